From an optimization exercise on the open Yosys and OpenROAD flow, aimed at small area and a short achievable clock period; shortcuts taken in it are not production practice.
Where RTL was checked, it was by simulation tests only, not by an equivalence proof against the original.
Runs are listed by start time; runs that overlapped did not see each other's results, and the first one shown may already differ from the original design.
Some runs may be left out. An edit can pass the tests and still lose a function that they never use.
The RTL of runs 2 to 14 was laid out without a check of its function.
Power figures rest on the tool's default switching activity, not on a simulated workload.

==> design.v <==
`timescale 1ns/1ps
package ex_isa_pkg;
	localparam logic [6:0] OPC_OP     = 7'b0110011;
	localparam logic [6:0] OPC_OP_IMM = 7'b0010011;
	localparam logic [6:0] OPC_BRANCH = 7'b1100011;
	localparam logic [6:0] OPC_JAL    = 7'b1101111;
	localparam logic [6:0] OPC_JALR   = 7'b1100111;
	localparam logic [6:0] OPC_LUI    = 7'b0110111;
	localparam logic [6:0] OPC_AUIPC  = 7'b0010111;
	localparam logic [2:0] F3_ADD_SUB = 3'b000;
	localparam logic [2:0] F3_SLL     = 3'b001;
	localparam logic [2:0] F3_SLT     = 3'b010;
	localparam logic [2:0] F3_SLTU    = 3'b011;
	localparam logic [2:0] F3_XOR     = 3'b100;
	localparam logic [2:0] F3_SR      = 3'b101;
	localparam logic [2:0] F3_OR      = 3'b110;
	localparam logic [2:0] F3_AND     = 3'b111;
	localparam logic [2:0] F3_BEQ  = 3'b000;
	localparam logic [2:0] F3_BNE  = 3'b001;
	localparam logic [2:0] F3_BLT  = 3'b100;
	localparam logic [2:0] F3_BGE  = 3'b101;
	localparam logic [2:0] F3_BLTU = 3'b110;
	localparam logic [2:0] F3_BGEU = 3'b111;
	typedef struct packed {
		logic [6:0] funct7;
		logic [4:0] rs2;
		logic [4:0] rs1;
		logic [2:0] funct3;
		logic [4:0] rd;
		logic [6:0] opcode;
	} inst_r_t;
	typedef struct packed {
		logic [11:0] imm12;
		logic [4:0]  rs1;
		logic [2:0]  funct3;
		logic [4:0]  rd;
		logic [6:0]  opcode;
	} inst_i_t;
	typedef union packed {
		inst_r_t r;
		inst_i_t i;
	} inst_u;
	typedef enum logic [3:0] {
		ALU_NONE, ALU_ADD, ALU_SUB, ALU_SLL, ALU_SLT, ALU_SLTU,
		ALU_XOR, ALU_SRL, ALU_SRA, ALU_OR, ALU_AND
	} alu_op_e;
	typedef enum logic [2:0] {
		BR_NONE, BR_EQ, BR_NE, BR_LT, BR_GE, BR_LTU, BR_GEU, BR_ALWAYS
	} br_op_e;
endpackage
`timescale 1ns/1ps
package ex_pipe_pkg;
	localparam int XLEN       = 64;
	localparam int SHAMT_W    = 6;
	localparam int REG_ADDR_W = 5;
	typedef struct packed {
		logic                  valid;
		logic [3:0]            alu_op;
		logic [2:0]            br_op;
		logic                  wr_en;
		logic [REG_ADDR_W-1:0] rd;
		logic [XLEN-1:0]       op1;
		logic [XLEN-1:0]       op2;
		logic [XLEN-1:0]       jump_base;
		logic [XLEN-1:0]       jump_offset;
	} ex_req_t;
	typedef struct packed {
		logic                  valid;
		logic                  wr_en;
		logic [REG_ADDR_W-1:0] rd;
		logic [XLEN-1:0]       data;
	} ex_wb_t;
	typedef struct packed {
		logic            en;
		logic [XLEN-1:0] addr;
	} ex_jump_t;
endpackage
`timescale 1ns/1ps
module ex_decode (
	input  logic                               clk,
	input  logic                               rst_i,
	input  logic                               valid_i,
	input  ex_isa_pkg::inst_u                  inst_i,
	input  logic [ex_pipe_pkg::XLEN-1:0]       op1_i,
	input  logic [ex_pipe_pkg::XLEN-1:0]       op2_i,
	input  logic [ex_pipe_pkg::XLEN-1:0]       jump_base_i,
	input  logic [ex_pipe_pkg::XLEN-1:0]       jump_offset_i,
	input  logic                               wr_en_i,
	input  logic [ex_pipe_pkg::REG_ADDR_W-1:0] rd_i,
	output ex_pipe_pkg::ex_req_t               req_o
);
	logic [3:0] alu_op;
	logic [2:0] br_op;
	function automatic logic [3:0] alu_decode(input logic [2:0] f3, input logic sub_en,
			input logic sra_en);
		logic [3:0] op;
		op = ex_isa_pkg::ALU_NONE;
		case (f3)
			ex_isa_pkg::F3_ADD_SUB: op = sub_en ? ex_isa_pkg::ALU_SUB : ex_isa_pkg::ALU_ADD;
			ex_isa_pkg::F3_SLL:     op = ex_isa_pkg::ALU_SLL;
			ex_isa_pkg::F3_SLT:     op = ex_isa_pkg::ALU_SLT;
			ex_isa_pkg::F3_SLTU:    op = ex_isa_pkg::ALU_SLTU;
			ex_isa_pkg::F3_XOR:     op = ex_isa_pkg::ALU_XOR;
			ex_isa_pkg::F3_SR:      op = sra_en ? ex_isa_pkg::ALU_SRA : ex_isa_pkg::ALU_SRL;
			ex_isa_pkg::F3_OR:      op = ex_isa_pkg::ALU_OR;
			ex_isa_pkg::F3_AND:     op = ex_isa_pkg::ALU_AND;
		endcase
		alu_decode = op;
	endfunction
	always_comb begin
		alu_op = ex_isa_pkg::ALU_NONE;
		br_op  = ex_isa_pkg::BR_NONE;
		case (inst_i.r.opcode)
			ex_isa_pkg::OPC_OP: alu_op = alu_decode(inst_i.r.funct3, inst_i.r.funct7[5], inst_i.r.funct7[5]);
			ex_isa_pkg::OPC_OP_IMM: alu_op = alu_decode(inst_i.i.funct3, 1'b0, inst_i.i.imm12[10]);
			ex_isa_pkg::OPC_BRANCH: begin
				case (inst_i.r.funct3)
					ex_isa_pkg::F3_BEQ:  br_op = ex_isa_pkg::BR_EQ;
					ex_isa_pkg::F3_BNE:  br_op = ex_isa_pkg::BR_NE;
					ex_isa_pkg::F3_BLT:  br_op = ex_isa_pkg::BR_LT;
					ex_isa_pkg::F3_BGE:  br_op = ex_isa_pkg::BR_GE;
					ex_isa_pkg::F3_BLTU: br_op = ex_isa_pkg::BR_LTU;
					ex_isa_pkg::F3_BGEU: br_op = ex_isa_pkg::BR_GEU;
					default: br_op = ex_isa_pkg::BR_NONE;
				endcase
			end
			ex_isa_pkg::OPC_JAL, ex_isa_pkg::OPC_JALR: begin
				alu_op = ex_isa_pkg::ALU_ADD;
				br_op  = ex_isa_pkg::BR_ALWAYS;
			end
			ex_isa_pkg::OPC_LUI, ex_isa_pkg::OPC_AUIPC: alu_op = ex_isa_pkg::ALU_ADD;
			default: begin
				alu_op = ex_isa_pkg::ALU_NONE;
				br_op  = ex_isa_pkg::BR_NONE;
			end
		endcase
	end
	always_ff @(posedge clk) begin
		if (rst_i) begin
			req_o.valid <= 1'b0;
		end else begin
			req_o.valid <= valid_i;
		end
		if (valid_i) begin
			req_o.alu_op      <= alu_op;
			req_o.br_op       <= br_op;
			req_o.wr_en       <= wr_en_i;
			req_o.rd          <= rd_i;
			req_o.op1         <= op1_i;
			req_o.op2         <= op2_i;
			req_o.jump_base   <= jump_base_i;
			req_o.jump_offset <= jump_offset_i;
		end
	end
endmodule
`timescale 1ns/1ps
module ex_alu (
	input  logic                 clk,
	input  logic                 rst_i,
	input  ex_pipe_pkg::ex_req_t req_i,
	output ex_pipe_pkg::ex_wb_t  wb_o
);
	logic [ex_pipe_pkg::XLEN-1:0]    result;
	logic [ex_pipe_pkg::SHAMT_W-1:0] shamt;
	logic               lt_s;
	logic               lt_u;
	assign shamt = req_i.op2[ex_pipe_pkg::SHAMT_W-1:0];
	assign lt_s  = $signed(req_i.op1) < $signed(req_i.op2);
	assign lt_u  = req_i.op1 < req_i.op2;
	always_comb begin
		case (req_i.alu_op)
			ex_isa_pkg::ALU_ADD:  result = req_i.op1 + req_i.op2;
			ex_isa_pkg::ALU_SUB:  result = req_i.op1 - req_i.op2;
			ex_isa_pkg::ALU_SLL:  result = req_i.op1 << shamt;
			ex_isa_pkg::ALU_SLT:  result = {{(ex_pipe_pkg::XLEN-1){1'b0}}, lt_s};
			ex_isa_pkg::ALU_SLTU: result = {{(ex_pipe_pkg::XLEN-1){1'b0}}, lt_u};
			ex_isa_pkg::ALU_XOR:  result = req_i.op1 ^ req_i.op2;
			ex_isa_pkg::ALU_SRL:  result = req_i.op1 >> shamt;
			ex_isa_pkg::ALU_SRA:  result = $unsigned($signed(req_i.op1) >>> shamt);
			ex_isa_pkg::ALU_OR:   result = req_i.op1 | req_i.op2;
			ex_isa_pkg::ALU_AND:  result = req_i.op1 & req_i.op2;
			default:  result = '0;
		endcase
	end
	always_ff @(posedge clk) begin
		if (rst_i) begin
			wb_o.valid <= 1'b0;
			wb_o.wr_en <= 1'b0;
		end else begin
			wb_o.valid <= req_i.valid;
			wb_o.wr_en <= req_i.valid & req_i.wr_en;
		end
		if (req_i.valid) begin
			wb_o.rd   <= req_i.rd;
			wb_o.data <= result;
		end
	end
endmodule
`timescale 1ns/1ps
module ex_branch (
	input  logic                  clk,
	input  logic                  rst_i,
	input  ex_pipe_pkg::ex_req_t  req_i,
	output ex_pipe_pkg::ex_jump_t jmp_o
);
	logic            taken;
	logic [ex_pipe_pkg::XLEN-1:0] target;
	assign target = req_i.jump_base + req_i.jump_offset;
	always_comb begin
		case (req_i.br_op)
			ex_isa_pkg::BR_EQ:     taken = req_i.op1 == req_i.op2;
			ex_isa_pkg::BR_NE:     taken = req_i.op1 != req_i.op2;
			ex_isa_pkg::BR_LT:     taken = $signed(req_i.op1) < $signed(req_i.op2);
			ex_isa_pkg::BR_GE:     taken = $signed(req_i.op1) >= $signed(req_i.op2);
			ex_isa_pkg::BR_LTU:    taken = req_i.op1 < req_i.op2;
			ex_isa_pkg::BR_GEU:    taken = req_i.op1 >= req_i.op2;
			ex_isa_pkg::BR_ALWAYS: taken = 1'b1;
			default:   taken = 1'b0;
		endcase
	end
	always_ff @(posedge clk) begin
		if (rst_i) begin
			jmp_o.en <= 1'b0;
		end else begin
			jmp_o.en <= req_i.valid & taken;
		end
		if (req_i.valid) begin
			jmp_o.addr <= taken ? target : '0;
		end
	end
endmodule
`timescale 1ns/1ps
module ex_stage (
	input  logic                               clk,
	input  logic                               rst_i,
	input  logic                               valid_i,
	input  logic [31:0]                        inst_i,
	input  logic [ex_pipe_pkg::XLEN-1:0]       op1_i,
	input  logic [ex_pipe_pkg::XLEN-1:0]       op2_i,
	input  logic [ex_pipe_pkg::XLEN-1:0]       jump_base_i,
	input  logic [ex_pipe_pkg::XLEN-1:0]       jump_offset_i,
	input  logic                               reg_wr_en_i,
	input  logic [ex_pipe_pkg::REG_ADDR_W-1:0] reg_wr_addr_i,
	output logic                               out_valid_o,
	output logic                               reg_wr_en_o,
	output logic [ex_pipe_pkg::REG_ADDR_W-1:0] reg_wr_addr_o,
	output logic [ex_pipe_pkg::XLEN-1:0]       reg_wr_data_o,
	output logic                               jump_en_o,
	output logic [ex_pipe_pkg::XLEN-1:0]       jump_addr_o
);
	ex_pipe_pkg::ex_req_t  req;
	ex_pipe_pkg::ex_wb_t   wb;
	ex_pipe_pkg::ex_jump_t jmp;
	ex_decode u_decode (
		.clk           (clk),
		.rst_i         (rst_i),
		.valid_i       (valid_i),
		.inst_i        (inst_i),
		.op1_i         (op1_i),
		.op2_i         (op2_i),
		.jump_base_i   (jump_base_i),
		.jump_offset_i (jump_offset_i),
		.wr_en_i       (reg_wr_en_i),
		.rd_i          (reg_wr_addr_i),
		.req_o         (req)
	);
	ex_alu u_alu (
		.clk   (clk),
		.rst_i (rst_i),
		.req_i (req),
		.wb_o  (wb)
	);
	ex_branch u_branch (
		.clk   (clk),
		.rst_i (rst_i),
		.req_i (req),
		.jmp_o (jmp)
	);
	assign out_valid_o   = wb.valid;
	assign reg_wr_en_o   = wb.wr_en;
	assign reg_wr_addr_o = wb.rd;
	assign reg_wr_data_o = wb.data;
	assign jump_en_o     = jmp.en;
	assign jump_addr_o   = jmp.addr;
endmodule
==> run.sh <==
#!/bin/bash
# synth_recipe.tcl (not shown) runs the flow's synth.tcl, then flattens the netlist and writes it again
# the make line also repeats each setting of config.mk as NAME=value (left out here)
make -C /OpenROAD-flow-scripts/flow DESIGN_CONFIG=/design/flow/config.mk WORK_HOME=/design/flow/orfs CLKGATE_MAP_FILE= SYNTH_SCRIPT=/design/flow/synth_recipe.tcl finish
==> config.mk <==
export PLATFORM = sky130hd
export DESIGN_NAME = ex_stage
export DESIGN_NICKNAME = ex_stage
export VERILOG_FILES = /design/flow/design.v
export SDC_FILE = /design/flow/constraint.sdc
export NUM_CORES = 4
export LEC_CHECK = 0
export CAP_MARGIN = 20
export CORE_MARGIN = 2
export CORE_UTILIZATION = 40
export SLEW_MARGIN = 20
==> constraint.sdc <==
create_clock -name core_clock -period 5.0 [get_ports {clk}]
set_input_delay 1.0000 -clock core_clock [delete_from_list [all_inputs] [get_ports {clk}]]
set_output_delay 1.0000 -clock core_clock [all_outputs]
set_load 0.01 [all_outputs]
==> out/qor.csv, run 1 <==
stage;metric;value;unit
outcome;status;complete, no violations;
timing;slew margin rel.;25.9;%
route;Vias;35400;
timing;unrepaired setup endpoints after global routing;false;
logic_synthesis;syn_nets;4484;
critical_path;flop2flop setup slack;0.27;ns
hold_path;Hold EP;u_alu.wb_o[68]$_DFFE_PP_;
critical_path;crit path capture type;register;
critical_path;Worst Setup Path Type;register to register;
final_layout;layout net count;4905;
logic_synthesis;mux share of post-synthesis cell area;11.1;%
final_layout;Area growth, synth to finish;22.7;%
logic_synthesis;Yosys reg bits;406;
critical_path;reg2reg start;u_decode.req_o[215]$_DFFE_PP_;
floorplanning;Die Height;302;µm
final_layout;share of post-route cells with drive strength above 1;11.0;%
route;residual DRC count;0;
critical_path;critical path fanouts, max;17;
clocking;H-tree levels;2;
logic_synthesis;synth cell count leaders;nor2_1 (531), edfxtp_1 (402), a21oi_1 (365), nand2_1 (306), ha_1 (256);
final_layout;post-route cell area;43600;µm²
timing;Least-Margin Pin Slew;1.11;ns
logic_synthesis;Netlist cell types;86;
grt;initial antenna violation count;21;
clocking;CTS Sinks;406;
critical_path;Data arrival, critical path;5.20;ns
logic_synthesis;dominant cell type by area after synthesis;edfxtp_1;
floorplanning;core box area;88200;µm²
grt;GRT Total Usage;34.0;%
floorplanning;total die area;91300;µm²
route;DR iter-0 viols;4319;
clocking;clock root buffer;clkbuf_16;
floorplanning;num ports;433;
grt;first-pass GRT wire length;228000;µm
clocking;CTS Buffer Depth;3;
timing;Achievable Freq;0.211;GHz
power_and_ir_drop;pwr/cell area;307;nW/µm²
power_and_ir_drop;Static Leak;16.8;nW
route;final wirelength;160000;µm
logic_synthesis;main flop type after synthesis;edfxtp_1;
logic_synthesis;sequential cell area fraction in the yosys report;34.2;%
logic_synthesis;compound-cell area share of the yosys netlist;23.8;%
floorplanning;starting density of the core;40.3;%
route;post-DR wirelength/cell;28.7;µm
place;Post-DP Area;42000;µm²
place;RD Place Congestion;1.05;
power_and_ir_drop;Final Power;13.4;mW
timing;Finish-stage setup viols;0;
timing;final hold slack;0.421;ns
logic_synthesis;post-synth top area share;33.9;%
clocking;total CTS buffers;47;
timing;crit path time final;4.73;ns
place;IO Port Bufs;411;
grt;remaining global-route overflow;0;
critical_path;CP Launch Type;register;
critical_path;Reg2Reg Depth;16;
route;Antenna Nets Post-Route;0;
timing;accumulated negative setup slack;0;ns
logic_synthesis;Synth Area per Inst;9.05;µm²
clocking;cts hold-fix bufs;0;
clocking;Worst-path clk slew;0.06;ns
place;half-perimeter wire length after placement;123000;µm
clocking;post-CTS sizing;0;
job;Max Cap Violations;0;
clocking;CTS tree;built;
floorplanning;site row count;109;
logic_synthesis;mapped cell area;35600;µm²
logic_synthesis;count leader, synth;nor2_1;
logic_synthesis;main combinational cell family by area after synthesis;compound AO/OA/AOI/OAI gates;
logic_synthesis;post-synthesis xor/xnor area fraction;1.72;%
hold_path;min-delay worst type;register to register;
clocking;Skew-Pair Late Insertion Delay;0.67;ns
grt;vias in the first global route;33300;
logic_synthesis;Simple-Gate Fraction of Synth Area;14.8;%
logic_synthesis;Post-synth ARST share;0;%
critical_path;worst path required time;5.47;ns
floorplanning;Die Wd;302;µm
timing;Setup Skew;0.0546;ns
logic_synthesis;adder-cell share of the synthesized area;9.18;%
timing;fin crit share;94.7;%
critical_path;Crit Reg-Reg Endpoint;u_branch.jmp_o[11]$_SDFFCE_PN0P_;
timing;fin. max-slew vios;0;
logic_synthesis;leading post-synthesis cells by cell area;edfxtp_1 (34%), ha_1 (9.0%), mux4_2 (7.6%);
grt;largest net degree at the start of global routing;133;
route;DRT Pass-1 Iters;8;
route;drt via density;6.37;
timing;final hold vios;0;
hold_path;Hold Startpoint;u_decode.req_o[260]$_DFFE_PP_;
clocking;Setup Fix Bufs, Post-CTS;0;
power_and_ir_drop;maximum vdd drop;0.000286;V
logic_synthesis;Post-synth EDFFs;402;
hold_path;Worst Hold Depth;0;
logic_synthesis;Syn Inst Count;3928;
logic_synthesis;Yosys warning count;3;
critical_path;worst setup path startpoint;u_decode.req_o[215]$_DFFE_PP_;
==> registers in the layout, summed over array words and instances (netlist names) <==
signal          cells
u_branch.jmp_o     65
u_decode.req_o    270
u_alu.wb_o         71
==> per-stage QoR <==
stage / instances / util [%] / setup WS [ns]
6_report: 5557 / 49.4 / 0.265
5_1_grt: 5552 / 49.4 / 0.0443
4_1_cts: 5551 / 49.4 / 0.283
3_5_place_dp: 5465 / 47.6 / 0.300
3_3_place_gp: 5465 / 47.6 / 0.388
2_1_floorplan: 3928 / - / 0.0174
==> layout make-up <==
class | instances | area, µm²
fill | 8458 | 44600
multi-input combinational | 3041 | 21600
sequential | 406 | 12200
timing repair buffer | 635 | 5990
tap | 1165 | 1460
clock buffer | 60 | 1280
inverter | 218 | 821
clock inverter | 26 | 309
antenna | 6 | 15.0
==> worst max path at each step <==
stage                                            end  slack [ns]  depth (start not counted)
finish              u_branch.jmp_o[11]$_SDFFCE_PN0P_        0.27                         16
floorplan                   u_alu.wb_o[52]$_DFFE_PP_        0.02                         19
global route         u_branch.jmp_o[6]$_SDFFCE_PN0P_        0.04                         18
CTS                 u_branch.jmp_o[11]$_SDFFCE_PN0P_        0.28                         18
detailed placement  u_branch.jmp_o[11]$_SDFFCE_PN0P_        0.30                         18
global placement    u_branch.jmp_o[11]$_SDFFCE_PN0P_        0.39                         18
==> layout by cell type (no fill, tap or decap), drive strengths merged, types with 48 or more instances in the layout <==
| master | instances |
|---|---|
| a211oi | 52 |
| a21o | 64 |
| a21oi | 365 |
| a221oi | 64 |
| buf | 225 |
| clkbuf | 60 |
| clkdlybuf4s50 | 410 |
| edfxtp | 402 |
| ha | 256 |
| inv | 218 |
| mux2i | 107 |
| mux4 | 120 |
| nand2 | 306 |
| nand3 | 65 |
| nand4 | 55 |
| nor2 | 531 |
| nor3 | 64 |
| o211ai | 56 |
| o21ai | 249 |
| o21bai | 52 |
| xnor2 | 48 |
==> kinds of logic (layout without fill, tap and decap cells) <==
kind of cell,count (synthesis),in the layout
compound gates,1280,1280
xor+xnor,70,70
fa+ha+maj,259,259
buf+inv,481,939
flops,406,406
mux,243,243
other cells,0,6
simple gates,1189,1189
==> critical path: stages, from the launching register on <==
cell	delay [ns]
edfxtp_1	0.40
inv_1	0.16
ha_1	0.27
or4_1	0.62
nand4b_1	0.33
nor2_1	0.17
o21ai_0	0.17
nand4_1	0.34
a31oi_1	0.14
buf_4	0.18
o211ai_1	0.48
mux2i_1	0.24
o311ai_0	0.13
or2_2	0.37
buf_12	0.17
buf_12	0.16
nor3b_1	0.19
==> where the power goes <==
part	leakage [nW]	internal [mW]	switching, mW
Combinational	12.2	2.12	3.35
Clock	0.763	2.07	1.47
Sequential	3.85	4.15	0.211
==> per-layer routing <==
metal | up-vias | share of wire, % | wire length (µm) | GRT usage (%)
met2 | 2092 | 44 | 70300 | 52.2
met3 | 355 | 11 | 17100 | 8.64
met1 | 17200 | 40 | 64200 | 45.3
met5 | - | 0.14 | 216 | 0
li1 | 15700 | - | - | -
met4 | 30 | 4.9 | 7810 | 14.9
==> run 2: changes to the inputs <==
==> design.v (replaced) <==
`timescale 1ns/1ps
package ex_isa_pkg;
	localparam logic [6:0] OPC_OP     = 7'b0110011;
	localparam logic [6:0] OPC_OP_IMM = 7'b0010011;
	localparam logic [6:0] OPC_BRANCH = 7'b1100011;
	localparam logic [6:0] OPC_JAL    = 7'b1101111;
	localparam logic [6:0] OPC_JALR   = 7'b1100111;
	localparam logic [6:0] OPC_LUI    = 7'b0110111;
	localparam logic [6:0] OPC_AUIPC  = 7'b0010111;
	localparam logic [2:0] F3_ADD_SUB = 3'b000;
	localparam logic [2:0] F3_SLL     = 3'b001;
	localparam logic [2:0] F3_SLT     = 3'b010;
	localparam logic [2:0] F3_SLTU    = 3'b011;
	localparam logic [2:0] F3_XOR     = 3'b100;
	localparam logic [2:0] F3_SR      = 3'b101;
	localparam logic [2:0] F3_OR      = 3'b110;
	localparam logic [2:0] F3_AND     = 3'b111;
	localparam logic [2:0] F3_BEQ  = 3'b000;
	localparam logic [2:0] F3_BNE  = 3'b001;
	localparam logic [2:0] F3_BLT  = 3'b100;
	localparam logic [2:0] F3_BGE  = 3'b101;
	localparam logic [2:0] F3_BLTU = 3'b110;
	localparam logic [2:0] F3_BGEU = 3'b111;
	typedef struct packed {
		logic [6:0] funct7;
		logic [4:0] rs2;
		logic [4:0] rs1;
		logic [2:0] funct3;
		logic [4:0] rd;
		logic [6:0] opcode;
	} inst_r_t;
	typedef struct packed {
		logic [11:0] imm12;
		logic [4:0]  rs1;
		logic [2:0]  funct3;
		logic [4:0]  rd;
		logic [6:0]  opcode;
	} inst_i_t;
	typedef union packed {
		inst_r_t r;
		inst_i_t i;
	} inst_u;
	typedef enum logic [3:0] {
		ALU_NONE, ALU_ADD, ALU_SUB, ALU_SLL, ALU_SLT, ALU_SLTU,
		ALU_XOR, ALU_SRL, ALU_SRA, ALU_OR, ALU_AND
	} alu_op_e;
	typedef enum logic [2:0] {
		BR_NONE, BR_EQ, BR_NE, BR_LT, BR_GE, BR_LTU, BR_GEU, BR_ALWAYS
	} br_op_e;
endpackage
`timescale 1ns/1ps
package ex_pipe_pkg;
	localparam int XLEN       = 64;
	localparam int SHAMT_W    = 6;
	localparam int REG_ADDR_W = 5;
	typedef struct packed {
		logic                  valid;
		logic [3:0]            alu_op;
		logic [2:0]            br_op;
		logic                  wr_en;
		logic [REG_ADDR_W-1:0] rd;
		logic [XLEN-1:0]       op1;
		logic [XLEN-1:0]       op2;
		logic [XLEN-1:0]       jump_base;
		logic [XLEN-1:0]       jump_offset;
	} ex_req_t;
	typedef struct packed {
		logic                  valid;
		logic                  wr_en;
		logic [REG_ADDR_W-1:0] rd;
		logic [XLEN-1:0]       data;
	} ex_wb_t;
	typedef struct packed {
		logic            en;
		logic [XLEN-1:0] addr;
	} ex_jump_t;
endpackage
`timescale 1ns/1ps
`timescale 1ns/1ps
module ex_prefix #(
	parameter int W    = 64,
	parameter int ARCH = 0
) (
	input  logic [W-1:0] g,
	input  logic [W-1:0] p,
	input  logic         cin,
	output logic [W-1:0] c
);
	localparam int L = $clog2(W);
	logic [W-1:0] gl [0:2*L];
	logic [W-1:0] pl [0:2*L];
	always_comb begin
		for (int l = 0; l <= 2*L; l++) begin
			gl[l] = '0;
			pl[l] = '0;
		end
		gl[0]    = g;
		pl[0]    = p;
		gl[0][0] = g[0] | (p[0] & cin);
		if (ARCH == 0) begin
			for (int l = 0; l < L; l++) begin
				gl[l+1] = gl[l];
				pl[l+1] = pl[l];
				for (int i = 0; i < W; i++) begin
					if (((i >> l) & 1) == 1) begin
						gl[l+1][i] = gl[l][i] | (pl[l][i] & gl[l][((i >> l) << l) - 1]);
						pl[l+1][i] = pl[l][i] & pl[l][((i >> l) << l) - 1];
					end
				end
			end
			c = gl[L];
		end else if (ARCH == 1) begin
			for (int l = 0; l < L; l++) begin
				gl[l+1] = gl[l];
				pl[l+1] = pl[l];
				for (int i = 0; i < W; i++) begin
					if (i >= (1 << l)) begin
						gl[l+1][i] = gl[l][i] | (pl[l][i] & gl[l][i - (1 << l)]);
						pl[l+1][i] = pl[l][i] & pl[l][i - (1 << l)];
					end
				end
			end
			c = gl[L];
		end else begin
			for (int l = 0; l < L; l++) begin
				gl[l+1] = gl[l];
				pl[l+1] = pl[l];
				for (int i = 0; i < W; i++) begin
					if ((i % (2 << l)) == (2 << l) - 1) begin
						gl[l+1][i] = gl[l][i] | (pl[l][i] & gl[l][i - (1 << l)]);
						pl[l+1][i] = pl[l][i] & pl[l][i - (1 << l)];
					end
				end
			end
			for (int l = L - 2; l >= 0; l--) begin
				gl[2*L-1-l] = gl[2*L-2-l];
				pl[2*L-1-l] = pl[2*L-2-l];
				for (int i = 0; i < W; i++) begin
					if ((i % (2 << l)) == (1 << l) - 1 && i >= (2 << l)) begin
						gl[2*L-1-l][i] = gl[2*L-2-l][i] | (pl[2*L-2-l][i] & gl[2*L-2-l][i - (1 << l)]);
						pl[2*L-1-l][i] = pl[2*L-2-l][i] & pl[2*L-2-l][i - (1 << l)];
					end
				end
			end
			c = gl[2*L-1];
		end
	end
endmodule
`timescale 1ns/1ps
`timescale 1ns/1ps
module ex_stage (
	input  logic        clk,
	input  logic        rst_i,
	input  logic        valid_i,
	input  logic [31:0] inst_i,
	input  logic [63:0] op1_i,
	input  logic [63:0] op2_i,
	input  logic [63:0] jump_base_i,
	input  logic [63:0] jump_offset_i,
	input  logic        reg_wr_en_i,
	input  logic [4:0]  reg_wr_addr_i,
	output logic        out_valid_o,
	output logic        reg_wr_en_o,
	output logic [4:0]  reg_wr_addr_o,
	output logic [63:0] reg_wr_data_o,
	output logic        jump_en_o,
	output logic [63:0] jump_addr_o
);
	parameter int ADD_ARCH = 0;
	parameter int TGT_ARCH = 0;
	logic [6:0] opc;
	logic [2:0] f3;
	logic       b30;
	logic       is_op, is_opi, is_alu, is_br, is_jmp, is_add;
	assign opc    = inst_i[6:0];
	assign f3     = inst_i[14:12];
	assign b30    = inst_i[30];
	assign is_op  = opc == 7'b0110011;
	assign is_opi = opc == 7'b0010011;
	assign is_alu = is_op | is_opi;
	assign is_br  = opc == 7'b1100011;
	assign is_jmp = (opc == 7'b1101111) | (opc == 7'b1100111);
	assign is_add = is_jmp | (opc == 7'b0110111) | (opc == 7'b0010111);
	logic op_sum, op_sub, op_slt, op_sltu, op_sh, op_sll, op_sra, op_lg;
	assign op_sum  = is_add | (is_alu & (f3 == 3'b000));
	assign op_sub  = is_op & (f3 == 3'b000) & b30;
	assign op_slt  = is_alu & (f3 == 3'b010);
	assign op_sltu = is_alu & (f3 == 3'b011);
	assign op_sh   = is_alu & (f3[1:0] == 2'b01);
	assign op_sll  = is_alu & (f3 == 3'b001);
	assign op_sra  = is_alu & (f3 == 3'b101) & b30;
	assign op_lg   = is_alu & f3[2] & (f3[1:0] != 2'b01);
	logic br_cmp, br_eq, br_inv, br_sgn;
	assign br_cmp = is_br & (f3[2:1] != 2'b01);
	assign br_eq  = ~f3[2];
	assign br_inv = f3[0];
	assign br_sgn = ~f3[1];
	logic        inv_b, flip;
	logic [63:0] x, y;
	assign inv_b = op_sub | op_slt | op_sltu | is_br;
	assign flip  = op_slt | (is_br & br_sgn);
	always_comb begin
		for (int i = 0; i < 64; i++) x[i] = op_sll ? op1_i[63-i] : op1_i[i];
		x[63] = x[63] ^ flip;
		y     = op_sh ? 64'd0 : (op2_i ^ {64{inv_b}});
		y[63] = y[63] ^ flip;
	end
	logic        v1, we1;
	logic [4:0]  rd1;
	logic [63:0] p1, g1;
	logic        cin1, sum1, lt1, sll1, lgp1, lgg1;
	logic [5:0]  sh1;
	logic        fill1;
	logic        jmp1, cmp1, eq1, inv1;
	logic [63:0] tgt1;
	logic [63:0] tgt_c;
	ex_prefix #(.W(64), .ARCH(TGT_ARCH)) u_tgt (
		.g   (jump_base_i & jump_offset_i),
		.p   (jump_base_i ^ jump_offset_i),
		.cin (1'b0),
		.c   (tgt_c)
	);
	always_ff @(posedge clk) begin
		v1    <= ~rst_i & valid_i;
		we1   <= ~rst_i & valid_i & reg_wr_en_i;
		rd1   <= reg_wr_addr_i;
		p1    <= x ^ y;
		g1    <= x & y;
		cin1  <= inv_b;
		sum1  <= op_sum;
		lt1   <= op_slt | op_sltu;
		sll1  <= op_sll;
		lgp1  <= op_sh | (op_lg & ~f3[0]);
		lgg1  <= op_lg & f3[1];
		sh1   <= op_sh ? op2_i[5:0] : 6'd0;
		fill1 <= op_sra & op1_i[63];
		jmp1  <= is_jmp;
		cmp1  <= br_cmp;
		eq1   <= br_eq;
		inv1  <= br_inv;
		tgt1  <= (jump_base_i ^ jump_offset_i) ^ {tgt_c[62:0], 1'b0};
	end
	logic [63:0] c, sum;
	ex_prefix #(.W(64), .ARCH(ADD_ARCH)) u_add (
		.g   (g1),
		.p   (p1),
		.cin (cin1),
		.c   (c)
	);
	assign sum = p1 ^ {c[62:0], cin1};
	logic lt, eq, taken;
	assign lt    = ~c[63];
	assign eq    = &p1;
	assign taken = jmp1 | (cmp1 & ((eq1 ? eq : lt) ^ inv1));
	logic [63:0] shr, shres;
	logic signed [64:0] sh_ext;
	assign sh_ext = $signed({fill1, p1}) >>> sh1;
	always_comb begin
		for (int i = 0; i < 64; i++) shres[i] = sll1 ? sh_ext[63-i] : sh_ext[i];
	end
	logic [63:0] result;
	always_comb begin
		result = ({64{sum1}} & sum) | ({64{lgp1}} & shres) | ({64{lgg1}} & g1);
		result[0] = result[0] | (lt1 & lt);
	end
	always_ff @(posedge clk) begin
		out_valid_o   <= ~rst_i & v1;
		reg_wr_en_o   <= ~rst_i & we1;
		jump_en_o     <= ~rst_i & v1 & taken;
		reg_wr_addr_o <= rd1;
		reg_wr_data_o <= result;
		jump_addr_o   <= taken ? tgt1 : '0;
	end
endmodule
==> flow/run.sh (new file) <==
#!/bin/bash
# Standard layout, with plain buf_1 cells as the port buffers.
bash standard.sh BUFFER_PORTS_ARGS="-buffer_cell sky130_fd_sc_hd__buf_1" > standard.log 2>&1
==> standard.sh (new file) <==
#!/bin/bash
# synth_recipe.tcl (not shown) runs the flow's synth.tcl, then flattens the netlist and writes it again
# the make line also repeats each setting of config.mk as NAME=value (left out here)
make -C /OpenROAD-flow-scripts/flow DESIGN_CONFIG=/design/flow/config.mk WORK_HOME=/design/flow/orfs CLKGATE_MAP_FILE= SYNTH_SCRIPT=/design/flow/synth_recipe.tcl "${@:-finish}"
removed: run.sh
==> run 2 against run 1 <==
  * Cell count shrank 35%
  * Highest routed layer unchanged
  * Non-clock buffer count decreased by 184
  * Largest power group is now sequential cells
  * Design area shrank 41%
==> out/qor.csv, run 2 <==
stage;metric;value;unit;change
logic_synthesis;mapped cell area;22500;µm²;-37%
logic_synthesis;synth cell count leaders;dfxtp_1 (352), nand2_1 (276), nor2_1 (264), a21oi_1 (198), clkbuf_1 (135);;
route;DR iter-0 viols;1956;;-55%
final_layout;post-layout util;46.9;%;-2.6 points
final_layout;Multi-input gate area;14400;µm²;-34%
final_layout;Fillers;5403;;-36%
timing;Least-Margin Pin Slew;1.06;ns;-0.0491 ns
timing;fin. max-slew vios;0;;unchanged
clocking;CTS tree;built;;
timing;Achievable Freq;0.236;GHz;+12%
place;RD Place Congestion;0.960;;-8.1%
critical_path;critical path fanouts, max;79;;+62
final_layout;share of post-route cells with drive strength above 1;12.7;%;+1.7 points
grt;largest net degree at the start of global routing;93;;-30%
final_layout;most frequent cells in the layout;buf_1 (411), dfxtp_1 (344), nand2_1 (276);;
timing;crit path time final;4.25;ns;-0.490 ns
timing;accumulated negative setup slack;0;ns;unchanged
route;Antenna Nets Post-Route;0;;unchanged
route;final wirelength;81700;µm;-49%
final_layout;register area;7060;µm²;-42%
critical_path;Data arrival, critical path;4.65;ns;-0.55 ns
floorplanning;core box area;55300;µm²;-37%
route;top routing layer used;met5;;
place;half-perimeter wire length after placement;62600;µm;-49%
clocking;Worst-path clk slew;0.06;ns;about the same
hold_path;min-delay worst type;register to register;;
route;DRT Pass-1 Iters;10;;+2
grt;first-pass GRT wire length;120000;µm;-47%
clocking;CTS Sinks;352;;-13%
clocking;H-tree levels;2;;unchanged
clocking;Setup Fix Bufs, Post-CTS;0;;unchanged
grt;GRT Total Usage;27.3;%;-6.7 points
logic_synthesis;sequential cell area fraction in the yosys report;31.4;%;-2.8 points
clocking;Skew-Pair Late Insertion Delay;0.59;ns;-0.08 ns
logic_synthesis;main flop type after synthesis;dfxtp_1;;
logic_synthesis;Yosys warning count;4;;+1
logic_synthesis;Yosys reg bits;352;;-13%
timing;unrepaired setup endpoints after global routing;false;;
logic_synthesis;Post-synth ARST share;0;%;unchanged
power_and_ir_drop;maximum vdd drop;0.000230;V;-20%
job;Max Cap Violations;0;;unchanged
timing;final hold vios;0;;unchanged
power_and_ir_drop;pwr/cell area;301;nW/µm²;-1.8%
floorplanning;total die area;58100;µm²;-36%
logic_synthesis;Synth Area per Inst;8.85;µm²;-2.3%
final_layout;post-route cell area;25900;µm²;-41%
timing;slew margin rel.;29.1;%;+3.3 points
place;Post-DP Area;24500;µm²;-42%
route;Vias;21000;;-41%
logic_synthesis;leading post-synthesis cells by cell area;dfxtp_1 (31%), ha_1 (7.4%), mux4_2 (7.2%);;
critical_path;Worst Setup Path Type;register to register;;
timing;final hold slack;0.325;ns;-0.0963 ns
power_and_ir_drop;Static Leak;10.3;nW;-39%
floorplanning;Die Height;241;µm;-20%
logic_synthesis;Syn Inst Count;2539;;-35%
logic_synthesis;post-synth top area share;31.4;%;-2.6 points
floorplanning;Die Wd;241;µm;-20%
timing;fin crit share;84.9;%;-9.8 points
place;IO Port Bufs;411;;unchanged
route;post-DR wirelength/cell;22.5;µm;-22%
logic_synthesis;Netlist cell types;75;;-13%
route;WL met3;6770;µm;-60%
grt;remaining global-route overflow;0;;unchanged
floorplanning;num ports;433;;unchanged
logic_synthesis;Post-synth EDFFs;0;;-100%
route;met2 wire len;38800;µm;-45%
logic_synthesis;syn_nets;2975;;-34%
final_layout;layout net count;3283;;-33%
final_layout;commonest non-fill, non-tap cell in the layout;buf_1;;
grt;initial antenna violation count;13;;-38%
grt;vias in the first global route;20300;;-39%
critical_path;CP Launch Type;register;;
timing;Setup Skew;0.0361;ns;-0.0186 ns
final_layout;Area growth, synth to finish;15.4;%;
outcome;status;complete, no violations;;
clocking;cts hold-fix bufs;0;;unchanged
logic_synthesis;dominant cell type by area after synthesis;dfxtp_1;;
power_and_ir_drop;Final Power;7.81;mW;-42%
logic_synthesis;count leader, synth;dfxtp_1;;
clocking;clock root buffer;clkbuf_16;;
floorplanning;site row count;86;;-21%
route;residual DRC count;0;;unchanged
timing;Finish-stage setup viols;0;;unchanged
clocking;total CTS buffers;41;;-13%
floorplanning;starting density of the core;40.6;%;+0.30 points
critical_path;worst path required time;5.40;ns;-0.07 ns
critical_path;crit path capture type;register;;
route;drt via density;5.78;;-9.3%
clocking;CTS Buffer Depth;3;;unchanged
route;post-route met1 wirelength;32600;µm;-49%
clocking;post-CTS sizing;0;;unchanged
run 2: cells by family after synthesis:
kind of cell               synth area share, %
AOI/OAI and AO/OA                         20.3
and+or+nand+nor                           15.1
buffers and inverters                     4.89
DFF                                       31.4
muxes                                     14.5
adders and majority gates                 7.94
xor gates and xnor gates                  5.93
run 2: path summary, 6_finish.rpt:
check            startpoint                         end  slack [ns]  depth (start not counted)
max           p1[0]$_DFF_P_  jump_addr_o[26]$_SDFF_PN0_        0.75                         15
min          rd1[1]$_DFF_P_    reg_wr_addr_o[1]$_DFF_P_        0.32                          0
max reg2reg   p1[0]$_DFF_P_  jump_addr_o[26]$_SDFF_PN0_        0.75                         15
min reg2reg  rd1[1]$_DFF_P_    reg_wr_addr_o[1]$_DFF_P_        0.32                          0
run 2: final cells by class:
type / count / share of cell area (%)
clock inverters: 12 / 0.565
inverters: 78 / 1.13
multi-input cells: 1923 / 55.4
flip-flops and latches: 352 / 27.2
repair buffers: 451 / 7.30
diodes: 7 / 0.0676
clock buffers: 63 / 4.74
well taps: 748 / 3.61
run 2: stage by stage:
stage	setup slack (ns)	std cells
CTS	0.819	3627
finish	0.755	3634
global placement	0.634	3552
global route	0.603	3629
detailed placement	0.628	3552
floorplan	1.34	2539
run 2: where the power goes:
part	switching, mW	leakage (nW)	total [mW]	internal [mW]
logic	0.853	6.74	1.48	0.624
clock network	1.24	0.674	3.01	1.77
registers	0.289	2.91	3.33	3.04
run 2: critical path, cell delays in order, from the launching register on:
cell and delay [ns]:
dfxtp_1 0.33, ha_1 0.18, or2_2 0.27, ha_1 0.19, o211ai_1 0.15, nand2_1 0.14, a221o_1 0.48, a31o_2 0.36
a211oi_2 0.30, inv_2 0.19, a21oi_4 0.26, o21a_4 0.23, o211ai_4 0.11, buf_4 0.44, nand4_1 0.25, o211ai_2 0.10
run 2: layer usage:
layer / GRT usage [%] / up-vias
li1: - / 9843
met1: 33.5 / 10100
met2: 45.8 / 905
met3: 6.97 / 191
met4: 10.9 / 12
met5: 0 / -
==> run 3: changes to the inputs <==
==> run.sh (new file) <==
#!/bin/bash
# synth_recipe.tcl (not shown) runs the flow's synth.tcl, then flattens the netlist and writes it again
# the make line also repeats each setting of config.mk as NAME=value (left out here)
make -C /OpenROAD-flow-scripts/flow DESIGN_CONFIG=/design/flow/config.mk WORK_HOME=/design/flow/orfs CLKGATE_MAP_FILE= SYNTH_SCRIPT=/design/flow/synth_recipe.tcl finish
--- a/config.mk
+++ b/config.mk
@@ -9,3 +9,4 @@
 export CORE_MARGIN = 2
 export CORE_UTILIZATION = 40
+export SETUP_SLACK_MARGIN = 2.0
 export SLEW_MARGIN = 20
removed: flow/run.sh
removed: standard.sh
==> run 3 against run 2 <==
  * Utilization is 11 points higher
  * Design area is 24% higher
  * Highest routed layer unchanged
  * Clock power is about 10% higher
==> out/qor.csv, run 3 <==
stage;metric;value;unit;change
power_and_ir_drop;cell-internal power;6.15;mW;+13%
outcome;status;complete, no violations;;
critical_path;Data arrival, critical path;4.04;ns;-0.61 ns
logic_synthesis;adder-cell share of the synthesized area;7.94;%;unchanged
logic_synthesis;syn_nets;2975;;unchanged
final_layout;post-layout util;58.1;%;+11 points
place;dpl cells;3546;;-0.17%
clocking;CTS Sinks;352;;unchanged
clocking;clock root buffer;clkbuf_16;;
grt;vias in the first global route;21600;;+6.7%
floorplanning;starting density of the core;40.6;%;unchanged
critical_path;worst path bufs/invs;4;;+2
critical_path;Top delay family on crit path;compound AO/OA/AOI/OAI gates;;
place;Setup WS pre-CTS;0.698;ns;+0.0699 ns
clocking;Worst-path clk slew;0.06;ns;about the same
logic_synthesis;Post-synth ARST share;0;%;unchanged
logic_synthesis;Syn Inst Count;2539;;unchanged
logic_synthesis;dominant cell type by area after synthesis;dfxtp_1;;
logic_synthesis;synth cell count leaders;dfxtp_1 (352), nand2_1 (276), nor2_1 (264), a21oi_1 (198), clkbuf_1 (135);;
critical_path;CP Launch Type;register;;
grt;largest net degree at the start of global routing;87;;-6.5%
logic_synthesis;count leader, synth;dfxtp_1;;
grt;GRT Total Usage;30.8;%;+3.5 points
route;DRT Pass-1 Iters;7;;-3
final_layout;commonest non-fill, non-tap cell in the layout;dfxtp_1;;
logic_synthesis;post-synth top area share;31.4;%;unchanged
timing;fin. max-slew vios;0;;unchanged
critical_path;crit path capture type;register;;
timing;final hold slack;0.326;ns;+0.000727 ns
final_layout;Final Non-Filler Cells;3778;;+4.0%
logic_synthesis;Simple-Gate Fraction of Synth Area;15.1;%;unchanged
logic_synthesis;Yosys reg bits;352;;unchanged
logic_synthesis;compound-cell area share of the yosys netlist;20.3;%;unchanged
power_and_ir_drop;NetSw;2.62;mW;+10%
clocking;H-tree levels;2;;unchanged
timing;accumulated negative setup slack;0;ns;unchanged
route;DR iter-0 viols;1942;;-0.72%
grt;first-pass GRT wire length;134000;µm;+12%
critical_path;Worst path max stage delay;0.46;ns;-0.02 ns
hold_path;Worst Hold Depth;0;;unchanged
logic_synthesis;post-synthesis xor/xnor area fraction;5.93;%;unchanged
logic_synthesis;sequential cell area fraction in the yosys report;31.4;%;unchanged
timing;crit path time final;3.59;ns;-0.656 ns
timing;slew margin rel.;34.3;%;+5.1 points
grt;remaining global-route overflow;0;;unchanged
logic_synthesis;main flop type after synthesis;dfxtp_1;;
timing;Setup Skew;0.0262;ns;-0.00983 ns
floorplanning;site row count;86;;unchanged
final_layout;most frequent cells in the layout;dfxtp_1 (341), clkdlybuf4s50_1 (336), nand2_1 (263);;
critical_path;CP Cell Sequence;ha_2 > or2_4 > ha_4 > o211ai_1 > nand2_1 > a221o_2 > a31o_4 > a211oi_4 > inv_2 > a21oi_4 > buf_12 > o21a_4 > o211ai_4 > buf_6 > clkbuf_16 > nand4_1 > o211ai_2;;
timing;Achievable Freq;0.279;GHz;+18%
critical_path;critical path's slowest cell;a221o_2;;
floorplanning;num ports;433;;unchanged
power_and_ir_drop;Switching Share;29.9;%;-0.62 points
grt;initial antenna violation count;14;;+1
final_layout;post-route cell area;32200;µm²;+24%
hold_path;Hold EP;reg_wr_addr_o[0]$_DFF_P_;;
critical_path;flop2flop setup slack;1.41;ns;+0.66 ns
power_and_ir_drop;pwr/cell area;273;nW/µm²;-9.5%
critical_path;Crit Reg-Reg Endpoint;jump_addr_o[8]$_SDFF_PN0_;;
floorplanning;core box area;55300;µm²;unchanged
final_layout;share of post-route cells with drive strength above 1;24.5;%;+12 points
timing;setup ws final;1.41;ns;+0.656 ns
critical_path;worst path required time;5.45;ns;+0.05 ns
logic_synthesis;Post-synth EDFFs;0;;unchanged
clocking;CTS tree;built;;
place;RD Place Congestion;0.965;;+0.50%
critical_path;Worst Setup Path Type;register to register;;
power_and_ir_drop;Clock Power Share;37.8;%;-0.7 points
clocking;Skew-Pair Late Insertion Delay;0.60;ns;about the same
route;Antenna Nets Post-Route;0;;unchanged
place;half-perimeter wire length after placement;65300;µm;+4.2%
route;residual DRC count;0;;unchanged
power_and_ir_drop;Static Leak;13.2;nW;+28%
route;post-DR wirelength/cell;24.9;µm;+11%
critical_path;Reg2Reg Depth;17;;+2
final_layout;Area growth, synth to finish;43.2;%;
logic_synthesis;Yosys warning count;4;;unchanged
hold_path;Hold Startpoint;rd1[0]$_DFF_P_;;
job;Max Cap Violations;0;;unchanged
logic_synthesis;mapped cell area;22500;µm²;unchanged
logic_synthesis;main combinational cell family by area after synthesis;compound AO/OA/AOI/OAI gates;;
floorplanning;Die Wd;241;µm;unchanged
timing;Finish-stage setup viols;0;;unchanged
timing;final hold vios;0;;unchanged
route;final wirelength;94300;µm;+15%
timing;fin crit share;71.8;%;-13 points
route;drt via density;5.92;;+2.3%
place;Post-DP Area;27300;µm²;+11%
logic_synthesis;mux share of post-synthesis cell area;14.5;%;unchanged
place;IO Port Bufs;411;;unchanged
floorplanning;Die Height;241;µm;unchanged
critical_path;reg2reg start;p1[0]$_DFF_P_;;
logic_synthesis;leading post-synthesis cells by cell area;dfxtp_1 (31%), ha_1 (7.4%), mux4_2 (7.2%);;
hold_path;min-delay worst type;register to register;;
floorplanning;total die area;58100;µm²;unchanged
logic_synthesis;Synth Area per Inst;8.85;µm²;unchanged
critical_path;critical path fanouts, max;8;;-90%
power_and_ir_drop;Flop pwr share;38.1;%;-4.5 points
timing;unrepaired setup endpoints after global routing;true;;
clocking;cts hold-fix bufs;0;;unchanged
clocking;CTS Buffer Depth;3;;unchanged
final_layout;Fillers;4859;;-10%
route;Vias;22300;;+6.4%
final_layout;layout net count;3430;;+4.5%
power_and_ir_drop;Final Power;8.77;mW;+12%
power_and_ir_drop;maximum vdd drop;0.000231;V;+0.24%
power_and_ir_drop;logic gate share of total power;24.1;%;+5.2 points
clocking;total CTS buffers;41;;unchanged
timing;Least-Margin Pin Slew;0.984;ns;-0.0793 ns
logic_synthesis;Netlist cell types;75;;unchanged
## run 3: how the worst max path moves through the flow
stage	depth (start not counted)	from	endpoint	slack [ns]
final	17	p1[0]$_DFF_P_	jump_addr_o[8]$_SDFF_PN0_	1.41
after global routing	16	p1[0]$_DFF_P_	reg_wr_data_o[30]$_DFF_P_	1.34
after CTS	14	p1[0]$_DFF_P_	reg_wr_data_o[58]$_DFF_P_	1.46
after detailed placement	14	jump_base_i[0]	tgt1[60]$_DFF_P_	0.70
after global placement	14	jump_base_i[0]	tgt1[60]$_DFF_P_	0.70
after floorplan	13	jump_base_i[0]	tgt1[60]$_DFF_P_	1.64
## run 3: cell type report
type                    count  area, µm²  area share (%)
well taps                 748        936            2.91
diodes                      4       10.0          0.0311
clock buffers              57       1200            3.72
multi-input cells        1923      16000            49.8
clock inverters            18        299           0.930
flip-flops and latches    352       7070            22.0
inverters                  78        295           0.918
repair buffers            598       6330            19.7
## run 3: cells by family after synthesis
kind of cell               after synthesis
adders and majority gates              139
muxes                                  224
DFF                                    352
xor gates and xnor gates               152
and+or+nand+nor                        763
AOI/OAI and AO/OA                      645
buffers and inverters                  264
## run 3: worst register-to-register path, cell delays in order, from the launching register on
cell and delay (ns):
dfxtp_2 0.32, ha_2 0.16, or2_4 0.23, ha_4 0.15, o211ai_1 0.15, nand2_1 0.13
a221o_2 0.46, a31o_4 0.30, a211oi_4 0.23, inv_2 0.10, a21oi_4 0.15, buf_12 0.15
o21a_4 0.16, o211ai_4 0.17, buf_6 0.22, clkbuf_16 0.19, nand4_1 0.11, o211ai_2 0.10
## run 3: power groups by stage
stage / clock network [mW] / logic, mW / registers (mW)
after detailed placement: 0 / 1.64 / 3.37
after global placement: 0 / 1.63 / 3.36
after global routing: 3.47 / 2.26 / 3.36
final: 3.32 / 2.12 / 3.34
after floorplan: 0 / 1.06 / 3.25
after CTS: 3.37 / 1.90 / 3.32
## run 3: timing repair
item,in CTS,in global routing
pin swaps,114,133
setup endpoints to repair,302,246
setup buffers,70,62
cloned,17,4
resized for setup,236,233
## run 3: per-layer routing
metal	up-vias	wire, µm	track usage [%]
li1	10200	-	-
met1	10900	37300	38.5
met2	1002	45100	51.1
met3	238	7260	6.79
met4	16	4450	13.4
met5	-	103	0
==> run 4: changes to the inputs <==
--- a/design.v
+++ b/design.v
@@ -167,6 +167,9 @@
 	output logic [63:0] jump_addr_o
 );
+	parameter int LO       = 32;
 	parameter int ADD_ARCH = 0;
+	parameter int LO_ARCH  = 0;
 	parameter int TGT_ARCH = 0;
+	localparam int HI = 64 - LO;
 	logic [6:0] opc;
 	logic [2:0] f3;
@@ -182,5 +185,6 @@
 	assign is_jmp = (opc == 7'b1101111) | (opc == 7'b1100111);
 	assign is_add = is_jmp | (opc == 7'b0110111) | (opc == 7'b0010111);
-	logic op_sum, op_sub, op_slt, op_sltu, op_sh, op_sll, op_sra, op_lg;
+	logic op_sum, op_sub, op_slt, op_sltu, op_sh, op_sll, op_sra;
+	logic op_xor, op_or, op_and;
 	assign op_sum  = is_add | (is_alu & (f3 == 3'b000));
 	assign op_sub  = is_op & (f3 == 3'b000) & b30;
@@ -190,28 +194,51 @@
 	assign op_sll  = is_alu & (f3 == 3'b001);
 	assign op_sra  = is_alu & (f3 == 3'b101) & b30;
-	assign op_lg   = is_alu & f3[2] & (f3[1:0] != 2'b01);
-	logic br_cmp, br_eq, br_inv, br_sgn;
+	assign op_xor  = is_alu & (f3 == 3'b100);
+	assign op_or   = is_alu & (f3 == 3'b110);
+	assign op_and  = is_alu & (f3 == 3'b111);
+	logic br_cmp;
 	assign br_cmp = is_br & (f3[2:1] != 2'b01);
-	assign br_eq  = ~f3[2];
-	assign br_inv = f3[0];
-	assign br_sgn = ~f3[1];
-	logic        inv_b, flip;
-	logic [63:0] x, y;
+	logic        inv_b, flip, fill;
+	logic [63:0] x, xs, y;
+	logic [2:0]  pre;
 	assign inv_b = op_sub | op_slt | op_sltu | is_br;
-	assign flip  = op_slt | (is_br & br_sgn);
+	assign flip  = op_slt | (is_br & ~f3[1]);
+	assign fill  = op_sra & op1_i[63];
+	assign pre   = op_sh ? op2_i[5:3] : 3'd0;
 	always_comb begin
-		for (int i = 0; i < 64; i++) x[i] = op_sll ? op1_i[63-i] : op1_i[i];
+		for (int i = 0; i < 64; i++) xs[i] = op_sll ? op1_i[63-i] : op1_i[i];
+		if (pre[0]) xs = {{8{fill}},  xs[63:8]};
+		if (pre[1]) xs = {{16{fill}}, xs[63:16]};
+		if (pre[2]) xs = {{32{fill}}, xs[63:32]};
+		x     = op1_i;
 		x[63] = x[63] ^ flip;
-		y     = op_sh ? 64'd0 : (op2_i ^ {64{inv_b}});
+		y     = op2_i ^ {64{inv_b}};
 		y[63] = y[63] ^ flip;
 	end
-	logic        v1, we1;
-	logic [4:0]  rd1;
-	logic [63:0] p1, g1;
-	logic        cin1, sum1, lt1, sll1, lgp1, lgg1;
-	logic [5:0]  sh1;
-	logic        fill1;
-	logic        jmp1, cmp1, eq1, inv1;
-	logic [63:0] tgt1;
+	logic [63:0] p, g;
+	assign p = x ^ y;
+	assign g = x & y;
+	logic [LO-1:0] a_lo, b_lo, pa, ga, ps, gs, ca, cs, sum_lo;
+	logic          c_lo;
+	assign a_lo = op1_i[LO-1:0];
+	assign b_lo = op2_i[LO-1:0];
+	assign pa   = a_lo ^ b_lo;
+	assign ga   = a_lo & b_lo;
+	assign ps   = ~pa;
+	assign gs   = a_lo & ~b_lo;
+	ex_prefix #(.W(LO), .ARCH(LO_ARCH)) u_add_lo (
+		.g   (ga),
+		.p   (pa),
+		.cin (1'b0),
+		.c   (ca)
+	);
+	ex_prefix #(.W(LO), .ARCH(LO_ARCH)) u_sub_lo (
+		.g   (gs),
+		.p   (ps),
+		.cin (1'b1),
+		.c   (cs)
+	);
+	assign sum_lo = inv_b ? (ps ^ {cs[LO-2:0], 1'b1}) : (pa ^ {ca[LO-2:0], 1'b0});
+	assign c_lo   = inv_b ? cs[LO-1] : ca[LO-1];
 	logic [63:0] tgt_c;
 	ex_prefix #(.W(64), .ARCH(TGT_ARCH)) u_tgt (
@@ -221,46 +248,60 @@
 		.c   (tgt_c)
 	);
+	logic        v1, we1;
+	logic [4:0]  rd1;
+	logic [63:0] p1, g1;
+	logic        c1, eqlo1;
+	logic        shlo1, shhi1, sumhi1, lgg1, lt1, sll1, fill1;
+	logic [2:0]  sh1;
+	logic        jmp1, cmp1, eq1, inv1;
+	logic [63:0] tgt1;
 	always_ff @(posedge clk) begin
-		v1    <= ~rst_i & valid_i;
-		we1   <= ~rst_i & valid_i & reg_wr_en_i;
-		rd1   <= reg_wr_addr_i;
-		p1    <= x ^ y;
-		g1    <= x & y;
-		cin1  <= inv_b;
-		sum1  <= op_sum;
-		lt1   <= op_slt | op_sltu;
-		sll1  <= op_sll;
-		lgp1  <= op_sh | (op_lg & ~f3[0]);
-		lgg1  <= op_lg & f3[1];
-		sh1   <= op_sh ? op2_i[5:0] : 6'd0;
-		fill1 <= op_sra & op1_i[63];
-		jmp1  <= is_jmp;
-		cmp1  <= br_cmp;
-		eq1   <= br_eq;
-		inv1  <= br_inv;
-		tgt1  <= (jump_base_i ^ jump_offset_i) ^ {tgt_c[62:0], 1'b0};
-	end
-	logic [63:0] c, sum;
-	ex_prefix #(.W(64), .ARCH(ADD_ARCH)) u_add (
-		.g   (g1),
-		.p   (p1),
-		.cin (cin1),
-		.c   (c)
+		v1     <= ~rst_i & valid_i;
+		we1    <= ~rst_i & valid_i & reg_wr_en_i;
+		rd1    <= reg_wr_addr_i;
+		p1     <= op_sh ? xs : {p[63:LO], op_sum ? sum_lo : pa};
+		g1     <= {g[63:LO], ga};
+		c1     <= c_lo;
+		eqlo1  <= a_lo == b_lo;
+		shlo1  <= op_sh | op_xor | op_or | op_sum;
+		shhi1  <= op_sh | op_xor | op_or;
+		sumhi1 <= op_sum;
+		lgg1   <= op_or | op_and;
+		lt1    <= op_slt | op_sltu;
+		sll1   <= op_sll;
+		fill1  <= fill;
+		sh1    <= op_sh ? op2_i[2:0] : 3'd0;
+		jmp1   <= is_jmp;
+		cmp1   <= br_cmp;
+		eq1    <= ~f3[2];
+		inv1   <= f3[0];
+		tgt1   <= (jump_base_i ^ jump_offset_i) ^ {tgt_c[62:0], 1'b0};
+	end
+	logic [HI-1:0] c_hi, sum_hi;
+	ex_prefix #(.W(HI), .ARCH(ADD_ARCH)) u_add_hi (
+		.g   (g1[63:LO]),
+		.p   (p1[63:LO]),
+		.cin (c1),
+		.c   (c_hi)
 	);
-	assign sum = p1 ^ {c[62:0], cin1};
+	assign sum_hi = p1[63:LO] ^ {c_hi[HI-2:0], c1};
 	logic lt, eq, taken;
-	assign lt    = ~c[63];
-	assign eq    = &p1;
+	assign lt    = ~c_hi[HI-1];
+	assign eq    = eqlo1 & (&p1[63:LO]);
 	assign taken = jmp1 | (cmp1 & ((eq1 ? eq : lt) ^ inv1));
 	logic [63:0] shr, shres;
-	logic signed [64:0] sh_ext;
-	assign sh_ext = $signed({fill1, p1}) >>> sh1;
 	always_comb begin
-		for (int i = 0; i < 64; i++) shres[i] = sll1 ? sh_ext[63-i] : sh_ext[i];
+		shr = p1;
+		if (sh1[0]) shr = {{1{fill1}}, shr[63:1]};
+		if (sh1[1]) shr = {{2{fill1}}, shr[63:2]};
+		if (sh1[2]) shr = {{4{fill1}}, shr[63:4]};
+		for (int i = 0; i < 64; i++) shres[i] = sll1 ? shr[63-i] : shr[i];
 	end
 	logic [63:0] result;
 	always_comb begin
-		result = ({64{sum1}} & sum) | ({64{lgp1}} & shres) | ({64{lgg1}} & g1);
-		result[0] = result[0] | (lt1 & lt);
+		result[LO-1:0] = ({LO{shlo1}} & shres[LO-1:0]) | ({LO{lgg1}} & g1[LO-1:0]);
+		result[63:LO]  = ({HI{shhi1}} & shres[63:LO]) | ({HI{lgg1}} & g1[63:LO]) |
+		                 ({HI{sumhi1}} & sum_hi);
+		result[0]      = result[0] | (lt1 & lt);
 	end
 	always_ff @(posedge clk) begin
==> flow/run.sh (new file) <==
#!/bin/bash
# Standard layout, with plain buf_1 cells as the port buffers.
bash standard.sh BUFFER_PORTS_ARGS="-buffer_cell sky130_fd_sc_hd__buf_1" > standard.log 2>&1
==> standard.sh (new file) <==
#!/bin/bash
# synth_recipe.tcl (not shown) runs the flow's synth.tcl, then flattens the netlist and writes it again
# the make line also repeats each setting of config.mk as NAME=value (left out here)
make -C /OpenROAD-flow-scripts/flow DESIGN_CONFIG=/design/flow/config.mk WORK_HOME=/design/flow/orfs CLKGATE_MAP_FILE= SYNTH_SCRIPT=/design/flow/synth_recipe.tcl "${@:-finish}"
--- a/config.mk
+++ b/config.mk
@@ -9,4 +9,4 @@
 export CORE_MARGIN = 2
 export CORE_UTILIZATION = 40
-export SETUP_SLACK_MARGIN = 2.0
+export SETUP_SLACK_MARGIN = 2.5
 export SLEW_MARGIN = 20
removed: run.sh
==> run 4 against run 3 <==
  * Still clean
  * Wire length grew 5.1%
  * Register-to-register slack better by 0.55 ns
  * Synthesized cell count fell by 3.3%
  * Utilization hardly changed
  * First-iteration DRC count grew 31%
  * Largest cell class unchanged
  * Highest routed layer unchanged
==> out/qor.csv, run 4 <==
stage;metric;value;unit;change
timing;Achievable Freq;0.290;GHz;+4.1%
timing;accumulated negative setup slack;0;ns;unchanged
grt;largest net degree at the start of global routing;109;;+25%
route;DR iter-0 viols;2543;;+31%
clocking;Worst-path clk slew;0.06;ns;about the same
logic_synthesis;synth cell count leaders;dfxtp_1 (351), nor2_1 (213), o21ai_0 (195), ha_1 (164), a21oi_1 (158);;
place;half-perimeter wire length after placement;69500;µm;+6.4%
final_layout;share of post-route cells with drive strength above 1;29.0;%;+4.5 points
floorplanning;num ports;433;;unchanged
clocking;H-tree levels;2;;unchanged
grt;initial antenna violation count;13;;-1
logic_synthesis;syn_nets;2931;;-1.5%
logic_synthesis;Syn Inst Count;2454;;-3.3%
route;Vias;22500;;+0.69%
critical_path;reg2reg start;c1$_DFF_P_;;
clocking;CTS Sinks;351;;-0.28%
floorplanning;total die area;56300;µm²;-3.1%
grt;vias in the first global route;20900;;-3.2%
final_layout;Area growth, synth to finish;43.7;%;
floorplanning;core box area;53800;µm²;-2.7%
timing;fin crit share;68.9;%;-2.8 points
critical_path;Worst Setup Path Type;primary input to register;;
critical_path;Crit Reg-Reg Endpoint;jump_addr_o[8]$_SDFF_PN0_;;
final_layout;post-layout util;58.1;%;about the same
power_and_ir_drop;NetSw;2.54;mW;-3.3%
route;post-DR wirelength/cell;26.5;µm;+6.1%
critical_path;critical path fanouts, max;5;;-3
floorplanning;Die Wd;237;µm;-1.5%
logic_synthesis;count leader, synth;dfxtp_1;;
timing;crit path time final;3.45;ns;-0.142 ns
power_and_ir_drop;logic gate share of total power;23.8;%;-0.3 points
outcome;status;complete, no violations;;
hold_path;Worst Hold Depth;0;;unchanged
clocking;CTS Buffer Depth;3;;unchanged
power_and_ir_drop;maximum vdd drop;0.000262;V;+13%
hold_path;min-delay worst type;register to register;;
timing;final hold vios;0;;unchanged
timing;slew margin rel.;29.2;%;-5.1 points
job;Max Cap Violations;0;;unchanged
floorplanning;site row count;85;;-1.2%
critical_path;Reg2Reg Depth;16;;-1
clocking;Skew-Pair Late Insertion Delay;0.58;ns;-0.02 ns
critical_path;crit path capture type;register;;
route;drt via density;6.01;;+1.6%
logic_synthesis;sequential cell area fraction in the yosys report;32.3;%;+0.91 points
logic_synthesis;Post-synth ARST share;0;%;unchanged
power_and_ir_drop;pwr/cell area;267;nW/µm²;-2.0%
logic_synthesis;main flop type after synthesis;dfxtp_1;;
logic_synthesis;Yosys reg bits;351;;-0.28%
route;Antenna Nets Post-Route;0;;unchanged
route;residual DRC count;0;;unchanged
logic_synthesis;Synth Area per Inst;8.87;µm²;+0.25%
hold_path;Hold EP;reg_wr_addr_o[3]$_DFF_P_;;
final_layout;layout net count;3488;;+1.7%
timing;Finish-stage setup viols;0;;unchanged
power_and_ir_drop;Flop pwr share;38.2;%;about the same
timing;Least-Margin Pin Slew;1.06;ns;+0.0786 ns
logic_synthesis;dominant cell type by area after synthesis;dfxtp_1;;
floorplanning;starting density of the core;40.4;%;-0.17 points
floorplanning;Die Height;237;µm;-1.5%
logic_synthesis;mapped cell area;21800;µm²;-3.1%
timing;fin. max-slew vios;0;;unchanged
logic_synthesis;Netlist cell types;83;;+11%
clocking;total CTS buffers;41;;unchanged
place;IO Port Bufs;411;;unchanged
hold_path;Hold Startpoint;rd1[3]$_DFF_P_;;
logic_synthesis;post-synth top area share;32.3;%;+0.91 points
route;final wirelength;99100;µm;+5.1%
grt;first-pass GRT wire length;136000;µm;+1.3%
grt;remaining global-route overflow;0;;unchanged
critical_path;Data arrival, critical path;3.85;ns;-0.19 ns
clocking;CTS tree;built;;
grt;GRT Total Usage;32.6;%;+1.7 points
power_and_ir_drop;Static Leak;12.6;nW;-4.6%
power_and_ir_drop;Clock Power Share;38.0;%;+0.2 points
final_layout;most frequent cells in the layout;buf_1 (371), dfxtp_1 (345), nor2_1 (179);;
timing;Setup Skew;0.0254;ns;-0.000879 ns
critical_path;CP Launch Type;primary input;;
critical_path;worst path required time;5.41;ns;-0.04 ns
logic_synthesis;Yosys warning count;7;;+3
logic_synthesis;Post-synth EDFFs;0;;unchanged
clocking;cts hold-fix bufs;0;;unchanged
route;DRT Pass-1 Iters;7;;unchanged
timing;unrepaired setup endpoints after global routing;true;;
logic_synthesis;leading post-synthesis cells by cell area;dfxtp_1 (32%), ha_1 (9.4%), mux4_2 (5.8%);;
clocking;clock root buffer;clkbuf_16;;
critical_path;flop2flop setup slack;1.96;ns;+0.55 ns
timing;final hold slack;0.328;ns;+0.00272 ns
final_layout;commonest non-fill, non-tap cell in the layout;buf_1;;
power_and_ir_drop;Switching Share;30.3;%;+0.42 points
place;RD Place Congestion;0.959;;-0.60%
power_and_ir_drop;cell-internal power;5.83;mW;-5.2%
==> run 4: changes by cell type after synthesis, moves of 45 or more <==
cell	change
o211ai_1	+45
nand2_1	-137
xor2_1	-59
and2_1	+62
mux2_2	-72
nand4_1	-66
o211ai_2	-65
nor2_1	-51
o21ai_0	+65
==> run 4: cell type report <==
| cell class | count | area, µm² |
|---|---|---|
| Multi-Input combinational cell | 1833 | 16600 |
| Sequential cell | 351 | 7040 |
| Timing Repair inverter | 6 | 93.8 |
| Fill cell | 4675 | 22500 |
| Clock inverter | 23 | 290 |
| Inverter | 118 | 504 |
| Antenna cell | 4 | 10.0 |
| Timing Repair Buffer | 660 | 4710 |
| Tap cell | 696 | 871 |
| Clock buffer | 53 | 1160 |
==> run 4: logic make-up (layout without fill, tap and decap cells) <==
family / Yosys count / after routing / synth area share, %
compound gates: 740 / 742 / 22.5
fa+ha+maj: 180 / 180 / 10.9
buf+inv: 272 / 860 / 4.82
mux: 154 / 154 / 10.4
simple gates: 626 / 626 / 13.8
flops: 351 / 351 / 32.3
other cells: 0 / 4 / 0
xor+xnor: 131 / 131 / 5.27
==> run 4: what timing repair did <==
action | 4_1_cts | 5_1_grt
setup endpoints to repair | 260 | 212
pin swaps | 162 | 155
gates cloned | 20 | 14
resized for setup | 376 | 267
setup buffers | 98 | 84
==> run 4: power groups by stage <==
stage	combinational (mW)	sequential (mW)	clock, mW
after floorplan	1.04	3.18	0
after global placement	1.55	3.24	0
final	1.99	3.20	3.17
after CTS	1.79	3.19	3.23
after global routing	2.12	3.22	3.35
after detailed placement	1.57	3.24	0
==> run 4: metal layers <==
layer | part of all wire, % | GRT usage, %
met2 | 44 | 49.8
met3 | 9.5 | 7.28
met4 | 7.0 | 19.3
met5 | 0.034 | 0
met1 | 40 | 42.2
==> run 4: worst max-delay path, cell delays in order <==
cell and delay, ns:
buf_2 0.26, ha_2 0.32, nand2b_1 0.13, a21oi_1 0.07, nor3_2 0.25, o311ai_2 0.15
buf_4 0.18, a31oi_4 0.22, a41oi_4 0.20, o21a_1 0.26, a2111oi_2 0.35, xor2_1 0.34
o21ai_1 0.11
==> run 4: worst max-delay path by stage <==
stage,from,end,slack (ns),cells past startpoint
floorplan,op2_i[4],p1[27]$_DFF_P_,1.30,15
global placement,op1_i[0],p1[27]$_DFF_P_,0.59,13
detailed placement,op1_i[0],p1[27]$_DFF_P_,0.58,13
CTS,op1_i[0],p1[30]$_DFF_P_,1.56,13
global route,op1_i[6],p1[31]$_DFF_P_,1.47,13
finish,op1_i[6],p1[31]$_DFF_P_,1.55,13
==> run 4: per-stage QoR <==
stage / area [µm²] / setup slack [ns] / instances / power (mW)
after global routing: 31300 / 1.47 / 3741 / 8.69
after floorplan: 22900 / 1.30 / 2454 / 4.22
after detailed placement: 24700 / 0.580 / 3448 / 4.82
after global placement: 24700 / 0.588 / 3448 / 4.79
final: 31300 / 1.55 / 3744 / 8.36
after CTS: 29100 / 1.56 / 3642 / 8.21
==> run 5: changes to the inputs <==
--- a/design.v
+++ b/design.v
@@ -170,4 +170,5 @@
 	parameter int ADD_ARCH = 0;
 	parameter int LO_ARCH  = 0;
+	parameter int CMP_ARCH = 0;
 	parameter int TGT_ARCH = 0;
 	localparam int HI = 64 - LO;
@@ -197,13 +198,32 @@
 	assign op_or   = is_alu & (f3 == 3'b110);
 	assign op_and  = is_alu & (f3 == 3'b111);
-	logic br_cmp;
-	assign br_cmp = is_br & (f3[2:1] != 2'b01);
-	logic        inv_b, flip, fill;
-	logic [63:0] x, xs, y;
+	logic [63:0] cmp_c;
+	logic        lt_u, lt_s, eq, taken;
+	ex_prefix #(.W(64), .ARCH(CMP_ARCH)) u_cmp (
+		.g   (~op1_i & op2_i),
+		.p   (~(op1_i ^ op2_i)),
+		.cin (1'b0),
+		.c   (cmp_c)
+	);
+	assign lt_u = cmp_c[63];
+	assign lt_s = (op1_i[63] ^ op2_i[63]) ? op1_i[63] : lt_u;
+	assign eq   = op1_i == op2_i;
+	always_comb begin
+		case (f3)
+			3'b000:  taken = eq;
+			3'b001:  taken = ~eq;
+			3'b100:  taken = lt_s;
+			3'b101:  taken = ~lt_s;
+			3'b110:  taken = lt_u;
+			3'b111:  taken = ~lt_u;
+			default: taken = 1'b0;
+		endcase
+		taken = (is_br & taken) | is_jmp;
+	end
+	logic        fill;
+	logic [63:0] xs, y;
 	logic [2:0]  pre;
-	assign inv_b = op_sub | op_slt | op_sltu | is_br;
-	assign flip  = op_slt | (is_br & ~f3[1]);
-	assign fill  = op_sra & op1_i[63];
-	assign pre   = op_sh ? op2_i[5:3] : 3'd0;
+	assign fill = op_sra & op1_i[63];
+	assign pre  = op_sh ? op2_i[5:3] : 3'd0;
 	always_comb begin
 		for (int i = 0; i < 64; i++) xs[i] = op_sll ? op1_i[63-i] : op1_i[i];
@@ -211,12 +231,9 @@
 		if (pre[1]) xs = {{16{fill}}, xs[63:16]};
 		if (pre[2]) xs = {{32{fill}}, xs[63:32]};
-		x     = op1_i;
-		x[63] = x[63] ^ flip;
-		y     = op2_i ^ {64{inv_b}};
-		y[63] = y[63] ^ flip;
+		y = op2_i ^ {64{op_sub}};
 	end
 	logic [63:0] p, g;
-	assign p = x ^ y;
-	assign g = x & y;
+	assign p = op1_i ^ y;
+	assign g = op1_i & y;
 	logic [LO-1:0] a_lo, b_lo, pa, ga, ps, gs, ca, cs, sum_lo;
 	logic          c_lo;
@@ -239,6 +256,6 @@
 		.c   (cs)
 	);
-	assign sum_lo = inv_b ? (ps ^ {cs[LO-2:0], 1'b1}) : (pa ^ {ca[LO-2:0], 1'b0});
-	assign c_lo   = inv_b ? cs[LO-1] : ca[LO-1];
+	assign sum_lo = op_sub ? (ps ^ {cs[LO-2:0], 1'b1}) : (pa ^ {ca[LO-2:0], 1'b0});
+	assign c_lo   = op_sub ? cs[LO-1] : ca[LO-1];
 	logic [63:0] tgt_c;
 	ex_prefix #(.W(64), .ARCH(TGT_ARCH)) u_tgt (
@@ -251,8 +268,7 @@
 	logic [4:0]  rd1;
 	logic [63:0] p1, g1;
-	logic        c1, eqlo1;
-	logic        shlo1, shhi1, sumhi1, lgg1, lt1, sll1, fill1;
+	logic        c1, ltb1, tk1;
+	logic        shlo1, shhi1, sumhi1, lgg1, sll1, fill1;
 	logic [2:0]  sh1;
-	logic        jmp1, cmp1, eq1, inv1;
 	logic [63:0] tgt1;
 	always_ff @(posedge clk) begin
@@ -263,17 +279,13 @@
 		g1     <= {g[63:LO], ga};
 		c1     <= c_lo;
-		eqlo1  <= a_lo == b_lo;
+		ltb1   <= (op_slt & lt_s) | (op_sltu & lt_u);
+		tk1    <= taken;
 		shlo1  <= op_sh | op_xor | op_or | op_sum;
 		shhi1  <= op_sh | op_xor | op_or;
 		sumhi1 <= op_sum;
 		lgg1   <= op_or | op_and;
-		lt1    <= op_slt | op_sltu;
 		sll1   <= op_sll;
 		fill1  <= fill;
 		sh1    <= op_sh ? op2_i[2:0] : 3'd0;
-		jmp1   <= is_jmp;
-		cmp1   <= br_cmp;
-		eq1    <= ~f3[2];
-		inv1   <= f3[0];
 		tgt1   <= (jump_base_i ^ jump_offset_i) ^ {tgt_c[62:0], 1'b0};
 	end
@@ -286,8 +298,4 @@
 	);
 	assign sum_hi = p1[63:LO] ^ {c_hi[HI-2:0], c1};
-	logic lt, eq, taken;
-	assign lt    = ~c_hi[HI-1];
-	assign eq    = eqlo1 & (&p1[63:LO]);
-	assign taken = jmp1 | (cmp1 & ((eq1 ? eq : lt) ^ inv1));
 	logic [63:0] shr, shres;
 	always_comb begin
@@ -303,13 +311,13 @@
 		result[63:LO]  = ({HI{shhi1}} & shres[63:LO]) | ({HI{lgg1}} & g1[63:LO]) |
 		                 ({HI{sumhi1}} & sum_hi);
-		result[0]      = result[0] | (lt1 & lt);
+		result[0]      = result[0] | ltb1;
 	end
 	always_ff @(posedge clk) begin
 		out_valid_o   <= ~rst_i & v1;
 		reg_wr_en_o   <= ~rst_i & we1;
-		jump_en_o     <= ~rst_i & v1 & taken;
+		jump_en_o     <= ~rst_i & v1 & tk1;
 		reg_wr_addr_o <= rd1;
 		reg_wr_data_o <= result;
-		jump_addr_o   <= taken ? tgt1 : '0;
+		jump_addr_o   <= tk1 ? tgt1 : '0;
 	end
 endmodule
--- a/config.mk
+++ b/config.mk
@@ -9,4 +9,4 @@
 export CORE_MARGIN = 2
 export CORE_UTILIZATION = 40
-export SETUP_SLACK_MARGIN = 2.5
+export SETUP_SLACK_MARGIN = 2.3
 export SLEW_MARGIN = 20
==> run 5 against run 4 <==
  * Clock power barely moved
  * Sequential share of layout area rose by 0.64 points
  * Clock skew fell by 0.012 ns
  * Utilization fell by 5.7 points
  * Worst hold slack got worse by 0.0040 ns
  * Synthesized cell count rose by 3.1%
  * Still clean
  * Largest power group unchanged
==> out/qor.csv, run 5 <==
stage;metric;value;unit;change
logic_synthesis;sequential cell area fraction in the yosys report;30.1;%;-2.2 points
route;post-DR wirelength/cell;23.2;µm;-12%
clocking;total CTS buffers;41;;unchanged
route;Antenna Nets Post-Route;0;;unchanged
logic_synthesis;Netlist cell types;89;;+7.2%
outcome;status;complete, no violations;;
critical_path;Worst path max stage delay;0.44;ns;+0.09 ns
power_and_ir_drop;Switching Share;29.8;%;-0.53 points
clocking;H-tree levels;2;;unchanged
hold_path;Worst Hold Depth;0;;unchanged
final_layout;layout net count;3556;;+1.9%
floorplanning;num ports;433;;unchanged
clocking;CTS tree;built;;
power_and_ir_drop;Flop pwr share;38.1;%;about the same
route;drt via density;5.69;;-5.3%
logic_synthesis;main flop type after synthesis;dfxtp_1;;
power_and_ir_drop;maximum vdd drop;0.000221;V;-15%
final_layout;post-layout util;52.5;%;-5.7 points
final_layout;Area growth, synth to finish;30.5;%;
timing;Finish-stage setup viols;0;;unchanged
floorplanning;site row count;88;;+3.5%
final_layout;Final Non-Filler Cells;3819;;+2.0%
critical_path;Worst Setup Path Type;primary input to register;;
critical_path;flop2flop setup slack;2.14;ns;+0.18 ns
logic_synthesis;Post-synth ARST share;0;%;unchanged
clocking;cts hold-fix bufs;0;;unchanged
place;dpl cells;3604;;+4.5%
power_and_ir_drop;pwr/cell area;274;nW/µm²;+2.6%
critical_path;Crit Reg-Reg Endpoint;reg_wr_data_o[63]$_DFF_P_;;
critical_path;CP Launch Type;primary input;;
clocking;clock root buffer;clkbuf_16;;
timing;final hold vios;0;;unchanged
route;DRT Pass-1 Iters;8;;+1
logic_synthesis;mapped cell area;23100;µm²;+6.0%
critical_path;worst path bufs/invs;2;;unchanged
logic_synthesis;count leader, synth;dfxtp_1;;
timing;accumulated negative setup slack;0;ns;unchanged
final_layout;commonest non-fill, non-tap cell in the layout;buf_1;;
critical_path;worst path required time;5.44;ns;+0.03 ns
logic_synthesis;Yosys reg bits;347;;-1.1%
route;final wirelength;88500;µm;-11%
grt;initial antenna violation count;18;;+5
critical_path;reg2reg start;p1[32]$_DFF_P_;;
place;RD Place Congestion;0.957;;-0.21%
hold_path;Hold EP;reg_wr_addr_o[0]$_DFF_P_;;
clocking;CTS Sinks;347;;-1.1%
route;Vias;21700;;-3.4%
timing;setup ws final;1.66;ns;+0.111 ns
timing;crit path time final;3.34;ns;-0.111 ns
timing;slew margin rel.;48.4;%;+19 points
floorplanning;total die area;59600;µm²;+5.9%
logic_synthesis;Syn Inst Count;2530;;+3.1%
place;half-perimeter wire length after placement;66700;µm;-4.0%
job;Max Cap Violations;0;;unchanged
route;residual DRC count;0;;unchanged
logic_synthesis;Synth Area per Inst;9.11;µm²;+2.8%
power_and_ir_drop;NetSw;2.46;mW;-3.0%
final_layout;most frequent cells in the layout;buf_1 (342), dfxtp_1 (339), nor2_1 (190);;
logic_synthesis;dominant cell type by area after synthesis;dfxtp_1;;
critical_path;critical path fanouts, max;4;;-1
timing;unrepaired setup endpoints after global routing;true;;
final_layout;share of post-route cells with drive strength above 1;24.5;%;-4.5 points
timing;Least-Margin Pin Slew;0.774;ns;-0.288 ns
grt;first-pass GRT wire length;129000;µm;-5.5%
critical_path;CP Cell Sequence;buf_12 > ha_4 > inv_2 > fa_2 > o21ba_4 > o21bai_4 > a211oi_4 > nor4_4 > o211ai_4 > a21o_1 > o311a_1 > a211oi_2 > xor2_1 > o21ai_1;;
timing;Setup Skew;0.0138;ns;-0.0115 ns
critical_path;Reg2Reg Depth;15;;-1
clocking;Worst-path clk slew;0.06;ns;about the same
power_and_ir_drop;Static Leak;12.6;nW;+0.41%
power_and_ir_drop;cell-internal power;5.80;mW;-0.55%
hold_path;min-delay worst type;register to register;;
logic_synthesis;synth cell count leaders;dfxtp_1 (347), ha_1 (227), nor2_1 (207), o21ai_0 (194), nand2_1 (192);;
clocking;Skew-Pair Late Insertion Delay;0.57;ns;about the same
hold_path;Hold Startpoint;rd1[0]$_DFF_P_;;
grt;vias in the first global route;21200;;+1.1%
clocking;CTS Buffer Depth;3;;unchanged
timing;Achievable Freq;0.300;GHz;+3.3%
floorplanning;core box area;57400;µm²;+6.6%
power_and_ir_drop;Clock Power Share;38.0;%;about the same
timing;fin crit share;66.7;%;-2.2 points
floorplanning;Die Height;244;µm;+2.9%
critical_path;Top delay family on crit path;compound AO/OA/AOI/OAI gates;;
critical_path;Data arrival, critical path;3.78;ns;-0.07 ns
grt;largest net degree at the start of global routing;74;;-32%
logic_synthesis;Yosys warning count;7;;unchanged
power_and_ir_drop;logic gate share of total power;23.9;%;about the same
grt;GRT Total Usage;28.4;%;-4.2 points
critical_path;crit path capture type;register;;
logic_synthesis;leading post-synthesis cells by cell area;dfxtp_1 (30%), ha_1 (12%), mux4_2 (11%);;
floorplanning;starting density of the core;40.2;%;-0.24 points
logic_synthesis;syn_nets;3070;;+4.7%
floorplanning;Die Wd;244;µm;+2.9%
timing;fin. max-slew vios;0;;unchanged
place;Setup WS pre-CTS;0.677;ns;+0.0973 ns
grt;remaining global-route overflow;0;;unchanged
route;DR iter-0 viols;1910;;-25%
logic_synthesis;Post-synth EDFFs;0;;unchanged
logic_synthesis;post-synth top area share;30.1;%;-2.2 points
critical_path;critical path's slowest cell;nor4_4;;
place;IO Port Bufs;411;;unchanged
-- run 5: final cells by class --
cell class	count	area [µm²]
Sequential cell	347	6970
Antenna cell	6	15.0
Timing Repair inverter	1	11.3
Tap cell	765	957
Timing Repair Buffer	583	3410
Inverter	172	708
Clock inverter	17	231
Multi-Input combinational cell	1870	16600
Clock buffer	58	1180
Fill cell	5324	27300
-- run 5: repair_timing --
action | CTS | global route
setup endpoints to repair | 133 | 131
gates cloned | 5 | 2
setup buffers | 85 | 42
resized for setup | 306 | 171
pin swaps | 124 | 101
-- run 5: logic make-up (layout without fill, tap and decap cells) --
| family | count (synthesis) | count (layout) | synth area share [%] |
|---|---|---|---|
| buf+inv | 318 | 831 | 5.40 |
| fa+ha+maj | 243 | 243 | 13.7 |
| compound gates | 636 | 636 | 17.9 |
| other cells | 0 | 6 | 0 |
| simple gates | 662 | 667 | 13.5 |
| flops | 347 | 347 | 30.1 |
| xor+xnor | 122 | 122 | 4.63 |
| mux | 202 | 202 | 14.7 |
-- run 5: worst max path at each step --
stage | from | end | cells after the start
after floorplan | op1_i[1] | p1[16]$_DFF_P_ | 13
after global placement | op1_i[0] | p1[28]$_DFF_P_ | 14
after detailed placement | op1_i[2] | p1[26]$_DFF_P_ | 13
after CTS | op1_i[0] | p1[26]$_DFF_P_ | 14
after global routing | op1_i[0] | p1[17]$_DFF_P_ | 17
final | op1_i[0] | p1[26]$_DFF_P_ | 14
-- run 5: power groups by stage --
stage	Combinational (mW)	Sequential [mW]	Clock (mW)
after CTS	1.82	3.14	3.21
after global placement	1.57	3.19	0
after global routing	2.13	3.16	3.31
final	1.97	3.14	3.14
after detailed placement	1.60	3.20	0
after floorplan	1.09	3.13	0
-- run 5: layer usage --
metal  share of wire [%]  global-route usage, %  wire length (µm)
met4                 4.9                   13.7              4320
met5                0.16                      0               139
met2                  47                   45.9             41400
met1                  40                   35.7             35200
met3                 8.4                   6.42              7450
-- run 5: per-stage QoR --
| step | hold WS, ns | area [µm²] | total power [mW] |
|---|---|---|---|
| 6_report | 0.324 | 30100 | 8.26 |
| 5_1_grt | 0.335 | 30100 | 8.61 |
| 2_1_floorplan | 0.310 | 23700 | 4.22 |
| 3_3_place_gp | 0.310 | 25800 | 4.76 |
| 3_5_place_dp | 0.314 | 25800 | 4.80 |
| 4_1_cts | 0.327 | 29100 | 8.17 |
==> run 6: changes to the inputs <==
--- a/design.v
+++ b/design.v
@@ -167,10 +167,7 @@
 	output logic [63:0] jump_addr_o
 );
-	parameter int LO       = 32;
 	parameter int ADD_ARCH = 0;
-	parameter int LO_ARCH  = 0;
-	parameter int CMP_ARCH = 0;
+	parameter int SUB_ARCH = 0;
 	parameter int TGT_ARCH = 0;
-	localparam int HI = 64 - LO;
 	logic [6:0] opc;
 	logic [2:0] f3;
@@ -186,8 +183,8 @@
 	assign is_jmp = (opc == 7'b1101111) | (opc == 7'b1100111);
 	assign is_add = is_jmp | (opc == 7'b0110111) | (opc == 7'b0010111);
-	logic op_sum, op_sub, op_slt, op_sltu, op_sh, op_sll, op_sra;
+	logic op_add, op_sub, op_slt, op_sltu, op_sh, op_sll, op_sra;
 	logic op_xor, op_or, op_and;
-	assign op_sum  = is_add | (is_alu & (f3 == 3'b000));
 	assign op_sub  = is_op & (f3 == 3'b000) & b30;
+	assign op_add  = is_add | (is_alu & (f3 == 3'b000) & ~op_sub);
 	assign op_slt  = is_alu & (f3 == 3'b010);
 	assign op_sltu = is_alu & (f3 == 3'b011);
@@ -198,15 +195,27 @@
 	assign op_or   = is_alu & (f3 == 3'b110);
 	assign op_and  = is_alu & (f3 == 3'b111);
-	logic [63:0] cmp_c;
-	logic        lt_u, lt_s, eq, taken;
-	ex_prefix #(.W(64), .ARCH(CMP_ARCH)) u_cmp (
-		.g   (~op1_i & op2_i),
-		.p   (~(op1_i ^ op2_i)),
+	logic [63:0] a, b;
+	assign a = op1_i;
+	assign b = op2_i;
+	logic [63:0] add_c, sum;
+	ex_prefix #(.W(64), .ARCH(ADD_ARCH)) u_add (
+		.g   (a & b),
+		.p   (a ^ b),
 		.cin (1'b0),
-		.c   (cmp_c)
+		.c   (add_c)
 	);
-	assign lt_u = cmp_c[63];
-	assign lt_s = (op1_i[63] ^ op2_i[63]) ? op1_i[63] : lt_u;
-	assign eq   = op1_i == op2_i;
+	assign sum = (a ^ b) ^ {add_c[62:0], 1'b0};
+	logic [63:0] bor, diff;
+	ex_prefix #(.W(64), .ARCH(SUB_ARCH)) u_sub (
+		.g   (~a & b),
+		.p   (~(a ^ b)),
+		.cin (1'b0),
+		.c   (bor)
+	);
+	assign diff = (a ^ b) ^ {bor[62:0], 1'b0};
+	logic lt_u, lt_s, eq, taken;
+	assign lt_u = bor[63];
+	assign lt_s = (a[63] ^ b[63]) ? a[63] : lt_u;
+	assign eq   = a == b;
 	always_comb begin
 		case (f3)
@@ -222,40 +231,21 @@
 	end
 	logic        fill;
-	logic [63:0] xs, y;
+	logic [63:0] xs;
 	logic [2:0]  pre;
-	assign fill = op_sra & op1_i[63];
-	assign pre  = op_sh ? op2_i[5:3] : 3'd0;
+	assign fill = op_sra & a[63];
+	assign pre  = b[5:3];
 	always_comb begin
-		for (int i = 0; i < 64; i++) xs[i] = op_sll ? op1_i[63-i] : op1_i[i];
+		for (int i = 0; i < 64; i++) xs[i] = op_sll ? a[63-i] : a[i];
 		if (pre[0]) xs = {{8{fill}},  xs[63:8]};
 		if (pre[1]) xs = {{16{fill}}, xs[63:16]};
 		if (pre[2]) xs = {{32{fill}}, xs[63:32]};
-		y = op2_i ^ {64{op_sub}};
 	end
-	logic [63:0] p, g;
-	assign p = op1_i ^ y;
-	assign g = op1_i & y;
-	logic [LO-1:0] a_lo, b_lo, pa, ga, ps, gs, ca, cs, sum_lo;
-	logic          c_lo;
-	assign a_lo = op1_i[LO-1:0];
-	assign b_lo = op2_i[LO-1:0];
-	assign pa   = a_lo ^ b_lo;
-	assign ga   = a_lo & b_lo;
-	assign ps   = ~pa;
-	assign gs   = a_lo & ~b_lo;
-	ex_prefix #(.W(LO), .ARCH(LO_ARCH)) u_add_lo (
-		.g   (ga),
-		.p   (pa),
-		.cin (1'b0),
-		.c   (ca)
-	);
-	ex_prefix #(.W(LO), .ARCH(LO_ARCH)) u_sub_lo (
-		.g   (gs),
-		.p   (ps),
-		.cin (1'b1),
-		.c   (cs)
-	);
-	assign sum_lo = op_sub ? (ps ^ {cs[LO-2:0], 1'b1}) : (pa ^ {ca[LO-2:0], 1'b0});
-	assign c_lo   = op_sub ? cs[LO-1] : ca[LO-1];
+	logic [63:0] res1;
+	always_comb begin
+		res1 = ({64{op_add}} & sum) | ({64{op_sub}} & diff) | ({64{op_sh}} & xs) |
+		       ({64{op_xor}} & (a ^ b)) | ({64{op_or}} & (a | b)) |
+		       ({64{op_and}} & (a & b));
+		res1[0] = res1[0] | (op_slt & lt_s) | (op_sltu & lt_u);
+	end
 	logic [63:0] tgt_c;
 	ex_prefix #(.W(64), .ARCH(TGT_ARCH)) u_tgt (
@@ -265,51 +255,27 @@
 		.c   (tgt_c)
 	);
-	logic        v1, we1;
+	logic        v1, we1, tk1;
 	logic [4:0]  rd1;
-	logic [63:0] p1, g1;
-	logic        c1, ltb1, tk1;
-	logic        shlo1, shhi1, sumhi1, lgg1, sll1, fill1;
+	logic [63:0] res1_q, tgt1;
 	logic [2:0]  sh1;
-	logic [63:0] tgt1;
+	logic        sll1, fill1;
 	always_ff @(posedge clk) begin
 		v1     <= ~rst_i & valid_i;
 		we1    <= ~rst_i & valid_i & reg_wr_en_i;
 		rd1    <= reg_wr_addr_i;
-		p1     <= op_sh ? xs : {p[63:LO], op_sum ? sum_lo : pa};
-		g1     <= {g[63:LO], ga};
-		c1     <= c_lo;
-		ltb1   <= (op_slt & lt_s) | (op_sltu & lt_u);
-		tk1    <= taken;
-		shlo1  <= op_sh | op_xor | op_or | op_sum;
-		shhi1  <= op_sh | op_xor | op_or;
-		sumhi1 <= op_sum;
-		lgg1   <= op_or | op_and;
+		res1_q <= res1;
+		sh1    <= op_sh ? b[2:0] : 3'd0;
 		sll1   <= op_sll;
 		fill1  <= fill;
-		sh1    <= op_sh ? op2_i[2:0] : 3'd0;
+		tk1    <= taken;
 		tgt1   <= (jump_base_i ^ jump_offset_i) ^ {tgt_c[62:0], 1'b0};
 	end
-	logic [HI-1:0] c_hi, sum_hi;
-	ex_prefix #(.W(HI), .ARCH(ADD_ARCH)) u_add_hi (
-		.g   (g1[63:LO]),
-		.p   (p1[63:LO]),
-		.cin (c1),
-		.c   (c_hi)
-	);
-	assign sum_hi = p1[63:LO] ^ {c_hi[HI-2:0], c1};
-	logic [63:0] shr, shres;
+	logic [63:0] shr, result;
 	always_comb begin
-		shr = p1;
+		shr = res1_q;
 		if (sh1[0]) shr = {{1{fill1}}, shr[63:1]};
 		if (sh1[1]) shr = {{2{fill1}}, shr[63:2]};
 		if (sh1[2]) shr = {{4{fill1}}, shr[63:4]};
-		for (int i = 0; i < 64; i++) shres[i] = sll1 ? shr[63-i] : shr[i];
-	end
-	logic [63:0] result;
-	always_comb begin
-		result[LO-1:0] = ({LO{shlo1}} & shres[LO-1:0]) | ({LO{lgg1}} & g1[LO-1:0]);
-		result[63:LO]  = ({HI{shhi1}} & shres[63:LO]) | ({HI{lgg1}} & g1[63:LO]) |
-		                 ({HI{sumhi1}} & sum_hi);
-		result[0]      = result[0] | ltb1;
+		for (int i = 0; i < 64; i++) result[i] = sll1 ? shr[63-i] : shr[i];
 	end
 	always_ff @(posedge clk) begin
==> run 6 against run 5 <==
  * Non-clock buffer count increased by 103
  * Wire length increased by 9.1%
  * Design area increased by 6.3%
  * Still clean on timing, DRC and antenna
  * Largest power group is now combinational cells
  * Via count increased by 11%
  * First-iteration DRC count increased by 11%
  * Highest routed layer unchanged
  * Clock-buffer cell count decreased by 22
  * Clock power decreased by 37%
  * Clock skew decreased by 0.0033 ns
  * Sequential power decreased by about 20%
==> out/qor.csv, run 6 <==
stage;metric;value;unit;change
route;Antenna Nets Post-Route;0;;unchanged
place;half-perimeter wire length after placement;72200;µm;+8.3%
final_layout;Fillers;5250;;-1.4%
logic_synthesis;mux share of post-synthesis cell area;16.6;%;+1.9 points
logic_synthesis;adder-cell share of the synthesized area;15.0;%;+1.3 points
timing;final hold vios;0;;unchanged
logic_synthesis;dominant cell type by area after synthesis;dfxtp_1;;
logic_synthesis;syn_nets;3231;;+5.2%
critical_path;Crit Reg-Reg Endpoint;reg_wr_data_o[33]$_DFF_P_;;
hold_path;Hold Startpoint;rd1[0]$_DFF_P_;;
power_and_ir_drop;maximum vdd drop;0.000267;V;+20%
logic_synthesis;synth cell count leaders;dfxtp_1 (277), ha_1 (253), inv_1 (203), nor2_1 (177), a21oi_1 (170);;
logic_synthesis;leading post-synthesis cells by cell area;dfxtp_1 (24%), ha_1 (13%), mux4_2 (11%);;
clocking;total CTS buffers;24;;-41%
critical_path;crit path capture type;register;;
timing;Least-Margin Pin Slew;0.980;ns;+0.206 ns
critical_path;Data arrival, critical path;4.18;ns;+0.40 ns
hold_path;min-delay worst type;register to register;;
logic_synthesis;Yosys warning count;4;;-3
final_layout;Area growth, synth to finish;35.9;%;
route;residual DRC count;0;;unchanged
logic_synthesis;count leader, synth;dfxtp_1;;
timing;unrepaired setup endpoints after global routing;true;;
logic_synthesis;Simple-Gate Fraction of Synth Area;13.7;%;+0.15 points
route;Vias;24100;;+11%
grt;first-pass GRT wire length;139000;µm;+8.1%
timing;Setup Skew;0.0105;ns;-0.00333 ns
clocking;CTS Sinks;277;;-20%
logic_synthesis;Yosys reg bits;277;;-20%
critical_path;Worst Setup Path Type;primary input to register;;
critical_path;flop2flop setup slack;2.40;ns;+0.26 ns
floorplanning;starting density of the core;40.6;%;+0.45 points
route;final wirelength;96600;µm;+9.1%
logic_synthesis;compound-cell area share of the yosys netlist;22.5;%;+4.6 points
logic_synthesis;main combinational cell family by area after synthesis;compound AO/OA/AOI/OAI gates;;
final_layout;most frequent cells in the layout;buf_1 (337), dfxtp_1 (274), buf_4 (201);;
critical_path;critical path fanouts, max;9;;+5
critical_path;reg2reg start;sh1[1]$_SDFF_PN0_;;
route;drt via density;6.04;;+6.0%
logic_synthesis;post-synth top area share;23.6;%;-6.6 points
floorplanning;site row count;88;;unchanged
timing;fin. max-slew vios;0;;unchanged
clocking;CTS Buffer Depth;3;;unchanged
critical_path;Reg2Reg Depth;3;;-12
hold_path;Worst Hold Depth;0;;unchanged
logic_synthesis;Post-synth ARST share;0;%;unchanged
critical_path;CP Launch Type;primary input;;
clocking;clock root buffer;clkbuf_16;;
route;DRT Pass-1 Iters;6;;-2
final_layout;share of post-route cells with drive strength above 1;29.5;%;+5.0 points
route;post-DR wirelength/cell;24.2;µm;+4.3%
grt;vias in the first global route;23400;;+10%
critical_path;worst path required time;5.38;ns;-0.06 ns
clocking;Skew-Pair Late Insertion Delay;0.53;ns;-0.04 ns
floorplanning;Die Wd;247;µm;+1.0%
outcome;status;complete, no violations;;
final_layout;layout net count;3778;;+6.2%
timing;fin crit share;76.1;%;+9.4 points
logic_synthesis;post-synthesis xor/xnor area fraction;2.57;%;-2.1 points
clocking;Worst-path clk slew;0.07;ns;about the same
timing;Finish-stage setup viols;0;;unchanged
place;Setup WS pre-CTS;0.186;ns;-0.491 ns
timing;setup ws final;1.20;ns;-0.468 ns
grt;remaining global-route overflow;0;;unchanged
grt;GRT Total Usage;29.8;%;+1.5 points
floorplanning;core box area;57900;µm²;+0.96%
grt;largest net degree at the start of global routing;69;;-6.8%
timing;crit path time final;3.80;ns;+0.468 ns
logic_synthesis;Netlist cell types;94;;+5.6%
grt;initial antenna violation count;5;;-13
logic_synthesis;mapped cell area;23500;µm²;+2.1%
clocking;cts hold-fix bufs;0;;unchanged
logic_synthesis;Syn Inst Count;2663;;+5.3%
logic_synthesis;Post-synth EDFFs;0;;unchanged
logic_synthesis;main flop type after synthesis;dfxtp_1;;
floorplanning;total die area;60800;µm²;+2.1%
timing;slew margin rel.;34.7;%;-14 points
route;DR iter-0 viols;2118;;+11%
power_and_ir_drop;Static Leak;13.1;nW;+3.6%
logic_synthesis;Synth Area per Inst;8.84;µm²;-3.0%
clocking;H-tree levels;1;;-1
clocking;CTS tree;built;;
hold_path;Hold EP;reg_wr_addr_o[0]$_DFF_P_;;
power_and_ir_drop;pwr/cell area;219;nW/µm²;-20%
place;IO Port Bufs;411;;unchanged
final_layout;commonest non-fill, non-tap cell in the layout;buf_1;;
timing;accumulated negative setup slack;0;ns;unchanged
floorplanning;num ports;433;;unchanged
job;Max Cap Violations;0;;unchanged
place;RD Place Congestion;0.984;;+2.8%
logic_synthesis;sequential cell area fraction in the yosys report;23.6;%;-6.6 points
floorplanning;Die Height;247;µm;+1.0%
timing;Achievable Freq;0.263;GHz;-12%
==> run 6: cell count changes in the layout (fill, tap and decap cells not counted), moves of 20 or more <==
cell / delta
buf_4: +68
dfxtp_1: -65
inv_1: +40
xnor2_1: -38
clkbuf_2: +35
a22o_1: -30
o21ai_1: -28
nand2_1: -27
a222oi_1: -23
o21ai_0: -23
nor2_1: -22
a221oi_1: +20
==> run 6: logic make-up (layout without fill, tap and decap cells) <==
group / Yosys count / in the layout
AOI/OAI and AO/OA: 774 / 776
xor gates and xnor gates: 69 / 69
adders and majority gates: 271 / 271
buffers and inverters: 374 / 937
DFF: 277 / 277
muxes: 242 / 242
other: 0 / 4
and+or+nand+nor: 656 / 656
==> run 6: per-layer routing <==
layer,part of all wire (%),vias to the layer above,global-route usage [%]
met5,0.028,-,0
met4,5.4,4,13.8
met3,9.2,266,4.40
met2,47,1333,50.4
met1,39,11600,37.5
li1,-,10900,-
==> run 6: final cells by class <==
class	instances	area, µm²	area share, %
Clock buffer	36	727	2.27
Tap cell	765	957	2.99
Antenna cell	4	10.0	0.0313
Clock inverter	8	120	0.375
Multi-Input combinational cell	2014	19500	60.8
Inverter	207	801	2.50
Sequential cell	277	5550	17.4
Timing Repair Buffer	686	4370	13.7
==> run 6: per-stage QoR <==
step | hold slack (ns) | cell area (µm²) | power (mW) | cells | util, %
2_1_floorplan | 0.310 | 24300 | 3.81 | 2663 | -
3_3_place_gp | 0.310 | 26900 | 4.44 | 3782 | 46.5
3_5_place_dp | 0.314 | 26900 | 4.48 | 3782 | 46.5
4_1_cts | 0.331 | 30400 | 6.77 | 3933 | 52.4
5_1_grt | 0.337 | 32000 | 7.33 | 3995 | 55.2
6_report | 0.328 | 32000 | 7.01 | 3997 | 55.2
==> run 6: how the worst max path moves through the flow <==
stage          slack, ns  cells past startpoint      start            endpoint
5_1_grt             1.15                     17  op1_i[22]         tk1$_DFF_P_
2_1_floorplan       0.82                     16   op2_i[3]  res1_q[63]$_DFF_P_
3_5_place_dp        0.19                     17   op1_i[0]  res1_q[63]$_DFF_P_
4_1_cts             1.12                     12  op1_i[56]         tk1$_DFF_P_
6_report            1.20                     18  op1_i[13]  res1_q[47]$_DFF_P_
3_3_place_gp        0.18                     18   op1_i[0]  res1_q[46]$_DFF_P_
==> run 6: repair_timing <==
item	CTS	global route
gates cloned	7	2
gates resized for setup	388	234
endpoints found under the setup margin	98	103
setup buffers	100	58
pin swaps	135	142
==> run 6: critical path, stage by stage <==
cell and delay [ns]:
buf_2 0.19, inv_1 0.12, ha_4 0.35, nor2_1 0.05, a221o_1 0.36, a21oi_4 0.22
a31oi_1 0.13, buf_4 0.16, a211o_4 0.30, buf_12 0.15, buf_8 0.12, buf_6 0.11
nor2_4 0.19, o21bai_4 0.09, buf_6 0.12, a211oi_2 0.19, mux2i_1 0.20, o21ai_1 0.12
==> run 6: power breakdown <==
part / switching (mW) / leakage (nW) / internal, mW
Clock: 0.805 / 0.412 / 1.16
Combinational: 1.42 / 10.4 / 1.12
Sequential: 0.0813 / 2.29 / 2.42
==> run 7: changes to the inputs <==
--- a/design.v
+++ b/design.v
@@ -78,42 +78,81 @@
 `timescale 1ns/1ps
 `timescale 1ns/1ps
+module ex_pfx_gp (
+	input  logic gh,
+	input  logic ph,
+	input  logic gl,
+	input  logic pl,
+	output logic g,
+	output logic p
+);
+	assign g = gh | (ph & gl);
+	assign p = ph & pl;
+endmodule
+module ex_pfx_g (
+	input  logic gh,
+	input  logic ph,
+	input  logic gl,
+	output logic g
+);
+	assign g = gh | (ph & gl);
+endmodule
 module ex_prefix #(
 	parameter int W    = 64,
-	parameter int ARCH = 0
+	parameter int ARCH = 3
 ) (
 	input  logic [W-1:0] g,
 	input  logic [W-1:0] p,
-	input  logic         cin,
 	output logic [W-1:0] c
 );
 	localparam int L = $clog2(W);
-	logic [W-1:0] gl [0:2*L];
-	logic [W-1:0] pl [0:2*L];
-	always_comb begin
-		for (int l = 0; l <= 2*L; l++) begin
-			gl[l] = '0;
-			pl[l] = '0;
+	if (ARCH == 3) begin : g_cells
+		logic [W-1:0] gl [0:L];
+		logic [W-1:0] pl [0:L];
+		assign gl[0] = g;
+		assign pl[0] = p;
+		for (genvar l = 0; l < L; l++) begin : g_lvl
+			for (genvar i = 0; i < W; i++) begin : g_bit
+				if (((i >> l) & 1) == 1) begin : g_comb
+					localparam int J = ((i >> l) << l) - 1;
+					if ((i >> (l + 1)) == 0) begin : g_g
+						ex_pfx_g u_c (
+							.gh (gl[l][i]),
+							.ph (pl[l][i]),
+							.gl (gl[l][J]),
+							.g  (gl[l+1][i])
+						);
+						assign pl[l+1][i] = 1'b0;
+					end else begin : g_gp
+						ex_pfx_gp u_c (
+							.gh (gl[l][i]),
+							.ph (pl[l][i]),
+							.gl (gl[l][J]),
+							.pl (pl[l][J]),
+							.g  (gl[l+1][i]),
+							.p  (pl[l+1][i])
+						);
+					end
+				end else begin : g_pass
+					assign gl[l+1][i] = gl[l][i];
+					assign pl[l+1][i] = pl[l][i];
+				end
+			end
 		end
-		gl[0]    = g;
-		pl[0]    = p;
-		gl[0][0] = g[0] | (p[0] & cin);
-		if (ARCH == 0) begin
+		assign c = gl[L];
+	end else begin : g_beh
+		logic [W-1:0] gl [0:L];
+		logic [W-1:0] pl [0:L];
+		always_comb begin
+			gl[0] = g;
+			pl[0] = p;
 			for (int l = 0; l < L; l++) begin
 				gl[l+1] = gl[l];
 				pl[l+1] = pl[l];
 				for (int i = 0; i < W; i++) begin
-					if (((i >> l) & 1) == 1) begin
+					if (ARCH == 0 && ((i >> l) & 1) == 1) begin
 						gl[l+1][i] = gl[l][i] | (pl[l][i] & gl[l][((i >> l) << l) - 1]);
 						pl[l+1][i] = pl[l][i] & pl[l][((i >> l) << l) - 1];
 					end
-				end
-			end
-			c = gl[L];
-		end else if (ARCH == 1) begin
-			for (int l = 0; l < L; l++) begin
-				gl[l+1] = gl[l];
-				pl[l+1] = pl[l];
-				for (int i = 0; i < W; i++) begin
-					if (i >= (1 << l)) begin
+					if (ARCH == 1 && i >= (1 << l)) begin
 						gl[l+1][i] = gl[l][i] | (pl[l][i] & gl[l][i - (1 << l)]);
 						pl[l+1][i] = pl[l][i] & pl[l][i - (1 << l)];
@@ -121,28 +160,6 @@
 				end
 			end
-			c = gl[L];
-		end else begin
-			for (int l = 0; l < L; l++) begin
-				gl[l+1] = gl[l];
-				pl[l+1] = pl[l];
-				for (int i = 0; i < W; i++) begin
-					if ((i % (2 << l)) == (2 << l) - 1) begin
-						gl[l+1][i] = gl[l][i] | (pl[l][i] & gl[l][i - (1 << l)]);
-						pl[l+1][i] = pl[l][i] & pl[l][i - (1 << l)];
-					end
-				end
-			end
-			for (int l = L - 2; l >= 0; l--) begin
-				gl[2*L-1-l] = gl[2*L-2-l];
-				pl[2*L-1-l] = pl[2*L-2-l];
-				for (int i = 0; i < W; i++) begin
-					if ((i % (2 << l)) == (1 << l) - 1 && i >= (2 << l)) begin
-						gl[2*L-1-l][i] = gl[2*L-2-l][i] | (pl[2*L-2-l][i] & gl[2*L-2-l][i - (1 << l)]);
-						pl[2*L-1-l][i] = pl[2*L-2-l][i] & pl[2*L-2-l][i - (1 << l)];
-					end
-				end
-			end
-			c = gl[2*L-1];
 		end
+		assign c = gl[L];
 	end
 endmodule
@@ -167,7 +184,7 @@
 	output logic [63:0] jump_addr_o
 );
-	parameter int ADD_ARCH = 0;
-	parameter int SUB_ARCH = 0;
-	parameter int TGT_ARCH = 0;
+	parameter int ADD_ARCH = 3;
+	parameter int SUB_ARCH = 3;
+	parameter int TGT_ARCH = 3;
 	logic [6:0] opc;
 	logic [2:0] f3;
@@ -202,5 +219,4 @@
 		.g   (a & b),
 		.p   (a ^ b),
-		.cin (1'b0),
 		.c   (add_c)
 	);
@@ -210,5 +226,4 @@
 		.g   (~a & b),
 		.p   (~(a ^ b)),
-		.cin (1'b0),
 		.c   (bor)
 	);
@@ -252,5 +267,4 @@
 		.g   (jump_base_i & jump_offset_i),
 		.p   (jump_base_i ^ jump_offset_i),
-		.cin (1'b0),
 		.c   (tgt_c)
 	);
--- a/config.mk
+++ b/config.mk
@@ -11,2 +11,4 @@
 export SETUP_SLACK_MARGIN = 2.3
 export SLEW_MARGIN = 20
+export SYNTH_HIERARCHICAL = 1
+export SYNTH_MINIMUM_KEEP_SIZE = 0
==> run 7 against run 6 <==
  * Wire length rose by 27%
  * Register-to-register slack gained 0.19 ns
  * Die area up 18%
  * Sequential power decreased by 2%
  * Power rose by 9.2%
  * First-iteration DRC count is 65% higher
  * Critical path depth shrank 2
  * Worst hold slack worse by 0.013 ns
  * Global-route usage grew 3.0 points
  * Synthesized cell count grew 21%
  * Maximum frequency grew 13%
  * Design area is 12% higher
  * Largest power group unchanged
==> out/qor.csv, run 7 <==
stage;metric;value;unit;change
grt;first-pass GRT wire length;176000;µm;+26%
route;post-DR wirelength/cell;25.9;µm;+7.2%
clocking;Skew-Pair Late Insertion Delay;0.61;ns;+0.08 ns
route;final wirelength;123000;µm;+27%
hold_path;min-delay worst type;register to register;;
place;RD Place Congestion;1.09;;+11%
timing;accumulated negative setup slack;0;ns;unchanged
grt;GRT Total Usage;32.8;%;+3.0 points
timing;Achievable Freq;0.297;GHz;+13%
final_layout;most frequent cells in the layout;a21o_1 (553), and2_1 (420), buf_4 (310);;
clocking;total CTS buffers;30;;+25%
logic_synthesis;Synth Area per Inst;8.60;µm²;-2.7%
critical_path;CP Cell Sequence;buf_8 > inv_6 > ha_4 > inv_2 > a21o_1 > a21o_1 > a21o_4 > a21o_4 > a21o_4 > buf_12 > buf_16 > a21o_1 > xnor2_1 > o22ai_1 > a211oi_1 > nand4_1;;
logic_synthesis;syn_nets;3788;;+17%
timing;slew margin rel.;36.7;%;+2.0 points
floorplanning;core box area;68700;µm²;+19%
route;top routing layer used;met5;;
route;DR iter-0 viols;3505;;+65%
clocking;CTS Sinks;277;;unchanged
final_layout;commonest non-fill, non-tap cell in the layout;a21o_1;;
clocking;CTS tree;built;;
timing;Finish-stage setup viols;0;;unchanged
critical_path;worst path required time;5.42;ns;+0.04 ns
route;Antenna Nets Post-Route;0;;unchanged
place;dpl cells;4531;;+20%
route;Vias;28300;;+17%
logic_synthesis;mapped cell area;27800;µm²;+18%
critical_path;Data arrival, critical path;3.78;ns;-0.40 ns
final_layout;layout net count;4346;;+15%
grt;initial antenna violation count;17;;+12
place;Setup WS pre-CTS;0.407;ns;+0.221 ns
floorplanning;Die Wd;268;µm;+8.6%
critical_path;Worst path max stage delay;0.28;ns;-0.08 ns
final_layout;share of post-route cells with drive strength above 1;26.8;%;-2.7 points
floorplanning;site row count;96;;+9.1%
timing;final hold slack;0.315;ns;-0.0131 ns
critical_path;Worst setup endpoint;res1_q[41]$_DFF_P_;;
route;residual DRC count;0;;unchanged
power_and_ir_drop;Final Power;7.65;mW;+9.2%
timing;setup ws final;1.64;ns;+0.439 ns
route;DRT Pass-1 Iters;6;;unchanged
timing;unrepaired setup endpoints after global routing;true;;
timing;fin. max-slew vios;0;;unchanged
logic_synthesis;Syn Inst Count;3235;;+21%
timing;final hold vios;0;;unchanged
floorplanning;total die area;71700;µm²;+18%
logic_synthesis;Yosys warning count;12;;+8
critical_path;critical path fanouts, max;7;;-2
power_and_ir_drop;maximum vdd drop;0.000251;V;-5.9%
grt;remaining global-route overflow;0;;unchanged
place;half-perimeter wire length after placement;92700;µm;+28%
job;Max Cap Violations;0;;unchanged
outcome;status;complete, no violations;;
power_and_ir_drop;pwr/cell area;213;nW/µm²;-2.6%
clocking;Worst-path clk slew;0.06;ns;about the same
critical_path;Crit Reg-Reg Endpoint;reg_wr_data_o[46]$_DFF_P_;;
floorplanning;Die Height;268;µm;+8.6%
critical_path;Reg2Reg Depth;3;;unchanged
clocking;clock root buffer;clkbuf_16;;
grt;largest net degree at the start of global routing;68;;-1.4%
timing;Least-Margin Pin Slew;0.950;ns;-0.0301 ns
critical_path;critical path's slowest cell;a21o_4;;
route;met2 wire len;52700;µm;+17%
timing;Setup Skew;0.0384;ns;+0.0279 ns
critical_path;worst setup path startpoint;op2_i[1];;
place;IO Port Bufs;411;;unchanged
critical_path;CP Launch Type;primary input;;
clocking;CTS Buffer Depth;3;;unchanged
critical_path;crit path capture type;register;;
floorplanning;num ports;433;;unchanged
final_layout;Area growth, synth to finish;28.8;%;
power_and_ir_drop;Static Leak;17.9;nW;+37%
critical_path;flop2flop setup slack;2.59;ns;+0.19 ns
grt;vias in the first global route;26400;;+13%
timing;crit path time final;3.36;ns;-0.439 ns
timing;fin crit share;67.3;%;-8.8 points
final_layout;Final Non-Filler Cells;4752;;+19%
route;drt via density;5.96;;-1.4%
critical_path;reg2reg start;sh1[0]$_SDFF_PN0_;;
critical_path;Worst Setup Path Type;primary input to register;;
floorplanning;starting density of the core;40.5;%;-0.14 points
route;post-route met1 wirelength;50000;µm;+33%
clocking;H-tree levels;1;;unchanged
route;WL met3;13100;µm;+48%
run 7: final cells by class:
| class | instances | area [µm²] |
|---|---|---|
| sequential | 277 | 5560 |
| fill | 6546 | 32800 |
| inverter | 201 | 843 |
| multi-input combinational | 2529 | 22100 |
| tap | 931 | 1160 |
| clock inverter | 13 | 126 |
| antenna | 5 | 12.5 |
| timing repair buffer | 754 | 5120 |
| clock buffer | 42 | 886 |
run 7: metrics by stage:
| stage | util [%] | area, µm² |
|---|---|---|
| 2_1_floorplan | - | 28200 |
| 3_3_place_gp | 45.0 | 30900 |
| 3_5_place_dp | 45.0 | 30900 |
| 4_1_cts | 50.5 | 34700 |
| 5_1_grt | 52.2 | 35900 |
| 6_report | 52.2 | 35900 |
run 7: where the power goes:
part	internal, mW	switching, mW	leakage, nW
registers	2.39	0.0600	2.28
logic	1.32	1.64	15.1
clock network	1.29	0.946	0.504
total	5.01	2.64	17.9
run 7: worst max-delay path: cells and delay by family:
kind,cells,cell delay (ns)
AOI/OAI and AO/OA,8,1.71
xor gates and xnor gates,1,0.14
adders and majority gates,1,0.26
buffers and inverters,5,0.46
and+or+nand+nor,1,0.19
run 7: per-layer routing:
layer / track usage (%) / vias up
met1: 44.2 / 13600
li1: - / 12700
met4: 16.4 / 18
met5: 0 / -
met2: 49.5 / 1585
met3: 7.29 / 383
run 7: how the worst min path moves through the flow:
| stage | from | end | slack (ns) | cells after the start |
|---|---|---|---|---|
| after floorplan | rd1[0]$_DFF_P_ | reg_wr_addr_o[0]$_DFF_P_ | 0.31 | 0 |
| after global routing | rd1[2]$_DFF_P_ | reg_wr_addr_o[2]$_DFF_P_ | 0.31 | 0 |
| after detailed placement | rd1[1]$_DFF_P_ | reg_wr_addr_o[1]$_DFF_P_ | 0.32 | 0 |
| final | rd1[2]$_DFF_P_ | reg_wr_addr_o[2]$_DFF_P_ | 0.32 | 0 |
| after global placement | rd1[1]$_DFF_P_ | reg_wr_addr_o[1]$_DFF_P_ | 0.31 | 0 |
| after CTS | rd1[2]$_DFF_P_ | reg_wr_addr_o[2]$_DFF_P_ | 0.31 | 0 |
run 7: what timing repair did:
| action | in CTS | in global routing |
|---|---|---|
| pin swaps | 126 | 153 |
| setup buffers | 91 | 60 |
| gates cloned | 10 | 0 |
| resized for setup | 502 | 212 |
| hold buffers | 0 | 0 |
| setup endpoints to repair | 96 | 98 |
==> run 8: changes to the inputs <==
==> design.v: back to that of run 5 <==
--- a/config.mk
+++ b/config.mk
@@ -8,7 +8,6 @@
 export CAP_MARGIN = 20
 export CORE_MARGIN = 2
-export CORE_UTILIZATION = 40
+export CORE_UTILIZATION = 60
 export SETUP_SLACK_MARGIN = 2.3
 export SLEW_MARGIN = 20
-export SYNTH_HIERARCHICAL = 1
-export SYNTH_MINIMUM_KEEP_SIZE = 0
+export TNS_END_PERCENT = 5
==> run 8 against run 7 <==
  * Still clean on timing, DRC and antenna
  * Worst setup slack gained 0.031 ns
  * Sequential share of layout area up 9.8 points
  * Power up 2.4%
  * Clock skew shrank 0.013 ns
  * Flip-flop and latch count up 70
  * Global-route usage up 8.9 points
  * Combinational power is about 40% lower
  * Register-to-register slack got worse by 0.61 ns
  * Clock-buffer cell count up 15
  * Worst hold slack gained 0.0080 ns
  * Critical path type unchanged
  * Highest routed layer unchanged
==> out/qor.csv, run 8 <==
stage;metric;value;unit;change
clocking;CTS Buffer Depth;3;;unchanged
final_layout;commonest non-fill, non-tap cell in the layout;buf_1;;
critical_path;crit path capture type;register;;
power_and_ir_drop;Final Power;7.83;mW;+2.4%
final_layout;Final Non-Filler Cells;3476;;-27%
floorplanning;core box area;37800;µm²;-45%
logic_synthesis;Yosys warning count;7;;-5
critical_path;worst path required time;5.47;ns;+0.05 ns
logic_synthesis;synth cell count leaders;dfxtp_1 (347), ha_1 (227), nor2_1 (207), o21ai_0 (194), nand2_1 (192);;
final_layout;Area growth, synth to finish;19.5;%;
place;dpl cells;3369;;-26%
logic_synthesis;Netlist cell types;89;;
critical_path;Worst Setup Path Type;primary input to register;;
critical_path;CP Launch Type;primary input;;
floorplanning;Die Height;200;µm;-25%
logic_synthesis;dominant cell type by area after synthesis;dfxtp_1;;
route;residual DRC count;0;;unchanged
critical_path;Reg2Reg Depth;7;;+4
critical_path;Data arrival, critical path;3.80;ns;+0.02 ns
logic_synthesis;post-synth top area share;30.1;%;
timing;Finish-stage setup viols;0;;unchanged
logic_synthesis;Syn Inst Count;2530;;-22%
hold_path;min-delay worst type;register to register;;
clocking;Skew-Pair Late Insertion Delay;0.58;ns;-0.03 ns
place;half-perimeter wire length after placement;65200;µm;-30%
logic_synthesis;sequential cell area fraction in the yosys report;30.1;%;
hold_path;Hold Startpoint;rd1[2]$_DFF_P_;;
floorplanning;starting density of the core;61.1;%;+21 points
hold_path;Hold EP;reg_wr_addr_o[2]$_DFF_P_;;
timing;final hold vios;0;;unchanged
critical_path;Crit Reg-Reg Endpoint;reg_wr_data_o[53]$_DFF_P_;;
logic_synthesis;main flop type after synthesis;dfxtp_1;;
floorplanning;num ports;433;;unchanged
timing;accumulated negative setup slack;0;ns;unchanged
final_layout;share of post-route cells with drive strength above 1;15.4;%;-11 points
clocking;CTS tree;built;;
logic_synthesis;Synth Area per Inst;9.11;µm²;+5.9%
timing;fin. max-slew vios;0;;unchanged
final_layout;Fillers;2792;;-57%
logic_synthesis;leading post-synthesis cells by cell area;dfxtp_1 (30%), ha_1 (12%), mux4_2 (11%);;
clocking;CTS Sinks;347;;+25%
grt;remaining global-route overflow;0;;unchanged
clocking;cts hold-fix bufs;0;;unchanged
logic_synthesis;syn_nets;3070;;-19%
route;final wirelength;85800;µm;-30%
power_and_ir_drop;maximum vdd drop;0.000271;V;+8.0%
critical_path;critical path's slowest cell;fa_2;;
floorplanning;Die Wd;200;µm;-25%
grt;largest net degree at the start of global routing;113;;+66%
critical_path;critical path fanouts, max;5;;-2
grt;first-pass GRT wire length;124000;µm;-30%
floorplanning;total die area;40000;µm²;-44%
grt;GRT Total Usage;41.8;%;+8.9 points
logic_synthesis;count leader, synth;dfxtp_1;;
critical_path;CP Cell Sequence;buf_2 > inv_1 > ha_1 > o21bai_4 > a211oi_4 > buf_4 > o31ai_2 > nand2b_1 > o31ai_1 > a21oi_1 > fa_2 > a21oi_1 > o211ai_1 > o21ai_1;;
place;RD Place Congestion;1.01;;-7.3%
logic_synthesis;mapped cell area;23100;µm²;-17%
timing;Least-Margin Pin Slew;1.10;ns;+0.148 ns
clocking;clock root buffer;clkbuf_16;;
route;Antenna Nets Post-Route;0;;unchanged
final_layout;register area;6960;µm²;+25%
clocking;total CTS buffers;39;;+30%
logic_synthesis;Post-synth EDFFs;0;;
clocking;Worst-path clk slew;0.06;ns;about the same
grt;vias in the first global route;20900;;-21%
route;DRT Pass-1 Iters;13;;+7
timing;crit path time final;3.33;ns;-0.0305 ns
final_layout;layout net count;3471;;-20%
final_layout;Multi-input gate area;15500;µm²;-30%
timing;slew margin rel.;26.0;%;-11 points
logic_synthesis;Yosys reg bits;347;;
route;drt via density;6.31;;+6.0%
critical_path;reg2reg start;sh1[0]$_SDFF_PN0_;;
logic_synthesis;Post-synth ARST share;0;%;
timing;Setup Skew;0.0258;ns;-0.0126 ns
hold_path;Worst Hold Depth;0;;unchanged
power_and_ir_drop;Static Leak;11.8;nW;-34%
critical_path;Worst path max stage delay;0.53;ns;+0.25 ns
outcome;status;complete, no violations;;
route;post-DR wirelength/cell;24.7;µm;-4.8%
power_and_ir_drop;pwr/cell area;284;nW/µm²;+33%
timing;unrepaired setup endpoints after global routing;true;;
grt;initial antenna violation count;4;;-13
critical_path;Crit path top cell by count;a21oi_1;;
critical_path;flop2flop setup slack;1.98;ns;-0.61 ns
clocking;H-tree levels;2;;+1
job;Max Cap Violations;0;;unchanged
route;Vias;21900;;-22%
timing;Achievable Freq;0.300;GHz;+0.92%
final_layout;most frequent cells in the layout;buf_1 (375), dfxtp_1 (341), nor2_1 (205);;
timing;fin crit share;66.7;%;-0.61 points
timing;setup ws final;1.67;ns;+0.0305 ns
place;IO Port Bufs;411;;unchanged
place;Setup WS pre-CTS;0.556;ns;+0.149 ns
floorplanning;site row count;71;;-26%
route;DR iter-0 viols;2360;;-33%
[run 8: cell count changes in the layout (fill, tap and decap cells not counted), sizes merged, moves of 44 or more]
cell | previous run | this run
a21o | 573 | 46
and2 | 449 | 75
buf | 726 | 489
nor2 | 131 | 208
dfxtp | 277 | 347
o21ai | 133 | 202
xnor2 | 34 | 93
a21oi | 116 | 160
[run 8: cells by family (layout without fill, tap and decap cells)]
group	after synthesis	in the layout	synth area share [%]
adder cells (fa/ha/maj)	243	243	13.7
AND/OR/NAND/NOR	662	663	13.5
multiplexers	202	202	14.7
AO/OA/AOI/OAI	636	636	17.9
buffers and inverters	318	749	5.40
other	0	3	0
flip-flops	347	347	30.1
XOR/XNOR	122	122	4.63
[run 8: layout make-up]
cell class              instances  share of cell area (%)
diodes                          3                  0.0272
clock buffers                  57                    4.15
clock inverters                15                   0.586
inverters                     172                    2.40
multi-input cells            1866                    56.4
flip-flops and latches        347                    25.3
well taps                     511                    2.32
repair buffers                504                    8.84
repair inverters                1                  0.0182
[run 8: timing repair]
action / 4_1_cts / 5_1_grt
endpoints found under the setup margin: 159 / 177
resized for setup: 75 / 112
setup buffers: 9 / 20
cloned: 0 / 3
pin swaps: 17 / 41
[run 8: stage by stage]
step	hold slack, ns	util (%)	area (µm²)
floorplan	0.310	-	23200
global placement	0.310	66.9	25300
detailed placement	0.313	66.9	25300
CTS	0.326	71.3	26900
global route	0.332	73.0	27600
finish	0.323	73.0	27600
[run 8: worst max-delay path by stage]
stage	end	startpoint	cells after the start	slack [ns]
final	p1[16]$_DFF_P_	op1_i[3]	14	1.67
after global routing	p1[16]$_DFF_P_	op1_i[0]	16	1.58
after floorplan	p1[16]$_DFF_P_	op1_i[1]	13	1.45
after detailed placement	p1[28]$_DFF_P_	op1_i[11]	12	0.56
after CTS	tk1$_DFF_P_	op1_i[63]	12	1.58
after global placement	p1[28]$_DFF_P_	op1_i[0]	14	0.59
[run 8: routing by layer]
layer  wire length (µm)  part of all wire, %  global-route usage, %
met5                  9                0.010                      0
met4               7240                  8.4                   31.6
met3               9320                   11                   11.3
met2              38700                   45                   66.3
met1              30500                   36                   48.5
[run 8: report_power, final]
| part | total (mW) | internal (mW) | switching (mW) |
|---|---|---|---|
| Sequential | 3.14 | 2.99 | 0.152 |
| Clock | 2.93 | 1.71 | 1.22 |
| Combinational | 1.77 | 0.735 | 1.03 |
| Total | 7.83 | 5.43 | 2.41 |
[run 8: critical path: cells and delay by family]
| family | cells | cell delay (ns) |
|---|---|---|
| buffers and inverters | 3 | 0.48 |
| adders and majority gates | 2 | 0.94 |
| AOI/OAI and AO/OA | 8 | 1.26 |
| and+or+nand+nor | 1 | 0.12 |
==> run 9: changes to the inputs <==
--- a/config.mk
+++ b/config.mk
@@ -9,5 +9,5 @@
 export CORE_MARGIN = 2
 export CORE_UTILIZATION = 60
+export PLACE_DENSITY = 0.7
 export SETUP_SLACK_MARGIN = 2.3
 export SLEW_MARGIN = 20
-export TNS_END_PERCENT = 5
==> run 9 against run 8 <==
  * Worst setup slack worse by 0.29 ns
  * Non-clock buffer count up 126
  * Clock power about the same
  * Design area up 12%
  * Highest routed layer unchanged
  * Utilization up 8.6 points
  * Sequential power about the same
  * Clock skew up 0.0020 ns
  * Global-route usage up 3.7 points
  * Largest cell class unchanged
==> out/qor.csv, run 9 <==
stage;metric;value;unit;change
outcome;status;complete, no violations;;
final_layout;most frequent cells in the layout;dfxtp_1 (339), buf_1 (328), nand2_1 (185);;
timing;Achievable Freq;0.276;GHz;-7.9%
route;residual DRC count;0;;unchanged
clocking;Skew-Pair Late Insertion Delay;0.58;ns;about the same
logic_synthesis;Syn Inst Count;2530;;unchanged
route;final wirelength;109000;µm;+27%
grt;GRT Total Usage;45.5;%;+3.7 points
timing;accumulated negative setup slack;0;ns;unchanged
timing;slew margin rel.;32.2;%;+6.2 points
timing;crit path time final;3.62;ns;+0.288 ns
logic_synthesis;count leader, synth;dfxtp_1;;
critical_path;CP Cell Sequence;buf_2 > inv_1 > ha_4 > nor3_1 > o211ai_4 > a2111oi_4 > o21ai_1 > a311oi_2 > xor2_1 > o21ai_1;;
grt;largest net degree at the start of global routing;113;;unchanged
final_layout;Fillers;2100;;-25%
route;DRT Pass-1 Iters;11;;-2
final_layout;Area growth, synth to finish;33.6;%;
clocking;clock root buffer;clkbuf_16;;
critical_path;Data arrival, critical path;4.06;ns;+0.26 ns
clocking;CTS Sinks;347;;unchanged
route;post-DR wirelength/cell;30.1;µm;+22%
critical_path;crit path capture type;register;;
power_and_ir_drop;NetSw;2.80;mW;+17%
critical_path;Worst Setup Path Type;primary input to register;;
floorplanning;Die Height;200;µm;unchanged
floorplanning;num ports;433;;unchanged
place;half-perimeter wire length after placement;65500;µm;+0.43%
floorplanning;starting density of the core;61.1;%;unchanged
critical_path;CP Launch Type;primary input;;
floorplanning;Die Wd;200;µm;unchanged
clocking;CTS tree;built;;
critical_path;critical path's slowest cell;nor3_1;;
clocking;cts hold-fix bufs;0;;unchanged
power_and_ir_drop;pwr/cell area;274;nW/µm²;-3.7%
clocking;H-tree levels;2;;unchanged
grt;initial antenna violation count;8;;+4
timing;final hold vios;0;;unchanged
logic_synthesis;sequential cell area fraction in the yosys report;30.1;%;unchanged
grt;remaining global-route overflow;0;;unchanged
timing;Setup Skew;0.0278;ns;+0.00196 ns
job;Max Cap Violations;0;;unchanged
clocking;Worst-path clk slew;0.06;ns;about the same
final_layout;share of post-route cells with drive strength above 1;28.2;%;+13 points
logic_synthesis;Synth Area per Inst;9.11;µm²;unchanged
logic_synthesis;leading post-synthesis cells by cell area;dfxtp_1 (30%), ha_1 (12%), mux4_2 (11%);;
place;IO Port Bufs;411;;unchanged
logic_synthesis;Yosys warning count;7;;unchanged
critical_path;Worst path max stage delay;0.83;ns;+0.30 ns
power_and_ir_drop;Switching Share;33.2;%;+2.5 points
final_layout;layout net count;3600;;+3.7%
timing;final hold slack;0.332;ns;+0.00875 ns
timing;Finish-stage setup viols;0;;unchanged
timing;Least-Margin Pin Slew;1.01;ns;-0.0889 ns
logic_synthesis;dominant cell type by area after synthesis;dfxtp_1;;
place;RD Place Congestion;1.02;;+1.3%
logic_synthesis;syn_nets;3070;;unchanged
route;DR iter-0 viols;3480;;+47%
power_and_ir_drop;Clock Power Share;34.9;%;-2.5 points
critical_path;worst path required time;5.44;ns;-0.03 ns
timing;fin. max-slew vios;0;;unchanged
logic_synthesis;Netlist cell types;89;;unchanged
grt;first-pass GRT wire length;135000;µm;+9.2%
power_and_ir_drop;maximum vdd drop;0.000426;V;+57%
logic_synthesis;post-synth top area share;30.1;%;unchanged
logic_synthesis;main flop type after synthesis;dfxtp_1;;
critical_path;flop2flop setup slack;2.02;ns;+0.04 ns
power_and_ir_drop;Flop pwr share;37.6;%;-2.4 points
timing;fin crit share;72.4;%;+5.8 points
timing;unrepaired setup endpoints after global routing;true;;
floorplanning;total die area;40000;µm²;unchanged
critical_path;Crit path top cell by count;o21ai_1;;
power_and_ir_drop;Final Power;8.43;mW;+7.6%
route;drt via density;6.99;;+11%
power_and_ir_drop;cell-internal power;5.63;mW;+3.7%
route;Antenna Nets Post-Route;0;;unchanged
logic_synthesis;Yosys reg bits;347;;unchanged
hold_path;min-delay worst type;register to register;;
critical_path;critical path fanouts, max;8;;+3
power_and_ir_drop;logic gate share of total power;27.6;%;+5.1 points
route;Vias;25200;;+15%
grt;vias in the first global route;22600;;+8.0%
floorplanning;site row count;71;;unchanged
final_layout;commonest non-fill, non-tap cell in the layout;dfxtp_1;;
logic_synthesis;synth cell count leaders;dfxtp_1 (347), ha_1 (227), nor2_1 (207), o21ai_0 (194), nand2_1 (192);;
clocking;CTS Buffer Depth;3;;unchanged
clocking;total CTS buffers;39;;unchanged
logic_synthesis;Post-synth ARST share;0;%;unchanged
logic_synthesis;mapped cell area;23100;µm²;unchanged
logic_synthesis;Post-synth EDFFs;0;;unchanged
floorplanning;core box area;37800;µm²;unchanged
power_and_ir_drop;Static Leak;13.0;nW;+10%
-- run 9: power by group through the flow --
stage | clock, mW | combinational [mW] | sequential, mW
2_1_floorplan | 0 | 1.09 | 3.13
3_3_place_gp | 0 | 1.59 | 3.18
3_5_place_dp | 0 | 1.64 | 3.19
4_1_cts | 2.90 | 1.91 | 3.14
5_1_grt | 3.03 | 2.41 | 3.17
6_report | 2.94 | 2.32 | 3.17
-- run 9: path summary, 6_finish.rpt --
kind         depth (start not counted)      startpoint                         to
min reg2reg                          0  rd1[1]$_DFF_P_   reg_wr_addr_o[1]$_DFF_P_
max reg2reg                         17      c1$_DFF_P_  reg_wr_data_o[45]$_DFF_P_
max                                 10       op1_i[20]             p1[27]$_DFF_P_
min                                  0  rd1[1]$_DFF_P_   reg_wr_addr_o[1]$_DFF_P_
-- run 9: worst max-delay path: cells and delay by family --
kind / cells / cell delay, ns
compound gates: 5 / 1.28
xor+xnor: 1 / 0.20
fa+ha+maj: 1 / 0.32
buf+inv: 2 / 0.41
simple gates: 1 / 0.83
-- run 9: cell type report --
cell class / count / area (µm²) / area share, %
clock inverter: 20 / 200 / 0.650
multi-input combinational: 1869 / 17300 / 56.0
antenna: 8 / 20.0 / 0.0650
clock buffer: 51 / 1080 / 3.51
tap: 511 / 639 / 2.07
sequential: 347 / 6960 / 22.6
timing repair buffer: 630 / 3940 / 12.8
timing repair inverter: 1 / 16.3 / 0.0528
inverter: 172 / 684 / 2.22
-- run 9: routing by layer --
layer | global-route usage, % | wire [µm] | up-vias
met5 | 0 | 18 | -
met4 | 32.3 | 12900 | 2
met3 | 14.2 | 15600 | 943
met2 | 72.7 | 46200 | 2569
met1 | 52.0 | 34000 | 11600
li1 | - | - | 10100
-- run 9: repair_timing --
action                                  CTS  global route
pin swaps                               185           159
setup buffers                            96            79
endpoints found under the setup margin  129           127
gates cloned                              4             4
gates resized for setup                 394           201
-- run 9: cell families (layout without fill, tap and decap cells) --
kind of cell | after synthesis | in the layout | synth area share (%)
AND/OR/NAND/NOR | 662 | 666 | 13.5
AO/OA/AOI/OAI | 636 | 636 | 17.9
flip-flops | 347 | 347 | 30.1
buffers and inverters | 318 | 874 | 5.40
adder cells (fa/ha/maj) | 243 | 243 | 13.7
multiplexers | 202 | 202 | 14.7
XOR/XNOR | 122 | 122 | 4.63
other | 0 | 8 | 0
-- run 9: stage by stage --
step	instance area, µm²	setup WS, ns	cells	utilization (%)
2_1_floorplan	23700	1.49	2530	-
3_3_place_gp	25400	0.728	3346	67.4
3_5_place_dp	25400	0.640	3346	67.4
4_1_cts	29100	1.64	3517	77.0
5_1_grt	30800	1.16	3605	81.6
6_report	30800	1.38	3609	81.6
==> run 10: changes to the inputs <==
--- a/design.v
+++ b/design.v
@@ -168,9 +168,8 @@
 );
 	parameter int LO       = 32;
-	parameter int ADD_ARCH = 0;
-	parameter int LO_ARCH  = 0;
-	parameter int CMP_ARCH = 0;
-	parameter int TGT_ARCH = 0;
-	localparam int HI = 64 - LO;
+	parameter int TLO      = 32;
+	parameter int ARCH     = 0;
+	localparam int HI  = 64 - LO;
+	localparam int THI = 64 - TLO;
 	logic [6:0] opc;
 	logic [2:0] f3;
@@ -186,6 +185,5 @@
 	assign is_jmp = (opc == 7'b1101111) | (opc == 7'b1100111);
 	assign is_add = is_jmp | (opc == 7'b0110111) | (opc == 7'b0010111);
-	logic op_sum, op_sub, op_slt, op_sltu, op_sh, op_sll, op_sra;
-	logic op_xor, op_or, op_and;
+	logic op_sum, op_sub, op_slt, op_sltu, op_sh, op_sll, op_sra, op_lg;
 	assign op_sum  = is_add | (is_alu & (f3 == 3'b000));
 	assign op_sub  = is_op & (f3 == 3'b000) & b30;
@@ -195,102 +193,101 @@
 	assign op_sll  = is_alu & (f3 == 3'b001);
 	assign op_sra  = is_alu & (f3 == 3'b101) & b30;
-	assign op_xor  = is_alu & (f3 == 3'b100);
-	assign op_or   = is_alu & (f3 == 3'b110);
-	assign op_and  = is_alu & (f3 == 3'b111);
-	logic [63:0] cmp_c;
-	logic        lt_u, lt_s, eq, taken;
-	ex_prefix #(.W(64), .ARCH(CMP_ARCH)) u_cmp (
-		.g   (~op1_i & op2_i),
-		.p   (~(op1_i ^ op2_i)),
-		.cin (1'b0),
-		.c   (cmp_c)
-	);
-	assign lt_u = cmp_c[63];
-	assign lt_s = (op1_i[63] ^ op2_i[63]) ? op1_i[63] : lt_u;
-	assign eq   = op1_i == op2_i;
-	always_comb begin
-		case (f3)
-			3'b000:  taken = eq;
-			3'b001:  taken = ~eq;
-			3'b100:  taken = lt_s;
-			3'b101:  taken = ~lt_s;
-			3'b110:  taken = lt_u;
-			3'b111:  taken = ~lt_u;
-			default: taken = 1'b0;
-		endcase
-		taken = (is_br & taken) | is_jmp;
-	end
-	logic        fill;
-	logic [63:0] xs, y;
-	logic [2:0]  pre;
-	assign fill = op_sra & op1_i[63];
-	assign pre  = op_sh ? op2_i[5:3] : 3'd0;
-	always_comb begin
-		for (int i = 0; i < 64; i++) xs[i] = op_sll ? op1_i[63-i] : op1_i[i];
-		if (pre[0]) xs = {{8{fill}},  xs[63:8]};
-		if (pre[1]) xs = {{16{fill}}, xs[63:16]};
-		if (pre[2]) xs = {{32{fill}}, xs[63:32]};
-		y = op2_i ^ {64{op_sub}};
-	end
-	logic [63:0] p, g;
-	assign p = op1_i ^ y;
-	assign g = op1_i & y;
-	logic [LO-1:0] a_lo, b_lo, pa, ga, ps, gs, ca, cs, sum_lo;
+	assign op_lg   = is_alu & f3[2] & (f3[1:0] != 2'b01);
+	logic inv_b, flip;
+	assign inv_b = op_sub | op_slt | op_sltu | is_br;
+	assign flip  = op_slt | (is_br & ~f3[1]);
+	logic [63:0] a, b;
+	assign a = op1_i;
+	assign b = op2_i;
+	logic [63:0] pa, ga, gs;
+	assign pa = a ^ b;
+	assign ga = a & b;
+	assign gs = a & ~b;
+	logic [LO-1:0] ca, cs, sum_lo;
 	logic          c_lo;
-	assign a_lo = op1_i[LO-1:0];
-	assign b_lo = op2_i[LO-1:0];
-	assign pa   = a_lo ^ b_lo;
-	assign ga   = a_lo & b_lo;
-	assign ps   = ~pa;
-	assign gs   = a_lo & ~b_lo;
-	ex_prefix #(.W(LO), .ARCH(LO_ARCH)) u_add_lo (
-		.g   (ga),
-		.p   (pa),
+	ex_prefix #(.W(LO), .ARCH(ARCH)) u_add_lo (
+		.g   (ga[LO-1:0]),
+		.p   (pa[LO-1:0]),
 		.cin (1'b0),
 		.c   (ca)
 	);
-	ex_prefix #(.W(LO), .ARCH(LO_ARCH)) u_sub_lo (
-		.g   (gs),
-		.p   (ps),
+	ex_prefix #(.W(LO), .ARCH(ARCH)) u_sub_lo (
+		.g   (gs[LO-1:0]),
+		.p   (~pa[LO-1:0]),
 		.cin (1'b1),
 		.c   (cs)
 	);
-	assign sum_lo = op_sub ? (ps ^ {cs[LO-2:0], 1'b1}) : (pa ^ {ca[LO-2:0], 1'b0});
-	assign c_lo   = op_sub ? cs[LO-1] : ca[LO-1];
-	logic [63:0] tgt_c;
-	ex_prefix #(.W(64), .ARCH(TGT_ARCH)) u_tgt (
-		.g   (jump_base_i & jump_offset_i),
-		.p   (jump_base_i ^ jump_offset_i),
+	assign sum_lo = inv_b ? (~pa[LO-1:0] ^ {cs[LO-2:0], 1'b1}) :
+	                        (pa[LO-1:0] ^ {ca[LO-2:0], 1'b0});
+	assign c_lo   = inv_b ? cs[LO-1] : ca[LO-1];
+	logic [HI-1:0] p_hi, g_hi;
+	always_comb begin
+		p_hi       = pa[63:LO] ^ {HI{inv_b}};
+		g_hi       = inv_b ? gs[63:LO] : ga[63:LO];
+		g_hi[HI-1] = (a[63] ^ flip) & (b[63] ^ inv_b ^ flip);
+	end
+	logic [63:0] lg;
+	always_comb begin
+		case (f3[1:0])
+			2'b00:   lg = pa;
+			2'b10:   lg = pa | ga;
+			default: lg = ga;
+		endcase
+	end
+	logic        fill;
+	logic [63:0] xs;
+	assign fill = op_sra & a[63];
+	always_comb begin
+		for (int i = 0; i < 64; i++) xs[i] = op_sll ? a[63-i] : a[i];
+	end
+	logic [63:0]    jp, jg;
+	logic [TLO-1:0] jc;
+	assign jp = jump_base_i ^ jump_offset_i;
+	assign jg = jump_base_i & jump_offset_i;
+	ex_prefix #(.W(TLO), .ARCH(ARCH)) u_tgt_lo (
+		.g   (jg[TLO-1:0]),
+		.p   (jp[TLO-1:0]),
 		.cin (1'b0),
-		.c   (tgt_c)
+		.c   (jc)
 	);
-	logic        v1, we1;
-	logic [4:0]  rd1;
-	logic [63:0] p1, g1;
-	logic        c1, ltb1, tk1;
-	logic        shlo1, shhi1, sumhi1, lgg1, sll1, fill1;
-	logic [2:0]  sh1;
-	logic [63:0] tgt1;
+	logic          v1, we1;
+	logic [4:0]    rd1;
+	logic [63:0]   p1;
+	logic [HI-1:0] g1;
+	logic          c1, eqlo1;
+	logic          shlo1, shhi1, sumhi1, ltop1, sll1, fill1;
+	logic          cmp1, beq1, binv1, jmp1;
+	logic [5:0]    sh1;
+	logic [63:0]   jp1;
+	logic [THI-1:0] jg1;
+	logic          jc1;
 	always_ff @(posedge clk) begin
 		v1     <= ~rst_i & valid_i;
 		we1    <= ~rst_i & valid_i & reg_wr_en_i;
 		rd1    <= reg_wr_addr_i;
-		p1     <= op_sh ? xs : {p[63:LO], op_sum ? sum_lo : pa};
-		g1     <= {g[63:LO], ga};
+		if (op_sh)      p1 <= xs;
+		else if (op_lg) p1 <= lg;
+		else            p1 <= {p_hi, sum_lo};
+		g1     <= g_hi;
 		c1     <= c_lo;
-		ltb1   <= (op_slt & lt_s) | (op_sltu & lt_u);
-		tk1    <= taken;
-		shlo1  <= op_sh | op_xor | op_or | op_sum;
-		shhi1  <= op_sh | op_xor | op_or;
+		eqlo1  <= ~|pa[LO-1:0];
+		shlo1  <= op_sh | op_lg | op_sum;
+		shhi1  <= op_sh | op_lg;
 		sumhi1 <= op_sum;
-		lgg1   <= op_or | op_and;
+		ltop1  <= op_slt | op_sltu;
 		sll1   <= op_sll;
 		fill1  <= fill;
-		sh1    <= op_sh ? op2_i[2:0] : 3'd0;
-		tgt1   <= (jump_base_i ^ jump_offset_i) ^ {tgt_c[62:0], 1'b0};
+		sh1    <= op_sh ? b[5:0] : 6'd0;
+		cmp1   <= is_br & (f3[2:1] != 2'b01);
+		beq1   <= ~f3[2];
+		binv1  <= f3[0];
+		jmp1   <= is_jmp;
+		jp1    <= {jp[63:TLO], jp[TLO-1:0] ^ {jc[TLO-2:0], 1'b0}};
+		jg1    <= jg[63:TLO];
+		jc1    <= jc[TLO-1];
 	end
 	logic [HI-1:0] c_hi, sum_hi;
-	ex_prefix #(.W(HI), .ARCH(ADD_ARCH)) u_add_hi (
-		.g   (g1[63:LO]),
+	ex_prefix #(.W(HI), .ARCH(ARCH)) u_add_hi (
+		.g   (g1),
 		.p   (p1[63:LO]),
 		.cin (c1),
@@ -298,26 +295,43 @@
 	);
 	assign sum_hi = p1[63:LO] ^ {c_hi[HI-2:0], c1};
+	logic lt, eq, taken;
+	assign lt    = ~c_hi[HI-1];
+	assign eq    = eqlo1 & (&p1[63:LO]);
+	assign taken = jmp1 | (cmp1 & ((beq1 ? eq : lt) ^ binv1));
 	logic [63:0] shr, shres;
 	always_comb begin
 		shr = p1;
-		if (sh1[0]) shr = {{1{fill1}}, shr[63:1]};
-		if (sh1[1]) shr = {{2{fill1}}, shr[63:2]};
-		if (sh1[2]) shr = {{4{fill1}}, shr[63:4]};
+		if (sh1[0]) shr = {{1{fill1}},  shr[63:1]};
+		if (sh1[1]) shr = {{2{fill1}},  shr[63:2]};
+		if (sh1[2]) shr = {{4{fill1}},  shr[63:4]};
+		if (sh1[3]) shr = {{8{fill1}},  shr[63:8]};
+		if (sh1[4]) shr = {{16{fill1}}, shr[63:16]};
+		if (sh1[5]) shr = {{32{fill1}}, shr[63:32]};
 		for (int i = 0; i < 64; i++) shres[i] = sll1 ? shr[63-i] : shr[i];
 	end
 	logic [63:0] result;
 	always_comb begin
-		result[LO-1:0] = ({LO{shlo1}} & shres[LO-1:0]) | ({LO{lgg1}} & g1[LO-1:0]);
-		result[63:LO]  = ({HI{shhi1}} & shres[63:LO]) | ({HI{lgg1}} & g1[63:LO]) |
-		                 ({HI{sumhi1}} & sum_hi);
-		result[0]      = result[0] | ltb1;
-	end
+		result[LO-1:0] = {LO{shlo1}} & shres[LO-1:0];
+		result[63:LO]  = ({HI{shhi1}} & shres[63:LO]) | ({HI{sumhi1}} & sum_hi);
+		result[0]      = result[0] | (ltop1 & lt);
+	end
+	logic [THI-1:0] tc_hi;
+	ex_prefix #(.W(THI), .ARCH(ARCH)) u_tgt_hi (
+		.g   (jg1),
+		.p   (jp1[63:TLO]),
+		.cin (jc1),
+		.c   (tc_hi)
+	);
+	logic        tk2;
+	logic [63:0] tgt2;
 	always_ff @(posedge clk) begin
 		out_valid_o   <= ~rst_i & v1;
 		reg_wr_en_o   <= ~rst_i & we1;
-		jump_en_o     <= ~rst_i & v1 & tk1;
+		jump_en_o     <= ~rst_i & v1 & taken;
+		tk2           <= taken;
 		reg_wr_addr_o <= rd1;
 		reg_wr_data_o <= result;
-		jump_addr_o   <= tk1 ? tgt1 : '0;
+		tgt2          <= {jp1[63:TLO] ^ {tc_hi[THI-2:0], jc1}, jp1[TLO-1:0]};
 	end
+	assign jump_addr_o = tgt2 & {64{tk2}};
 endmodule
--- a/config.mk
+++ b/config.mk
@@ -9,5 +9,5 @@
 export CORE_MARGIN = 2
 export CORE_UTILIZATION = 60
-export PLACE_DENSITY = 0.7
 export SETUP_SLACK_MARGIN = 2.3
 export SLEW_MARGIN = 20
+export TNS_END_PERCENT = 5
==> run 10 against run 9 <==
  * Register-to-register slack better by 0.02 ns
  * Critical path depth up 2
  * Design area down 5.3%
  * Largest cell class unchanged
  * Clock power down 4%
  * Highest routed layer unchanged
  * Combinational power down 4%
==> out/qor.csv, run 10 <==
stage;metric;value;unit;change
power_and_ir_drop;maximum vdd drop;0.000207;V;-51%
logic_synthesis;leading post-synthesis cells by cell area;dfxtp_1 (29%), ha_1 (13%), mux4_2 (7.9%);;
clocking;H-tree levels;2;;unchanged
logic_synthesis;syn_nets;3372;;+9.8%
logic_synthesis;synth cell count leaders;dfxtp_1 (354), nand2_1 (279), ha_1 (264), a21oi_1 (254), inv_1 (177);;
route;DRT Pass-1 Iters;6;;-5
timing;fin. max-slew vios;0;;unchanged
floorplanning;Die Height;207;µm;+3.6%
timing;slew margin rel.;36.2;%;+4.0 points
logic_synthesis;Yosys reg bits;354;;+2.0%
final_layout;Area growth, synth to finish;17.6;%;
logic_synthesis;Yosys warning count;4;;-3
power_and_ir_drop;Static Leak;12.4;nW;-4.3%
clocking;total CTS buffers;37;;-5.1%
logic_synthesis;Synth Area per Inst;8.87;µm²;-2.7%
clocking;CTS Buffer Depth;3;;unchanged
route;post-DR wirelength/cell;21.9;µm;-27%
hold_path;Worst Hold Depth;0;;unchanged
clocking;Skew-Pair Late Insertion Delay;0.56;ns;-0.02 ns
clocking;cts hold-fix bufs;0;;unchanged
route;final wirelength;81400;µm;-25%
place;RD Place Congestion;0.987;;-3.4%
final_layout;post-layout util;71.4;%;-10 points
logic_synthesis;post-synth top area share;28.6;%;-1.5 points
timing;final hold slack;0.325;ns;-0.00648 ns
timing;crit path time final;3.15;ns;-0.469 ns
logic_synthesis;dominant cell type by area after synthesis;dfxtp_1;;
floorplanning;core box area;40800;µm²;+8.1%
floorplanning;starting density of the core;60.7;%;-0.35 points
critical_path;worst path required time;5.43;ns;about the same
critical_path;Data arrival, critical path;3.58;ns;-0.48 ns
grt;largest net degree at the start of global routing;75;;-34%
logic_synthesis;sequential cell area fraction in the yosys report;28.6;%;-1.5 points
timing;fin crit share;63.1;%;-9.4 points
final_layout;Multi-input gate area;17100;µm²;-1.2%
logic_synthesis;compound-cell area share of the yosys netlist;19.6;%;+1.8 points
grt;remaining global-route overflow;0;;unchanged
clocking;Worst-path clk slew;0.07;ns;about the same
final_layout;most frequent cells in the layout;buf_1 (379), dfxtp_1 (343), nand2_1 (277);;
final_layout;commonest non-fill, non-tap cell in the layout;buf_1;;
route;Vias;23200;;-8.0%
floorplanning;site row count;74;;+4.2%
logic_synthesis;Simple-Gate Fraction of Synth Area;12.3;%;-1.2 points
logic_synthesis;mapped cell area;24800;µm²;+7.5%
clocking;CTS Sinks;354;;+2.0%
logic_synthesis;Post-synth ARST share;0;%;unchanged
critical_path;crit path capture type;register;;
grt;vias in the first global route;21900;;-3.1%
final_layout;Fillers;3179;;+51%
final_layout;share of post-route cells with drive strength above 1;14.2;%;-14 points
route;drt via density;6.26;;-10%
floorplanning;Die Wd;207;µm;+3.6%
clocking;CTS tree;built;;
floorplanning;num ports;433;;unchanged
timing;Setup Skew;0.00946;ns;-0.0183 ns
timing;Finish-stage setup viols;0;;unchanged
timing;Achievable Freq;0.317;GHz;+15%
timing;final hold vios;0;;unchanged
floorplanning;total die area;43000;µm²;+7.4%
job;Max Cap Violations;0;;unchanged
logic_synthesis;count leader, synth;dfxtp_1;;
grt;initial antenna violation count;10;;+2
hold_path;min-delay worst type;register to register;;
logic_synthesis;main flop type after synthesis;dfxtp_1;;
route;residual DRC count;0;;unchanged
logic_synthesis;adder-cell share of the synthesized area;14.5;%;+0.83 points
route;Antenna Nets Post-Route;0;;unchanged
grt;first-pass GRT wire length;123000;µm;-9.1%
outcome;status;complete, no violations;;
logic_synthesis;Post-synth EDFFs;0;;unchanged
final_layout;register area;7120;µm²;+2.2%
place;half-perimeter wire length after placement;59500;µm;-9.1%
final_layout;layout net count;3721;;+3.4%
critical_path;Reg2Reg Depth;12;;-5
route;DR iter-0 viols;2692;;-23%
critical_path;critical path fanouts, max;6;;-2
grt;GRT Total Usage;36.0;%;-9.6 points
clocking;clock root buffer;clkbuf_16;;
timing;accumulated negative setup slack;0;ns;unchanged
place;IO Port Bufs;411;;unchanged
power_and_ir_drop;pwr/cell area;289;nW/µm²;+5.7%
timing;unrepaired setup endpoints after global routing;true;;
timing;Least-Margin Pin Slew;0.956;ns;-0.0530 ns
logic_synthesis;mux share of post-synthesis cell area;15.0;%;+0.21 points
logic_synthesis;Netlist cell types;81;;-9.0%
critical_path;CP Launch Type;primary input;;
logic_synthesis;post-synthesis xor/xnor area fraction;4.13;%;-0.50 points
logic_synthesis;Syn Inst Count;2796;;+11%
critical_path;Worst Setup Path Type;primary input to register;;
logic_synthesis;main combinational cell family by area after synthesis;compound AO/OA/AOI/OAI gates;;
==> run 10: cell types whose count changed after synthesis, sizes merged, moves of 38 or more <==
cell,change
o221ai,+54
mux2i,+50
a21oi,+94
nand2,+86
o21ai,-67
nor2,-38
==> run 10: worst paths after layout <==
check | startpoint | end | slack, ns
worst max-delay path | op1_i[7] | p1[20]$_DFF_P_ | 1.85
worst max register to register | c1$_DFF_P_ | tk2$_DFF_P_ | 2.04
worst min-delay path | jp1[28]$_DFF_P_ | tgt2[28]$_DFF_P_ | 0.33
worst min register to register | jp1[28]$_DFF_P_ | tgt2[28]$_DFF_P_ | 0.33
==> run 10: area by class of cell <==
| cell class | count | share of cell area [%] |
|---|---|---|
| repair buffers | 497 | 8.09 |
| clock buffers | 49 | 3.53 |
| clock inverters | 16 | 0.776 |
| multi-input cells | 2074 | 58.5 |
| well taps | 532 | 2.28 |
| diodes | 8 | 0.0686 |
| inverters | 181 | 2.35 |
| flip-flops and latches | 354 | 24.4 |
==> run 10: routing by layer <==
layer	vias up	wire (µm)	part of all wire [%]	GRT usage, %
li1	10700	-	-	-
met1	11000	32500	40	48.9
met2	1388	37400	46	57.6
met3	205	8490	10	6.93
met4	2	2910	3.6	12.0
met5	-	11	0.014	0
==> run 10: worst max-delay path: stages <==
cell       delay (ns)
buf_2            0.18
inv_1            0.10
ha_4             0.33
nor4_4           0.06
a2111o_1         0.54
a2111oi_2        0.38
o21bai_2         0.18
buf_4            0.17
mux2i_1          0.16
xnor2_1          0.09
a22oi_1          0.31
a21oi_1          0.09
==> run 10: power by group <==
group	switching (mW)	internal (mW)	leakage, nW
clock	1.18	1.63	0.604
sequential	0.239	3.15	2.96
combinational	1.26	0.966	8.86
==> run 10: timing repair <==
| item | in CTS | in global routing |
|---|---|---|
| setup buffers | 21 | 23 |
| gates resized for setup | 118 | 77 |
| endpoints found under the setup margin | 211 | 220 |
| pin swaps | 34 | 26 |
==> run 10: kinds of logic (layout without fill, tap and decap cells) <==
| family | Yosys count | in the layout |
|---|---|---|
| adders and majority gates | 279 | 279 |
| AOI/OAI and AO/OA | 750 | 750 |
| muxes | 256 | 256 |
| DFF | 354 | 354 |
| and+or+nand+nor | 672 | 672 |
| xor gates and xnor gates | 117 | 117 |
| buffers and inverters | 368 | 743 |
| other | 0 | 8 |
==> run 10: stage by stage <==
stage	worst slack [ns]	power (mW)	instances	area (µm²)
after CTS	1.86	8.32	3680	28600
after global routing	1.81	8.78	3708	29200
after floorplan	1.59	4.73	2796	24900
after detailed placement	0.776	5.43	3594	26700
final	1.85	8.44	3711	29200
after global placement	0.790	5.36	3594	26700
==> run 11: changes to the inputs <==
==> design.v: back to that of run 5 <==
--- a/config.mk
+++ b/config.mk
@@ -9,4 +9,5 @@
 export CORE_MARGIN = 2
 export CORE_UTILIZATION = 60
+export CTS_BUF_LIST = sky130_fd_sc_hd__clkbuf_4 sky130_fd_sc_hd__clkbuf_8
 export SETUP_SLACK_MARGIN = 2.3
 export SLEW_MARGIN = 20
==> run 11 against run 10 <==
  * Non-clock buffer count up 12
  * Clock power up 6%
  * First-iteration DRC count down 22%
  * Still clean
  * Power down 6.6%
  * Via count down 4.7%
  * Sequential share of layout area up 0.79 points
  * Critical path depth up 1
  * Combinational power down 21%
  * Wire length up 5.8%
==> out/qor.csv, run 11 <==
stage;metric;value;unit;change
logic_synthesis;dominant cell type by area after synthesis;dfxtp_1;;
logic_synthesis;Yosys warning count;7;;+3
critical_path;critical path fanouts, max;6;;unchanged
logic_synthesis;post-synth top area share;30.1;%;+1.5 points
logic_synthesis;count leader, synth;dfxtp_1;;
logic_synthesis;Syn Inst Count;2530;;-9.5%
timing;Least-Margin Pin Slew;1.07;ns;+0.109 ns
critical_path;Reg2Reg Depth;13;;+1
final_layout;post-layout util;73.2;%;+1.8 points
route;drt via density;6.29;;+0.50%
logic_synthesis;Post-synth ARST share;0;%;unchanged
grt;first-pass GRT wire length;124000;µm;+1.0%
clocking;CTS Buffer Depth;3;;unchanged
timing;Setup Skew;0.0325;ns;+0.0230 ns
floorplanning;num ports;433;;unchanged
route;final wirelength;86100;µm;+5.8%
clocking;cts hold-fix bufs;0;;unchanged
clocking;H-tree levels;2;;unchanged
floorplanning;starting density of the core;61.1;%;+0.35 points
logic_synthesis;main flop type after synthesis;dfxtp_1;;
logic_synthesis;sequential cell area fraction in the yosys report;30.1;%;+1.5 points
floorplanning;site row count;71;;-4.1%
timing;accumulated negative setup slack;0;ns;unchanged
critical_path;Crit Reg-Reg Endpoint;reg_wr_data_o[49]$_DFF_P_;;
clocking;clock root buffer;clkbuf_8;;
timing;final hold vios;0;;unchanged
timing;fin. max-slew vios;0;;unchanged
clocking;Worst-path clk slew;0.06;ns;about the same
hold_path;Worst Hold Depth;0;;unchanged
timing;crit path time final;3.36;ns;+0.211 ns
logic_synthesis;mapped cell area;23100;µm²;-7.0%
critical_path;Worst Setup Path Type;primary input to register;;
clocking;CTS Sinks;347;;-2.0%
clocking;total CTS buffers;60;;+62%
logic_synthesis;Post-synth EDFFs;0;;unchanged
logic_synthesis;synth cell count leaders;dfxtp_1 (347), ha_1 (227), nor2_1 (207), o21ai_0 (194), nand2_1 (192);;
critical_path;CP Launch Type;primary input;;
final_layout;commonest non-fill, non-tap cell in the layout;buf_1;;
clocking;CTS tree;built;;
route;Antenna Nets Post-Route;0;;unchanged
place;IO Port Bufs;411;;unchanged
critical_path;reg2reg start;c1$_DFF_P_;;
floorplanning;core box area;37800;µm²;-7.5%
grt;GRT Total Usage;41.9;%;+5.9 points
route;post-DR wirelength/cell;24.5;µm;+11%
critical_path;flop2flop setup slack;2.06;ns;+0.02 ns
route;Vias;22100;;-4.7%
final_layout;layout net count;3496;;-6.0%
logic_synthesis;Yosys reg bits;347;;-2.0%
route;DRT Pass-1 Iters;11;;+5
final_layout;share of post-route cells with drive strength above 1;16.4;%;+2.1 points
logic_synthesis;leading post-synthesis cells by cell area;dfxtp_1 (30%), ha_1 (12%), mux4_2 (11%);;
final_layout;Fillers;2742;;-14%
route;residual DRC count;0;;unchanged
hold_path;Hold EP;reg_wr_addr_o[2]$_DFF_P_;;
grt;remaining global-route overflow;0;;unchanged
grt;vias in the first global route;21100;;-3.8%
floorplanning;Die Wd;200;µm;-3.5%
clocking;Skew-Pair Late Insertion Delay;0.68;ns;+0.12 ns
final_layout;most frequent cells in the layout;buf_1 (376), dfxtp_1 (341), ha_1 (209);;
hold_path;Hold Startpoint;rd1[2]$_DFF_P_;;
floorplanning;total die area;40000;µm²;-6.9%
grt;initial antenna violation count;3;;-7
timing;Achievable Freq;0.297;GHz;-6.3%
place;half-perimeter wire length after placement;65200;µm;+9.5%
critical_path;Data arrival, critical path;3.89;ns;+0.31 ns
route;DR iter-0 viols;2090;;-22%
power_and_ir_drop;Static Leak;11.9;nW;-3.9%
timing;slew margin rel.;28.2;%;-8.0 points
critical_path;worst path required time;5.52;ns;+0.09 ns
outcome;status;complete, no violations;;
logic_synthesis;Netlist cell types;89;;+9.9%
timing;Finish-stage setup viols;0;;unchanged
timing;unrepaired setup endpoints after global routing;true;;
critical_path;crit path capture type;register;;
power_and_ir_drop;pwr/cell area;285;nW/µm²;-1.5%
logic_synthesis;Synth Area per Inst;9.11;µm²;+2.8%
hold_path;min-delay worst type;register to register;;
grt;largest net degree at the start of global routing;113;;+51%
power_and_ir_drop;maximum vdd drop;0.000277;V;+34%
job;Max Cap Violations;0;;unchanged
floorplanning;Die Height;200;µm;-3.5%
place;RD Place Congestion;1.01;;+2.2%
timing;fin crit share;67.3;%;+4.2 points
logic_synthesis;syn_nets;3070;;-9.0%
final_layout;Area growth, synth to finish;19.9;%;
==> run 11: cell count changes after synthesis, moves of 37 or more <==
cell      before  now
a21oi_1      254  158
ha_1         264  227
mux2i_1      123   73
nand2_1      279  192
nor2_1       170  207
o21ai_0       76  194
o21ai_1       59    5
o221ai_1      56    2
==> run 11: what timing repair did <==
item,4_1_cts,5_1_grt
endpoints found under the setup margin,157,174
setup buffers,8,26
resized for setup,60,111
cloned,0,2
pin swaps,17,39
==> run 11: cell type report <==
cell class	instances	area (µm²)	area share, %
clock buffers	85	1100	3.98
multi-input cells	1866	15400	55.8
diodes	3	7.51	0.0272
clock inverters	27	312	1.13
repair buffers	509	2530	9.16
well taps	511	639	2.31
flip-flops and latches	347	6960	25.2
inverters	172	662	2.39
==> run 11: worst max-delay path, cell delays in order <==
cell	delay, ns
buf_1	0.34
inv_1	0.10
ha_1	0.31
nand4_1	0.15
nor2_1	0.06
a2111oi_0	0.49
a221o_1	0.24
a21o_1	0.13
o211ai_1	0.23
a21oi_1	0.28
xnor2_1	0.10
a211oi_1	0.36
nor4_1	0.10
==> run 11: metal layers <==
layer  GRT usage [%]  vias to the layer above  wire, µm
li1                -                     9916         -
met5               0                        -         0
met4            30.8                        0      7040
met3            10.9                      343      9470
met2            66.2                     1433     39000
met1            49.2                    10400     30600
==> run 11: how the worst max path moves through the flow <==
stage / slack, ns / to / depth (start not counted) / from
6_report: 1.64 / tk1$_DFF_P_ / 13 / op1_i[52]
5_1_grt: 1.60 / tk1$_DFF_P_ / 12 / op1_i[58]
4_1_cts: 1.67 / tk1$_DFF_P_ / 12 / op1_i[63]
3_5_place_dp: 0.56 / p1[28]$_DFF_P_ / 12 / op1_i[11]
3_3_place_gp: 0.59 / p1[28]$_DFF_P_ / 14 / op1_i[0]
2_1_floorplan: 1.45 / p1[16]$_DFF_P_ / 13 / op1_i[1]
==> run 11: stage by stage <==
step / setup slack (ns) / cells / total power, mW / instance area, µm² / hold WS [ns]
floorplan: 1.45 / 2530 / 4.17 / 23200 / 0.310
global placement: 0.586 / 3369 / 4.71 / 25300 / 0.310
detailed placement: 0.556 / 3369 / 4.77 / 25300 / 0.313
CTS: 1.67 / 3489 / 7.77 / 26900 / 0.324
global route: 1.60 / 3519 / 8.18 / 27600 / 0.328
finish: 1.64 / 3520 / 7.88 / 27600 / 0.325
==> run 11: logic make-up (layout without fill, tap and decap cells) <==
kind of cell / Yosys count / after routing / synth area share, %
xor+xnor: 122 / 122 / 4.63
other cells: 0 / 3 / 0
fa+ha+maj: 243 / 243 / 13.7
flops: 347 / 347 / 30.1
compound gates: 636 / 636 / 17.9
buf+inv: 318 / 793 / 5.40
mux: 202 / 202 / 14.7
simple gates: 662 / 663 / 13.5
==> run 11: power breakdown <==
part,internal (mW),switching (mW)
Combinational,0.727,1.03
Sequential,2.99,0.153
Clock,1.74,1.24
Total,5.46,2.42
==> run 12: changes to the inputs <==
==> design.v: back to that of run 10 <==
--- a/config.mk
+++ b/config.mk
@@ -6,8 +6,8 @@
 export NUM_CORES = 4
 export LEC_CHECK = 0
+export ABC_AREA = 1
 export CAP_MARGIN = 20
 export CORE_MARGIN = 2
 export CORE_UTILIZATION = 60
-export CTS_BUF_LIST = sky130_fd_sc_hd__clkbuf_4 sky130_fd_sc_hd__clkbuf_8
 export SETUP_SLACK_MARGIN = 2.3
 export SLEW_MARGIN = 20
==> run 12 against run 11 <==
  * The layout now fails its checks (antenna rules)
  * Register-to-register slack better by 0.20 ns
  * Critical path type unchanged
  * Worst setup slack better by 0.60 ns
  * Die area is 14% higher
  * Sequential share of layout area is 1.3 points lower
  * First-iteration DRC count is 62% higher
  * Clock skew is 0.012 ns lower
  * Largest power group unchanged
==> out/qor.csv, run 12 <==
stage;metric;value;unit;change
grt;remaining global-route overflow;0;;unchanged
timing;crit path time final;2.76;ns;-0.599 ns
timing;accumulated negative setup slack;0;ns;unchanged
logic_synthesis;sequential cell area fraction in the yosys report;27.0;%;-3.1 points
timing;fin. max-slew vios;0;;unchanged
critical_path;Data arrival, critical path;3.27;ns;-0.62 ns
clocking;Skew-Pair Late Insertion Delay;0.58;ns;-0.10 ns
critical_path;CP Cell Sequence;clkbuf_4 > inv_12 > ha_4 > fa_2 > inv_2 > nand2_1 > nand2_2 > nand2_2 > nand2_4 > nand2_2 > nand2_8 > inv_2 > fa_2 > o21ai_2 > xor2_1 > nand2_1 > a21oi_2;;
route;post-DR wirelength/cell;18.1;µm;-26%
clocking;CTS tree;built;;
outcome;status;finished with violations;;
final_layout;layout net count;4930;;+41%
place;Post-DP Area;28100;µm²;+11%
final_layout;most frequent cells in the layout;nand2_1 (1135), nand3_1 (694), inv_1 (432);;
timing;unrepaired setup endpoints after global routing;true;;
logic_synthesis;Yosys reg bits;354;;+2.0%
critical_path;Worst path max stage delay;0.35;ns;-0.14 ns
timing;Achievable Freq;0.362;GHz;+22%
critical_path;Worst Setup Path Type;primary input to register;;
grt;initial antenna violation count;4;;+1
logic_synthesis;Syn Inst Count;4052;;+60%
clocking;Worst-path clk slew;0.06;ns;about the same
clocking;CTS Sinks;354;;+2.0%
logic_synthesis;count leader, synth;nand2_1;;
critical_path;crit path capture type;register;;
clocking;clock root buffer;clkbuf_16;;
logic_synthesis;main flop type after synthesis;dfxtp_1;;
final_layout;Multi-input gate area;16800;µm²;+8.9%
grt;vias in the first global route;24700;;+17%
final_layout;register area;7100;µm²;+2.0%
critical_path;worst path bufs/invs;4;;+2
final_layout;post-layout util;68.9;%;-4.4 points
route;DR iter-0 viols;3382;;+62%
route;Vias;28400;;+28%
power_and_ir_drop;Static Leak;15.3;nW;+28%
timing;Finish-stage setup viols;0;;unchanged
critical_path;Critical Path Stages;17;;+4
final_layout;Fillers;4034;;+47%
logic_synthesis;Netlist cell types;47;;-47%
logic_synthesis;leading post-synthesis cells by cell area;dfxtp_1 (27%), nand2_1 (16%), nand3_1 (13%);;
floorplanning;Die Wd;213;µm;+6.6%
hold_path;min-delay worst type;register to register;;
grt;largest net degree at the start of global routing;69;;-39%
timing;slew margin rel.;20.5;%;-7.7 points
critical_path;worst path required time;5.51;ns;about the same
critical_path;Crit path top cell by count;nand2_2;;
floorplanning;Die Height;213;µm;+6.6%
place;Setup WS pre-CTS;1.26;ns;+0.703 ns
timing;Least-Margin Pin Slew;1.19;ns;+0.125 ns
clocking;CTS Buffer Depth;3;;unchanged
job;Max Cap Violations;0;;unchanged
floorplanning;site row count;76;;+7.0%
final_layout;post-route cell area;29700;µm²;+7.5%
logic_synthesis;synth cell count leaders;nand2_1 (1142), nand3_1 (699), inv_1 (440), dfxtp_1 (354), ha_1 (264);;
floorplanning;total die area;45400;µm²;+14%
route;final wirelength;90100;µm;+4.7%
floorplanning;num ports;433;;unchanged
final_layout;commonest non-fill, non-tap cell in the layout;nand2_1;;
grt;first-pass GRT wire length;135000;µm;+8.8%
floorplanning;starting density of the core;60.8;%;-0.26 points
clocking;cts hold-fix bufs;0;;unchanged
critical_path;critical path fanouts, max;8;;+2
grt;GRT Total Usage;38.2;%;-3.7 points
final_layout;share of post-route cells with drive strength above 1;6.05;%;-10 points
route;DRT Pass-1 Iters;9;;-2
power_and_ir_drop;pwr/cell area;276;nW/µm²;-3.0%
logic_synthesis;Post-synth EDFFs;0;;unchanged
critical_path;critical path's slowest cell;fa_2;;
critical_path;Reg2Reg Depth;15;;+2
timing;Setup Skew;0.0203;ns;-0.0122 ns
route;drt via density;5.71;;-9.2%
logic_synthesis;Synth Area per Inst;6.48;µm²;-29%
timing;fin crit share;55.3;%;-12 points
logic_synthesis;Yosys warning count;4;;-3
route;Antenna Nets Post-Route;1;;+1
timing;setup ws final;2.24;ns;+0.599 ns
outcome;Blocking Checks;antenna rules;;
place;RD Place Congestion;1.02;;+0.79%
critical_path;Top delay family on crit path;adder cells;;
hold_path;Worst Hold Depth;0;;unchanged
clocking;H-tree levels;2;;unchanged
critical_path;CP Launch Type;primary input;;
place;half-perimeter wire length after placement;66300;µm;+1.7%
logic_synthesis;dominant cell type by area after synthesis;dfxtp_1;;
final_layout;Area growth, synth to finish;13.2;%;
logic_synthesis;Post-synth ARST share;0;%;unchanged
timing;final hold vios;0;;unchanged
logic_synthesis;mapped cell area;26300;µm²;+14%
logic_synthesis;post-synth top area share;27.0;%;-3.1 points
route;residual DRC count;0;;unchanged
power_and_ir_drop;maximum vdd drop;0.000225;V;-19%
logic_synthesis;syn_nets;4628;;+51%
floorplanning;core box area;43200;µm²;+14%
clocking;total CTS buffers;39;;-35%
place;IO Port Bufs;411;;unchanged
timing;final hold slack;0.320;ns;-0.00517 ns
-- run 12: cell count changes after synthesis, sizes merged, moves of 94 or more --
cell	previous run	this run
nand2	193	1152
nand3	25	701
inv	170	460
o21ai	202	91
mux4	108	0
a21oi	160	254
-- run 12: final timing paths --
kind	startpoint	to	slack, ns
hold / removal	jp1[25]$_DFF_P_	tgt2[25]$_DFF_P_	0.32
hold reg to reg	jp1[25]$_DFF_P_	tgt2[25]$_DFF_P_	0.32
setup / recovery	op1_i[0]	p1[17]$_DFF_P_	2.24
setup reg to reg	p1[32]$_DFF_P_	reg_wr_data_o[56]$_DFF_P_	2.26
-- run 12: metal layers --
| metal | vias up | track usage (%) | routed length, µm |
|---|---|---|---|
| met4 | 4 | 14.1 | 3520 |
| met5 | - | 0 | 19 |
| li1 | 13900 | - | - |
| met1 | 12800 | 53.2 | 37700 |
| met3 | 218 | 9.66 | 10800 |
| met2 | 1452 | 56.8 | 38100 |
-- run 12: cell type report --
| cell class | count | share of cell area, % |
|---|---|---|
| inverters | 461 | 5.90 |
| diodes | 9 | 0.0758 |
| repair buffers | 460 | 6.83 |
| well taps | 585 | 2.46 |
| clock buffers | 50 | 3.59 |
| multi-input cells | 3038 | 56.5 |
| clock inverters | 18 | 0.745 |
| flip-flops and latches | 354 | 23.9 |
-- run 12: worst register-to-register path, cell delays in order (launching register included) --
cell and delay [ns]:
dfxtp_1 0.33, ha_1 0.19, or2_2 0.29, ha_1 0.18, inv_1 0.06, nand2_1 0.07
nand2_1 0.07, nand2_1 0.09, nand2_1 0.09, nand2_2 0.10, nand2_1 0.13, nand2_2 0.18
a21oi_1 0.18, inv_1 0.09, o21ai_0 0.48, nand2_1 0.10
-- run 12: power breakdown --
group | switching [mW] | internal, mW
clock | 1.21 | 1.68
sequential | 0.191 | 3.14
combinational | 1.30 | 0.686
-- run 12: metrics by stage --
| step | total power, mW | instances |
|---|---|---|
| finish | 8.22 | 4975 |
| CTS | 8.16 | 4955 |
| detailed placement | 5.26 | 4884 |
| global route | 8.64 | 4967 |
| floorplan | 4.63 | 4052 |
| global placement | 5.23 | 4884 |
-- run 12: cells by family after synthesis --
| kind of cell | Yosys count | synth area share, % |
|---|---|---|
| buf+inv | 662 | 10.1 |
| simple gates | 2161 | 35.4 |
| compound gates | 560 | 12.6 |
| fa+ha+maj | 279 | 13.7 |
| xor+xnor | 36 | 1.20 |
| flops | 354 | 27.0 |
-- run 12: timing repair --
item                                    in CTS  in global routing
endpoints found under the setup margin     150                134
resized for setup                            5                 56
endpoints found under the hold margin        0                  0
setup buffers                                3                  9
cloned                                       0                  2
pin swaps                                    0                  4
==> run 13: changes to the inputs <==
--- a/design.v
+++ b/design.v
@@ -167,9 +167,7 @@
 	output logic [63:0] jump_addr_o
 );
-	parameter int LO       = 32;
-	parameter int TLO      = 32;
-	parameter int ARCH     = 0;
-	localparam int HI  = 64 - LO;
-	localparam int THI = 64 - TLO;
+	parameter int LO   = 32;
+	parameter int ARCH = 0;
+	localparam int HI = 64 - LO;
 	logic [6:0] opc;
 	logic [2:0] f3;
@@ -194,7 +192,4 @@
 	assign op_sra  = is_alu & (f3 == 3'b101) & b30;
 	assign op_lg   = is_alu & f3[2] & (f3[1:0] != 2'b01);
-	logic inv_b, flip;
-	assign inv_b = op_sub | op_slt | op_sltu | is_br;
-	assign flip  = op_slt | (is_br & ~f3[1]);
 	logic [63:0] a, b;
 	assign a = op1_i;
@@ -218,12 +213,29 @@
 		.c   (cs)
 	);
-	assign sum_lo = inv_b ? (~pa[LO-1:0] ^ {cs[LO-2:0], 1'b1}) :
-	                        (pa[LO-1:0] ^ {ca[LO-2:0], 1'b0});
-	assign c_lo   = inv_b ? cs[LO-1] : ca[LO-1];
-	logic [HI-1:0] p_hi, g_hi;
+	assign sum_lo = op_sub ? (~pa[LO-1:0] ^ {cs[LO-2:0], 1'b1}) :
+	                         (pa[LO-1:0] ^ {ca[LO-2:0], 1'b0});
+	assign c_lo   = op_sub ? cs[LO-1] : ca[LO-1];
+	logic [HI-1:0] cc_hi;
+	logic          lt_u, lt_s, eq, taken;
+	ex_prefix #(.W(HI), .ARCH(ARCH)) u_cmp_hi (
+		.g   (gs[63:LO]),
+		.p   (~pa[63:LO]),
+		.cin (cs[LO-1]),
+		.c   (cc_hi)
+	);
+	assign lt_u = ~cc_hi[HI-1];
+	assign lt_s = pa[63] ? a[63] : lt_u;
+	assign eq   = ~|pa;
 	always_comb begin
-		p_hi       = pa[63:LO] ^ {HI{inv_b}};
-		g_hi       = inv_b ? gs[63:LO] : ga[63:LO];
-		g_hi[HI-1] = (a[63] ^ flip) & (b[63] ^ inv_b ^ flip);
+		case (f3)
+			3'b000:  taken = eq;
+			3'b001:  taken = ~eq;
+			3'b100:  taken = lt_s;
+			3'b101:  taken = ~lt_s;
+			3'b110:  taken = lt_u;
+			3'b111:  taken = ~lt_u;
+			default: taken = 1'b0;
+		endcase
+		taken = (is_br & taken) | is_jmp;
 	end
 	logic [63:0] lg;
@@ -241,11 +253,9 @@
 		for (int i = 0; i < 64; i++) xs[i] = op_sll ? a[63-i] : a[i];
 	end
-	logic [63:0]    jp, jg;
-	logic [TLO-1:0] jc;
+	logic [63:0] jp, jc;
 	assign jp = jump_base_i ^ jump_offset_i;
-	assign jg = jump_base_i & jump_offset_i;
-	ex_prefix #(.W(TLO), .ARCH(ARCH)) u_tgt_lo (
-		.g   (jg[TLO-1:0]),
-		.p   (jp[TLO-1:0]),
+	ex_prefix #(.W(64), .ARCH(ARCH)) u_tgt (
+		.g   (jump_base_i & jump_offset_i),
+		.p   (jp),
 		.cin (1'b0),
 		.c   (jc)
@@ -255,11 +265,8 @@
 	logic [63:0]   p1;
 	logic [HI-1:0] g1;
-	logic          c1, eqlo1;
-	logic          shlo1, shhi1, sumhi1, ltop1, sll1, fill1;
-	logic          cmp1, beq1, binv1, jmp1;
+	logic          c1, ltb1, tk1;
+	logic          shlo1, shhi1, sumhi1, sll1, fill1;
 	logic [5:0]    sh1;
-	logic [63:0]   jp1;
-	logic [THI-1:0] jg1;
-	logic          jc1;
+	logic [63:0]   tgt1;
 	always_ff @(posedge clk) begin
 		v1     <= ~rst_i & valid_i;
@@ -268,22 +275,16 @@
 		if (op_sh)      p1 <= xs;
 		else if (op_lg) p1 <= lg;
-		else            p1 <= {p_hi, sum_lo};
-		g1     <= g_hi;
+		else            p1 <= {pa[63:LO] ^ {HI{op_sub}}, sum_lo};
+		g1     <= op_sub ? gs[63:LO] : ga[63:LO];
 		c1     <= c_lo;
-		eqlo1  <= ~|pa[LO-1:0];
+		ltb1   <= (op_slt & lt_s) | (op_sltu & lt_u);
+		tk1    <= taken;
 		shlo1  <= op_sh | op_lg | op_sum;
 		shhi1  <= op_sh | op_lg;
 		sumhi1 <= op_sum;
-		ltop1  <= op_slt | op_sltu;
 		sll1   <= op_sll;
 		fill1  <= fill;
 		sh1    <= op_sh ? b[5:0] : 6'd0;
-		cmp1   <= is_br & (f3[2:1] != 2'b01);
-		beq1   <= ~f3[2];
-		binv1  <= f3[0];
-		jmp1   <= is_jmp;
-		jp1    <= {jp[63:TLO], jp[TLO-1:0] ^ {jc[TLO-2:0], 1'b0}};
-		jg1    <= jg[63:TLO];
-		jc1    <= jc[TLO-1];
+		tgt1   <= jp ^ {jc[62:0], 1'b0};
 	end
 	logic [HI-1:0] c_hi, sum_hi;
@@ -295,8 +296,4 @@
 	);
 	assign sum_hi = p1[63:LO] ^ {c_hi[HI-2:0], c1};
-	logic lt, eq, taken;
-	assign lt    = ~c_hi[HI-1];
-	assign eq    = eqlo1 & (&p1[63:LO]);
-	assign taken = jmp1 | (cmp1 & ((beq1 ? eq : lt) ^ binv1));
 	logic [63:0] shr, shres;
 	always_comb begin
@@ -314,24 +311,13 @@
 		result[LO-1:0] = {LO{shlo1}} & shres[LO-1:0];
 		result[63:LO]  = ({HI{shhi1}} & shres[63:LO]) | ({HI{sumhi1}} & sum_hi);
-		result[0]      = result[0] | (ltop1 & lt);
+		result[0]      = result[0] | ltb1;
 	end
-	logic [THI-1:0] tc_hi;
-	ex_prefix #(.W(THI), .ARCH(ARCH)) u_tgt_hi (
-		.g   (jg1),
-		.p   (jp1[63:TLO]),
-		.cin (jc1),
-		.c   (tc_hi)
-	);
-	logic        tk2;
-	logic [63:0] tgt2;
 	always_ff @(posedge clk) begin
 		out_valid_o   <= ~rst_i & v1;
 		reg_wr_en_o   <= ~rst_i & we1;
-		jump_en_o     <= ~rst_i & v1 & taken;
-		tk2           <= taken;
+		jump_en_o     <= ~rst_i & v1 & tk1;
 		reg_wr_addr_o <= rd1;
 		reg_wr_data_o <= result;
-		tgt2          <= {jp1[63:TLO] ^ {tc_hi[THI-2:0], jc1}, jp1[TLO-1:0]};
+		jump_addr_o   <= tk1 ? tgt1 : '0;
 	end
-	assign jump_addr_o = tgt2 & {64{tk2}};
 endmodule
==> run 13 against run 12 <==
  * Now clean on timing, DRC and antenna
  * Clock skew barely moved
  * Flip-flop and latch count is 38 lower
  * First-iteration DRC count down 13%
  * Largest power group unchanged
  * Die area fell by 3.9%
  * Highest routed layer unchanged
  * Sequential power shrank 14%
  * Wire length fell by 8.7%
  * Worst setup slack worse by 0.12 ns
==> out/qor.csv, run 13 <==
stage;metric;value;unit;change
logic_synthesis;Syn Inst Count;3801;;-6.2%
logic_synthesis;Yosys warning count;7;;+3
place;Post-DP Area;26800;µm²;-4.4%
timing;Least-Margin Pin Slew;1.14;ns;-0.0541 ns
critical_path;Critical Path Stages;18;;+1
power_and_ir_drop;Static Leak;14.4;nW;-5.4%
floorplanning;num ports;433;;unchanged
timing;slew margin rel.;24.1;%;+3.6 points
logic_synthesis;Post-synth EDFFs;0;;unchanged
critical_path;Crit Reg-Reg Endpoint;reg_wr_data_o[46]$_DFF_P_;;
critical_path;CP Launch Type;primary input;;
timing;accumulated negative setup slack;0;ns;unchanged
route;Vias;26700;;-5.9%
final_layout;most frequent cells in the layout;nand2_1 (911), inv_1 (404), buf_1 (373);;
grt;first-pass GRT wire length;126000;µm;-7.1%
hold_path;Worst Hold Depth;0;;unchanged
timing;Achievable Freq;0.347;GHz;-4.2%
grt;GRT Total Usage;35.7;%;-2.5 points
critical_path;reg2reg start;sh1[0]$_SDFF_PN0_;;
final_layout;Area growth, synth to finish;16.9;%;
critical_path;crit path capture type;register;;
clocking;total CTS buffers;35;;-10%
place;IO Port Bufs;411;;unchanged
critical_path;flop2flop setup slack;2.33;ns;+0.07 ns
timing;crit path time final;2.88;ns;+0.120 ns
route;drt via density;5.67;;-0.69%
critical_path;critical path's slowest cell;fa_2;;
clocking;CTS Buffer Depth;3;;unchanged
route;DR iter-0 viols;2927;;-13%
logic_synthesis;sequential cell area fraction in the yosys report;25.1;%;-1.9 points
logic_synthesis;Yosys reg bits;316;;-11%
place;RD Place Congestion;1.03;;+1.0%
critical_path;Worst Setup Path Type;primary input to register;;
outcome;status;complete, no violations;;
place;half-perimeter wire length after placement;60400;µm;-8.8%
logic_synthesis;count leader, synth;nand2_1;;
grt;vias in the first global route;23700;;-4.1%
logic_synthesis;synth cell count leaders;nand2_1 (935), inv_1 (433), dfxtp_1 (316), nor2_1 (288), a21oi_1 (280);;
logic_synthesis;main flop type after synthesis;dfxtp_1;;
route;final wirelength;82300;µm;-8.7%
timing;Finish-stage setup viols;0;;unchanged
job;Max Cap Violations;0;;unchanged
route;DRT Pass-1 Iters;6;;-3
route;residual DRC count;0;;unchanged
floorplanning;core box area;41700;µm²;-3.5%
final_layout;commonest non-fill, non-tap cell in the layout;nand2_1;;
critical_path;Data arrival, critical path;3.31;ns;+0.04 ns
clocking;CTS Sinks;316;;-11%
hold_path;Hold Startpoint;rd1[2]$_DFF_P_;;
timing;Setup Skew;0.0207;ns;+0.000377 ns
clocking;clock root buffer;clkbuf_16;;
grt;initial antenna violation count;7;;+3
logic_synthesis;Synth Area per Inst;6.63;µm²;+2.4%
timing;final hold slack;0.327;ns;+0.00720 ns
logic_synthesis;leading post-synthesis cells by cell area;dfxtp_1 (25%), nand2_1 (14%), ha_1 (13%);;
logic_synthesis;post-synth top area share;25.1;%;-1.9 points
final_layout;post-route cell area;29500;µm²;-0.88%
critical_path;Top delay family on crit path;compound AO/OA/AOI/OAI gates;;
logic_synthesis;mapped cell area;25200;µm²;-4.0%
place;dpl cells;4592;;-6.0%
power_and_ir_drop;maximum vdd drop;0.000230;V;+2.3%
grt;largest net degree at the start of global routing;92;;+33%
final_layout;layout net count;4718;;-4.3%
critical_path;Reg2Reg Depth;14;;-1
clocking;Skew-Pair Late Insertion Delay;0.56;ns;-0.02 ns
floorplanning;starting density of the core;60.5;%;-0.31 points
logic_synthesis;Post-synth ARST share;0;%;unchanged
timing;final hold vios;0;;unchanged
logic_synthesis;dominant cell type by area after synthesis;dfxtp_1;;
timing;fin. max-slew vios;0;;unchanged
hold_path;Hold EP;reg_wr_addr_o[2]$_DFF_P_;;
clocking;CTS tree;built;;
floorplanning;site row count;75;;-1.3%
final_layout;share of post-route cells with drive strength above 1;11.0;%;+4.9 points
clocking;H-tree levels;2;;unchanged
hold_path;min-delay worst type;register to register;;
critical_path;CP Cell Sequence;buf_8 > ha_4 > inv_2 > fa_2 > inv_2 > a21oi_4 > o21bai_4 > nand4_1 > nand2_2 > buf_4 > buf_4 > nand3_1 > nand2_1 > xor2_1 > nand2_1 > a21oi_1 > nor2_1 > a31oi_1;;
final_layout;Final Non-Filler Cells;4713;;-5.3%
clocking;Worst-path clk slew;0.06;ns;about the same
logic_synthesis;Netlist cell types;62;;+32%
critical_path;critical path fanouts, max;3;;-5
route;post-DR wirelength/cell;17.5;µm;-3.6%
floorplanning;total die area;43700;µm²;-3.9%
critical_path;worst path required time;5.42;ns;-0.09 ns
final_layout;Fillers;3774;;-6.4%
critical_path;worst path bufs/invs;5;;+1
route;Antenna Nets Post-Route;0;;-1
power_and_ir_drop;pwr/cell area;261;nW/µm²;-5.6%
critical_path;Worst path max stage delay;0.34;ns;about the same
timing;unrepaired setup endpoints after global routing;true;;
timing;fin crit share;57.7;%;+2.4 points
grt;remaining global-route overflow;0;;unchanged
floorplanning;Die Wd;209;µm;-2.0%
critical_path;worst setup path startpoint;op2_i[0];;
logic_synthesis;syn_nets;4373;;-5.5%
floorplanning;Die Height;209;µm;-2.0%
[run 13: changes by cell type after synthesis, moves of 28 or more]
cell / before / now
a21oi_1: 252 / 280
buf_1: 46 / 15
dfxtp_1: 354 / 316
mux2i_1: 0 / 37
nand2_1: 1142 / 935
nand3_1: 699 / 212
nor2_1: 202 / 288
o21ai_0: 78 / 193
o21ai_1: 13 / 171
o221ai_1: 11 / 43
or2_2: 42 / 5
[run 13: layout make-up]
class / instances / area [µm²] / area share (%)
Sequential cell: 316 / 6340 / 21.5
Timing Repair inverter: 1 / 7.51 / 0.0255
Clock buffer: 44 / 980 / 3.32
Multi-Input combinational cell: 2832 / 17100 / 57.9
Inverter: 463 / 1770 / 5.99
Antenna cell: 7 / 17.5 / 0.0594
Tap cell: 539 / 674 / 2.29
Clock inverter: 14 / 156 / 0.531
Timing Repair Buffer: 497 / 2470 / 8.38
[run 13: worst max path at each step]
stage / endpoint / slack (ns)
2_1_floorplan: p1[16]$_DFF_P_ / 1.68
3_3_place_gp: p1[17]$_DFF_P_ / 1.09
3_5_place_dp: p1[17]$_DFF_P_ / 1.03
4_1_cts: reg_wr_data_o[49]$_DFF_P_ / 2.13
5_1_grt: tk1$_DFF_P_ / 2.05
6_report: p1[13]$_DFF_P_ / 2.12
[run 13: timing repair]
action,in CTS,in global routing
hold buffers,0,0
gates resized for setup,171,92
pin swaps,35,30
endpoints found under the setup margin,158,176
endpoints found under the hold margin,0,0
gates cloned,1,5
setup buffers,26,24
[run 13: kinds of logic (layout without fill, tap and decap cells)]
group	Yosys count	count (layout)	share of synthesized area (%)
flip-flops	316	316	25.1
AND/OR/NAND/NOR	1550	1551	25.7
buffers and inverters	654	1019	10.6
adder cells (fa/ha/maj)	275	275	14.1
AO/OA/AOI/OAI	908	908	20.9
multiplexers	37	37	1.47
XOR/XNOR	61	61	2.12
other	0	7	0
[run 13: power breakdown]
| part | leakage (nW) | switching, mW | total, mW | internal [mW] |
|---|---|---|---|---|
| logic | 11.3 | 1.44 | 2.27 | 0.833 |
| clock network | 0.552 | 1.04 | 2.54 | 1.50 |
| registers | 2.61 | 0.121 | 2.87 | 2.75 |
| total | 14.4 | 2.60 | 7.69 | 5.08 |
[run 13: metal layers]
layer	global-route usage, %	share of wire [%]	up-vias	routed length (µm)
li1	-	-	13200	-
met1	50.0	43	12100	35300
met2	54.5	43	1261	35800
met3	6.19	9.4	204	7700
met4	14.4	4.2	2	3490
met5	0	0.013	-	11
[run 13: stage by stage]
stage          setup WS [ns]  power, mW  utilization (%)
2_1_floorplan           1.68       4.28                -
3_3_place_gp            1.09       4.88             64.4
3_5_place_dp            1.03       4.90             64.4
4_1_cts                 2.13       7.56             69.2
5_1_grt                 2.05       8.07             70.7
6_report                2.12       7.69             70.7
==> run 14: changes to the inputs <==
==> design.v: back to that of run 10 <==
--- a/config.mk
+++ b/config.mk
@@ -10,5 +10,5 @@
 export CORE_MARGIN = 2
 export CORE_UTILIZATION = 60
-export SETUP_SLACK_MARGIN = 2.3
+export SETUP_SLACK_MARGIN = 2.7
 export SLEW_MARGIN = 20
 export TNS_END_PERCENT = 5
==> run 14 against run 13 <==
  * Design area rose by 4.7%
  * Sequential power rose by 16%
  * Power rose by 8.0%
  * Clock-buffer cell count rose by 9
  * Synthesized cell count rose by 6.6%
  * Maximum frequency rose by 9.4%
  * Synthesized area rose by 4.2%
  * Register-to-register slack improved by 0.15 ns
  * Critical endpoint is now p1[17]$_DFF_P_
  * Largest cell class unchanged
  * Largest power group unchanged
==> out/qor.csv, run 14 <==
stage;metric;value;unit;change
clocking;CTS Sinks;354;;+12%
place;IO Port Bufs;411;;unchanged
logic_synthesis;Yosys warning count;4;;-3
final_layout;layout net count;4976;;+5.5%
logic_synthesis;post-synth top area share;27.0;%;+1.9 points
logic_synthesis;main flop type after synthesis;dfxtp_1;;
floorplanning;num ports;433;;unchanged
power_and_ir_drop;Switching Share;33.2;%;-0.71 points
power_and_ir_drop;Clock Power Share;34.1;%;+1.0 points
critical_path;critical path's slowest cell;fa_2;;
logic_synthesis;Synth Area per Inst;6.48;µm²;-2.3%
clocking;H-tree levels;2;;unchanged
place;dpl cells;4892;;+6.5%
floorplanning;core box area;43200;µm²;+3.6%
timing;crit path time final;2.64;ns;-0.248 ns
power_and_ir_drop;NetSw;2.75;mW;+5.7%
place;RD Place Congestion;1.04;;+1.1%
final_layout;post-layout util;71.4;%;+0.71 points
timing;accumulated negative setup slack;0;ns;unchanged
critical_path;critical path fanouts, max;4;;+1
floorplanning;total die area;45400;µm²;+4.1%
place;half-perimeter wire length after placement;66300;µm;+9.7%
critical_path;Crit path top cell by count;nand2_2;;
clocking;total CTS buffers;39;;+11%
grt;GRT Total Usage;38.6;%;+2.9 points
final_layout;commonest non-fill, non-tap cell in the layout;nand2_1;;
clocking;CTS tree;built;;
grt;largest net degree at the start of global routing;69;;-25%
grt;initial antenna violation count;9;;+2
route;residual DRC count;0;;unchanged
logic_synthesis;sequential cell area fraction in the yosys report;27.0;%;+1.9 points
grt;GRT met2 Usage;58.4;%;+3.9 points
logic_synthesis;Post-synth ARST share;0;%;unchanged
grt;vias in the first global route;25400;;+7.2%
final_layout;most frequent cells in the layout;nand2_1 (1099), nand3_1 (687), inv_1 (414);;
final_layout;Final Non-Filler Cells;5017;;+6.5%
timing;slew margin rel.;29.1;%;+5.0 points
logic_synthesis;Netlist cell types;47;;-24%
route;post-DR wirelength/cell;18.3;µm;+4.6%
timing;Achievable Freq;0.379;GHz;+9.4%
critical_path;CP Cell Sequence;buf_12 > inv_12 > ha_4 > fa_2 > inv_2 > nand2_2 > nand2_2 > nand2_2 > nand2_4 > nand2_4 > nand2_8 > inv_4 > fa_2 > o21ai_2 > xor2_1 > nand2_1 > a21oi_1;;
critical_path;worst path required time;5.49;ns;+0.07 ns
floorplanning;starting density of the core;60.8;%;+0.31 points
route;DR iter-0 viols;3377;;+15%
route;DRT Pass-1 Iters;9;;+3
final_layout;Area growth, synth to finish;17.5;%;
logic_synthesis;Yosys reg bits;354;;+12%
timing;fin. max-slew vios;0;;unchanged
outcome;status;complete, no violations;;
grt;met3 Use GR;12.6;%;+6.4 points
floorplanning;site row count;76;;+1.3%
timing;Least-Margin Pin Slew;1.06;ns;-0.0730 ns
grt;busiest metal layer after global routing;met2;;
power_and_ir_drop;maximum vdd drop;0.000238;V;+3.5%
clocking;Worst-path clk slew;0.06;ns;about the same
clocking;cts hold-fix bufs;0;;unchanged
timing;setup ws final;2.36;ns;+0.248 ns
floorplanning;Die Wd;213;µm;+2.0%
grt;first-pass GRT wire length;136000;µm;+8.5%
power_and_ir_drop;Static Leak;15.7;nW;+8.8%
power_and_ir_drop;pwr/cell area;269;nW/µm²;+3.2%
final_layout;share of post-route cells with drive strength above 1;10.1;%;-0.86 points
logic_synthesis;count leader, synth;nand2_1;;
timing;unrepaired setup endpoints after global routing;true;;
floorplanning;Die Height;213;µm;+2.0%
logic_synthesis;leading post-synthesis cells by cell area;dfxtp_1 (27%), nand2_1 (16%), nand3_1 (13%);;
logic_synthesis;dominant cell type by area after synthesis;dfxtp_1;;
timing;Finish-stage setup viols;0;;unchanged
critical_path;Data arrival, critical path;3.13;ns;-0.18 ns
critical_path;Worst path max stage delay;0.35;ns;about the same
timing;final hold vios;0;;unchanged
critical_path;Worst Setup Path Type;primary input to register;;
clocking;CTS Buffer Depth;3;;unchanged
route;drt via density;5.72;;+0.82%
job;Max Cap Violations;0;;unchanged
place;Setup WS pre-CTS;1.28;ns;+0.253 ns
logic_synthesis;syn_nets;4628;;+5.8%
clocking;clock root buffer;clkbuf_16;;
logic_synthesis;Syn Inst Count;4052;;+6.6%
final_layout;Fillers;3841;;+1.8%
timing;Setup Skew;0.0522;ns;+0.0315 ns
logic_synthesis;Post-synth EDFFs;0;;unchanged
critical_path;crit path capture type;register;;
timing;fin crit share;52.7;%;-5.0 points
power_and_ir_drop;logic gate share of total power;25.9;%;-3.7 points
route;Antenna Nets Post-Route;0;;unchanged
hold_path;min-delay worst type;register to register;;
grt;M1 GR Usage;50.3;%;+0.29 points
critical_path;CP Launch Type;primary input;;
power_and_ir_drop;cell-internal power;5.55;mW;+9.2%
logic_synthesis;synth cell count leaders;nand2_1 (1142), nand3_1 (699), inv_1 (440), dfxtp_1 (354), ha_1 (264);;
logic_synthesis;mapped cell area;26300;µm²;+4.2%
grt;remaining global-route overflow;0;;unchanged
clocking;Skew-Pair Late Insertion Delay;0.60;ns;+0.04 ns
route;Vias;28700;;+7.3%
route;final wirelength;91600;µm;+11%
power_and_ir_drop;Flop pwr share;40.0;%;+2.6 points
[run 14: critical path, delay by kind of cell]
| family | cells | cell delay (ns) |
|---|---|---|
| and+or+nand+nor | 7 | 0.57 |
| xor gates and xnor gates | 1 | 0.19 |
| AOI/OAI and AO/OA | 2 | 0.29 |
| adders and majority gates | 3 | 0.83 |
| buffers and inverters | 4 | 0.23 |
[run 14: kinds of logic (layout without fill, tap and decap cells)]
| kind of cell | count (synthesis) | count (layout) | share of synthesized area, % |
|---|---|---|---|
| simple gates | 2161 | 2164 | 35.4 |
| compound gates | 560 | 560 | 12.6 |
| other cells | 0 | 8 | 0 |
| fa+ha+maj | 279 | 279 | 13.7 |
| flops | 354 | 354 | 27.0 |
| buf+inv | 662 | 1031 | 10.1 |
| xor+xnor | 36 | 36 | 1.20 |
[run 14: timing repair]
item                                    CTS  global route
pin swaps                                15            33
endpoints found under the setup margin  258           256
cloned                                    4             0
setup buffers                            30            18
gates resized for setup                 134           138
[run 14: stage by stage]
stage / hold WS [ns] / total power, mW / area (µm²)
after floorplan: 0.310 / 4.64 / 26400
after global placement: 0.310 / 5.23 / 28100
after detailed placement: 0.312 / 5.26 / 28100
after CTS: 0.313 / 8.17 / 30200
after global routing: 0.326 / 8.71 / 30800
final: 0.304 / 8.30 / 30800
[run 14: layout make-up]
class	instances	area (µm²)	share of cell area (%)
clock inverters	12	170	0.552
repair buffers	505	2540	8.23
well taps	585	732	2.37
diodes	8	20.0	0.0649
flip-flops and latches	354	7100	23.0
inverters	461	1780	5.76
multi-input cells	3039	17400	56.5
clock buffers	53	1080	3.50
[run 14: routing by layer]
layer | vias up | share of wire [%]
met5 | - | 0.053
met4 | 8 | 4.5
met3 | 277 | 13
met2 | 1555 | 43
met1 | 12900 | 40
li1 | 14000 | -
[run 14: path summary, 6_finish.rpt]
check | endpoint | startpoint | depth (start not counted) | slack [ns]
setup / recovery | p1[17]$_DFF_P_ | op1_i[0] | 17 | 2.36
hold / removal | reg_wr_addr_o[3]$_DFF_P_ | rd1[3]$_DFF_P_ | 0 | 0.30
setup reg to reg | jump_en_o$_DFF_P_ | p1[48]$_DFF_P_ | 10 | 2.48
hold reg to reg | reg_wr_addr_o[3]$_DFF_P_ | rd1[3]$_DFF_P_ | 0 | 0.30
[run 14: power by group through the flow]
stage / Combinational (mW) / Clock [mW] / Sequential (mW)
global route: 2.38 / 2.97 / 3.35
floorplan: 1.33 / 0 / 3.31
detailed placement: 1.89 / 0 / 3.37
CTS: 2.00 / 2.86 / 3.31
global placement: 1.87 / 0 / 3.36
finish: 2.15 / 2.83 / 3.32
==> run 15: changes to the inputs <==
--- a/design.v
+++ b/design.v
@@ -87,5 +87,5 @@
 	output logic [W-1:0] c
 );
-	localparam int L = $clog2(W);
+	localparam int L = (W <= 2) ? 1 : (W <= 4) ? 2 : (W <= 8) ? 3 : (W <= 16) ? 4 : (W <= 32) ? 5 : 6;
 	logic [W-1:0] gl [0:2*L];
 	logic [W-1:0] pl [0:2*L];
--- a/config.mk
+++ b/config.mk
@@ -10,5 +10,5 @@
 export CORE_MARGIN = 2
 export CORE_UTILIZATION = 60
-export SETUP_SLACK_MARGIN = 2.7
+export SETUP_SLACK_MARGIN = 2.3
 export SLEW_MARGIN = 20
 export TNS_END_PERCENT = 5
==> run 15 against run 14 <==
  * The layout now fails its checks (antenna rules)
  * Worst hold slack improved by 0.016 ns
  * Global-route usage is 0.40 points lower
  * Maximum frequency decreased by 4.6%
  * Sequential power barely moved
  * Synthesized cell count unchanged
  * Design area down 3.6%
  * Die area did not move
  * Synthesized area unchanged
  * Via count shrank 0.97%
  * First-iteration DRC count up 0.15%
  * Clock power grew 2%
  * Highest routed layer unchanged
==> out/qor.csv, run 15 <==
stage;metric;value;unit;change
route;final wirelength;90100;µm;-1.6%
power_and_ir_drop;Clock Power Share;35.2;%;+1.1 points
clocking;clock root buffer;clkbuf_16;;
floorplanning;site row count;76;;unchanged
timing;fin crit share;55.3;%;+2.6 points
floorplanning;starting density of the core;60.8;%;unchanged
route;residual DRC count;0;;unchanged
critical_path;Reg2Reg Depth;15;;+5
final_layout;share of post-route cells with drive strength above 1;6.05;%;-4.1 points
timing;Setup Skew;0.0203;ns;-0.0319 ns
grt;first-pass GRT wire length;135000;µm;-0.80%
timing;final hold vios;0;;unchanged
grt;vias in the first global route;24700;;-2.7%
logic_synthesis;Post-synth EDFFs;0;;unchanged
critical_path;critical path's slowest cell;fa_2;;
timing;crit path time final;2.76;ns;+0.128 ns
critical_path;CP Cell Sequence;clkbuf_4 > inv_12 > ha_4 > fa_2 > inv_2 > nand2_1 > nand2_2 > nand2_2 > nand2_4 > nand2_2 > nand2_8 > inv_2 > fa_2 > o21ai_2 > xor2_1 > nand2_1 > a21oi_2;;
clocking;cts hold-fix bufs;0;;unchanged
logic_synthesis;Post-synth ARST share;0;%;unchanged
grt;largest net degree at the start of global routing;69;;unchanged
logic_synthesis;syn_nets;4628;;unchanged
critical_path;Crit path top cell by count;nand2_2;;
timing;Least-Margin Pin Slew;1.19;ns;+0.127 ns
place;Setup WS pre-CTS;1.26;ns;-0.0206 ns
route;Vias;28400;;-0.97%
timing;slew margin rel.;20.5;%;-8.6 points
hold_path;min-delay worst type;register to register;;
floorplanning;core box area;43200;µm²;unchanged
clocking;Skew-Pair Late Insertion Delay;0.58;ns;-0.02 ns
outcome;status;finished with violations;;
floorplanning;Die Height;213;µm;unchanged
logic_synthesis;Synth Area per Inst;6.48;µm²;unchanged
clocking;total CTS buffers;39;;unchanged
timing;accumulated negative setup slack;0;ns;unchanged
timing;unrepaired setup endpoints after global routing;true;;
clocking;CTS tree;built;;
grt;GRT Total Usage;38.2;%;-0.40 points
logic_synthesis;leading post-synthesis cells by cell area;dfxtp_1 (27%), nand2_1 (16%), nand3_1 (13%);;
place;dpl cells;4884;;-0.16%
clocking;Worst-path clk slew;0.06;ns;about the same
logic_synthesis;Yosys reg bits;354;;unchanged
critical_path;Critical Path Stages;17;;unchanged
grt;remaining global-route overflow;0;;unchanged
power_and_ir_drop;Flop pwr share;40.6;%;+0.6 points
critical_path;worst path bufs/invs;4;;unchanged
floorplanning;total die area;45400;µm²;unchanged
logic_synthesis;main flop type after synthesis;dfxtp_1;;
clocking;H-tree levels;2;;unchanged
route;drt via density;5.71;;-0.13%
power_and_ir_drop;Switching Share;32.9;%;-0.26 points
critical_path;reg2reg start;p1[32]$_DFF_P_;;
timing;Achievable Freq;0.362;GHz;-4.6%
logic_synthesis;Yosys warning count;4;;unchanged
critical_path;CP Launch Type;primary input;;
route;post-DR wirelength/cell;18.1;µm;-0.78%
grt;initial antenna violation count;4;;-5
power_and_ir_drop;Final Power;8.22;mW;-1.0%
final_layout;most frequent cells in the layout;nand2_1 (1135), nand3_1 (694), inv_1 (432);;
floorplanning;num ports;433;;unchanged
floorplanning;Die Wd;213;µm;unchanged
job;Max Cap Violations;0;;unchanged
power_and_ir_drop;pwr/cell area;276;nW/µm²;+2.7%
critical_path;critical path fanouts, max;8;;+4
critical_path;flop2flop setup slack;2.26;ns;-0.22 ns
power_and_ir_drop;NetSw;2.70;mW;-1.8%
critical_path;Worst setup endpoint;p1[17]$_DFF_P_;;
final_layout;Area growth, synth to finish;13.2;%;
critical_path;Crit Reg-Reg Endpoint;reg_wr_data_o[56]$_DFF_P_;;
critical_path;worst path required time;5.51;ns;+0.02 ns
clocking;CTS Sinks;354;;unchanged
clocking;CTS Buffer Depth;3;;unchanged
power_and_ir_drop;maximum vdd drop;0.000225;V;-5.6%
power_and_ir_drop;logic gate share of total power;24.2;%;-1.7 points
final_layout;post-route cell area;29700;µm²;-3.6%
final_layout;commonest non-fill, non-tap cell in the layout;nand2_1;;
critical_path;crit path capture type;register;;
logic_synthesis;count leader, synth;nand2_1;;
final_layout;layout net count;4930;;-0.92%
power_and_ir_drop;cell-internal power;5.51;mW;-0.62%
critical_path;Worst Setup Path Type;primary input to register;;
timing;Finish-stage setup viols;0;;unchanged
route;DRT Pass-1 Iters;9;;unchanged
power_and_ir_drop;Static Leak;15.3;nW;-2.8%
route;Antenna Nets Post-Route;1;;+1
timing;setup ws final;2.24;ns;-0.128 ns
place;Post-DP Area;28100;µm²;-0.24%
logic_synthesis;post-synth top area share;27.0;%;unchanged
outcome;Blocking Checks;antenna rules;;
place;half-perimeter wire length after placement;66300;µm;about the same
place;IO Port Bufs;411;;unchanged
logic_synthesis;sequential cell area fraction in the yosys report;27.0;%;unchanged
route;DR iter-0 viols;3382;;+0.15%
critical_path;Worst path max stage delay;0.35;ns;about the same
logic_synthesis;synth cell count leaders;nand2_1 (1142), nand3_1 (699), inv_1 (440), dfxtp_1 (354), ha_1 (264);;
logic_synthesis;mapped cell area;26300;µm²;unchanged
timing;fin. max-slew vios;0;;unchanged
critical_path;Top delay family on crit path;adder cells;;
critical_path;Data arrival, critical path;3.27;ns;+0.14 ns
logic_synthesis;dominant cell type by area after synthesis;dfxtp_1;;
logic_synthesis;Netlist cell types;47;;unchanged
final_layout;Final Non-Filler Cells;4975;;-0.84%
critical_path;worst setup path startpoint;op1_i[0];;
place;RD Place Congestion;1.02;;-2.1%
logic_synthesis;Syn Inst Count;4052;;unchanged
## run 15: cell counts after synthesis
No cell type changed its count.
## run 15: cell type report
class                   instances  area [µm²]
flip-flops and latches        354        7100
clock buffers                  50        1070
fillers                      4034       13400
well taps                     585         732
clock inverters                18         221
diodes                          9        22.5
inverters                     461        1760
multi-input cells            3038       16800
repair buffers                460        2030
## run 15: through the flow
stage	utilization [%]	hold slack, ns
finish	68.9	0.320
global route	68.8	0.321
CTS	68.1	0.323
detailed placement	65.0	0.312
global placement	65.0	0.309
floorplan	-	0.310
## run 15: power groups by stage
stage               sequential [mW]  combinational, mW  clock (mW)
global placement               3.38               1.85           0
floorplan                      3.31               1.32           0
finish                         3.33               1.99        2.90
global route                   3.36               2.23        3.05
detailed placement             3.38               1.88           0
CTS                            3.32               1.90        2.94
## run 15: worst register-to-register path, stage by stage (launching register included)
cell,delay [ns]
dfxtp_1,0.33
ha_1,0.19
or2_2,0.29
ha_1,0.18
inv_1,0.06
nand2_1,0.07
nand2_1,0.07
nand2_1,0.09
nand2_1,0.09
nand2_2,0.10
nand2_1,0.13
nand2_2,0.18
a21oi_1,0.18
inv_1,0.09
o21ai_0,0.48
nand2_1,0.10
## run 15: worst min path at each step
stage / slack, ns / startpoint / to / cells past startpoint
after floorplan: 0.31 / rd1[0]$_DFF_P_ / reg_wr_addr_o[0]$_DFF_P_ / 0
after global placement: 0.31 / jp1[14]$_DFF_P_ / tgt2[14]$_DFF_P_ / 0
after CTS: 0.32 / jp1[28]$_DFF_P_ / tgt2[28]$_DFF_P_ / 0
after global routing: 0.32 / jp1[25]$_DFF_P_ / tgt2[25]$_DFF_P_ / 0
after detailed placement: 0.31 / jp1[28]$_DFF_P_ / tgt2[28]$_DFF_P_ / 0
final: 0.32 / jp1[25]$_DFF_P_ / tgt2[25]$_DFF_P_ / 0
## run 15: routing by layer
layer  vias up  part of all wire (%)  GRT usage, %
met5         -                 0.021             0
met4         4                   3.9          14.1
met2      1452                    42          56.8
met3       218                    12          9.66
li1      13900                     -             -
met1     12800                    42          53.2
## run 15: repair_timing
item	CTS	global route
resized for setup	5	56
cloned	0	2
setup buffers	3	9
setup endpoints to repair	150	134
pin swaps	0	4
## run 15: cell families after synthesis
logic type	share of synthesized area [%]
and+or+nand+nor	35.4
buffers and inverters	10.1
DFF	27.0
adders and majority gates	13.7
xor gates and xnor gates	1.20
AOI/OAI and AO/OA	12.6
==> run 16: changes to the inputs <==
--- a/config.mk
+++ b/config.mk
@@ -10,5 +10,7 @@
 export CORE_MARGIN = 2
 export CORE_UTILIZATION = 60
-export SETUP_SLACK_MARGIN = 2.3
+export CTS_CLUSTER_DIAMETER = 100
+export CTS_CLUSTER_SIZE = 30
+export SETUP_SLACK_MARGIN = 2.7
 export SLEW_MARGIN = 20
 export TNS_END_PERCENT = 5
==> run 16 against run 15 <==
  * Clock-buffer cell count is 32 lower
  * Critical path depth is 1 lower
  * Sequential share of layout area is 0.52 points lower
  * Clock skew is 0.0029 ns higher
  * The run now finishes clean
  * Combinational power is 9% higher
  * Register-to-register slack better by 0.26 ns
==> out/qor.csv, run 16 <==
stage;metric;value;unit;change
outcome;status;complete, no violations;;
clocking;total CTS buffers;17;;-56%
logic_synthesis;Synth Area per Inst;6.48;µm²;unchanged
job;Max Cap Violations;0;;unchanged
hold_path;min-delay worst type;register to register;;
final_layout;Multi-input gate area;17600;µm²;+4.7%
final_layout;Area growth, synth to finish;15.8;%;
route;Antenna Nets Post-Route;0;;-1
timing;final hold vios;0;;unchanged
clocking;CTS Buffer Depth;3;;unchanged
timing;Setup Skew;0.0233;ns;+0.00295 ns
critical_path;CP Launch Type;primary input;;
logic_synthesis;count leader, synth;nand2_1;;
timing;fin crit share;52.2;%;-3.1 points
clocking;CTS Sinks;354;;unchanged
critical_path;critical path fanouts, max;4;;-4
place;RD Place Congestion;1.04;;+2.1%
grt;remaining global-route overflow;0;;unchanged
logic_synthesis;Yosys warning count;4;;unchanged
grt;first-pass GRT wire length;135000;µm;-0.16%
grt;GRT Total Usage;38.0;%;-0.17 points
floorplanning;starting density of the core;60.8;%;unchanged
clocking;Worst-path clk slew;0.11;ns;+0.05 ns
place;dpl cells;4892;;+0.16%
floorplanning;core box area;43200;µm²;unchanged
logic_synthesis;dominant cell type by area after synthesis;dfxtp_1;;
route;drt via density;5.73;;+0.34%
power_and_ir_drop;Clock Power Share;23.1;%;-12 points
critical_path;flop2flop setup slack;2.52;ns;+0.26 ns
logic_synthesis;synth cell count leaders;nand2_1 (1142), nand3_1 (699), inv_1 (440), dfxtp_1 (354), ha_1 (264);;
final_layout;commonest non-fill, non-tap cell in the layout;nand2_1;;
route;DR iter-0 viols;3344;;-1.1%
clocking;CTS tree;built;;
logic_synthesis;main flop type after synthesis;dfxtp_1;;
clocking;H-tree levels;1;;-1
power_and_ir_drop;Flop pwr share;46.5;%;+5.9 points
power_and_ir_drop;pwr/cell area;235;nW/µm²;-15%
logic_synthesis;syn_nets;4628;;unchanged
logic_synthesis;Post-synth ARST share;0;%;unchanged
floorplanning;total die area;45400;µm²;unchanged
timing;unrepaired setup endpoints after global routing;true;;
critical_path;worst path required time;5.41;ns;-0.10 ns
timing;slew margin rel.;24.6;%;+4.1 points
timing;Achievable Freq;0.383;GHz;+5.9%
timing;accumulated negative setup slack;0;ns;unchanged
logic_synthesis;Syn Inst Count;4052;;unchanged
final_layout;share of post-route cells with drive strength above 1;10.5;%;+4.5 points
place;half-perimeter wire length after placement;66300;µm;about the same
floorplanning;site row count;76;;unchanged
final_layout;Final Non-Filler Cells;4989;;+0.28%
floorplanning;num ports;433;;unchanged
floorplanning;Die Height;213;µm;unchanged
timing;Least-Margin Pin Slew;1.13;ns;-0.0617 ns
floorplanning;Die Wd;213;µm;unchanged
grt;initial antenna violation count;13;;+9
timing;Finish-stage setup viols;0;;unchanged
power_and_ir_drop;cell-internal power;4.60;mW;-17%
logic_synthesis;sequential cell area fraction in the yosys report;27.0;%;unchanged
timing;crit path time final;2.61;ns;-0.154 ns
logic_synthesis;Yosys reg bits;354;;unchanged
critical_path;Data arrival, critical path;3.02;ns;-0.25 ns
logic_synthesis;Post-synth EDFFs;0;;unchanged
grt;largest net degree at the start of global routing;69;;unchanged
power_and_ir_drop;Static Leak;15.5;nW;+1.4%
grt;vias in the first global route;25100;;+1.3%
final_layout;layout net count;4963;;+0.67%
power_and_ir_drop;Switching Share;35.5;%;+2.6 points
logic_synthesis;Netlist cell types;47;;unchanged
route;Vias;28600;;+0.62%
route;final wirelength;91000;µm;+0.99%
place;Post-DP Area;28100;µm²;+0.24%
place;IO Port Bufs;411;;unchanged
clocking;clock root buffer;clkbuf_16;;
final_layout;post-route cell area;30400;µm²;+2.3%
route;residual DRC count;0;;unchanged
critical_path;Worst Setup Path Type;primary input to register;;
critical_path;crit path capture type;register;;
power_and_ir_drop;Final Power;7.14;mW;-13%
power_and_ir_drop;logic gate share of total power;30.4;%;+6.2 points
power_and_ir_drop;NetSw;2.54;mW;-6.3%
logic_synthesis;mapped cell area;26300;µm²;unchanged
route;post-DR wirelength/cell;18.2;µm;+0.71%
final_layout;register area;7100;µm²;about the same
power_and_ir_drop;maximum vdd drop;0.000277;V;+23%
final_layout;Fillers;3933;;-2.5%
final_layout;most frequent cells in the layout;nand2_1 (1092), nand3_1 (683), inv_1 (406);;
clocking;Skew-Pair Late Insertion Delay;0.55;ns;-0.03 ns
timing;fin. max-slew vios;0;;unchanged
logic_synthesis;leading post-synthesis cells by cell area;dfxtp_1 (27%), nand2_1 (16%), nand3_1 (13%);;
route;DRT Pass-1 Iters;6;;-3
logic_synthesis;post-synth top area share;27.0;%;unchanged
## run 16: power by group through the flow
stage | sequential (mW) | combinational (mW) | clock, mW
global route | 3.35 | 2.41 | 1.78
global placement | 3.36 | 1.87 | 0
floorplan | 3.31 | 1.33 | 0
detailed placement | 3.37 | 1.89 | 0
finish | 3.32 | 2.17 | 1.65
CTS | 3.31 | 1.98 | 1.67
## run 16: worst paths after layout
path | startpoint | end | depth (start not counted)
max | op1_i[0] | p1[16]$_DFF_P_ | 16
min | jp1[0]$_DFF_P_ | tgt2[0]$_DFF_P_ | 0
max reg2reg | p1[32]$_DFF_P_ | reg_wr_data_o[45]$_DFF_P_ | 14
min reg2reg | jp1[0]$_DFF_P_ | tgt2[0]$_DFF_P_ | 0
## run 16: layer usage
metal  GRT usage, %  vias up  wire length, µm
met2           57.3     1577            39300
met5              0        -               49
met1           50.7    12800            36300
met3           11.3      237            11600
li1               -    13900                -
met4           15.6        8             3820
## run 16: cell families (layout without fill, tap and decap cells)
| family | after synthesis | in the layout | synth area share [%] |
|---|---|---|---|
| other | 0 | 11 | 0 |
| and+or+nand+nor | 2161 | 2165 | 35.4 |
| adders and majority gates | 279 | 279 | 13.7 |
| buffers and inverters | 662 | 999 | 10.1 |
| AOI/OAI and AO/OA | 560 | 560 | 12.6 |
| xor gates and xnor gates | 36 | 36 | 1.20 |
| DFF | 354 | 354 | 27.0 |
## run 16: worst max-delay path: stages
cell     delay, ns
buf_12        0.11
inv_12        0.03
ha_4          0.14
fa_2          0.35
inv_2         0.07
nand2_2       0.06
nand2_2       0.09
nand2_2       0.07
nand2_4       0.11
nand2_4       0.08
nand2_8       0.08
inv_2         0.04
fa_2          0.52
nor2_1        0.04
o22ai_1       0.14
o21ai_1       0.09
## run 16: cell type report
type                            instances  share of cell area [%]
Tap cell                              585                    2.41
Clock buffer                           18                    1.44
Inverter                              461                    5.81
Sequential cell                       354                    23.4
Multi-Input combinational cell       3040                    57.8
Clock inverter                          7                   0.305
Timing Repair Buffer                  513                    8.76
Antenna cell                           11                  0.0905
## run 16: metrics by stage
stage	hold slack (ns)	worst slack, ns	util, %
CTS	0.325	2.44	68.3
global route	0.327	2.33	70.4
global placement	0.310	1.32	65.2
floorplan	0.310	1.99	-
detailed placement	0.312	1.28	65.2
finish	0.329	2.39	70.4
## run 16: timing repair
action,CTS,global route
cloned,6,2
setup buffers,30,22
pin swaps,15,47
resized for setup,132,179
hold buffers,0,0
setup endpoints to repair,260,256
==> run 17: changes to the inputs <==
==> flow/run.sh (replaced) <==
#!/bin/bash
# Standard layout, with plain buf_1 cells as the port buffers and more
# antenna repair passes. If antenna violations remain after detailed
# routing, the layout is redone once with a slightly different placement
# density so that the routes change.
ARGS=(BUFFER_PORTS_ARGS="-buffer_cell sky130_fd_sc_hd__buf_1" MAX_REPAIR_ANTENNAS_ITER_DRT=10 MAX_REPAIR_ANTENNAS_ITER_GRT=10)
bash standard.sh "${ARGS[@]}" > standard.log 2>&1
REP=orfs/reports/sky130hd/ex_stage/base/drt_antennas.log
if [[ ! -f out/final.def ]] || grep -q VIOLATED "$REP" 2>/dev/null; then
  mkdir -p attempt1
  cp standard.log attempt1/standard.log
  cp -r orfs/logs attempt1/logs 2>/dev/null
  cp "$REP" attempt1/ 2>/dev/null
  rm -rf orfs out/final.def
  bash standard.sh "${ARGS[@]}" PLACE_DENSITY_LB_ADDON=0.02 > standard_retry.log 2>&1
fi
--- a/config.mk
+++ b/config.mk
@@ -10,6 +10,4 @@
 export CORE_MARGIN = 2
 export CORE_UTILIZATION = 60
-export CTS_CLUSTER_DIAMETER = 100
-export CTS_CLUSTER_SIZE = 30
 export SETUP_SLACK_MARGIN = 2.7
 export SLEW_MARGIN = 20
==> run 17 against run 16 <==
  * Still clean
  * Clock power up 72%
  * First-iteration DRC count increased by 0.99%
  * Clock-buffer cell count is 35 higher
  * Maximum frequency fell by 0.99%
  * Worst hold slack worse by 0.025 ns
  * Utilization rose by 1.0 points
  * Global-route usage is 0.57 points higher
  * Design area is 1.4% higher
  * Combinational power is essentially flat
  * Wire length is 0.64% higher
==> out/qor.csv, run 17 <==
stage;metric;value;unit;change
power_and_ir_drop;Static Leak;15.7;nW;+1.4%
timing;final hold vios;0;;unchanged
critical_path;worst path required time;5.49;ns;+0.08 ns
floorplanning;starting density of the core;60.8;%;unchanged
critical_path;Worst path max stage delay;0.35;ns;-0.17 ns
timing;accumulated negative setup slack;0;ns;unchanged
place;Post-DP Area;28100;µm²;unchanged
place;half-perimeter wire length after placement;66300;µm;unchanged
floorplanning;total die area;45400;µm²;unchanged
timing;final hold slack;0.304;ns;-0.0248 ns
critical_path;critical path fanouts, max;4;;unchanged
critical_path;CP Launch Type;primary input;;
critical_path;Worst setup endpoint;p1[17]$_DFF_P_;;
logic_synthesis;synth cell count leaders;nand2_1 (1142), nand3_1 (699), inv_1 (440), dfxtp_1 (354), ha_1 (264);;
final_layout;post-route cell area;30800;µm²;+1.4%
clocking;Skew-Pair Late Insertion Delay;0.60;ns;+0.05 ns
grt;GRT met2 Usage;58.4;%;+1.1 points
critical_path;Critical Path Stages;17;;+1
timing;Finish-stage setup viols;0;;unchanged
timing;fin crit share;52.7;%;+0.52 points
clocking;Worst-path clk slew;0.06;ns;-0.05 ns
logic_synthesis;leading post-synthesis cells by cell area;dfxtp_1 (27%), nand2_1 (16%), nand3_1 (13%);;
floorplanning;Die Wd;213;µm;unchanged
grt;largest net degree at the start of global routing;69;;unchanged
grt;busiest metal layer after global routing;met2;;
timing;Achievable Freq;0.379;GHz;-0.99%
timing;fin. max-slew vios;0;;unchanged
logic_synthesis;main flop type after synthesis;dfxtp_1;;
logic_synthesis;sequential cell area fraction in the yosys report;27.0;%;unchanged
critical_path;crit path capture type;register;;
logic_synthesis;Netlist cell types;47;;unchanged
logic_synthesis;syn_nets;4628;;unchanged
power_and_ir_drop;maximum vdd drop;0.000238;V;-14%
logic_synthesis;Post-synth EDFFs;0;;unchanged
grt;met3 Use GR;12.6;%;+1.4 points
final_layout;Multi-input gate area;17400;µm²;-0.90%
critical_path;Top delay family on crit path;adder cells;;
critical_path;CP Cell Sequence;buf_12 > inv_12 > ha_4 > fa_2 > inv_2 > nand2_2 > nand2_2 > nand2_2 > nand2_4 > nand2_4 > nand2_8 > inv_4 > fa_2 > o21ai_2 > xor2_1 > nand2_1 > a21oi_1;;
grt;vias in the first global route;25400;;+1.4%
logic_synthesis;Post-synth ARST share;0;%;unchanged
critical_path;reg2reg start;p1[48]$_DFF_P_;;
timing;Setup Skew;0.0522;ns;+0.0290 ns
critical_path;critical path's slowest cell;fa_2;;
clocking;CTS Buffer Depth;3;;unchanged
power_and_ir_drop;pwr/cell area;269;nW/µm²;+15%
route;Antenna Nets Post-Route;0;;unchanged
timing;Least-Margin Pin Slew;1.06;ns;-0.0653 ns
floorplanning;core box area;43200;µm²;unchanged
hold_path;Worst Hold Depth;0;;unchanged
place;RD Place Congestion;1.04;;unchanged
route;post-DR wirelength/cell;18.3;µm;about the same
hold_path;min-delay worst type;register to register;;
logic_synthesis;Synth Area per Inst;6.48;µm²;unchanged
job;Max Cap Violations;0;;unchanged
logic_synthesis;Yosys warning count;4;;unchanged
critical_path;Data arrival, critical path;3.13;ns;+0.11 ns
critical_path;flop2flop setup slack;2.48;ns;-0.04 ns
final_layout;commonest non-fill, non-tap cell in the layout;nand2_1;;
final_layout;Area growth, synth to finish;17.5;%;
logic_synthesis;count leader, synth;nand2_1;;
final_layout;Fillers;3841;;-2.3%
clocking;CTS Sinks;354;;unchanged
route;residual DRC count;0;;unchanged
route;DRT Pass-1 Iters;9;;+3
floorplanning;Die Height;213;µm;unchanged
critical_path;Worst Setup Path Type;primary input to register;;
grt;M1 GR Usage;50.3;%;-0.40 points
logic_synthesis;dominant cell type by area after synthesis;dfxtp_1;;
critical_path;worst setup path startpoint;op1_i[0];;
grt;initial antenna violation count;9;;-4
place;IO Port Bufs;411;;unchanged
timing;crit path time final;2.64;ns;+0.0261 ns
final_layout;layout net count;4976;;+0.26%
route;drt via density;5.72;;-0.21%
logic_synthesis;Syn Inst Count;4052;;unchanged
critical_path;Crit path top cell by count;nand2_2;;
outcome;status;complete, no violations;;
route;final wirelength;91600;µm;+0.64%
clocking;CTS tree;built;;
logic_synthesis;Yosys reg bits;354;;unchanged
logic_synthesis;post-synth top area share;27.0;%;unchanged
grt;first-pass GRT wire length;136000;µm;+0.97%
critical_path;Reg2Reg Depth;10;;-4
route;DR iter-0 viols;3377;;+0.99%
final_layout;post-layout util;71.4;%;+1.0 points
timing;slew margin rel.;29.1;%;+4.5 points
grt;GRT Total Usage;38.6;%;+0.57 points
clocking;total CTS buffers;39;;+22
floorplanning;num ports;433;;unchanged
final_layout;register area;7100;µm²;unchanged
timing;unrepaired setup endpoints after global routing;true;;
logic_synthesis;mapped cell area;26300;µm²;unchanged
route;Vias;28700;;+0.35%
critical_path;worst path bufs/invs;4;;unchanged
floorplanning;site row count;76;;unchanged
critical_path;Crit Reg-Reg Endpoint;jump_en_o$_DFF_P_;;
final_layout;share of post-route cells with drive strength above 1;10.1;%;-0.41 points
clocking;H-tree levels;2;;+1
clocking;clock root buffer;clkbuf_16;;
final_layout;most frequent cells in the layout;nand2_1 (1099), nand3_1 (687), inv_1 (414);;
grt;remaining global-route overflow;0;;unchanged
run 17: cells by family (layout without fill, tap and decap cells):
group / after synthesis / in the layout / synth area share, %
simple gates: 2161 / 2164 / 35.4
fa+ha+maj: 279 / 279 / 13.7
compound gates: 560 / 560 / 12.6
other cells: 0 / 8 / 0
buf+inv: 662 / 1031 / 10.1
flops: 354 / 354 / 27.0
xor+xnor: 36 / 36 / 1.20
run 17: area by class of cell:
type / instances / share of cell area (%)
flip-flops and latches: 354 / 23.0
diodes: 8 / 0.0649
clock inverters: 12 / 0.552
well taps: 585 / 2.37
clock buffers: 53 / 3.50
repair buffers: 505 / 8.23
multi-input cells: 3039 / 56.5
inverters: 461 / 5.76
run 17: worst register-to-register path, cell delays in order (launching register included):
cell and delay (ns):
dfxtp_1 0.58, nand2_1 0.14, nor2_1 0.27, nand2_1 0.17, nor4_2 0.51, nand2_1 0.17, nand3_1 0.13, nand2_1 0.06
nand2_1 0.11, nand3_2 0.16, a21oi_2 0.16
run 17: what timing repair did:
action | 4_1_cts | 5_1_grt
pin swaps | 15 | 33
setup buffers | 30 | 18
hold buffers | 0 | 0
hold endpoints to repair | 0 | 0
resized for setup | 134 | 138
gates cloned | 4 | 0
endpoints found under the setup margin | 258 | 256
run 17: worst min path at each step:
stage,start,to,slack (ns)
after floorplan,rd1[0]$_DFF_P_,reg_wr_addr_o[0]$_DFF_P_,0.31
after global placement,jp1[13]$_DFF_P_,tgt2[13]$_DFF_P_,0.31
after detailed placement,jp1[31]$_DFF_P_,tgt2[31]$_DFF_P_,0.31
after CTS,jp1[6]$_DFF_P_,tgt2[6]$_DFF_P_,0.31
after global routing,jp1[3]$_DFF_P_,tgt2[3]$_DFF_P_,0.33
final,rd1[3]$_DFF_P_,reg_wr_addr_o[3]$_DFF_P_,0.30
run 17: power by group:
group	leakage [nW]	switching, mW	internal (mW)
combinational	12.2	1.37	0.774
clock	0.606	1.20	1.63
sequential	2.95	0.175	3.14
run 17: per-stage QoR:
step,instances,setup WS (ns),power (mW)
final,5017,2.36,8.30
after global routing,5012,2.30,8.71
after CTS,4991,2.46,8.17
after detailed placement,4892,1.28,5.26
after global placement,4892,1.32,5.23
after floorplan,4052,1.99,4.64
run 17: metal layers:
layer / share of wire, % / vias up / wire (µm)
met5: 0.053 / - / 49
met1: 40 / 12900 / 36400
met3: 13 / 277 / 11800
li1: - / 14000 / -
met2: 43 / 1555 / 39300
met4: 4.5 / 8 / 4150
==> run 18: changes to the inputs <==
--- a/config.mk
+++ b/config.mk
@@ -10,5 +10,7 @@
 export CORE_MARGIN = 2
 export CORE_UTILIZATION = 60
-export SETUP_SLACK_MARGIN = 2.7
+export CTS_CLUSTER_DIAMETER = 80
+export CTS_CLUSTER_SIZE = 24
+export SETUP_SLACK_MARGIN = 3.0
 export SLEW_MARGIN = 20
 export TNS_END_PERCENT = 5
==> run 18 against run 17 <==
  * Still clean
  * Flip-flop and latch count did not move
  * First-iteration DRC count fell by 2.2%
  * Sequential share of layout area fell by 0.32 points
  * Utilization rose by 1.0 points
  * Clock-buffer cell count fell by 28
  * Global-route usage fell by 0.99 points
  * Synthesized area did not move
  * Design area rose by 1.4%
  * Critical endpoint is now jump_en_o$_DFF_P_
  * Highest routed layer unchanged
==> out/qor.csv, run 18 <==
stage;metric;value;unit;change
logic_synthesis;leading post-synthesis cells by cell area;dfxtp_1 (27%), nand2_1 (16%), nand3_1 (13%);;
logic_synthesis;Post-synth EDFFs;0;;unchanged
route;final wirelength;93100;µm;+1.6%
place;IO Port Bufs;411;;unchanged
timing;crit path time final;2.56;ns;-0.0746 ns
critical_path;Worst Setup Path Type;register to register;;
final_layout;most frequent cells in the layout;nand2_1 (1060), nand3_1 (602), inv_1 (424);;
critical_path;flop2flop setup slack;2.44;ns;-0.04 ns
timing;slew margin rel.;35.5;%;+6.4 points
hold_path;Hold Startpoint;jp1[4]$_DFF_P_;;
grt;initial antenna violation count;4;;-5
timing;unrepaired setup endpoints after global routing;true;;
critical_path;Data arrival, critical path;3.05;ns;-0.08 ns
grt;remaining global-route overflow;0;;unchanged
final_layout;share of post-route cells with drive strength above 1;12.9;%;+2.8 points
critical_path;Reg2Reg Depth;10;;unchanged
route;DR iter-0 viols;3304;;-2.2%
outcome;status;complete, no violations;;
timing;Finish-stage setup viols;0;;unchanged
hold_path;min-delay worst type;register to register;;
timing;fin. max-slew vios;0;;unchanged
logic_synthesis;Yosys reg bits;354;;unchanged
critical_path;crit path capture type;register;;
logic_synthesis;dominant cell type by area after synthesis;dfxtp_1;;
logic_synthesis;Syn Inst Count;4052;;unchanged
logic_synthesis;Synth Area per Inst;6.48;µm²;unchanged
critical_path;Worst path max stage delay;0.60;ns;+0.25 ns
route;Antenna Nets Post-Route;0;;unchanged
critical_path;Crit Reg-Reg Endpoint;jump_en_o$_DFF_P_;;
grt;vias in the first global route;24700;;-3.0%
clocking;CTS tree;built;;
critical_path;critical path fanouts, max;4;;unchanged
hold_path;Hold EP;tgt2[4]$_DFF_P_;;
clocking;total CTS buffers;22;;-44%
clocking;CTS Sinks;354;;unchanged
place;dpl cells;4884;;-0.16%
floorplanning;num ports;433;;unchanged
critical_path;CP Launch Type;register;;
route;residual DRC count;0;;unchanged
timing;Achievable Freq;0.390;GHz;+2.9%
critical_path;worst path required time;5.49;ns;about the same
power_and_ir_drop;Static Leak;15.8;nW;+0.61%
power_and_ir_drop;pwr/cell area;240;nW/µm²;-11%
hold_path;Worst Hold Depth;0;;unchanged
floorplanning;total die area;45400;µm²;unchanged
final_layout;layout net count;4968;;-0.16%
logic_synthesis;post-synth top area share;27.0;%;unchanged
final_layout;post-route cell area;31300;µm²;+1.4%
logic_synthesis;Post-synth ARST share;0;%;unchanged
logic_synthesis;syn_nets;4628;;unchanged
logic_synthesis;Yosys warning count;4;;unchanged
critical_path;critical path's slowest cell;dfxtp_1;;
critical_path;reg2reg start;p1[48]$_DFF_P_;;
place;RD Place Congestion;1.05;;+1.4%
floorplanning;site row count;76;;unchanged
power_and_ir_drop;maximum vdd drop;0.000246;V;+3.2%
timing;Setup Skew;0.0516;ns;-0.000624 ns
clocking;clock root buffer;clkbuf_16;;
logic_synthesis;main flop type after synthesis;dfxtp_1;;
final_layout;Fillers;3826;;-0.39%
logic_synthesis;mapped cell area;26300;µm²;unchanged
logic_synthesis;count leader, synth;nand2_1;;
final_layout;Area growth, synth to finish;19.2;%;
logic_synthesis;sequential cell area fraction in the yosys report;27.0;%;unchanged
final_layout;post-layout util;72.5;%;+1.0 points
floorplanning;Die Height;213;µm;unchanged
job;Max Cap Violations;0;;unchanged
clocking;H-tree levels;1;;-1
floorplanning;Die Wd;213;µm;unchanged
clocking;Worst-path clk slew;0.09;ns;+0.03 ns
clocking;CTS Buffer Depth;3;;unchanged
logic_synthesis;synth cell count leaders;nand2_1 (1142), nand3_1 (699), inv_1 (440), dfxtp_1 (354), ha_1 (264);;
final_layout;commonest non-fill, non-tap cell in the layout;nand2_1;;
floorplanning;starting density of the core;60.8;%;unchanged
route;Vias;29100;;+1.3%
critical_path;Crit path top cell by count;nand2_1;;
timing;accumulated negative setup slack;0;ns;unchanged
place;Post-DP Area;28100;µm²;-0.16%
clocking;cts hold-fix bufs;0;;unchanged
route;post-DR wirelength/cell;18.6;µm;+2.1%
place;half-perimeter wire length after placement;66100;µm;-0.26%
final_layout;Final Non-Filler Cells;4994;;-0.46%
grt;GRT Total Usage;37.6;%;-0.99 points
grt;first-pass GRT wire length;134000;µm;-1.8%
critical_path;CP Cell Sequence;nand2_1 > nor2_1 > nand2_1 > nor4_2 > nand2_1 > nand3_1 > nand2_1 > nand2_1 > nand3_2 > a21oi_1;;
clocking;Skew-Pair Late Insertion Delay;0.59;ns;about the same
logic_synthesis;Netlist cell types;47;;unchanged
route;drt via density;5.82;;+1.7%
floorplanning;core box area;43200;µm²;unchanged
route;DRT Pass-1 Iters;9;;unchanged
grt;largest net degree at the start of global routing;69;;unchanged
timing;Least-Margin Pin Slew;0.957;ns;-0.106 ns
timing;fin crit share;51.2;%;-1.5 points
timing;final hold vios;0;;unchanged
==> run 18: worst max-delay path, delay by kind of cell, from the launching register on <==
kind             cells  cell delay, ns
AND/OR/NAND/NOR      9            1.69
AO/OA/AOI/OAI        1            0.16
flip-flops           1            0.60
==> run 18: cell families (layout without fill, tap and decap cells) <==
family	after synthesis	in the layout	synth area share (%)
DFF	354	354	27.0
other	0	4	0
adders and majority gates	279	279	13.7
AOI/OAI and AO/OA	560	560	12.6
xor gates and xnor gates	36	36	1.20
buffers and inverters	662	1013	10.1
and+or+nand+nor	2161	2163	35.4
==> run 18: repair_timing <==
item	CTS	global route
endpoints found under the setup margin	357	359
pin swaps	9	78
setup buffers	16	40
gates resized for setup	102	368
gates cloned	0	12
==> run 18: how the worst max path moves through the flow <==
stage	start	end	slack, ns
final	p1[48]$_DFF_P_	jump_en_o$_DFF_P_	2.44
after global routing	p1[48]$_DFF_P_	jump_en_o$_DFF_P_	2.37
after CTS	op2_i[0]	p1[16]$_DFF_P_	2.46
after detailed placement	op1_i[0]	p1[17]$_DFF_P_	1.27
after global placement	op1_i[0]	p1[17]$_DFF_P_	1.31
after floorplan	op1_i[0]	p1[17]$_DFF_P_	1.99
==> run 18: metal layers <==
layer	part of all wire, %	track usage [%]
met5	0.012	0
met4	4.5	14.4
met3	12	6.77
met2	43	56.8
met1	40	53.2
==> run 18: layout make-up <==
cell class / instances / area [µm²] / area share (%)
flip-flops and latches: 354 / 7100 / 22.7
diodes: 4 / 10.0 / 0.0320
clock buffers: 25 / 592 / 1.89
multi-input cells: 3038 / 18100 / 57.8
inverters: 461 / 1800 / 5.76
well taps: 585 / 732 / 2.34
clock inverters: 12 / 130 / 0.416
repair buffers: 515 / 2840 / 9.08
==> run 18: metrics by stage <==
step / hold WS (ns) / setup WS (ns) / power (mW)
after floorplan: 0.310 / 1.99 / 4.64
after global routing: 0.339 / 2.37 / 7.89
after detailed placement: 0.312 / 1.27 / 5.26
final: 0.324 / 2.44 / 7.50
after CTS: 0.331 / 2.46 / 7.25
after global placement: 0.310 / 1.31 / 5.23
==> run 18: where the power goes <==
part	internal [mW]	total, mW	switching (mW)
Combinational	0.795	2.20	1.41
Sequential	3.14	3.34	0.198
Clock	0.895	1.96	1.06
Total	4.83	7.50	2.67
==> run 19: changes to the inputs <==
--- a/config.mk
+++ b/config.mk
@@ -9,8 +9,8 @@
 export CAP_MARGIN = 20
 export CORE_MARGIN = 2
-export CORE_UTILIZATION = 60
+export CORE_UTILIZATION = 66
 export CTS_CLUSTER_DIAMETER = 80
 export CTS_CLUSTER_SIZE = 24
-export SETUP_SLACK_MARGIN = 3.0
+export SETUP_SLACK_MARGIN = 2.7
 export SLEW_MARGIN = 20
 export TNS_END_PERCENT = 5
==> run 19 against run 18 <==
  * Still clean on timing, DRC and antenna
  * Combinational power barely moved
  * Synthesized area did not move
  * Synthesized cell count did not move
  * Design area fell by 3.0%
  * Worst hold slack improved by 0.0052 ns
==> out/qor.csv, run 19 <==
stage;metric;value;unit;change
timing;fin. max-slew vios;0;;unchanged
route;drt via density;5.95;;+2.3%
final_layout;commonest non-fill, non-tap cell in the layout;nand2_1;;
place;Post-DP Area;28000;µm²;-0.44%
critical_path;crit path capture type;register;;
power_and_ir_drop;Final Power;7.55;mW;+0.72%
clocking;CTS tree;built;;
grt;met3 Use GR;9.62;%;+2.9 points
logic_synthesis;synth cell count leaders;nand2_1 (1142), nand3_1 (699), inv_1 (440), dfxtp_1 (354), ha_1 (264);;
floorplanning;starting density of the core;66.5;%;+5.7 points
final_layout;post-route cell area;30300;µm²;-3.0%
route;DR iter-0 viols;3725;;+13%
route;post-DR wirelength/cell;18.6;µm;-0.22%
grt;first-pass GRT wire length;137000;µm;+2.8%
logic_synthesis;Yosys reg bits;354;;unchanged
place;half-perimeter wire length after placement;65200;µm;-1.4%
grt;initial antenna violation count;8;;+4
logic_synthesis;sequential cell area fraction in the yosys report;27.0;%;unchanged
floorplanning;core box area;39500;µm²;-8.6%
grt;largest net degree at the start of global routing;69;;unchanged
final_layout;Multi-input gate area;17500;µm²;-3.4%
final_layout;Fillers;3144;;-18%
grt;M1 GR Usage;55.1;%;+1.9 points
clocking;cts hold-fix bufs;0;;unchanged
hold_path;min-delay worst type;register to register;;
grt;GRT met2 Usage;64.8;%;+8.0 points
grt;remaining global-route overflow;0;;unchanged
logic_synthesis;dominant cell type by area after synthesis;dfxtp_1;;
clocking;Skew-Pair Late Insertion Delay;0.59;ns;about the same
critical_path;CP Launch Type;register;;
timing;slew margin rel.;30.7;%;-4.8 points
logic_synthesis;main flop type after synthesis;dfxtp_1;;
route;Antenna Nets Post-Route;0;;unchanged
timing;final hold vios;0;;unchanged
logic_synthesis;Synth Area per Inst;6.48;µm²;unchanged
timing;unrepaired setup endpoints after global routing;true;;
place;IO Port Bufs;411;;unchanged
critical_path;Worst Setup Path Type;register to register;;
logic_synthesis;mapped cell area;26300;µm²;unchanged
final_layout;Area growth, synth to finish;15.6;%;
route;Vias;29300;;+0.78%
job;Max Cap Violations;0;;unchanged
timing;Setup Skew;0.0235;ns;-0.0282 ns
power_and_ir_drop;Static Leak;15.6;nW;-1.4%
clocking;total CTS buffers;23;;+4.5%
grt;vias in the first global route;25800;;+4.8%
route;final wirelength;91500;µm;-1.7%
floorplanning;num ports;433;;unchanged
timing;Achievable Freq;0.384;GHz;-1.7%
power_and_ir_drop;pwr/cell area;249;nW/µm²;+3.8%
grt;busiest metal layer after global routing;met2;;
final_layout;register area;7100;µm²;about the same
floorplanning;Die Wd;203;µm;-4.6%
floorplanning;site row count;73;;-3.9%
logic_synthesis;Netlist cell types;47;;unchanged
logic_synthesis;Post-synth EDFFs;0;;unchanged
clocking;CTS Sinks;354;;unchanged
timing;accumulated negative setup slack;0;ns;unchanged
critical_path;worst path required time;5.52;ns;+0.03 ns
clocking;clock root buffer;clkbuf_16;;
clocking;CTS Buffer Depth;3;;unchanged
place;RD Place Congestion;1.01;;-4.0%
logic_synthesis;post-synth top area share;27.0;%;unchanged
outcome;status;complete, no violations;;
logic_synthesis;syn_nets;4628;;unchanged
final_layout;layout net count;4952;;-0.32%
floorplanning;Die Height;203;µm;-4.6%
timing;Least-Margin Pin Slew;1.04;ns;+0.0827 ns
timing;fin crit share;52.1;%;+0.91 points
timing;crit path time final;2.61;ns;+0.0454 ns
final_layout;most frequent cells in the layout;nand2_1 (1095), nand3_1 (683), inv_1 (403);;
grt;GRT Total Usage;41.7;%;+4.1 points
final_layout;share of post-route cells with drive strength above 1;10.5;%;-2.4 points
clocking;Worst-path clk slew;0.10;ns;about the same
logic_synthesis;Post-synth ARST share;0;%;unchanged
floorplanning;total die area;41400;µm²;-8.9%
logic_synthesis;Syn Inst Count;4052;;unchanged
logic_synthesis;Yosys warning count;4;;unchanged
route;DRT Pass-1 Iters;8;;-1
clocking;H-tree levels;1;;unchanged
critical_path;critical path fanouts, max;4;;unchanged
critical_path;Data arrival, critical path;3.13;ns;+0.08 ns
timing;Finish-stage setup viols;0;;unchanged
route;residual DRC count;0;;unchanged
logic_synthesis;leading post-synthesis cells by cell area;dfxtp_1 (27%), nand2_1 (16%), nand3_1 (13%);;
logic_synthesis;count leader, synth;nand2_1;;
power_and_ir_drop;maximum vdd drop;0.000249;V;+1.5%
run 19: power breakdown:
part	total, mW	internal (mW)	switching (mW)
Sequential	3.32	3.14	0.186
Combinational	2.18	0.788	1.39
Clock	2.05	0.912	1.14
Total	7.55	4.84	2.71
run 19: timing repair:
item	4_1_cts	5_1_grt
pin swaps	15	35
gates cloned	3	1
resized for setup	137	194
setup buffers	25	29
endpoints found under the setup margin	258	246
run 19: cell type report:
type                    count  share of cell area [%]
multi-input cells        3038                    57.6
repair buffers            498                    8.46
inverters                 461                    5.90
diodes                      5                  0.0412
flip-flops and latches    354                    23.4
clock inverters            11                   0.536
clock buffers              27                    1.95
well taps                 525                    2.16
run 19: worst paths after layout:
check	from	to	slack [ns]	cells after the start
max	p1[48]$_DFF_P_	jump_en_o$_DFF_P_	2.39	8
min	jp1[18]$_DFF_P_	tgt2[18]$_DFF_P_	0.33	0
max reg2reg	p1[48]$_DFF_P_	jump_en_o$_DFF_P_	2.39	8
min reg2reg	jp1[18]$_DFF_P_	tgt2[18]$_DFF_P_	0.33	0
run 19: cell families after synthesis:
family                     count (synthesis)  share of synthesized area [%]
and+or+nand+nor                         2161                           35.4
DFF                                      354                           27.0
adders and majority gates                279                           13.7
xor gates and xnor gates                  36                           1.20
buffers and inverters                    662                           10.1
AOI/OAI and AO/OA                        560                           12.6
run 19: through the flow:
stage / hold WS (ns) / worst slack [ns] / std cells / util, %
2_1_floorplan: 0.310 / 1.99 / 4052 / -
3_3_place_gp: 0.310 / 1.27 / 4818 / 70.9
3_5_place_dp: 0.312 / 1.25 / 4818 / 70.9
4_1_cts: 0.331 / 2.49 / 4884 / 74.6
5_1_grt: 0.331 / 2.32 / 4915 / 76.9
6_report: 0.329 / 2.39 / 4919 / 76.9
run 19: layer usage:
layer  vias to the layer above  wire, µm
met3                       307     11700
met4                        10      4490
met2                      1914     40200
li1                      13900         -
met5                         -        61
met1                     13100     35000
run 19: critical path, cell delays in order, from the launching register on:
cell and delay, ns:
dfxtp_1 0.59, nand2_1 0.15, nor2_1 0.32, nand2_1 0.12, nor4_1 0.57, nand4_1 0.31
nand3_1 0.20, nand3_2 0.15, a21oi_1 0.14
==> run 20: changes to the inputs <==
--- a/config.mk
+++ b/config.mk
@@ -9,5 +9,5 @@
 export CAP_MARGIN = 20
 export CORE_MARGIN = 2
-export CORE_UTILIZATION = 66
+export CORE_UTILIZATION = 60
 export CTS_CLUSTER_DIAMETER = 80
 export CTS_CLUSTER_SIZE = 24
==> run 20 against run 19 <==
  * Clock-buffer cell count fell by 6
  * Combinational power fell by 2%
  * Clock skew grew 0.0079 ns
  * Still clean
  * Flip-flop and latch count unchanged
  * Power down 4.0%
  * Utilization decreased by 7.0 points
  * Highest routed layer unchanged
  * Register-to-register slack better by 0.13 ns
==> out/qor.csv, run 20 <==
stage;metric;value;unit;change
timing;fin crit share;52.1;%;about the same
timing;Achievable Freq;0.384;GHz;about the same
hold_path;min-delay worst type;register to register;;
timing;fin. max-slew vios;0;;unchanged
floorplanning;Die Wd;213;µm;+4.8%
critical_path;CP Cell Sequence;buf_12 > ha_4 > fa_2 > nand2_2 > nand2_2 > nand3_4 > nand2_4 > buf_4 > fa_1 > nand2_1 > o21ai_2 > xor2_1 > nand2_1 > a21oi_2;;
place;dpl cells;4892;;+1.5%
clocking;total CTS buffers;21;;-8.7%
logic_synthesis;main flop type after synthesis;dfxtp_1;;
logic_synthesis;post-synth top area share;27.0;%;unchanged
logic_synthesis;dominant cell type by area after synthesis;dfxtp_1;;
clocking;CTS tree;built;;
critical_path;flop2flop setup slack;2.52;ns;+0.13 ns
critical_path;worst path required time;5.46;ns;-0.06 ns
final_layout;post-layout util;69.9;%;-7.0 points
critical_path;Reg2Reg Depth;10;;+2
logic_synthesis;Synth Area per Inst;6.48;µm²;unchanged
hold_path;Hold Startpoint;jp1[3]$_DFF_P_;;
final_layout;share of post-route cells with drive strength above 1;9.62;%;-0.88 points
logic_synthesis;syn_nets;4628;;unchanged
logic_synthesis;Syn Inst Count;4052;;unchanged
timing;accumulated negative setup slack;0;ns;unchanged
logic_synthesis;mapped cell area;26300;µm²;unchanged
logic_synthesis;synth cell count leaders;nand2_1 (1142), nand3_1 (699), inv_1 (440), dfxtp_1 (354), ha_1 (264);;
grt;initial antenna violation count;10;;+2
power_and_ir_drop;maximum vdd drop;0.000250;V;+0.25%
route;Antenna Nets Post-Route;0;;unchanged
logic_synthesis;Yosys warning count;4;;unchanged
logic_synthesis;sequential cell area fraction in the yosys report;27.0;%;unchanged
route;DR iter-0 viols;3392;;-8.9%
timing;Finish-stage setup viols;0;;unchanged
critical_path;worst setup path startpoint;op1_i[0];;
final_layout;post-route cell area;30200;µm²;-0.55%
clocking;clock root buffer;clkbuf_16;;
timing;unrepaired setup endpoints after global routing;true;;
timing;Least-Margin Pin Slew;1.12;ns;+0.0759 ns
power_and_ir_drop;pwr/cell area;240;nW/µm²;-3.5%
critical_path;reg2reg start;p1[48]$_DFF_P_;;
route;DRT Pass-1 Iters;7;;-1
logic_synthesis;Post-synth EDFFs;0;;unchanged
timing;slew margin rel.;25.5;%;-5.2 points
critical_path;Worst path max stage delay;0.39;ns;-0.20 ns
logic_synthesis;Netlist cell types;47;;unchanged
floorplanning;Die Height;213;µm;+4.8%
timing;setup ws final;2.39;ns;+0.00159 ns
route;final wirelength;89900;µm;-1.8%
clocking;CTS Buffer Depth;3;;unchanged
critical_path;Worst Setup Path Type;primary input to register;;
floorplanning;starting density of the core;60.8;%;-5.7 points
grt;vias in the first global route;25000;;-3.3%
route;drt via density;5.73;;-3.8%
clocking;CTS Sinks;354;;unchanged
grt;first-pass GRT wire length;135000;µm;-2.0%
hold_path;Hold EP;tgt2[3]$_DFF_P_;;
place;half-perimeter wire length after placement;66300;µm;+1.7%
final_layout;Fillers;3981;;+27%
grt;remaining global-route overflow;0;;unchanged
place;IO Port Bufs;411;;unchanged
floorplanning;site row count;76;;+4.1%
place;Setup WS pre-CTS;1.28;ns;+0.0261 ns
critical_path;Crit Reg-Reg Endpoint;jump_en_o$_DFF_P_;;
critical_path;CP Launch Type;primary input;;
logic_synthesis;Post-synth ARST share;0;%;unchanged
place;Post-DP Area;28100;µm²;+0.60%
timing;final hold vios;0;;unchanged
final_layout;Area growth, synth to finish;15.0;%;
timing;final hold slack;0.318;ns;-0.0116 ns
final_layout;Final Non-Filler Cells;4979;;+1.2%
place;RD Place Congestion;1.04;;+2.7%
clocking;Worst-path clk slew;0.09;ns;about the same
clocking;H-tree levels;1;;unchanged
clocking;Skew-Pair Late Insertion Delay;0.56;ns;-0.03 ns
critical_path;Data arrival, critical path;3.06;ns;-0.07 ns
power_and_ir_drop;Static Leak;15.4;nW;-1.3%
route;post-DR wirelength/cell;18.0;µm;-3.0%
timing;crit path time final;2.61;ns;-0.00159 ns
final_layout;layout net count;4954;;+0.040%
route;residual DRC count;0;;unchanged
floorplanning;total die area;45400;µm²;+9.8%
final_layout;commonest non-fill, non-tap cell in the layout;nand2_1;;
grt;largest net degree at the start of global routing;69;;unchanged
grt;GRT Total Usage;37.8;%;-3.9 points
floorplanning;num ports;433;;unchanged
critical_path;crit path capture type;register;;
final_layout;most frequent cells in the layout;nand2_1 (1099), nand3_1 (685), inv_1 (413);;
timing;Setup Skew;0.0314;ns;+0.00794 ns
job;Max Cap Violations;0;;unchanged
power_and_ir_drop;Final Power;7.25;mW;-4.0%
route;Vias;28500;;-2.6%
floorplanning;core box area;43200;µm²;+9.4%
critical_path;critical path's slowest cell;fa_2;;
outcome;status;complete, no violations;;
logic_synthesis;leading post-synthesis cells by cell area;dfxtp_1 (27%), nand2_1 (16%), nand3_1 (13%);;
logic_synthesis;count leader, synth;nand2_1;;
logic_synthesis;Yosys reg bits;354;;unchanged
hold_path;Worst Hold Depth;0;;unchanged
critical_path;critical path fanouts, max;4;;unchanged
run 20: layer usage:
metal / wire length, µm / vias up / track usage (%)
met1: 36800 / 12800 / 51.9
met4: 3550 / 2 / 14.2
met3: 10800 / 227 / 9.46
met5: 13 / - / 0
met2: 38700 / 1560 / 57.1
li1: - / 13900 / -
run 20: power breakdown:
group	switching (mW)	internal, mW
combinational	1.37	0.766
sequential	0.178	3.14
clock	1.00	0.801
total	2.54	4.71
run 20: what timing repair did:
item                                   4_1_cts  5_1_grt
pin swaps                                   15       41
hold buffers                                 0        0
gates resized for setup                    129      144
endpoints found under the hold margin        0        0
gates cloned                                 6        1
setup buffers                               27       14
setup endpoints to repair                  256      258
run 20: worst max-delay path by stage:
stage	to	slack (ns)
4_1_cts	p1[17]$_DFF_P_	2.45
5_1_grt	p1[18]$_DFF_P_	2.36
3_5_place_dp	p1[17]$_DFF_P_	1.28
6_report	p1[9]$_DFF_P_	2.39
3_3_place_gp	p1[17]$_DFF_P_	1.32
2_1_floorplan	p1[17]$_DFF_P_	1.99
run 20: critical path: cells and delay by family:
| kind | cells | cell delay [ns] |
|---|---|---|
| buffers and inverters | 2 | 0.26 |
| XOR/XNOR | 1 | 0.14 |
| AND/OR/NAND/NOR | 6 | 0.48 |
| AO/OA/AOI/OAI | 2 | 0.27 |
| adder cells (fa/ha/maj) | 3 | 0.89 |
run 20: cells by family (layout without fill, tap and decap cells):
kind of cell / Yosys count / count (layout) / share of synthesized area (%)
buffers and inverters: 662 / 993 / 10.1
flip-flops: 354 / 354 / 27.0
adder cells (fa/ha/maj): 279 / 279 / 13.7
AND/OR/NAND/NOR: 2161 / 2164 / 35.4
XOR/XNOR: 36 / 36 / 1.20
other: 0 / 8 / 0
AO/OA/AOI/OAI: 560 / 560 / 12.6
run 20: area by class of cell:
type	count	area [µm²]	area share, %
inverter	461	1770	5.85
timing repair buffer	501	2490	8.26
antenna	8	20.0	0.0663
tap	585	732	2.43
sequential	354	7100	23.5
clock inverter	10	103	0.340
multi-input combinational	3039	17400	57.8
clock buffer	21	526	1.74
==> run 21: changes to the inputs <==
--- a/design.v
+++ b/design.v
@@ -168,5 +168,5 @@
 );
 	parameter int LO       = 32;
-	parameter int TLO      = 32;
+	parameter int TLO      = 48;
 	parameter int ARCH     = 0;
 	localparam int HI  = 64 - LO;
==> run 21 against run 20 <==
  * Still clean on timing, DRC and antenna
  * Power decreased by 0.53%
  * Combinational power decreased by 2%
  * Flip-flop and latch count decreased by 16
  * Critical endpoint is now p1[54]$_DFF_P_
==> out/qor.csv, run 21 <==
stage;metric;value;unit;change
logic_synthesis;synth cell count leaders;nand2_1 (1147), nand3_1 (693), inv_1 (448), dfxtp_1 (338), ha_1 (263);;
power_and_ir_drop;Flop pwr share;44.4;%;-1.3 points
timing;fin. max-slew vios;0;;unchanged
route;Antenna Nets Post-Route;0;;unchanged
timing;Finish-stage setup viols;0;;unchanged
logic_synthesis;post-synth top area share;26.1;%;-0.91 points
power_and_ir_drop;Clock Power Share;26.7;%;+1.8 points
route;residual DRC count;0;;unchanged
power_and_ir_drop;Final Power;7.21;mW;-0.53%
timing;fin crit share;52.1;%;-0.058 points
floorplanning;total die area;44900;µm²;-1.2%
logic_synthesis;Syn Inst Count;4040;;-0.30%
clocking;CTS Sinks;338;;-4.5%
power_and_ir_drop;NetSw;2.53;mW;-0.53%
final_layout;most frequent cells in the layout;nand2_1 (1116), nand3_1 (687), inv_1 (426);;
critical_path;reg2reg start;p1[49]$_DFF_P_;;
logic_synthesis;syn_nets;4616;;-0.26%
logic_synthesis;mapped cell area;25900;µm²;-1.2%
place;IO Port Bufs;411;;unchanged
critical_path;CP Launch Type;primary input;;
hold_path;Worst Hold Depth;0;;unchanged
timing;crit path time final;2.60;ns;-0.00291 ns
clocking;H-tree levels;1;;unchanged
timing;Least-Margin Pin Slew;1.08;ns;-0.0379 ns
power_and_ir_drop;Switching Share;35.1;%;about the same
grt;largest net degree at the start of global routing;105;;+52%
final_layout;Area growth, synth to finish;13.6;%;
timing;final hold slack;0.322;ns;+0.00406 ns
logic_synthesis;sequential cell area fraction in the yosys report;26.1;%;-0.91 points
grt;first-pass GRT wire length;134000;µm;-0.55%
final_layout;Final Non-Filler Cells;4945;;-0.68%
power_and_ir_drop;cell-internal power;4.68;mW;-0.52%
critical_path;flop2flop setup slack;2.61;ns;+0.09 ns
hold_path;Hold Startpoint;jp1[6]$_DFF_P_;;
final_layout;layout net count;4921;;-0.67%
clocking;Skew-Pair Late Insertion Delay;0.57;ns;about the same
critical_path;Data arrival, critical path;3.04;ns;-0.02 ns
route;DR iter-0 viols;2894;;-15%
floorplanning;core box area;42900;µm²;-0.66%
logic_synthesis;Synth Area per Inst;6.42;µm²;-0.88%
power_and_ir_drop;maximum vdd drop;0.000241;V;-3.7%
timing;Achievable Freq;0.384;GHz;+0.11%
clocking;clock root buffer;clkbuf_16;;
floorplanning;Die Wd;212;µm;-0.58%
final_layout;share of post-route cells with drive strength above 1;8.06;%;-1.6 points
critical_path;worst path required time;5.44;ns;-0.02 ns
critical_path;Crit Reg-Reg Endpoint;jump_en_o$_DFF_P_;;
final_layout;commonest non-fill, non-tap cell in the layout;nand2_1;;
clocking;CTS Buffer Depth;3;;unchanged
critical_path;Reg2Reg Depth;8;;-2
clocking;Worst-path clk slew;0.09;ns;about the same
clocking;CTS tree;built;;
clocking;total CTS buffers;21;;unchanged
outcome;status;complete, no violations;;
route;drt via density;5.72;;-0.25%
logic_synthesis;Yosys warning count;10;;+6
logic_synthesis;main flop type after synthesis;dfxtp_1;;
floorplanning;site row count;76;;unchanged
grt;initial antenna violation count;8;;-2
floorplanning;starting density of the core;60.5;%;-0.32 points
logic_synthesis;leading post-synthesis cells by cell area;dfxtp_1 (26%), nand2_1 (17%), nand3_1 (13%);;
place;dpl cells;4866;;-0.53%
critical_path;critical path fanouts, max;45;;+41
timing;slew margin rel.;28.1;%;+2.6 points
route;final wirelength;88800;µm;-1.2%
timing;unrepaired setup endpoints after global routing;true;;
floorplanning;num ports;433;;unchanged
final_layout;post-layout util;68.7;%;-1.2 points
power_and_ir_drop;pwr/cell area;245;nW/µm²;+1.9%
timing;final hold vios;0;;unchanged
place;half-perimeter wire length after placement;66400;µm;+0.14%
critical_path;crit path capture type;register;;
floorplanning;Die Height;212;µm;-0.58%
grt;remaining global-route overflow;0;;unchanged
logic_synthesis;Yosys reg bits;338;;-4.5%
critical_path;Worst Setup Path Type;primary input to register;;
route;Vias;28300;;-0.93%
job;Max Cap Violations;0;;unchanged
logic_synthesis;Post-synth EDFFs;0;;unchanged
timing;accumulated negative setup slack;0;ns;unchanged
route;DRT Pass-1 Iters;7;;unchanged
logic_synthesis;Netlist cell types;51;;+8.5%
power_and_ir_drop;Static Leak;15.1;nW;-1.7%
grt;GRT Total Usage;37.9;%;+0.092 points
logic_synthesis;dominant cell type by area after synthesis;dfxtp_1;;
timing;Setup Skew;0.0316;ns;+0.000238 ns
route;post-DR wirelength/cell;18.0;µm;-0.49%
place;RD Place Congestion;1.03;;-0.81%
logic_synthesis;Post-synth ARST share;0;%;unchanged
hold_path;Hold EP;tgt2[6]$_DFF_P_;;
power_and_ir_drop;logic gate share of total power;28.9;%;-0.5 points
logic_synthesis;count leader, synth;nand2_1;;
grt;vias in the first global route;24800;;-0.67%
hold_path;min-delay worst type;register to register;;
[run 21: logic make-up (layout without fill, tap and decap cells)]
family          count (synthesis)  count (layout)  share of synthesized area, %
simple gates                 2160            2162                          35.7
other cells                     0               5                             0
fa+ha+maj                     279             279                          13.9
compound gates                553             553                          12.6
buf+inv                       668             981                          10.3
flops                         338             338                          26.1
xor+xnor                       42              42                          1.42
[run 21: power groups by stage]
stage               Combinational, mW  Clock [mW]  Sequential [mW]
global placement                 1.86           0             3.25
detailed placement               1.89           0             3.26
CTS                              1.99        1.95             3.19
global route                     2.32        2.05             3.23
finish                           2.08        1.93             3.20
floorplan                        1.34           0             3.18
[run 21: how the worst max path moves through the flow]
stage               slack (ns)         from              to  cells past startpoint
detailed placement        1.22     op1_i[0]  p1[16]$_DFF_P_                     14
finish                    2.40   inst_i[12]  p1[54]$_DFF_P_                     11
floorplan                 1.98     op1_i[0]  p1[16]$_DFF_P_                     16
CTS                       2.48  tk2$_DFF_P_  jump_addr_o[7]                      4
global placement          1.22     op1_i[0]  p1[16]$_DFF_P_                     14
global route              2.30   inst_i[12]  p1[26]$_DFF_P_                     14
[run 21: cell type report]
type,count,area [µm²]
clock buffers,22,529
diodes,5,12.5
inverters,465,1790
fillers,4018,13400
multi-input cells,3036,17100
well taps,585,732
clock inverters,11,169
flip-flops and latches,338,6780
repair buffers,483,2350
[run 21: layer usage]
metal,wire (µm),part of all wire (%),track usage [%]
met1,36600,41,51.4
met2,38000,43,58.0
met3,10200,11,8.71
met4,4030,4.5,15.3
met5,35,0.039,0
[run 21: repair_timing]
action                     4_1_cts  5_1_grt
resized for setup              134       88
hold buffers                     0        0
gates cloned                     1        2
setup buffers                   26       11
pin swaps                       20       21
setup endpoints to repair      258      256
[run 21: critical path, cell delays in order]
cell and delay, ns:
clkbuf_4 0.27, nor2_4 0.17, nand2_1 0.06, nor2_1 0.13, nand3_2 0.17, nand3_4 0.16
buf_4 0.27, buf_12 0.25, or2_2 0.14, nand3_1 0.05, a21oi_1 0.33
[run 21: through the flow]
stage | setup slack (ns) | cell area (µm²)
2_1_floorplan | 1.98 | 26000
3_3_place_gp | 1.22 | 27700
3_5_place_dp | 1.22 | 27700
4_1_cts | 2.48 | 29100
5_1_grt | 2.30 | 29500
6_report | 2.40 | 29500
==> run 22: changes to the inputs <==
--- a/config.mk
+++ b/config.mk
@@ -12,5 +12,5 @@
 export CTS_CLUSTER_DIAMETER = 80
 export CTS_CLUSTER_SIZE = 24
-export SETUP_SLACK_MARGIN = 2.7
+export SETUP_SLACK_MARGIN = 2.9
 export SLEW_MARGIN = 20
 export TNS_END_PERCENT = 5
==> run 22 against run 21 <==
  * Global-route usage grew 0.82 points
  * Utilization grew 1.9 points
  * Critical path depth grew 2
  * Synthesized cell count is the same
  * Design area grew 2.8%
  * Highest routed layer unchanged
==> out/qor.csv, run 22 <==
stage;metric;value;unit;change
timing;Least-Margin Pin Slew;1.09;ns;+0.0166 ns
grt;GRT Total Usage;38.7;%;+0.82 points
critical_path;critical path fanouts, max;4;;-91%
route;DR iter-0 viols;3437;;+19%
critical_path;Data arrival, critical path;3.01;ns;-0.03 ns
clocking;CTS Sinks;338;;unchanged
logic_synthesis;sequential cell area fraction in the yosys report;26.1;%;unchanged
route;Vias;28600;;+1.1%
floorplanning;core box area;42900;µm²;unchanged
floorplanning;Die Wd;212;µm;unchanged
final_layout;Final Non-Filler Cells;4984;;+0.79%
route;DRT Pass-1 Iters;8;;+1
logic_synthesis;post-synth top area share;26.1;%;unchanged
timing;crit path time final;2.55;ns;-0.0499 ns
timing;final hold vios;0;;unchanged
clocking;CTS tree;built;;
final_layout;layout net count;4957;;+0.73%
critical_path;Reg2Reg Depth;10;;+2
floorplanning;site row count;76;;unchanged
logic_synthesis;Yosys reg bits;338;;unchanged
clocking;total CTS buffers;21;;unchanged
timing;Setup Skew;0.0333;ns;+0.00167 ns
power_and_ir_drop;maximum vdd drop;0.000257;V;+6.6%
power_and_ir_drop;Flop pwr share;43.9;%;-0.5 points
grt;first-pass GRT wire length;136000;µm;+1.9%
grt;busiest metal layer after global routing;met2;;
route;post-DR wirelength/cell;18.3;µm;+2.0%
logic_synthesis;Post-synth ARST share;0;%;unchanged
timing;slew margin rel.;26.9;%;-1.2 points
power_and_ir_drop;Switching Share;35.4;%;+0.33 points
hold_path;Worst Hold Depth;0;;unchanged
logic_synthesis;main flop type after synthesis;dfxtp_1;;
grt;GRT met2 Usage;59.3;%;+1.3 points
timing;Achievable Freq;0.392;GHz;+2.0%
place;IO Port Bufs;411;;unchanged
critical_path;worst path required time;5.45;ns;about the same
grt;met3 Use GR;7.05;%;-1.7 points
floorplanning;num ports;433;;unchanged
logic_synthesis;synth cell count leaders;nand2_1 (1147), nand3_1 (693), inv_1 (448), dfxtp_1 (338), ha_1 (263);;
final_layout;most frequent cells in the layout;nand2_1 (1095), nand3_1 (682), inv_1 (414);;
timing;fin crit share;51.1;%;-1.0 points
final_layout;share of post-route cells with drive strength above 1;10.5;%;+2.5 points
grt;largest net degree at the start of global routing;66;;-37%
route;residual DRC count;0;;unchanged
critical_path;Crit path top cell by count;nand2_2;;
floorplanning;total die area;44900;µm²;unchanged
critical_path;Worst Setup Path Type;primary input to register;;
grt;vias in the first global route;24900;;+0.23%
logic_synthesis;count leader, synth;nand2_1;;
outcome;status;complete, no violations;;
timing;accumulated negative setup slack;0;ns;unchanged
power_and_ir_drop;logic gate share of total power;30.6;%;+1.7 points
route;drt via density;5.73;;+0.31%
logic_synthesis;mapped cell area;25900;µm²;unchanged
logic_synthesis;syn_nets;4616;;unchanged
power_and_ir_drop;NetSw;2.57;mW;+1.7%
timing;fin. max-slew vios;0;;unchanged
clocking;clock root buffer;clkbuf_16;;
power_and_ir_drop;Clock Power Share;25.5;%;-1.2 points
floorplanning;Die Height;212;µm;unchanged
clocking;CTS Buffer Depth;3;;unchanged
timing;Finish-stage setup viols;0;;unchanged
job;Max Cap Violations;0;;unchanged
critical_path;CP Cell Sequence;buf_1 > ha_1 > nand2_1 > nor2_2 > nand2_2 > nor2_4 > nand2_2 > nor3_2 > nand2_4 > nand2_8 > inv_2 > fa_2 > inv_1;;
critical_path;Worst path max stage delay;0.50;ns;+0.17 ns
logic_synthesis;Yosys warning count;10;;unchanged
grt;initial antenna violation count;12;;+4
critical_path;critical path's slowest cell;fa_2;;
clocking;Skew-Pair Late Insertion Delay;0.57;ns;about the same
clocking;Worst-path clk slew;0.09;ns;about the same
place;half-perimeter wire length after placement;65800;µm;-0.85%
logic_synthesis;Netlist cell types;51;;unchanged
logic_synthesis;dominant cell type by area after synthesis;dfxtp_1;;
clocking;H-tree levels;1;;unchanged
final_layout;commonest non-fill, non-tap cell in the layout;nand2_1;;
floorplanning;starting density of the core;60.5;%;unchanged
power_and_ir_drop;Final Power;7.27;mW;+0.77%
logic_synthesis;Post-synth EDFFs;0;;unchanged
logic_synthesis;Synth Area per Inst;6.42;µm²;unchanged
timing;unrepaired setup endpoints after global routing;true;;
logic_synthesis;Syn Inst Count;4040;;unchanged
power_and_ir_drop;Static Leak;15.4;nW;+2.0%
place;dpl cells;4866;;unchanged
place;RD Place Congestion;0.998;;-3.0%
route;final wirelength;91300;µm;+2.8%
power_and_ir_drop;pwr/cell area;240;nW/µm²;-2.0%
critical_path;crit path capture type;register;;
grt;remaining global-route overflow;0;;unchanged
grt;M1 GR Usage;53.5;%;+2.1 points
logic_synthesis;leading post-synthesis cells by cell area;dfxtp_1 (26%), nand2_1 (17%), nand3_1 (13%);;
critical_path;CP Launch Type;primary input;;
route;Antenna Nets Post-Route;0;;unchanged
hold_path;min-delay worst type;register to register;;
power_and_ir_drop;cell-internal power;4.69;mW;+0.26%
final_layout;Area growth, synth to finish;16.8;%;
==> run 22: cell counts after synthesis <==
No cell type changed its count.
==> run 22: path summary, 6_finish.rpt <==
| kind | slack, ns | to | from |
|---|---|---|---|
| setup / recovery | 2.45 | jp1[32]$_DFF_P_ | jump_base_i[25] |
| hold / removal | 0.33 | tgt2[42]$_DFF_P_ | jp1[42]$_DFF_P_ |
| setup reg to reg | 2.53 | reg_wr_data_o[51]$_DFF_P_ | p1[47]$_DFF_P_ |
| hold reg to reg | 0.33 | tgt2[42]$_DFF_P_ | jp1[42]$_DFF_P_ |
==> run 22: cell type report <==
class / instances / area, µm²
antenna: 7 / 17.5
clock buffer: 23 / 533
clock inverter: 11 / 140
fill: 3885 / 12600
inverter: 465 / 1810
multi-input combinational: 3037 / 17600
sequential: 338 / 6790
tap: 585 / 732
timing repair buffer: 515 / 2700
timing repair inverter: 3 / 18.8
==> run 22: stage by stage <==
step / hold slack [ns] / utilization (%) / setup WS [ns] / cell area, µm²
after detailed placement: 0.312 / 64.7 / 1.25 / 27700
after CTS: 0.331 / 68.7 / 2.47 / 29500
after floorplan: 0.310 / - / 1.98 / 26100
after global routing: 0.337 / 70.6 / 2.38 / 30300
final: 0.328 / 70.7 / 2.45 / 30300
after global placement: 0.310 / 64.7 / 1.25 / 27700
==> run 22: power by group through the flow <==
stage | clock (mW) | sequential, mW | combinational, mW
finish | 1.86 | 3.19 | 2.22
global route | 1.98 | 3.22 | 2.46
CTS | 1.88 | 3.18 | 2.04
detailed placement | 0 | 3.24 | 1.91
global placement | 0 | 3.23 | 1.89
floorplan | 0 | 3.18 | 1.35
==> run 22: critical path, delay by kind of cell <==
| kind | cells | cell delay [ns] |
|---|---|---|
| adder cells (fa/ha/maj) | 2 | 0.83 |
| buffers and inverters | 3 | 0.16 |
| AND/OR/NAND/NOR | 8 | 1.01 |
==> run 22: layer usage <==
metal	vias to the layer above	wire, µm	share of wire [%]
met1	12800	37000	41
met3	276	10500	12
met2	1613	39100	43
met5	-	68	0.074
li1	13900	-	-
met4	10	4680	5.1
==> run 22: what timing repair did <==
| action | CTS | global route |
|---|---|---|
| gates cloned | 6 | 4 |
| setup buffers | 42 | 25 |
| hold buffers | 0 | 0 |
| setup endpoints to repair | 282 | 296 |
| resized for setup | 171 | 163 |
| pin swaps | 28 | 45 |
==> run 22: cells by family after synthesis <==
kind of cell	Yosys count	synth area share, %
simple gates	2160	35.7
buf+inv	668	10.3
compound gates	553	12.6
flops	338	26.1
fa+ha+maj	279	13.9
xor+xnor	42	1.42

port drivers added, routing unchanged:
Ports are ideal in the flow. The routed layouts listed here were re-timed in OpenROAD. Step 1, drivers: a clkbuf_16 drives clk and a buf_2 each remaining input, both assumed. Step 2, shift: input delay + t, output delay - t, t = (earliest + latest rising clock arrival at the registers) / 2. This alone moves slack from input paths to output paths. Three values: ideal, step 1, step 2; two values: the first two.
run | t, ns | setup slack, ns | hold slack, ns | clock arrival spread, ns | worst register clock-pin slew, ns
run 1 | 0.709 | 0.265 / 0.265 / 0.265 | 0.421 / 0.421 / 0.421 | 0.057 / 0.057 | 0.07 / 0.07
run 2 | 0.629 | 0.755 / 0.755 / 0.624 | 0.325 / 0.325 / 0.325 | 0.036 / 0.036 | 0.07 / 0.07
run 3 | 0.643 | 1.411 / 1.411 / 1.258 | 0.326 / 0.326 / 0.326 | 0.027 / 0.026 | 0.06 / 0.06
run 4 | 0.617 | 1.553 / 1.582 / 0.965 | 0.328 / 0.328 / 0.328 | 0.028 / 0.028 | 0.06 / 0.06
run 5 | 0.627 | 1.664 / 1.661 / 1.034 | 0.324 / 0.324 / 0.324 | 0.014 / 0.014 | 0.06 / 0.06
run 6 | 0.577 | 1.196 / 1.207 / 0.630 | 0.328 / 0.328 / 0.328 | 0.011 / 0.011 | 0.07 / 0.07
run 7 | 0.650 | 1.636 / 1.641 / 0.991 | 0.315 / 0.315 / 0.315 | 0.042 / 0.042 | 0.09 / 0.09
run 8 | 0.627 | 1.666 / 1.613 / 0.986 | 0.323 / 0.323 / 0.323 | 0.032 / 0.032 | 0.07 / 0.07
run 9 | 0.634 | 1.379 / 1.390 / 0.756 | 0.332 / 0.332 / 0.332 | 0.032 / 0.032 | 0.08 / 0.08
run 10 | 0.616 | 1.847 / 1.811 / 1.195 | 0.325 / 0.325 / 0.325 | 0.012 / 0.012 | 0.07 / 0.07
run 11 | 0.714 | 1.636 / 1.635 / 0.921 | 0.325 / 0.325 / 0.325 | 0.042 / 0.042 | 0.07 / 0.07
run 12 | 0.625 | 2.235 / 2.261 / 1.647 | 0.320 / 0.320 / 0.320 | 0.021 / 0.021 | 0.06 / 0.06
run 13 | 0.601 | 2.115 / 2.093 / 1.492 | 0.327 / 0.327 / 0.327 | 0.022 / 0.022 | 0.07 / 0.07
run 14 | 0.631 | 2.363 / 2.357 / 1.726 | 0.304 / 0.304 / 0.304 | 0.053 / 0.053 | 0.06 / 0.06
run 15 | 0.625 | 2.235 / 2.261 / 1.647 | 0.320 / 0.320 / 0.320 | 0.021 / 0.021 | 0.06 / 0.06
run 16 | 0.600 | 2.389 / 2.387 / 1.787 | 0.329 / 0.329 / 0.329 | 0.028 / 0.028 | 0.12 / 0.12
run 17 | 0.631 | 2.363 / 2.357 / 1.726 | 0.304 / 0.304 / 0.304 | 0.053 / 0.053 | 0.06 / 0.06
run 18 | 0.623 | 2.438 / 2.414 / 1.846 | 0.324 / 0.324 / 0.324 | 0.053 / 0.053 | 0.10 / 0.10
run 19 | 0.639 | 2.393 / 2.393 / 1.834 | 0.329 / 0.329 / 0.329 | 0.024 / 0.023 | 0.10 / 0.10
run 20 | 0.602 | 2.394 / 2.409 / 1.808 | 0.318 / 0.318 / 0.318 | 0.032 / 0.032 | 0.10 / 0.10
run 21 | 0.617 | 2.397 / 2.423 / 1.807 | 0.322 / 0.322 / 0.322 | 0.032 / 0.033 | 0.09 / 0.09
run 22 | 0.614 | 2.447 / 2.414 / 1.866 | 0.328 / 0.328 / 0.328 | 0.033 / 0.034 | 0.09 / 0.09
The setup slack of run 11, which loses most, moves by -0.001 ns with the drivers and by -0.715 ns with both steps.
